From an optimization exercise on the open Yosys and OpenROAD flow, aimed at small area; shortcuts taken in it are not production practice. At most, simulation tests tie the RTL to the original design; equivalence was not proved. The runs stand in the order in which they began. Some may have run side by side, so a run need not build on the results above it, and the first need not be the original design. Not every run is shown, and edits may drop behaviour that the tests do not exercise. For runs 3 and 8, only the layout was checked, not whether the RTL still works. Power is estimated from default activity; no workload was simulated.

`flow/design.v`:
```
`timescale 1ns / 1ps
package mde_pkg;
    localparam int INT_W   = 10;
    localparam int DEN_W   = 20;
    localparam int SCALE_W = 7;
    localparam int Q_W     = DEN_W + SCALE_W;
    localparam int SUM_W   = Q_W + 1;
    localparam int P1_W    = 18;
    localparam int DIV_STEPS = Q_W;
    localparam logic REQ_PLL = 1'b0;
    localparam logic REQ_OUT = 1'b1;
    localparam logic [INT_W-1:0] PLL_A_MIN = 10'd15;
    localparam logic [INT_W-1:0] PLL_A_MAX = 10'd90;
    localparam logic [INT_W-1:0] OUT_A_MIN = 10'd8;
    localparam logic [INT_W-1:0] OUT_A_MAX = 10'd900;
    localparam logic [2:0] CLK_IDX_MAX    = 3'd5;
    localparam logic [2:0] TARGET_MS_BASE = 3'd2;
    localparam logic [2:0] TARGET_NONE    = 3'd0;
    localparam logic [SUM_W-1:0] P1_BASE = SUM_W'(512);
    localparam logic [SUM_W-1:0] P1_TOP  = SUM_W'(512 + (1 << P1_W) - 1);
    typedef struct packed {
        logic        req_type;
        logic        pll_select;
        logic [2:0]  clock_index;
        logic [9:0]  int_part;
        logic [19:0] numerator;
        logic [19:0] denominator;
        logic [7:0]  r_divider;
        logic [7:0]  phase;
    } t_mde_in;
    typedef struct packed {
        logic       ok;
        logic [2:0] target;
        logic [7:0] phase_out;
        logic [7:0] param_byte0;
        logic [7:0] param_byte1;
        logic [7:0] param_byte2;
        logic [7:0] param_byte3;
        logic [7:0] param_byte4;
        logic [7:0] param_byte5;
        logic [7:0] param_byte6;
        logic [7:0] param_byte7;
    } t_mde_out;
    typedef struct packed {
        logic             ok;
        logic [2:0]       target;
        logic [7:0]       phase_out;
        logic [2:0]       r_code;
        logic [INT_W-1:0] int_part;
        logic [DEN_W-1:0] den;
        logic [DEN_W-1:0] rem;
        logic [Q_W-1:0]   dq;
    } t_div_stage;
endpackage
`timescale 1ns / 1ps
import mde_pkg::*;
module mde_div_pipe
(
    input  logic       i_clk,
    input  logic       i_rst_n,
    input  logic       i_en,
    input  logic       i_valid,
    input  mde_pkg::t_div_stage i_stg,
    output logic       o_valid,
    output mde_pkg::t_div_stage o_stg
);
    localparam int STG_W = 1 + 3 + 8 + 3 + INT_W + 2 * DEN_W + Q_W;
    logic [DIV_STEPS-1:0][STG_W-1:0] r_stg;
    logic [DIV_STEPS-1:0]            r_vld;
    for (genvar k = 0; k < DIV_STEPS; k++) begin : g_step
        mde_pkg::t_div_stage     s_prev;
        mde_pkg::t_div_stage     n_stg;
        logic           v_prev;
        logic [DEN_W:0] trial;
        logic [DEN_W+1:0] diff;
        logic           ge;
        if (k == 0) begin : g_first
            assign s_prev = i_stg;
            assign v_prev = i_valid;
        end else begin : g_rest
            assign s_prev = mde_pkg::t_div_stage'(r_stg[k-1]);
            assign v_prev = r_vld[k-1];
        end
        assign trial = {s_prev.rem, s_prev.dq[Q_W-1]};
        assign diff  = {1'b0, trial} - {2'b00, s_prev.den};
        assign ge    = ~diff[DEN_W+1];
        always_comb begin
            n_stg     = s_prev;
            n_stg.rem = ge ? diff[DEN_W-1:0] : trial[DEN_W-1:0];
            n_stg.dq  = {s_prev.dq[Q_W-2:0], ge};
        end
        always_ff @(posedge i_clk) begin
            if (!i_rst_n) begin
                r_vld[k] <= 1'b0;
            end else if (i_en) begin
                r_vld[k] <= v_prev;
            end
        end
        always_ff @(posedge i_clk) begin
            if (i_en) begin
                r_stg[k] <= n_stg;
            end
        end
    end
    assign o_valid = r_vld[DIV_STEPS-1];
    assign o_stg   = mde_pkg::t_div_stage'(r_stg[DIV_STEPS-1]);
endmodule
`timescale 1ns / 1ps
import mde_pkg::*;
module multisynth_divider_encoder
(
    input  logic     i_clk,
    input  logic     i_rst_n,
    input  logic     i_valid,
    input  logic [70:0] i_data,     
    output logic     o_stall,
    output logic     o_valid,
    output logic [75:0] o_data,     
    input  logic     i_stall
);
    mde_pkg::t_mde_in    req;
    assign req = mde_pkg::t_mde_in'(i_data);
    logic en;
    mde_pkg::t_div_stage n_front;
    mde_pkg::t_div_stage r_front;
    logic       r_front_vld;
    logic       div_vld;
    mde_pkg::t_div_stage div_stg;
    mde_pkg::t_mde_out   n_out;
    mde_pkg::t_mde_out   r_out;
    logic       r_out_valid;
    logic [2:0] rdiv_code;
    logic       a_ok;
    assign en      = ~r_out_valid | ~i_stall;
    assign o_stall = ~en;
    always_comb begin
        rdiv_code = 3'd0;
        for (int k = 0; k < 8; k++) begin
            if (req.r_divider[k]) begin
                rdiv_code = 3'(k);
            end
        end
    end
    always_comb begin
        n_front           = '0;
        n_front.int_part  = req.int_part;
        n_front.den       = req.denominator;
        n_front.rem       = '0;
        n_front.dq        = {req.numerator, {SCALE_W{1'b0}}};
        a_ok              = 1'b0;
        if (req.req_type == REQ_PLL) begin
            n_front.target    = {2'b00, req.pll_select};
            n_front.phase_out = '0;
            n_front.r_code    = '0;
            a_ok = (req.int_part >= PLL_A_MIN) && (req.int_part <= PLL_A_MAX);
            n_front.ok = a_ok;
        end else begin
            n_front.phase_out = req.phase;
            n_front.r_code    = rdiv_code;
            a_ok = (req.int_part >= OUT_A_MIN) && (req.int_part <= OUT_A_MAX);
            if (req.clock_index <= CLK_IDX_MAX) begin
                n_front.target = req.clock_index + TARGET_MS_BASE;
                n_front.ok     = a_ok && $onehot(req.r_divider);
            end else begin
                n_front.target = TARGET_NONE;
                n_front.ok     = 1'b0;
            end
        end
        if (req.denominator == '0) begin
            n_front.ok = 1'b0;
        end
    end
    always_ff @(posedge i_clk) begin
        if (!i_rst_n) begin
            r_front_vld <= 1'b0;
        end else if (en) begin
            r_front_vld <= i_valid;
        end
    end
    always_ff @(posedge i_clk) begin
        if (en) begin
            r_front <= n_front;
        end
    end
    mde_div_pipe u_div (
        .i_clk   (i_clk),
        .i_rst_n (i_rst_n),
        .i_en    (en),
        .i_valid (r_front_vld),
        .i_stg   (r_front),
        .o_valid (div_vld),
        .o_stg   (div_stg)
    );
    logic [SUM_W-1:0] sum;
    logic [SUM_W-1:0] p1_full;
    logic [P1_W-1:0]  p1;
    logic [DEN_W-1:0] p2;
    logic [DEN_W-1:0] p3;
    logic             ok;
    assign sum     = SUM_W'({div_stg.int_part, {SCALE_W{1'b0}}}) + SUM_W'(div_stg.dq);
    assign p1_full = sum - P1_BASE;
    assign p1      = p1_full[P1_W-1:0];
    assign p2      = div_stg.rem;
    assign p3      = div_stg.den;
    assign ok      = div_stg.ok && (sum >= P1_BASE) && (sum <= P1_TOP);
    always_comb begin
        n_out           = '0;
        n_out.ok        = ok;
        n_out.target    = div_stg.target;
        n_out.phase_out = div_stg.phase_out;
        if (ok) begin
            n_out.param_byte0 = p3[15:8];
            n_out.param_byte1 = p3[7:0];
            n_out.param_byte2 = {1'b0, div_stg.r_code, 2'b00, p1[17:16]};
            n_out.param_byte3 = p1[15:8];
            n_out.param_byte4 = p1[7:0];
            n_out.param_byte5 = {p3[19:16], p2[19:16]};
            n_out.param_byte6 = p2[15:8];
            n_out.param_byte7 = p2[7:0];
        end
    end
    always_ff @(posedge i_clk) begin
        if (!i_rst_n) begin
            r_out_valid <= 1'b0;
        end else if (en) begin
            r_out_valid <= div_vld;
        end
    end
    always_ff @(posedge i_clk) begin
        if (en) begin
            r_out <= n_out;
        end
    end
    assign o_valid = r_out_valid;
    assign o_data  = r_out;
endmodule
```
`flow/run.sh`:
```
#!/bin/bash
# synth_recipe.tcl (not shown) runs the flow's synth.tcl, then flattens the netlist and writes it again
# the make line also repeats each setting of config.mk as NAME=value (left out here)
make -C /OpenROAD-flow-scripts/flow DESIGN_CONFIG=/design/flow/config.mk WORK_HOME=/design/flow/orfs CLKGATE_MAP_FILE= SYNTH_SCRIPT=/design/flow/synth_recipe.tcl finish
```
`flow/config.mk`:
```
export PLATFORM = sky130hd
export DESIGN_NAME = multisynth_divider_encoder
export DESIGN_NICKNAME = multisynth_divider_encoder
export VERILOG_FILES = /design/flow/design.v
export SDC_FILE = /design/flow/constraint.sdc
export NUM_CORES = 4
export LEC_CHECK = 0
export CAP_MARGIN = 20
export CORE_MARGIN = 2
export CORE_UTILIZATION = 40
export SLEW_MARGIN = 20
```
`flow/constraint.sdc`:
```
create_clock -name core_clock -period 5.0 [get_ports {i_clk}]
set_input_delay 1.0000 -clock core_clock [delete_from_list [all_inputs] [get_ports {i_clk}]]
set_output_delay 1.0000 -clock core_clock [all_outputs]
set_load 0.01 [all_outputs]
```
==> results.ini, run 1 <==
[final_layout]
layout_cell_share_with_drive_strength_beyond_1=0.100
mostFrequentLayoutCell=sky130_fd_sc_hd__edfxtp_1
post-route-cell-area_mm2=0.123
final_core_utilization=0.459
most_frequent_cells_in_the_layout=sky130_fd_sc_hd__edfxtp_1, sky130_fd_sc_hd__inv_1, sky130_fd_sc_hd__ha_1, sky130_fd_sc_hd__nand2_1, sky130_fd_sc_hd__o21ai_0
fin_nets=8402
syn2layout_area_growth_pct=14.1

[yosys]
async_flop_share=0
synth-edff-count=2461
synth_top_flop_cell=sky130_fd_sc_hd__edfxtp_1
synthDominantAreaCellType=sky130_fd_sc_hd__edfxtp_1
part_of_the_yosys_area_used_for_sequential_elements=0.693
yosys-top-cells-area=sky130_fd_sc_hd__edfxtp_1, sky130_fd_sc_hd__ha_1, sky130_fd_sc_hd__mux2_2, sky130_fd_sc_hd__inv_1, sky130_fd_sc_hd__xnor2_1
syn-instance-count=7352
postSynthRegisterBits=2490
yosys.area.top_type_share=0.687
syn_area_per_cell_um2=14.6
yosysUniqueCellTypes=87
ys.warnings.count=2
cell_area_after_technology_mapping_mm2=0.108

[clock_tree]
cts_inserted_buffers=285
clk_transition_reported_paths_ns=0.05
worstSkewPairLatency_ns=0.83
postCtsSetupBuffers=0
cts.hold.buffers_added=0
root_buffer=sky130_fd_sc_hd__clkbuf_16
clock_tree.buffer_depth=4
total_clock_sinks=2490
tritoncts_clock_tree=built
postCtsResizedCells=0
htree_levels=5

[placed_design]
place_ws_ns=0.391
gp_congestion=0.813
placed_cell_area_mm2=0.114
port_buffers=149
dpl.hpwl_um=133000

[die]
io-pin-count=153
die-height_um=523
initial_core_util=0.402
placementRows=190
die_width_um=523
fp.dieArea_mm2=0.273
floorplan.core_area_mm2=0.268

[critical_path]
reg_to_reg_setup_timing_slack_ns=1.09
setup.worst_path.end_class=register
startpoint=u_div.r_stg[2238]$_DFFE_PN_
worst_r2r_path_depth=8
worstPathArrival_ns=4.46
cp-start-kind=register
crit_path_max_fanout=20
worstReg2RegEnd=u_div.r_stg[2337]$_DFFE_PN_
worst_ep_required_time_ns=5.55
critical_path_class=reg -> reg
regToRegStartpoint=u_div.r_stg[2238]$_DFFE_PN_
critical_path.endpoint=u_div.r_stg[2337]$_DFFE_PN_

[power]
switch_pwr_mw=22.5
design_power_total_mw=73.6
p_seq_frac=0.418
share_clk_of_total_power=0.268
worst_ir_drop_vdd_mv=0.310
power_report.internal_total_mw=51.2
p_per_area_mw_per_mm2=600
p_comb_frac=0.314
power_switching_share=0.305
leakage_power_nw=48.7

[sta]
final_period_minus_worst_setup_slack_ns=3.91
setup_violations=0
max_clock_freq_mhz=256
worst_clock_skew_ns=0.0554
setup_total_negative_slack_ns=0
rsz_0062_raised_after_global_routing=false
slew_viol_final=0
timing.slew.headroom=0.307
final-hold-violation-count=0
worst_slew_pin_slew_ns=1.04
finalCritPeriodShare=0.782
layout_setup_ws_ns=1.09

[job]
max-cap-violations=0

[hold_path]
hold_path.class=reg -> reg

[grt]
grt_antenna_before_repair=4
grt.overflow.total=0
gr-usage-all-layers=0.139
grt_start_max_net_pins=180
grt_pass1_vias=58800
first_pass_grt_wire_length_um=310000

[drt]
detail_route.wirelength_um=193000
detailroute.via_count=57800
routed_via_density=5.01
antenna_left=0
wl_per_cell_um=16.7
drt_drc=0
detail_route.first_pass.iterations=5
initialDrtViolationCount=3485

[run_status]
status=no timing/DRC/antenna violations

[final cells by class]
class	instances	area, um2
Antenna cell	7	17.5
Clock buffer	353	7510
Tap cell	3552	4440
Sequential cell	2490	74500
Timing Repair Buffer	208	2130
Fill cell	23400	145000
Clock inverter	145	1350
Inverter	683	2560
Multi-Input combinational cell	4098	30200
[worst min-delay path by stage]
stage                                startpoint  slack [ns]  depth (start not counted)                          end
global route         u_div.r_stg[367]$_DFFE_PN_        0.37                          0   u_div.r_stg[459]$_DFFE_PN_
CTS                   u_div.r_stg[74]$_DFFE_PN_        0.36                          0   u_div.r_stg[166]$_DFFE_PN_
finish               u_div.r_stg[367]$_DFFE_PN_        0.37                          0   u_div.r_stg[459]$_DFFE_PN_
global placement     u_div.r_stg[347]$_DFFE_PN_        0.40                          0   u_div.r_stg[439]$_DFFE_PN_
floorplan           u_div.r_stg[2472]$_DFFE_PN_        0.40                          0          r_out[64]$_DFFE_PN_
detailed placement   u_div.r_stg[911]$_DFFE_PN_        0.40                          0  u_div.r_stg[1003]$_DFFE_PN_
[worst max-delay path, stage by stage (launching register included)]
cell and delay, ns:
sky130_fd_sc_hd__edfxtp_1 0.39, sky130_fd_sc_hd__ha_1 0.34, sky130_fd_sc_hd__a21o_1 0.21, sky130_fd_sc_hd__or4_1 0.51, sky130_fd_sc_hd__o211ai_1 0.46, sky130_fd_sc_hd__a211oi_1 0.21, sky130_fd_sc_hd__o311ai_1 0.39, sky130_fd_sc_hd__nand2_1 0.61
sky130_fd_sc_hd__mux2_2 0.50
[cell usage after synthesis (all sizes together), types with 8 or more instances]
library cell,number
a221o,9
edfxtp,2461
o211ai,29
nor2,361
a211oi,51
nand4,33
a21boi,52
nor4,17
mux2,283
nand3b,8
a2111oi,15
o31ai,30
or3,17
mux2i,43
xor2,153
nand3,82
nand2b,70
o21a,102
a211o,11
o31a,24
ha,530
fa,31
o21bai,33
dfxtp,29
or2,29
a21o,150
a31oi,66
a21oi,321
nor3,113
a31o,11
nor2b,72
o21ai,371
or4,14
clkbuf,63
and2,109
and3,45
a221oi,10
o311ai,16
inv,681
nand2,406
o2111ai,25
buf,29
xnor2,233
a311oi,16
[logic make-up after synthesis]
family | share of synthesized area
flops | 0.693
compound gates | 0.0852
simple gates | 0.0623
buf+inv | 0.0275
fa+ha+maj | 0.0674
xor+xnor | 0.0314
mux | 0.0336
other cells | 0.0000349
[stage by stage]
stage / hold WS (ns) / instances
CTS: 0.363 / 11500
floorplan: 0.400 / 7363
finish: 0.372 / 11500
global route: 0.371 / 11500
global placement: 0.400 / 11000
detailed placement: 0.405 / 11000
[state kept, by name (all words and copies together), names as in the netlist]
register / flops
u_div.r_stg: 2323
r_out: 73
r_front: 65
u_div.r_vld: 27
r_front_vld: 1
r_out_valid: 1
[power groups by stage]
| stage | clock network (mW) | registers [mW] | logic, mW |
|---|---|---|---|
| after floorplan | 0 | 30.3 | 18.1 |
| after detailed placement | 0 | 31.3 | 22.9 |
| after global routing | 21.2 | 31.2 | 25.9 |
| after CTS | 20.4 | 30.9 | 23.2 |
| final | 19.7 | 30.8 | 23.1 |
| after global placement | 0 | 31.1 | 22.5 |
[layer usage]
| layer | up-vias | track usage | wire length (um) |
|---|---|---|---|
| met4 | 0 | 0.0465 | 5660 |
| met1 | 28200 | 0.167 | 80600 |
| met2 | 933 | 0.253 | 100000 |
| met3 | 376 | 0.0212 | 6270 |
| li1 | 28300 | - | - |
| met5 | - | 0 | 0 |
==> inputs of run 2 (changes only) <==
==> flow/design.v (replaced) <==
`timescale 1ns / 1ps
package mde_pkg;
    localparam int INT_W   = 10;
    localparam int DEN_W   = 20;
    localparam int SCALE_W = 7;
    localparam int Q_W     = DEN_W + SCALE_W;
    localparam int SUM_W   = Q_W + 1;
    localparam int P1_W    = 18;
    localparam int DIV_STEPS = Q_W;
    localparam logic REQ_PLL = 1'b0;
    localparam logic REQ_OUT = 1'b1;
    localparam logic [INT_W-1:0] PLL_A_MIN = 10'd15;
    localparam logic [INT_W-1:0] PLL_A_MAX = 10'd90;
    localparam logic [INT_W-1:0] OUT_A_MIN = 10'd8;
    localparam logic [INT_W-1:0] OUT_A_MAX = 10'd900;
    localparam logic [2:0] CLK_IDX_MAX    = 3'd5;
    localparam logic [2:0] TARGET_MS_BASE = 3'd2;
    localparam logic [2:0] TARGET_NONE    = 3'd0;
    localparam logic [SUM_W-1:0] P1_BASE = SUM_W'(512);
    localparam logic [SUM_W-1:0] P1_TOP  = SUM_W'(512 + (1 << P1_W) - 1);
    typedef struct packed {
        logic        req_type;
        logic        pll_select;
        logic [2:0]  clock_index;
        logic [9:0]  int_part;
        logic [19:0] numerator;
        logic [19:0] denominator;
        logic [7:0]  r_divider;
        logic [7:0]  phase;
    } t_mde_in;
    typedef struct packed {
        logic       ok;
        logic [2:0] target;
        logic [7:0] phase_out;
        logic [7:0] param_byte0;
        logic [7:0] param_byte1;
        logic [7:0] param_byte2;
        logic [7:0] param_byte3;
        logic [7:0] param_byte4;
        logic [7:0] param_byte5;
        logic [7:0] param_byte6;
        logic [7:0] param_byte7;
    } t_mde_out;
    typedef struct packed {
        logic             ok;
        logic [2:0]       target;
        logic [7:0]       phase_out;
        logic [2:0]       r_code;
        logic [INT_W-1:0] int_part;
        logic [DEN_W-1:0] den;
        logic [DEN_W-1:0] rem;
        logic [Q_W-1:0]   dq;
    } t_div_stage;
endpackage
`timescale 1ns / 1ps
`timescale 1ns / 1ps
import mde_pkg::*;
module multisynth_divider_encoder
(
    input  logic        i_clk,
    input  logic        i_rst_n,
    input  logic        i_valid,
    input  logic [70:0] i_data,     
    output logic        o_stall,
    output logic        o_valid,
    output logic [75:0] o_data,     
    input  logic        i_stall
);
    mde_pkg::t_mde_in req;
    assign req = mde_pkg::t_mde_in'(i_data);
    logic en;
    logic vld_out;
    assign en      = ~(vld_out & i_stall);
    assign o_stall = ~en;
    logic [2:0] d_rc;
    logic       d_onehot;
    logic       d_aok_pll, d_aok_out, d_ok;
    logic       d_big;
    logic [2:0] d_tgt;
    logic [7:0] d_ph;
    logic [2:0] d_renc;
    assign d_renc[0] = req.r_divider[1] | req.r_divider[3] | req.r_divider[5] | req.r_divider[7];
    assign d_renc[1] = req.r_divider[2] | req.r_divider[3] | req.r_divider[6] | req.r_divider[7];
    assign d_renc[2] = req.r_divider[4] | req.r_divider[5] | req.r_divider[6] | req.r_divider[7];
    assign d_rc = req.req_type ? d_renc : 3'd0;
    assign d_onehot  = $onehot(req.r_divider);
    assign d_aok_pll = (req.int_part >= PLL_A_MIN) && (req.int_part <= PLL_A_MAX);
    assign d_aok_out = (req.int_part >= OUT_A_MIN) && (req.int_part <= OUT_A_MAX);
    assign d_big = (req.denominator[19:9] == 11'd0) && (req.numerator[19:11] >= req.denominator[8:0]);
    always_comb begin
        if (req.req_type == REQ_PLL) begin
            d_tgt = {2'b00, req.pll_select};
            d_ok  = d_aok_pll;
        end else if (req.clock_index <= CLK_IDX_MAX) begin
            d_tgt = req.clock_index + TARGET_MS_BASE;
            d_ok  = d_aok_out & d_onehot;
        end else begin
            d_tgt = TARGET_NONE;
            d_ok  = 1'b0;
        end
    end
    assign d_ph = req.req_type ? req.phase : 8'd0;
    logic [10:0] t0_d;
    logic        t0_ge;
    logic [19:0] t0_x;
    assign t0_d  = {1'b0, req.numerator[19:10]} - {1'b0, req.denominator[9:0]};
    assign t0_ge = ~t0_d[10] & (req.denominator[19:10] == 10'd0);
    assign t0_x  = {t0_ge ? t0_d[9:0] : req.numerator[19:10], req.numerator[9:0]};
    logic [11:0] t1_d;
    logic        t1_ge;
    logic [19:0] t1_x;
    assign t1_d  = {1'b0, t0_x[19:9]} - {1'b0, req.denominator[10:0]};
    assign t1_ge = ~t1_d[11] & (req.denominator[19:11] == 9'd0);
    assign t1_x  = {t1_ge ? t1_d[10:0] : t0_x[19:9], t0_x[8:0]};
    logic [12:0] t2_d;
    logic        t2_ge;
    logic [19:0] t2_x;
    assign t2_d  = {1'b0, t1_x[19:8]} - {1'b0, req.denominator[11:0]};
    assign t2_ge = ~t2_d[12] & (req.denominator[19:12] == 8'd0);
    assign t2_x  = {t2_ge ? t2_d[11:0] : t1_x[19:8], t1_x[7:0]};
    logic r3_vld;
    logic [0:0] r3_ok;
    logic [2:0] r3_tgt;
    logic [7:0] r3_ph;
    logic [2:0] r3_rc;
    logic [19:0] r3_c;
    logic [19:0] r3_x;
    logic [9:0] r3_a;
    logic [17:15] r3_q;
    always_ff @(posedge i_clk) begin
        if (!i_rst_n) begin
            r3_vld <= 1'b0;
        end else if (en) begin
            r3_vld <= i_valid;
        end
    end
    always_ff @(posedge i_clk) begin
        if (en) begin
            r3_ok <= d_ok & ~d_big;
            r3_tgt <= d_tgt;
            r3_ph <= d_ph;
            r3_rc <= d_rc;
            r3_c <= req.denominator;
            r3_x <= t2_x;
            r3_a <= req.int_part;
            r3_q <= {{t0_ge, t1_ge}, t2_ge};
        end
    end
    logic [13:0] t3_d;
    logic        t3_ge;
    logic [19:0] t3_x;
    assign t3_d  = {1'b0, r3_x[19:7]} - {1'b0, r3_c[12:0]};
    assign t3_ge = ~t3_d[13] & (r3_c[19:13] == 7'd0);
    assign t3_x  = {t3_ge ? t3_d[12:0] : r3_x[19:7], r3_x[6:0]};
    logic [14:0] t4_d;
    logic        t4_ge;
    logic [19:0] t4_x;
    assign t4_d  = {1'b0, t3_x[19:6]} - {1'b0, r3_c[13:0]};
    assign t4_ge = ~t4_d[14] & (r3_c[19:14] == 6'd0);
    assign t4_x  = {t4_ge ? t4_d[13:0] : t3_x[19:6], t3_x[5:0]};
    logic r5_vld;
    logic [0:0] r5_ok;
    logic [2:0] r5_tgt;
    logic [7:0] r5_ph;
    logic [2:0] r5_rc;
    logic [19:0] r5_c;
    logic [19:0] r5_x;
    logic [9:0] r5_a;
    logic [17:13] r5_q;
    always_ff @(posedge i_clk) begin
        if (!i_rst_n) begin
            r5_vld <= 1'b0;
        end else if (en) begin
            r5_vld <= r3_vld;
        end
    end
    always_ff @(posedge i_clk) begin
        if (en) begin
            r5_ok <= r3_ok;
            r5_tgt <= r3_tgt;
            r5_ph <= r3_ph;
            r5_rc <= r3_rc;
            r5_c <= r3_c;
            r5_x <= t4_x;
            r5_a <= r3_a;
            r5_q <= {{r3_q, t3_ge}, t4_ge};
        end
    end
    logic [15:0] t5_d;
    logic        t5_ge;
    logic [19:0] t5_x;
    assign t5_d  = {1'b0, r5_x[19:5]} - {1'b0, r5_c[14:0]};
    assign t5_ge = ~t5_d[15] & (r5_c[19:15] == 5'd0);
    assign t5_x  = {t5_ge ? t5_d[14:0] : r5_x[19:5], r5_x[4:0]};
    logic [16:0] t6_d;
    logic        t6_ge;
    logic [19:0] t6_x;
    assign t6_d  = {1'b0, t5_x[19:4]} - {1'b0, r5_c[15:0]};
    assign t6_ge = ~t6_d[16] & (r5_c[19:16] == 4'd0);
    assign t6_x  = {t6_ge ? t6_d[15:0] : t5_x[19:4], t5_x[3:0]};
    logic r7_vld;
    logic [0:0] r7_ok;
    logic [2:0] r7_tgt;
    logic [7:0] r7_ph;
    logic [2:0] r7_rc;
    logic [19:0] r7_c;
    logic [19:0] r7_x;
    logic [9:0] r7_a;
    logic [17:11] r7_q;
    always_ff @(posedge i_clk) begin
        if (!i_rst_n) begin
            r7_vld <= 1'b0;
        end else if (en) begin
            r7_vld <= r5_vld;
        end
    end
    always_ff @(posedge i_clk) begin
        if (en) begin
            r7_ok <= r5_ok;
            r7_tgt <= r5_tgt;
            r7_ph <= r5_ph;
            r7_rc <= r5_rc;
            r7_c <= r5_c;
            r7_x <= t6_x;
            r7_a <= r5_a;
            r7_q <= {{r5_q, t5_ge}, t6_ge};
        end
    end
    logic [17:0] t7_d;
    logic        t7_ge;
    logic [19:0] t7_x;
    assign t7_d  = {1'b0, r7_x[19:3]} - {1'b0, r7_c[16:0]};
    assign t7_ge = ~t7_d[17] & (r7_c[19:17] == 3'd0);
    assign t7_x  = {t7_ge ? t7_d[16:0] : r7_x[19:3], r7_x[2:0]};
    logic [18:0] t8_d;
    logic        t8_ge;
    logic [19:0] t8_x;
    assign t8_d  = {1'b0, t7_x[19:2]} - {1'b0, r7_c[17:0]};
    assign t8_ge = ~t8_d[18] & (r7_c[19:18] == 2'd0);
    assign t8_x  = {t8_ge ? t8_d[17:0] : t7_x[19:2], t7_x[1:0]};
    logic r9_vld;
    logic [0:0] r9_ok;
    logic [2:0] r9_tgt;
    logic [7:0] r9_ph;
    logic [2:0] r9_rc;
    logic [19:0] r9_c;
    logic [19:0] r9_x;
    logic [9:0] r9_a;
    logic [17:9] r9_q;
    always_ff @(posedge i_clk) begin
        if (!i_rst_n) begin
            r9_vld <= 1'b0;
        end else if (en) begin
            r9_vld <= r7_vld;
        end
    end
    always_ff @(posedge i_clk) begin
        if (en) begin
            r9_ok <= r7_ok;
            r9_tgt <= r7_tgt;
            r9_ph <= r7_ph;
            r9_rc <= r7_rc;
            r9_c <= r7_c;
            r9_x <= t8_x;
            r9_a <= r7_a;
            r9_q <= {{r7_q, t7_ge}, t8_ge};
        end
    end
    logic [19:0] t9_d;
    logic        t9_ge;
    logic [19:0] t9_x;
    assign t9_d  = {1'b0, r9_x[19:1]} - {1'b0, r9_c[18:0]};
    assign t9_ge = ~t9_d[19] & (r9_c[19:19] == 1'd0);
    assign t9_x  = {t9_ge ? t9_d[18:0] : r9_x[19:1], r9_x[0:0]};
    logic [20:0] t10_d;
    logic        t10_ge;
    logic [19:0] t10_x;
    assign t10_d  = {1'b0, t9_x[19:0]} - {1'b0, r9_c[19:0]};
    assign t10_ge = ~t10_d[20];
    assign t10_x  = t10_ge ? t10_d[19:0] : t9_x;
    logic r11_vld;
    logic [0:0] r11_ok;
    logic [2:0] r11_tgt;
    logic [7:0] r11_ph;
    logic [2:0] r11_rc;
    logic [19:0] r11_c;
    logic [19:0] r11_x;
    logic [9:0] r11_a;
    logic [17:7] r11_q;
    always_ff @(posedge i_clk) begin
        if (!i_rst_n) begin
            r11_vld <= 1'b0;
        end else if (en) begin
            r11_vld <= r9_vld;
        end
    end
    always_ff @(posedge i_clk) begin
        if (en) begin
            r11_ok <= r9_ok;
            r11_tgt <= r9_tgt;
            r11_ph <= r9_ph;
            r11_rc <= r9_rc;
            r11_c <= r9_c;
            r11_x <= t10_x;
            r11_a <= r9_a;
            r11_q <= {{r9_q, t9_ge}, t10_ge};
        end
    end
    logic [11:0] f_hi;
    assign f_hi = 12'(r11_a) + 12'(r11_q[17:7]) - 12'd4;
    logic [21:0] t11_d;
    logic        t11_ge;
    logic [19:0] t11_x;
    assign t11_d  = {1'b0, r11_x, 1'b0} - {2'b00, r11_c};
    assign t11_ge = ~t11_d[21];
    assign t11_x  = t11_ge ? t11_d[19:0] : {r11_x[18:0], 1'b0};
    logic [21:0] t12_d;
    logic        t12_ge;
    logic [19:0] t12_x;
    assign t12_d  = {1'b0, t11_x, 1'b0} - {2'b00, r11_c};
    assign t12_ge = ~t12_d[21];
    assign t12_x  = t12_ge ? t12_d[19:0] : {t11_x[18:0], 1'b0};
    logic r13_vld;
    logic [0:0] r13_ok;
    logic [2:0] r13_tgt;
    logic [7:0] r13_ph;
    logic [2:0] r13_rc;
    logic [19:0] r13_c;
    logic [19:0] r13_x;
    logic [10:0] r13_hi;
    logic [6:5] r13_q;
    always_ff @(posedge i_clk) begin
        if (!i_rst_n) begin
            r13_vld <= 1'b0;
        end else if (en) begin
            r13_vld <= r11_vld;
        end
    end
    always_ff @(posedge i_clk) begin
        if (en) begin
            r13_ok <= (r11_ok & ~f_hi[11]);
            r13_tgt <= r11_tgt;
            r13_ph <= r11_ph;
            r13_rc <= r11_rc;
            r13_c <= r11_c;
            r13_x <= t12_x;
            r13_hi <= f_hi[10:0];
            r13_q <= {t11_ge, t12_ge};
        end
    end
    logic [21:0] t13_d;
    logic        t13_ge;
    logic [19:0] t13_x;
    assign t13_d  = {1'b0, r13_x, 1'b0} - {2'b00, r13_c};
    assign t13_ge = ~t13_d[21];
    assign t13_x  = t13_ge ? t13_d[19:0] : {r13_x[18:0], 1'b0};
    logic [21:0] t14_d;
    logic        t14_ge;
    logic [19:0] t14_x;
    assign t14_d  = {1'b0, t13_x, 1'b0} - {2'b00, r13_c};
    assign t14_ge = ~t14_d[21];
    assign t14_x  = t14_ge ? t14_d[19:0] : {t13_x[18:0], 1'b0};
    logic r15_vld;
    logic [0:0] r15_ok;
    logic [2:0] r15_tgt;
    logic [7:0] r15_ph;
    logic [2:0] r15_rc;
    logic [19:0] r15_c;
    logic [19:0] r15_x;
    logic [10:0] r15_hi;
    logic [6:3] r15_q;
    always_ff @(posedge i_clk) begin
        if (!i_rst_n) begin
            r15_vld <= 1'b0;
        end else if (en) begin
            r15_vld <= r13_vld;
        end
    end
    always_ff @(posedge i_clk) begin
        if (en) begin
            r15_ok <= r13_ok;
            r15_tgt <= r13_tgt;
            r15_ph <= r13_ph;
            r15_rc <= r13_rc;
            r15_c <= r13_c;
            r15_x <= t14_x;
            r15_hi <= r13_hi;
            r15_q <= {{r13_q, t13_ge}, t14_ge};
        end
    end
    logic [21:0] t15_d;
    logic        t15_ge;
    logic [19:0] t15_x;
    assign t15_d  = {1'b0, r15_x, 1'b0} - {2'b00, r15_c};
    assign t15_ge = ~t15_d[21];
    assign t15_x  = t15_ge ? t15_d[19:0] : {r15_x[18:0], 1'b0};
    logic [21:0] t16_d;
    logic        t16_ge;
    logic [19:0] t16_x;
    assign t16_d  = {1'b0, t15_x, 1'b0} - {2'b00, r15_c};
    assign t16_ge = ~t16_d[21];
    assign t16_x  = t16_ge ? t16_d[19:0] : {t15_x[18:0], 1'b0};
    logic r17_vld;
    logic [0:0] r17_ok;
    logic [2:0] r17_tgt;
    logic [7:0] r17_ph;
    logic [2:0] r17_rc;
    logic [19:0] r17_c;
    logic [19:0] r17_x;
    logic [10:0] r17_hi;
    logic [6:1] r17_q;
    always_ff @(posedge i_clk) begin
        if (!i_rst_n) begin
            r17_vld <= 1'b0;
        end else if (en) begin
            r17_vld <= r15_vld;
        end
    end
    always_ff @(posedge i_clk) begin
        if (en) begin
            r17_ok <= r15_ok;
            r17_tgt <= r15_tgt;
            r17_ph <= r15_ph;
            r17_rc <= r15_rc;
            r17_c <= r15_c;
            r17_x <= t16_x;
            r17_hi <= r15_hi;
            r17_q <= {{r15_q, t15_ge}, t16_ge};
        end
    end
    logic [21:0] t17_d;
    logic        t17_ge;
    logic [19:0] t17_x;
    assign t17_d  = {1'b0, r17_x, 1'b0} - {2'b00, r17_c};
    assign t17_ge = ~t17_d[21];
    assign t17_x  = t17_ge ? t17_d[19:0] : {r17_x[18:0], 1'b0};
    logic        o_ok;
    logic [17:0] o_p1;
    logic [19:0] o_p2, o_p3;
    logic [63:0] o_bytes;
    assign vld_out = r17_vld;
    assign o_ok = r17_ok;
    assign o_p1 = {r17_hi, {r17_q, t17_ge}};
    assign o_p2 = t17_x;
    assign o_p3 = r17_c;
    assign o_bytes = {o_p3[15:8], o_p3[7:0], 1'b0, r17_rc, 2'b00, o_p1[17:16], o_p1[15:8], o_p1[7:0],
                      o_p3[19:16], o_p2[19:16], o_p2[15:8], o_p2[7:0]};
    assign o_valid = vld_out;
    assign o_data  = {o_ok, r17_tgt, r17_ph, o_ok ? o_bytes : 64'd0};
endmodule
==> run 2 against run 1 <==
- the layout now fails its checks (negative setup slack)
- die area shrank 66%
- fmax is 41% lower
- combinational power shrank 23%
- largest cell class is now multi-input gates
- largest power group is now combinational cells
- highest routed layer is now met5
==> results.ini, run 2 <==
[run_status]
status=finished with violations  ; was no timing/DRC/antenna violations
failed_layout_checks=negative setup slack

[final_layout]
fin_nets=4541  ; was 8402
most_frequent_cells_in_the_layout=sky130_fd_sc_hd__buf_4, sky130_fd_sc_hd__edfxtp_1, sky130_fd_sc_hd__ha_1, sky130_fd_sc_hd__inv_1, sky130_fd_sc_hd__nor2_1  ; was sky130_fd_sc_hd__edfxtp_1, sky130_fd_sc_hd__inv_1, sky130_fd_sc_hd__ha_1, sky130_fd_sc_hd__nand2_1, sky130_fd_sc_hd__o21ai_0
final_core_utilization=0.552  ; was 0.459
layout_cell_share_with_drive_strength_beyond_1=0.327  ; was 0.100
syn2layout_area_growth_pct=36.8  ; was 14.1%
n_antenna_cell=0  ; was 7
multi_input_area_mm2=0.0188  ; was 0.0302 mm2
n_fill_cell=7572  ; was 23400
area.sequential_mm2=0.0173  ; was 0.0745 mm2
mostFrequentLayoutCell=sky130_fd_sc_hd__buf_4  ; was sky130_fd_sc_hd__edfxtp_1

[power]
power_report.internal_total_mw=19.4  ; was 51.2 mW
share_clk_of_total_power=0.165  ; was 0.268
switch_pwr_mw=9.98  ; was 22.5 mW
p_per_area_mw_per_mm2=603  ; was 600 mW/mm2
worst_ir_drop_vdd_mv=0.573  ; was 0.310 mV
p_seq_frac=0.234  ; was 0.418
p_comb_frac=0.601  ; was 0.314
leakage_power_nw=21.5  ; was 48.7 nW
power_switching_share=0.339  ; was 0.305

[critical_path]
worstPathArrival_ns=6.92  ; was 4.46 ns
setup.worst_path.end_class=register  ; unchanged
critical_path_class=in -> reg  ; was reg -> reg
cp_slowest_stage_delay_ns=0.40  ; was 0.61 ns
slowest_stage=sky130_fd_sc_hd__o41a_1  ; was sky130_fd_sc_hd__nand2_1
timing.critical_path.max_delay_family=compound AO/OA/AOI/OAI gates  ; unchanged
worst-path-stages=32  ; was 8
crit_path_max_fanout=3  ; was 20
timing.critical_path.mode_cell=sky130_fd_sc_hd__a21oi_2
worstPathBufferInverterCount=5  ; was 0
worst_r2r_path_depth=23  ; was 8
cp-start-kind=input port  ; was register
worst_ep_required_time_ns=5.35  ; was 5.55 ns

[die]
die-height_um=303  ; was 523 um
placementRows=109  ; was 190
die_width_um=303  ; was 523 um
initial_core_util=0.404  ; was 0.402
fp.dieArea_mm2=0.0916  ; was 0.273 mm2
io-pin-count=153  ; unchanged
floorplan.core_area_mm2=0.0884  ; was 0.268 mm2

[sta]
slew_viol_final=0  ; unchanged
timing.slew.headroom=0.312  ; was 0.307
max_clock_freq_mhz=152  ; was 256 MHz
setup_violations=106  ; was 0
worst_slew_pin_slew_ns=1.03  ; was 1.04 ns
final_period_minus_worst_setup_slack_ns=6.58  ; was 3.91 ns
rsz_0062_raised_after_global_routing=true  ; was false
layout_setup_ws_ns=-1.58  ; was 1.09 ns
setup_total_negative_slack_ns=-40.14  ; was 0 ns
final-hold-violation-count=0  ; unchanged
worst_clock_skew_ns=0.0274  ; was 0.0554 ns
finalCritPeriodShare=1.32  ; was 0.782

[yosys]
postSynthRegisterBits=578  ; was 2490
part_of_the_yosys_area_used_for_sequential_elements=0.484  ; was 0.693
synthMuxAreaShare=0.0700  ; was 0.0336
synth_xor_xnor_area_share=0.0555  ; was 0.0314
synth_most_common_cell=sky130_fd_sc_hd__edfxtp_1  ; unchanged
yosys-top-cells-area=sky130_fd_sc_hd__edfxtp_1, sky130_fd_sc_hd__ha_1, sky130_fd_sc_hd__mux2_2, sky130_fd_sc_hd__xnor2_1, sky130_fd_sc_hd__inv_1  ; was sky130_fd_sc_hd__edfxtp_1, sky130_fd_sc_hd__ha_1, sky130_fd_sc_hd__mux2_2, sky130_fd_sc_hd__inv_1, sky130_fd_sc_hd__xnor2_1
most_frequent_cells_after_synthesis=sky130_fd_sc_hd__edfxtp_1, sky130_fd_sc_hd__ha_1, sky130_fd_sc_hd__inv_1, sky130_fd_sc_hd__nor2_1, sky130_fd_sc_hd__a21oi_1  ; was sky130_fd_sc_hd__edfxtp_1, sky130_fd_sc_hd__inv_1, sky130_fd_sc_hd__ha_1, sky130_fd_sc_hd__nand2_1, sky130_fd_sc_hd__o21ai_0
synth_compound_area_frac=0.127  ; was 0.0852
yosysUniqueCellTypes=79  ; was 87
synth_top_flop_cell=sky130_fd_sc_hd__edfxtp_1  ; unchanged
synth-simple-area-share=0.0981  ; was 0.0623
ys.warnings.count=1  ; was 2
synth_comb_area_leader=adder cells  ; was compound AO/OA/AOI/OAI gates
synthDominantAreaCellType=sky130_fd_sc_hd__edfxtp_1  ; unchanged
synth-edff-count=570  ; was 2461
area_share_of_fa_ha_maj_cells_after_synthesis=0.128  ; was 0.0674
cell_area_after_technology_mapping_mm2=0.0357  ; was 0.108 mm2
syn_area_per_cell_um2=11.4  ; was 14.6 um2
syn-instance-count=3138  ; was 7352
yosys.area.top_type_share=0.480  ; was 0.687
async_flop_share=0  ; unchanged

[placed_design]
port_buffers=149  ; unchanged
dpl.hpwl_um=57400  ; was 133000 um
gp_congestion=0.862  ; was 0.813
place_ws_ns=-3.32  ; was 0.391 ns

[grt]
grt_start_max_net_pins=201  ; was 180
first_pass_grt_wire_length_um=124000  ; was 310000 um
grt_antenna_before_repair=1  ; was 4
grt.overflow.total=0  ; unchanged
grt_pass1_vias=26500  ; was 58800
gr-usage-all-layers=0.166  ; was 0.139

[clock_tree]
clock_tree.buffer_depth=3  ; was 4
clk_transition_reported_paths_ns=0.06  ; was 0.05 ns
htree_levels=3  ; was 5
worstSkewPairLatency_ns=0.62  ; was 0.83 ns
root_buffer=sky130_fd_sc_hd__clkbuf_16  ; unchanged
cts_inserted_buffers=68  ; was 285
cts.hold.buffers_added=0  ; unchanged
tritoncts_clock_tree=built  ; unchanged
total_clock_sinks=578  ; was 2490

[drt]
antenna_left=0  ; unchanged
wl_per_cell_um=14.2  ; was 16.7 um
drt_drc=0  ; unchanged
detail_route.first_pass.iterations=5  ; unchanged
detail_route.wirelength_um=75800  ; was 193000 um
detailroute.via_count=25900  ; was 57800
initialDrtViolationCount=922  ; was 3485
routed_via_density=4.85  ; was 5.01

[hold_path]
hold_path.class=reg -> reg  ; unchanged
whs_path_depth=0  ; unchanged

[job]
max-cap-violations=0  ; unchanged

## run 2: changes by cell type after synthesis, moves of 43 or more
cell	change
sky130_fd_sc_hd__a21oi_1	-119
sky130_fd_sc_hd__nor2_1	-151
sky130_fd_sc_hd__inv_1	-379
sky130_fd_sc_hd__a31oi_1	-43
sky130_fd_sc_hd__mux2_2	-90
sky130_fd_sc_hd__nand2_1	-249
sky130_fd_sc_hd__o21a_1	-47
sky130_fd_sc_hd__xor2_1	-78
sky130_fd_sc_hd__o21ai_0	-240
sky130_fd_sc_hd__ha_1	-198
sky130_fd_sc_hd__nor3_1	-49
sky130_fd_sc_hd__xnor2_1	-82
sky130_fd_sc_hd__edfxtp_1	-1891
sky130_fd_sc_hd__a21o_1	-63
## run 2: repair_timing
action / in CTS / in global routing
gates cloned: 5 / 1
pin swaps: 80 / 68
endpoints found under the setup margin: 162 / 166
setup buffers: 61 / 35
resized for setup: 200 / 120
## run 2: power groups by stage
stage	combinational (mW)	clock [mW]	sequential, mW
finish	17.7	4.84	6.89
global route	19.4	5.18	6.97
CTS	16.7	4.99	6.88
detailed placement	15.0	0	6.98
global placement	14.8	0	6.96
floorplan	9.90	0	6.84
## run 2: final timing paths
| kind | start | to | slack [ns] |
|---|---|---|---|
| max | i_data[46] | r3_x[19]$_DFFE_PN_ | -1.58 |
| min | r5_x[0]$_DFFE_PN_ | r7_x[0]$_DFFE_PN_ | 0.41 |
| max reg2reg | r13_x[0]$_SDFFCE_PP0N_ | r15_x[13]$_DFFE_PN_ | -0.58 |
| min reg2reg | r5_x[0]$_DFFE_PN_ | r7_x[0]$_DFFE_PN_ | 0.41 |
## run 2: per-stage QoR
stage | cell area (um2) | hold WS (ns) | std cells | power [mW]
2_1_floorplan | 36400 | 0.400 | 3140 | 16.7
3_3_place_gp | 44500 | 0.400 | 5117 | 21.8
3_5_place_dp | 44500 | 0.405 | 5117 | 22.0
4_1_cts | 48100 | 0.403 | 5304 | 28.5
5_1_grt | 48800 | 0.416 | 5334 | 31.6
6_report | 48800 | 0.408 | 5334 | 29.4
## run 2: metal layers
metal / global-route usage / vias to the layer above / wire (um)
li1: - / 13400 / -
met5: 0 / - / 11
met4: 0.0623 / 2 / 2590
met1: 0.175 / 12000 / 29900
met2: 0.330 / 259 / 41500
met3: 0.0240 / 134 / 1810
## run 2: cell families (layout without fill, tap and decap cells)
logic type / after synthesis / in the layout
other: 1 / 3
AND/OR/NAND/NOR: 719 / 719
adder cells (fa/ha/maj): 352 / 352
AO/OA/AOI/OAI: 692 / 692
flip-flops: 578 / 578
buffers and inverters: 349 / 1378
XOR/XNOR: 226 / 226
multiplexers: 221 / 221
## run 2: layout make-up
cell class | count | share of cell area
clock buffer | 79 | 0.0362
clock inverter | 46 | 0.00910
inverter | 303 | 0.0239
multi-input combinational | 2213 | 0.385
sequential | 578 | 0.354
tap | 1165 | 0.0299
timing repair buffer | 950 | 0.162
## run 2: worst register-to-register path, cell delays in order, from the launching register on
cell and delay, ns:
sky130_fd_sc_hd__edfxtp_1 0.39, sky130_fd_sc_hd__ha_1 0.29, sky130_fd_sc_hd__nor2b_4 0.13, sky130_fd_sc_hd__o31a_1 0.26
sky130_fd_sc_hd__or4b_4 0.49, sky130_fd_sc_hd__a21o_1 0.24, sky130_fd_sc_hd__a211oi_4 0.29, sky130_fd_sc_hd__o211ai_2 0.12
sky130_fd_sc_hd__and3_4 0.21, sky130_fd_sc_hd__nor3_4 0.15, sky130_fd_sc_hd__buf_6 0.19, sky130_fd_sc_hd__mux2_4 0.34
sky130_fd_sc_hd__ha_4 0.22, sky130_fd_sc_hd__o21a_1 0.17, sky130_fd_sc_hd__o21ai_2 0.18, sky130_fd_sc_hd__nand2_2 0.10
sky130_fd_sc_hd__o21ai_4 0.11, sky130_fd_sc_hd__a311oi_4 0.15, sky130_fd_sc_hd__a221oi_4 0.30, sky130_fd_sc_hd__o2111ai_2 0.17
sky130_fd_sc_hd__a31oi_4 0.25, sky130_fd_sc_hd__clkinv_4 0.11, sky130_fd_sc_hd__buf_12 0.16, sky130_fd_sc_hd__mux2_4 0.30
==> inputs of run 3 (changes only) <==
--- a/flow/design.v
+++ b/flow/design.v
@@ -160,30 +160,2 @@
     assign t4_x  = {t4_ge ? t4_d[13:0] : t3_x[19:6], t3_x[5:0]};
-    logic r5_vld;
-    logic [0:0] r5_ok;
-    logic [2:0] r5_tgt;
-    logic [7:0] r5_ph;
-    logic [2:0] r5_rc;
-    logic [19:0] r5_c;
-    logic [19:0] r5_x;
-    logic [9:0] r5_a;
-    logic [17:13] r5_q;
-    always_ff @(posedge i_clk) begin
-        if (!i_rst_n) begin
-            r5_vld <= 1'b0;
-        end else if (en) begin
-            r5_vld <= r3_vld;
-        end
-    end
-    always_ff @(posedge i_clk) begin
-        if (en) begin
-            r5_ok <= r3_ok;
-            r5_tgt <= r3_tgt;
-            r5_ph <= r3_ph;
-            r5_rc <= r3_rc;
-            r5_c <= r3_c;
-            r5_x <= t4_x;
-            r5_a <= r3_a;
-            r5_q <= {{r3_q, t3_ge}, t4_ge};
-        end
-    end
     logic [15:0] t5_d;
@@ -191,25 +163,19 @@
     logic [19:0] t5_x;
-    assign t5_d  = {1'b0, r5_x[19:5]} - {1'b0, r5_c[14:0]};
-    assign t5_ge = ~t5_d[15] & (r5_c[19:15] == 5'd0);
-    assign t5_x  = {t5_ge ? t5_d[14:0] : r5_x[19:5], r5_x[4:0]};
-    logic [16:0] t6_d;
-    logic        t6_ge;
-    logic [19:0] t6_x;
-    assign t6_d  = {1'b0, t5_x[19:4]} - {1'b0, r5_c[15:0]};
-    assign t6_ge = ~t6_d[16] & (r5_c[19:16] == 4'd0);
-    assign t6_x  = {t6_ge ? t6_d[15:0] : t5_x[19:4], t5_x[3:0]};
-    logic r7_vld;
-    logic [0:0] r7_ok;
-    logic [2:0] r7_tgt;
-    logic [7:0] r7_ph;
-    logic [2:0] r7_rc;
-    logic [19:0] r7_c;
-    logic [19:0] r7_x;
-    logic [9:0] r7_a;
-    logic [17:11] r7_q;
+    assign t5_d  = {1'b0, t4_x[19:5]} - {1'b0, r3_c[14:0]};
+    assign t5_ge = ~t5_d[15] & (r3_c[19:15] == 5'd0);
+    assign t5_x  = {t5_ge ? t5_d[14:0] : t4_x[19:5], t4_x[4:0]};
+    logic r6_vld;
+    logic [0:0] r6_ok;
+    logic [2:0] r6_tgt;
+    logic [7:0] r6_ph;
+    logic [2:0] r6_rc;
+    logic [19:0] r6_c;
+    logic [19:0] r6_x;
+    logic [9:0] r6_a;
+    logic [17:12] r6_q;
     always_ff @(posedge i_clk) begin
         if (!i_rst_n) begin
-            r7_vld <= 1'b0;
+            r6_vld <= 1'b0;
         end else if (en) begin
-            r7_vld <= r5_vld;
+            r6_vld <= r3_vld;
         end
@@ -218,12 +184,18 @@
         if (en) begin
-            r7_ok <= r5_ok;
-            r7_tgt <= r5_tgt;
-            r7_ph <= r5_ph;
-            r7_rc <= r5_rc;
-            r7_c <= r5_c;
-            r7_x <= t6_x;
-            r7_a <= r5_a;
-            r7_q <= {{r5_q, t5_ge}, t6_ge};
+            r6_ok <= r3_ok;
+            r6_tgt <= r3_tgt;
+            r6_ph <= r3_ph;
+            r6_rc <= r3_rc;
+            r6_c <= r3_c;
+            r6_x <= t5_x;
+            r6_a <= r3_a;
+            r6_q <= {{{r3_q, t3_ge}, t4_ge}, t5_ge};
         end
     end
+    logic [16:0] t6_d;
+    logic        t6_ge;
+    logic [19:0] t6_x;
+    assign t6_d  = {1'b0, r6_x[19:4]} - {1'b0, r6_c[15:0]};
+    assign t6_ge = ~t6_d[16] & (r6_c[19:16] == 4'd0);
+    assign t6_x  = {t6_ge ? t6_d[15:0] : r6_x[19:4], r6_x[3:0]};
     logic [17:0] t7_d;
@@ -231,5 +203,5 @@
     logic [19:0] t7_x;
-    assign t7_d  = {1'b0, r7_x[19:3]} - {1'b0, r7_c[16:0]};
-    assign t7_ge = ~t7_d[17] & (r7_c[19:17] == 3'd0);
-    assign t7_x  = {t7_ge ? t7_d[16:0] : r7_x[19:3], r7_x[2:0]};
+    assign t7_d  = {1'b0, t6_x[19:3]} - {1'b0, r6_c[16:0]};
+    assign t7_ge = ~t7_d[17] & (r6_c[19:17] == 3'd0);
+    assign t7_x  = {t7_ge ? t7_d[16:0] : t6_x[19:3], t6_x[2:0]};
     logic [18:0] t8_d;
@@ -237,4 +209,4 @@
     logic [19:0] t8_x;
-    assign t8_d  = {1'b0, t7_x[19:2]} - {1'b0, r7_c[17:0]};
-    assign t8_ge = ~t8_d[18] & (r7_c[19:18] == 2'd0);
+    assign t8_d  = {1'b0, t7_x[19:2]} - {1'b0, r6_c[17:0]};
+    assign t8_ge = ~t8_d[18] & (r6_c[19:18] == 2'd0);
     assign t8_x  = {t8_ge ? t8_d[17:0] : t7_x[19:2], t7_x[1:0]};
@@ -253,3 +225,3 @@
         end else if (en) begin
-            r9_vld <= r7_vld;
+            r9_vld <= r6_vld;
         end
@@ -258,10 +230,10 @@
         if (en) begin
-            r9_ok <= r7_ok;
-            r9_tgt <= r7_tgt;
-            r9_ph <= r7_ph;
-            r9_rc <= r7_rc;
-            r9_c <= r7_c;
+            r9_ok <= r6_ok;
+            r9_tgt <= r6_tgt;
+            r9_ph <= r6_ph;
+            r9_rc <= r6_rc;
+            r9_c <= r6_c;
             r9_x <= t8_x;
-            r9_a <= r7_a;
-            r9_q <= {{r7_q, t7_ge}, t8_ge};
+            r9_a <= r6_a;
+            r9_q <= {{{r6_q, t6_ge}, t7_ge}, t8_ge};
         end
@@ -280,16 +252,22 @@
     assign t10_x  = t10_ge ? t10_d[19:0] : t9_x;
-    logic r11_vld;
-    logic [0:0] r11_ok;
-    logic [2:0] r11_tgt;
-    logic [7:0] r11_ph;
-    logic [2:0] r11_rc;
-    logic [19:0] r11_c;
-    logic [19:0] r11_x;
-    logic [9:0] r11_a;
-    logic [17:7] r11_q;
+    logic [21:0] t11_d;
+    logic        t11_ge;
+    logic [19:0] t11_x;
+    assign t11_d  = {1'b0, t10_x, 1'b0} - {2'b00, r9_c};
+    assign t11_ge = ~t11_d[21];
+    assign t11_x  = t11_ge ? t11_d[19:0] : {t10_x[18:0], 1'b0};
+    logic r12_vld;
+    logic [0:0] r12_ok;
+    logic [2:0] r12_tgt;
+    logic [7:0] r12_ph;
+    logic [2:0] r12_rc;
+    logic [19:0] r12_c;
+    logic [19:0] r12_x;
+    logic [9:0] r12_a;
+    logic [17:6] r12_q;
     always_ff @(posedge i_clk) begin
         if (!i_rst_n) begin
-            r11_vld <= 1'b0;
+            r12_vld <= 1'b0;
         end else if (en) begin
-            r11_vld <= r9_vld;
+            r12_vld <= r9_vld;
         end
@@ -298,10 +276,10 @@
         if (en) begin
-            r11_ok <= r9_ok;
-            r11_tgt <= r9_tgt;
-            r11_ph <= r9_ph;
-            r11_rc <= r9_rc;
-            r11_c <= r9_c;
-            r11_x <= t10_x;
-            r11_a <= r9_a;
-            r11_q <= {{r9_q, t9_ge}, t10_ge};
+            r12_ok <= r9_ok;
+            r12_tgt <= r9_tgt;
+            r12_ph <= r9_ph;
+            r12_rc <= r9_rc;
+            r12_c <= r9_c;
+            r12_x <= t11_x;
+            r12_a <= r9_a;
+            r12_q <= {{{r9_q, t9_ge}, t10_ge}, t11_ge};
         end
@@ -309,9 +287,3 @@
     logic [11:0] f_hi;
-    assign f_hi = 12'(r11_a) + 12'(r11_q[17:7]) - 12'd4;
-    logic [21:0] t11_d;
-    logic        t11_ge;
-    logic [19:0] t11_x;
-    assign t11_d  = {1'b0, r11_x, 1'b0} - {2'b00, r11_c};
-    assign t11_ge = ~t11_d[21];
-    assign t11_x  = t11_ge ? t11_d[19:0] : {r11_x[18:0], 1'b0};
+    assign f_hi = 12'(r12_a) + 12'(r12_q[17:7]) - 12'd4;
     logic [21:0] t12_d;
@@ -319,19 +291,25 @@
     logic [19:0] t12_x;
-    assign t12_d  = {1'b0, t11_x, 1'b0} - {2'b00, r11_c};
+    assign t12_d  = {1'b0, r12_x, 1'b0} - {2'b00, r12_c};
     assign t12_ge = ~t12_d[21];
-    assign t12_x  = t12_ge ? t12_d[19:0] : {t11_x[18:0], 1'b0};
-    logic r13_vld;
-    logic [0:0] r13_ok;
-    logic [2:0] r13_tgt;
-    logic [7:0] r13_ph;
-    logic [2:0] r13_rc;
-    logic [19:0] r13_c;
-    logic [19:0] r13_x;
-    logic [10:0] r13_hi;
-    logic [6:5] r13_q;
+    assign t12_x  = t12_ge ? t12_d[19:0] : {r12_x[18:0], 1'b0};
+    logic [21:0] t13_d;
+    logic        t13_ge;
+    logic [19:0] t13_x;
+    assign t13_d  = {1'b0, t12_x, 1'b0} - {2'b00, r12_c};
+    assign t13_ge = ~t13_d[21];
+    assign t13_x  = t13_ge ? t13_d[19:0] : {t12_x[18:0], 1'b0};
+    logic r14_vld;
+    logic [0:0] r14_ok;
+    logic [2:0] r14_tgt;
+    logic [7:0] r14_ph;
+    logic [2:0] r14_rc;
+    logic [19:0] r14_c;
+    logic [19:0] r14_x;
+    logic [10:0] r14_hi;
+    logic [6:4] r14_q;
     always_ff @(posedge i_clk) begin
         if (!i_rst_n) begin
-            r13_vld <= 1'b0;
+            r14_vld <= 1'b0;
         end else if (en) begin
-            r13_vld <= r11_vld;
+            r14_vld <= r12_vld;
         end
@@ -340,18 +318,12 @@
         if (en) begin
-            r13_ok <= (r11_ok & ~f_hi[11]);
-            r13_tgt <= r11_tgt;
-            r13_ph <= r11_ph;
-            r13_rc <= r11_rc;
-            r13_c <= r11_c;
-            r13_x <= t12_x;
-            r13_hi <= f_hi[10:0];
-            r13_q <= {t11_ge, t12_ge};
+            r14_ok <= (r12_ok & ~f_hi[11]);
+            r14_tgt <= r12_tgt;
+            r14_ph <= r12_ph;
+            r14_rc <= r12_rc;
+            r14_c <= r12_c;
+            r14_x <= t13_x;
+            r14_hi <= f_hi[10:0];
+            r14_q <= {{r12_q[6:6], t12_ge}, t13_ge};
         end
     end
-    logic [21:0] t13_d;
-    logic        t13_ge;
-    logic [19:0] t13_x;
-    assign t13_d  = {1'b0, r13_x, 1'b0} - {2'b00, r13_c};
-    assign t13_ge = ~t13_d[21];
-    assign t13_x  = t13_ge ? t13_d[19:0] : {r13_x[18:0], 1'b0};
     logic [21:0] t14_d;
@@ -359,19 +331,25 @@
     logic [19:0] t14_x;
-    assign t14_d  = {1'b0, t13_x, 1'b0} - {2'b00, r13_c};
+    assign t14_d  = {1'b0, r14_x, 1'b0} - {2'b00, r14_c};
     assign t14_ge = ~t14_d[21];
-    assign t14_x  = t14_ge ? t14_d[19:0] : {t13_x[18:0], 1'b0};
-    logic r15_vld;
-    logic [0:0] r15_ok;
-    logic [2:0] r15_tgt;
-    logic [7:0] r15_ph;
-    logic [2:0] r15_rc;
-    logic [19:0] r15_c;
-    logic [19:0] r15_x;
-    logic [10:0] r15_hi;
-    logic [6:3] r15_q;
+    assign t14_x  = t14_ge ? t14_d[19:0] : {r14_x[18:0], 1'b0};
+    logic [21:0] t15_d;
+    logic        t15_ge;
+    logic [19:0] t15_x;
+    assign t15_d  = {1'b0, t14_x, 1'b0} - {2'b00, r14_c};
+    assign t15_ge = ~t15_d[21];
+    assign t15_x  = t15_ge ? t15_d[19:0] : {t14_x[18:0], 1'b0};
+    logic r16_vld;
+    logic [0:0] r16_ok;
+    logic [2:0] r16_tgt;
+    logic [7:0] r16_ph;
+    logic [2:0] r16_rc;
+    logic [19:0] r16_c;
+    logic [19:0] r16_x;
+    logic [10:0] r16_hi;
+    logic [6:2] r16_q;
     always_ff @(posedge i_clk) begin
         if (!i_rst_n) begin
-            r15_vld <= 1'b0;
+            r16_vld <= 1'b0;
         end else if (en) begin
-            r15_vld <= r13_vld;
+            r16_vld <= r14_vld;
         end
@@ -380,18 +358,12 @@
         if (en) begin
-            r15_ok <= r13_ok;
-            r15_tgt <= r13_tgt;
-            r15_ph <= r13_ph;
-            r15_rc <= r13_rc;
-            r15_c <= r13_c;
-            r15_x <= t14_x;
-            r15_hi <= r13_hi;
-            r15_q <= {{r13_q, t13_ge}, t14_ge};
+            r16_ok <= r14_ok;
+            r16_tgt <= r14_tgt;
+            r16_ph <= r14_ph;
+            r16_rc <= r14_rc;
+            r16_c <= r14_c;
+            r16_x <= t15_x;
+            r16_hi <= r14_hi;
+            r16_q <= {{r14_q, t14_ge}, t15_ge};
         end
     end
-    logic [21:0] t15_d;
-    logic        t15_ge;
-    logic [19:0] t15_x;
-    assign t15_d  = {1'b0, r15_x, 1'b0} - {2'b00, r15_c};
-    assign t15_ge = ~t15_d[21];
-    assign t15_x  = t15_ge ? t15_d[19:0] : {r15_x[18:0], 1'b0};
     logic [21:0] t16_d;
@@ -399,19 +371,25 @@
     logic [19:0] t16_x;
-    assign t16_d  = {1'b0, t15_x, 1'b0} - {2'b00, r15_c};
+    assign t16_d  = {1'b0, r16_x, 1'b0} - {2'b00, r16_c};
     assign t16_ge = ~t16_d[21];
-    assign t16_x  = t16_ge ? t16_d[19:0] : {t15_x[18:0], 1'b0};
-    logic r17_vld;
-    logic [0:0] r17_ok;
-    logic [2:0] r17_tgt;
-    logic [7:0] r17_ph;
-    logic [2:0] r17_rc;
-    logic [19:0] r17_c;
-    logic [19:0] r17_x;
-    logic [10:0] r17_hi;
-    logic [6:1] r17_q;
+    assign t16_x  = t16_ge ? t16_d[19:0] : {r16_x[18:0], 1'b0};
+    logic [21:0] t17_d;
+    logic        t17_ge;
+    logic [19:0] t17_x;
+    assign t17_d  = {1'b0, t16_x, 1'b0} - {2'b00, r16_c};
+    assign t17_ge = ~t17_d[21];
+    assign t17_x  = t17_ge ? t17_d[19:0] : {t16_x[18:0], 1'b0};
+    logic r18_vld;
+    logic [0:0] r18_ok;
+    logic [2:0] r18_tgt;
+    logic [7:0] r18_ph;
+    logic [2:0] r18_rc;
+    logic [19:0] r18_c;
+    logic [19:0] r18_x;
+    logic [10:0] r18_hi;
+    logic [6:0] r18_q;
     always_ff @(posedge i_clk) begin
         if (!i_rst_n) begin
-            r17_vld <= 1'b0;
+            r18_vld <= 1'b0;
         end else if (en) begin
-            r17_vld <= r15_vld;
+            r18_vld <= r16_vld;
         end
@@ -420,18 +398,12 @@
         if (en) begin
-            r17_ok <= r15_ok;
-            r17_tgt <= r15_tgt;
-            r17_ph <= r15_ph;
-            r17_rc <= r15_rc;
-            r17_c <= r15_c;
-            r17_x <= t16_x;
-            r17_hi <= r15_hi;
-            r17_q <= {{r15_q, t15_ge}, t16_ge};
+            r18_ok <= r16_ok;
+            r18_tgt <= r16_tgt;
+            r18_ph <= r16_ph;
+            r18_rc <= r16_rc;
+            r18_c <= r16_c;
+            r18_x <= t17_x;
+            r18_hi <= r16_hi;
+            r18_q <= {{r16_q, t16_ge}, t17_ge};
         end
     end
-    logic [21:0] t17_d;
-    logic        t17_ge;
-    logic [19:0] t17_x;
-    assign t17_d  = {1'b0, r17_x, 1'b0} - {2'b00, r17_c};
-    assign t17_ge = ~t17_d[21];
-    assign t17_x  = t17_ge ? t17_d[19:0] : {r17_x[18:0], 1'b0};
     logic        o_ok;
@@ -440,11 +412,11 @@
     logic [63:0] o_bytes;
-    assign vld_out = r17_vld;
-    assign o_ok = r17_ok;
-    assign o_p1 = {r17_hi, {r17_q, t17_ge}};
-    assign o_p2 = t17_x;
-    assign o_p3 = r17_c;
-    assign o_bytes = {o_p3[15:8], o_p3[7:0], 1'b0, r17_rc, 2'b00, o_p1[17:16], o_p1[15:8], o_p1[7:0],
+    assign vld_out = r18_vld;
+    assign o_ok = r18_ok;
+    assign o_p1 = {r18_hi, r18_q};
+    assign o_p2 = r18_x;
+    assign o_p3 = r18_c;
+    assign o_bytes = {o_p3[15:8], o_p3[7:0], 1'b0, r18_rc, 2'b00, o_p1[17:16], o_p1[15:8], o_p1[7:0],
                       o_p3[19:16], o_p2[19:16], o_p2[15:8], o_p2[7:0]};
     assign o_valid = vld_out;
-    assign o_data  = {o_ok, r17_tgt, r17_ph, o_ok ? o_bytes : 64'd0};
+    assign o_data  = {o_ok, r18_tgt, r18_ph, o_ok ? o_bytes : 64'd0};
 endmodule
--- a/flow/config.mk
+++ b/flow/config.mk
@@ -7,5 +7,7 @@
 export LEC_CHECK = 0
+export ABC_AREA = 1
 export CAP_MARGIN = 20
 export CORE_MARGIN = 2
-export CORE_UTILIZATION = 40
+export CORE_UTILIZATION = 50
+export GPL_TIMING_DRIVEN = 0
 export SLEW_MARGIN = 20
==> run 3 against run 2 <==
- the layout still fails its checks (negative setup slack)
- fmax grew 17%
- sequential power shrank 7.1%
- global-route usage rose by 12 points
- critical path depth increased by 5
- first-iteration DRC count grew to 2.8 times the previous value
- synthesized cell count increased by 44%
- utilization increased by 11 points
- count of clock-buffer cells in the layout down 12
- power is 7.0% lower
- hold slack lost 0.015 ns
- critical path type is now reg -> reg
- largest power group unchanged
==> results.ini, run 3 <==
[grt]
grt.overflow.total=0  ; unchanged
grt_antenna_before_repair=1  ; unchanged
grt_start_max_net_pins=103  ; was 201
first_pass_grt_wire_length_um=172000  ; was 124000 um
gr-usage-all-layers=0.282  ; was 0.166
grt_pass1_vias=31900  ; was 26500

[clock_tree]
clock_tree.buffer_depth=3  ; unchanged
cts.hold.buffers_added=0  ; unchanged
root_buffer=sky130_fd_sc_hd__clkbuf_16  ; unchanged
clk_transition_reported_paths_ns=0.06  ; about the same
htree_levels=2  ; was 3
cts_inserted_buffers=57  ; was 68
worstSkewPairLatency_ns=0.65  ; was 0.62 ns
tritoncts_clock_tree=built  ; unchanged
total_clock_sinks=510  ; was 578

[yosys]
ys.warnings.count=1  ; unchanged
yosys.area.top_type_share=0.404  ; was 0.480
yosys-top-cells-area=sky130_fd_sc_hd__edfxtp_1, sky130_fd_sc_hd__nand2_1, sky130_fd_sc_hd__ha_1, sky130_fd_sc_hd__inv_1, sky130_fd_sc_hd__a21oi_1  ; was sky130_fd_sc_hd__edfxtp_1, sky130_fd_sc_hd__ha_1, sky130_fd_sc_hd__mux2_2, sky130_fd_sc_hd__xnor2_1, sky130_fd_sc_hd__inv_1
yosysUniqueCellTypes=60  ; was 79
most_frequent_cells_after_synthesis=sky130_fd_sc_hd__nand2_1, sky130_fd_sc_hd__inv_1, sky130_fd_sc_hd__edfxtp_1, sky130_fd_sc_hd__ha_1, sky130_fd_sc_hd__a21oi_1  ; was sky130_fd_sc_hd__edfxtp_1, sky130_fd_sc_hd__ha_1, sky130_fd_sc_hd__inv_1, sky130_fd_sc_hd__nor2_1, sky130_fd_sc_hd__a21oi_1
syn_area_per_cell_um2=8.26  ; was 11.4 um2
cell_area_after_technology_mapping_mm2=0.0374  ; was 0.0357 mm2
synthDominantAreaCellType=sky130_fd_sc_hd__edfxtp_1  ; unchanged
part_of_the_yosys_area_used_for_sequential_elements=0.408  ; was 0.484
synth-edff-count=503  ; was 570
synth_most_common_cell=sky130_fd_sc_hd__nand2_1  ; was sky130_fd_sc_hd__edfxtp_1
syn-instance-count=4523  ; was 3138
synth_top_flop_cell=sky130_fd_sc_hd__edfxtp_1  ; unchanged
postSynthRegisterBits=510  ; was 578
async_flop_share=0  ; unchanged

[sta]
max_clock_freq_mhz=178  ; was 152 MHz
slew_viol_final=0  ; unchanged
setup_total_negative_slack_ns=-18.27  ; was -40.14 ns
setup_violations=51  ; was 106
worst_slew_pin_slew_ns=0.782  ; was 1.03 ns
final_period_minus_worst_setup_slack_ns=5.62  ; was 6.58 ns
layout_setup_ws_ns=-0.621  ; was -1.58 ns
rsz_0062_raised_after_global_routing=true  ; unchanged
timing.slew.headroom=0.474  ; was 0.312
finalCritPeriodShare=1.12  ; was 1.32
final-hold-violation-count=0  ; unchanged
worst_clock_skew_ns=0.0398  ; was 0.0274 ns

[drt]
detailroute.via_count=33200  ; was 25900
detail_route.wirelength_um=113000  ; was 75800 um
detail_route.first_pass.iterations=6  ; was 5
drt_drc=0  ; unchanged
initialDrtViolationCount=2546  ; was 922
routed_via_density=5.44  ; was 4.85
wl_per_cell_um=18.5  ; was 14.2 um
antenna_left=0  ; unchanged

[placed_design]
gp_congestion=0.959  ; was 0.862
dpl.hpwl_um=80700  ; was 57400 um
place_ws_ns=-1.71  ; was -3.32 ns
port_buffers=148  ; was 149

[final_layout]
fin_nets=5515  ; was 4541
syn2layout_area_growth_pct=32.0  ; was 36.8%
final_core_utilization=0.664  ; was 0.552
multi_input_area_mm2=0.0232  ; was 0.0188 mm2
n_fill_cell=5997  ; was 7572
mostFrequentLayoutCell=sky130_fd_sc_hd__nand2_1  ; was sky130_fd_sc_hd__buf_4
area.sequential_mm2=0.0152  ; was 0.0173 mm2
most_frequent_cells_in_the_layout=sky130_fd_sc_hd__nand2_1, sky130_fd_sc_hd__inv_1, sky130_fd_sc_hd__edfxtp_1, sky130_fd_sc_hd__buf_4, sky130_fd_sc_hd__a21oi_1  ; was sky130_fd_sc_hd__buf_4, sky130_fd_sc_hd__edfxtp_1, sky130_fd_sc_hd__ha_1, sky130_fd_sc_hd__inv_1, sky130_fd_sc_hd__nor2_1
layout_cell_share_with_drive_strength_beyond_1=0.247  ; was 0.327

[power]
worst_ir_drop_vdd_mv=0.300  ; was 0.573 mV
leakage_power_nw=22.6  ; was 21.5 nW
p_per_area_mw_per_mm2=555  ; was 603 mW/mm2
power_report.internal_total_mw=15.1  ; was 19.4 mW
p_seq_frac=0.234  ; about the same
power_switching_share=0.448  ; was 0.339
share_clk_of_total_power=0.151  ; was 0.165
p_comb_frac=0.615  ; was 0.601
switch_pwr_mw=12.3  ; was 9.98 mW

[critical_path]
worstPathArrival_ns=5.98  ; was 6.92 ns
critical_path_class=reg -> reg  ; was in -> reg
cp-start-kind=register  ; was input port
setup.worst_path.end_class=register  ; unchanged
worst_ep_required_time_ns=5.36  ; was 5.35 ns
crit_path_max_fanout=8  ; was 3
cp_slowest_stage_delay_ns=0.47  ; was 0.40 ns
worstPathBufferInverterCount=11  ; was 5
slowest_stage=sky130_fd_sc_hd__edfxtp_1  ; was sky130_fd_sc_hd__o41a_1
timing.critical_path.mode_cell=sky130_fd_sc_hd__nand2_2  ; was sky130_fd_sc_hd__a21oi_2
timing.critical_path.max_delay_family=simple AND/OR/NAND/NOR gates  ; was compound AO/OA/AOI/OAI gates

[run_status]
status=finished with violations  ; unchanged
failed_layout_checks=negative setup slack   ; unchanged

[die]
io-pin-count=153  ; unchanged
die_width_um=277  ; was 303 um
fp.dieArea_mm2=0.0769  ; was 0.0916 mm2
floorplan.core_area_mm2=0.0742  ; was 0.0884 mm2
placementRows=100  ; was 109
die-height_um=277  ; was 303 um
initial_core_util=0.503  ; was 0.404

[job]
max-cap-violations=0  ; unchanged

[hold_path]
hold_path.class=reg -> reg  ; unchanged

[run 3: cell count changes in the layout (fill, tap and decap cells not counted), sizes merged, moves of 41 or more]
| cell | change |
|---|---|
| edfxtp | -67 |
| buf | -392 |
| nand3 | +259 |
| inv | +320 |
| mux2 | -202 |
| a21o | -66 |
| a21oi | +127 |
| o21ai | +158 |
| nand4 | +49 |
| xnor2 | -41 |
| nand2 | +1091 |
| nor2b | -65 |
[run 3: routing by layer]
| layer | GRT usage | share of wire | up-vias |
|---|---|---|---|
| met1 | 0.370 | 0.43 | 15500 |
| met5 | 0 | 0 | - |
| met2 | 0.480 | 0.48 | 1072 |
| li1 | - | - | 16400 |
| met3 | 0.0265 | 0.052 | 305 |
| met4 | 0.113 | 0.042 | 0 |
[run 3: metrics by stage]
stage	instances	cell area, um2	hold slack (ns)	power (mW)
6_report	6106	49300	0.393	27.3
5_1_grt	6106	49300	0.398	29.4
4_1_cts	6030	47400	0.383	26.4
3_5_place_dp	5647	40400	0.405	20.3
3_3_place_gp	5642	40300	0.400	20.2
2_1_floorplan	4525	37600	0.400	16.9
[run 3: final cells by class]
class                   instances  share of cell area
clock inverters                40             0.00728
flip-flops and latches        510               0.309
plain buffers                  65              0.0140
clock buffers                  67              0.0301
repair inverters                1            0.000152
diodes                          1           0.0000508
well taps                     969              0.0246
repair buffers                504              0.0930
multi-input cells            3319               0.471
inverters                     630              0.0507
[run 3: path summary, 6_finish.rpt]
kind / from / end / slack, ns / depth (start not counted)
hold reg to reg: r9_a[2]$_DFFE_PN_ / r12_a[2]$_DFFE_PN_ / 0.39 / 0
setup / recovery: r6_x[4]$_DFFE_PN_ / r9_x[15]$_DFFE_PN_ / -0.62 / 37
hold / removal: r9_a[2]$_DFFE_PN_ / r12_a[2]$_DFFE_PN_ / 0.39 / 0
setup reg to reg: r6_x[4]$_DFFE_PN_ / r9_x[15]$_DFFE_PN_ / -0.62 / 37
[run 3: logic make-up after synthesis]
logic type,Yosys count,share of synthesized area
AOI/OAI and AO/OA,739,0.108
xor gates and xnor gates,222,0.0521
adders and majority gates,352,0.122
buffers and inverters,696,0.0748
DFF,510,0.408
other,1,0.000100
and+or+nand+nor,2003,0.235
[run 3: what timing repair did]
| item | in CTS | in global routing |
|---|---|---|
| setup endpoints to repair | 75 | 88 |
| cloned | 22 | 1 |
| resized for setup | 698 | 349 |
| endpoints found under the hold margin | 0 | 0 |
| setup buffers | 255 | 75 |
| pin swaps | 204 | 160 |
[run 3: power groups by stage]
stage | Sequential [mW] | Combinational (mW) | Clock [mW]
floorplan | 6.26 | 10.6 | 0
global placement | 6.46 | 13.7 | 0
detailed placement | 6.47 | 13.8 | 0
CTS | 6.40 | 15.8 | 4.22
global route | 6.47 | 18.5 | 4.38
finish | 6.40 | 16.8 | 4.12
==> inputs of run 4 (changes only) <==
==> flow/design.v (replaced) <==
`timescale 1ns / 1ps
package mde_pkg;
    localparam int INT_W   = 10;
    localparam int DEN_W   = 20;
    localparam int SCALE_W = 7;
    localparam int Q_W     = DEN_W + SCALE_W;
    localparam int SUM_W   = Q_W + 1;
    localparam int P1_W    = 18;
    localparam int DIV_STEPS = Q_W;
    localparam logic REQ_PLL = 1'b0;
    localparam logic REQ_OUT = 1'b1;
    localparam logic [INT_W-1:0] PLL_A_MIN = 10'd15;
    localparam logic [INT_W-1:0] PLL_A_MAX = 10'd90;
    localparam logic [INT_W-1:0] OUT_A_MIN = 10'd8;
    localparam logic [INT_W-1:0] OUT_A_MAX = 10'd900;
    localparam logic [2:0] CLK_IDX_MAX    = 3'd5;
    localparam logic [2:0] TARGET_MS_BASE = 3'd2;
    localparam logic [2:0] TARGET_NONE    = 3'd0;
    localparam logic [SUM_W-1:0] P1_BASE = SUM_W'(512);
    localparam logic [SUM_W-1:0] P1_TOP  = SUM_W'(512 + (1 << P1_W) - 1);
    typedef struct packed {
        logic        req_type;
        logic        pll_select;
        logic [2:0]  clock_index;
        logic [9:0]  int_part;
        logic [19:0] numerator;
        logic [19:0] denominator;
        logic [7:0]  r_divider;
        logic [7:0]  phase;
    } t_mde_in;
    typedef struct packed {
        logic       ok;
        logic [2:0] target;
        logic [7:0] phase_out;
        logic [7:0] param_byte0;
        logic [7:0] param_byte1;
        logic [7:0] param_byte2;
        logic [7:0] param_byte3;
        logic [7:0] param_byte4;
        logic [7:0] param_byte5;
        logic [7:0] param_byte6;
        logic [7:0] param_byte7;
    } t_mde_out;
    typedef struct packed {
        logic             ok;
        logic [2:0]       target;
        logic [7:0]       phase_out;
        logic [2:0]       r_code;
        logic [INT_W-1:0] int_part;
        logic [DEN_W-1:0] den;
        logic [DEN_W-1:0] rem;
        logic [Q_W-1:0]   dq;
    } t_div_stage;
endpackage
`timescale 1ns / 1ps
`timescale 1ns / 1ps
import mde_pkg::*;
module multisynth_divider_encoder
(
    input  logic        i_clk,
    input  logic        i_rst_n,
    input  logic        i_valid,
    input  logic [70:0] i_data,     
    output logic        o_stall,
    output logic        o_valid,
    output logic [75:0] o_data,     
    input  logic        i_stall
);
    mde_pkg::t_mde_in req;
    assign req = mde_pkg::t_mde_in'(i_data);
    logic en;
    logic vld_out;
    assign en      = ~(vld_out & i_stall);
    assign o_stall = ~en;
    logic [2:0] d_rc;
    logic       d_onehot;
    logic       d_aok_pll, d_aok_out, d_ok;
    logic       d_big;
    logic [2:0] d_tgt;
    logic [7:0] d_ph;
    logic [2:0] d_renc;
    assign d_renc[0] = req.r_divider[1] | req.r_divider[3] | req.r_divider[5] | req.r_divider[7];
    assign d_renc[1] = req.r_divider[2] | req.r_divider[3] | req.r_divider[6] | req.r_divider[7];
    assign d_renc[2] = req.r_divider[4] | req.r_divider[5] | req.r_divider[6] | req.r_divider[7];
    assign d_rc = req.req_type ? d_renc : 3'd0;
    assign d_onehot  = $onehot(req.r_divider);
    assign d_aok_pll = (req.int_part >= PLL_A_MIN) && (req.int_part <= PLL_A_MAX);
    assign d_aok_out = (req.int_part >= OUT_A_MIN) && (req.int_part <= OUT_A_MAX);
    assign d_big = (req.denominator[19:9] == 11'd0) && (req.numerator[19:11] >= req.denominator[8:0]);
    always_comb begin
        if (req.req_type == REQ_PLL) begin
            d_tgt = {2'b00, req.pll_select};
            d_ok  = d_aok_pll;
        end else if (req.clock_index <= CLK_IDX_MAX) begin
            d_tgt = req.clock_index + TARGET_MS_BASE;
            d_ok  = d_aok_out & d_onehot;
        end else begin
            d_tgt = TARGET_NONE;
            d_ok  = 1'b0;
        end
    end
    assign d_ph = req.req_type ? req.phase : 8'd0;
    logic [12:0] r4_c3;
    logic [11:0] r4_d1, r4_d2;
    logic [13:0] r4_d3;
    logic        r4_g1, r4_g2, r4_g3;
    logic [10:0] r4_rem;
    logic [19:0] t1_x;
    assign r4_c3 = {2'b00, req.denominator[10:0]} + {1'b0, req.denominator[10:0], 1'b0};
    assign r4_d1 = {1'b0, req.numerator[19:9]} - {1'b0, req.denominator[10:0]};
    assign r4_d2 = {1'b0, req.numerator[19:9]} - {1'b0, req.denominator[9:0], 1'b0};
    assign r4_d3 = {3'b000, req.numerator[19:9]} - {1'b0, r4_c3};
    assign r4_g1 = ~r4_d1[11] & (req.denominator[19:11] == 9'd0);
    assign r4_g2 = ~r4_d2[11] & (req.denominator[19:10] == 10'd0);
    assign r4_g3 = ~r4_d3[13] & (req.denominator[19:11] == 9'd0);
    assign r4_rem = r4_g3 ? r4_d3[10:0] : r4_g2 ? r4_d2[10:0] : r4_g1 ? r4_d1[10:0] : req.numerator[19:9];
    assign t1_x = {r4_rem, req.numerator[8:0]};
    logic [12:0] t2_d;
    logic        t2_ge;
    logic [19:0] t2_x;
    assign t2_d  = {1'b0, t1_x[19:8]} - {1'b0, req.denominator[11:0]};
    assign t2_ge = ~t2_d[12] & (req.denominator[19:12] == 8'd0);
    assign t2_x  = {t2_ge ? t2_d[11:0] : t1_x[19:8], t1_x[7:0]};
    logic r3_vld;
    logic [0:0] r3_ok;
    logic [2:0] r3_tgt;
    logic [7:0] r3_ph;
    logic [2:0] r3_rc;
    logic [19:0] r3_c;
    logic [19:0] r3_x;
    logic [9:0] r3_a;
    logic [17:15] r3_q;
    always_ff @(posedge i_clk) begin
        if (!i_rst_n) begin
            r3_vld <= 1'b0;
        end else if (en) begin
            r3_vld <= i_valid;
        end
    end
    always_ff @(posedge i_clk) begin
        if (en) begin
            r3_ok <= d_ok & ~d_big;
            r3_tgt <= d_tgt;
            r3_ph <= d_ph;
            r3_rc <= d_rc;
            r3_c <= req.denominator;
            r3_x <= t2_x;
            r3_a <= req.int_part;
            r3_q <= {{r4_g2, r4_g3 | (r4_g1 & ~r4_g2)}, t2_ge};
        end
    end
    logic [13:0] t3_d;
    logic        t3_ge;
    logic [19:0] t3_x;
    assign t3_d  = {1'b0, r3_x[19:7]} - {1'b0, r3_c[12:0]};
    assign t3_ge = ~t3_d[13] & (r3_c[19:13] == 7'd0);
    assign t3_x  = {t3_ge ? t3_d[12:0] : r3_x[19:7], r3_x[6:0]};
    logic [14:0] t4_d;
    logic        t4_ge;
    logic [19:0] t4_x;
    assign t4_d  = {1'b0, t3_x[19:6]} - {1'b0, r3_c[13:0]};
    assign t4_ge = ~t4_d[14] & (r3_c[19:14] == 6'd0);
    assign t4_x  = {t4_ge ? t4_d[13:0] : t3_x[19:6], t3_x[5:0]};
    logic r5_vld;
    logic [0:0] r5_ok;
    logic [2:0] r5_tgt;
    logic [7:0] r5_ph;
    logic [2:0] r5_rc;
    logic [19:0] r5_c;
    logic [19:0] r5_x;
    logic [9:0] r5_a;
    logic [17:13] r5_q;
    always_ff @(posedge i_clk) begin
        if (!i_rst_n) begin
            r5_vld <= 1'b0;
        end else if (en) begin
            r5_vld <= r3_vld;
        end
    end
    always_ff @(posedge i_clk) begin
        if (en) begin
            r5_ok <= r3_ok;
            r5_tgt <= r3_tgt;
            r5_ph <= r3_ph;
            r5_rc <= r3_rc;
            r5_c <= r3_c;
            r5_x <= t4_x;
            r5_a <= r3_a;
            r5_q <= {{r3_q, t3_ge}, t4_ge};
        end
    end
    logic [15:0] t5_d;
    logic        t5_ge;
    logic [19:0] t5_x;
    assign t5_d  = {1'b0, r5_x[19:5]} - {1'b0, r5_c[14:0]};
    assign t5_ge = ~t5_d[15] & (r5_c[19:15] == 5'd0);
    assign t5_x  = {t5_ge ? t5_d[14:0] : r5_x[19:5], r5_x[4:0]};
    logic [16:0] t6_d;
    logic        t6_ge;
    logic [19:0] t6_x;
    assign t6_d  = {1'b0, t5_x[19:4]} - {1'b0, r5_c[15:0]};
    assign t6_ge = ~t6_d[16] & (r5_c[19:16] == 4'd0);
    assign t6_x  = {t6_ge ? t6_d[15:0] : t5_x[19:4], t5_x[3:0]};
    logic r7_vld;
    logic [0:0] r7_ok;
    logic [2:0] r7_tgt;
    logic [7:0] r7_ph;
    logic [2:0] r7_rc;
    logic [19:0] r7_c;
    logic [19:0] r7_x;
    logic [9:0] r7_a;
    logic [17:11] r7_q;
    always_ff @(posedge i_clk) begin
        if (!i_rst_n) begin
            r7_vld <= 1'b0;
        end else if (en) begin
            r7_vld <= r5_vld;
        end
    end
    always_ff @(posedge i_clk) begin
        if (en) begin
            r7_ok <= r5_ok;
            r7_tgt <= r5_tgt;
            r7_ph <= r5_ph;
            r7_rc <= r5_rc;
            r7_c <= r5_c;
            r7_x <= t6_x;
            r7_a <= r5_a;
            r7_q <= {{r5_q, t5_ge}, t6_ge};
        end
    end
    logic [17:0] t7_d;
    logic        t7_ge;
    logic [19:0] t7_x;
    assign t7_d  = {1'b0, r7_x[19:3]} - {1'b0, r7_c[16:0]};
    assign t7_ge = ~t7_d[17] & (r7_c[19:17] == 3'd0);
    assign t7_x  = {t7_ge ? t7_d[16:0] : r7_x[19:3], r7_x[2:0]};
    logic [18:0] t8_d;
    logic        t8_ge;
    logic [19:0] t8_x;
    assign t8_d  = {1'b0, t7_x[19:2]} - {1'b0, r7_c[17:0]};
    assign t8_ge = ~t8_d[18] & (r7_c[19:18] == 2'd0);
    assign t8_x  = {t8_ge ? t8_d[17:0] : t7_x[19:2], t7_x[1:0]};
    logic r9_vld;
    logic [0:0] r9_ok;
    logic [2:0] r9_tgt;
    logic [7:0] r9_ph;
    logic [2:0] r9_rc;
    logic [19:0] r9_c;
    logic [19:0] r9_x;
    logic [9:0] r9_a;
    logic [17:9] r9_q;
    always_ff @(posedge i_clk) begin
        if (!i_rst_n) begin
            r9_vld <= 1'b0;
        end else if (en) begin
            r9_vld <= r7_vld;
        end
    end
    always_ff @(posedge i_clk) begin
        if (en) begin
            r9_ok <= r7_ok;
            r9_tgt <= r7_tgt;
            r9_ph <= r7_ph;
            r9_rc <= r7_rc;
            r9_c <= r7_c;
            r9_x <= t8_x;
            r9_a <= r7_a;
            r9_q <= {{r7_q, t7_ge}, t8_ge};
        end
    end
    logic [11:0] pf_hp;
    assign pf_hp = 12'(r9_a) + (12'(r9_q) << 2) - 12'd4;
    logic [19:0] t9_d;
    logic        t9_ge;
    logic [19:0] t9_x;
    assign t9_d  = {1'b0, r9_x[19:1]} - {1'b0, r9_c[18:0]};
    assign t9_ge = ~t9_d[19] & (r9_c[19:19] == 1'd0);
    assign t9_x  = {t9_ge ? t9_d[18:0] : r9_x[19:1], r9_x[0:0]};
    logic [20:0] t10_d;
    logic        t10_ge;
    logic [19:0] t10_x;
    assign t10_d  = {1'b0, t9_x[19:0]} - {1'b0, r9_c[19:0]};
    assign t10_ge = ~t10_d[20];
    assign t10_x  = t10_ge ? t10_d[19:0] : t9_x;
    logic r11_vld;
    logic [0:0] r11_ok;
    logic [2:0] r11_tgt;
    logic [7:0] r11_ph;
    logic [2:0] r11_rc;
    logic [19:0] r11_c;
    logic [19:0] r11_x;
    logic [11:0] r11_hp;
    logic [8:7] r11_q;
    always_ff @(posedge i_clk) begin
        if (!i_rst_n) begin
            r11_vld <= 1'b0;
        end else if (en) begin
            r11_vld <= r9_vld;
        end
    end
    always_ff @(posedge i_clk) begin
        if (en) begin
            r11_ok <= r9_ok;
            r11_tgt <= r9_tgt;
            r11_ph <= r9_ph;
            r11_rc <= r9_rc;
            r11_c <= r9_c;
            r11_x <= t10_x;
            r11_hp <= pf_hp;
            r11_q <= {t9_ge, t10_ge};
        end
    end
    logic [11:0] f_hi;
    logic [8:7] f_q;
    assign f_q  = r11_q;
    assign f_hi = r11_hp + 12'(f_q[8:7]);
    logic [21:0] t11_d;
    logic        t11_ge;
    logic [19:0] t11_x;
    assign t11_d  = {1'b0, r11_x, 1'b0} - {2'b00, r11_c};
    assign t11_ge = ~t11_d[21];
    assign t11_x  = t11_ge ? t11_d[19:0] : {r11_x[18:0], 1'b0};
    logic [21:0] t12_d;
    logic        t12_ge;
    logic [19:0] t12_x;
    assign t12_d  = {1'b0, t11_x, 1'b0} - {2'b00, r11_c};
    assign t12_ge = ~t12_d[21];
    assign t12_x  = t12_ge ? t12_d[19:0] : {t11_x[18:0], 1'b0};
    logic r13_vld;
    logic [0:0] r13_ok;
    logic [2:0] r13_tgt;
    logic [7:0] r13_ph;
    logic [2:0] r13_rc;
    logic [19:0] r13_c;
    logic [19:0] r13_x;
    logic [10:0] r13_hi;
    logic [6:5] r13_q;
    always_ff @(posedge i_clk) begin
        if (!i_rst_n) begin
            r13_vld <= 1'b0;
        end else if (en) begin
            r13_vld <= r11_vld;
        end
    end
    always_ff @(posedge i_clk) begin
        if (en) begin
            r13_ok <= (r11_ok & ~f_hi[11]);
            r13_tgt <= r11_tgt;
            r13_ph <= r11_ph;
            r13_rc <= r11_rc;
            r13_c <= r11_c;
            r13_x <= t12_x;
            r13_hi <= f_hi[10:0];
            r13_q <= {t11_ge, t12_ge};
        end
    end
    logic [21:0] t13_d;
    logic        t13_ge;
    logic [19:0] t13_x;
    assign t13_d  = {1'b0, r13_x, 1'b0} - {2'b00, r13_c};
    assign t13_ge = ~t13_d[21];
    assign t13_x  = t13_ge ? t13_d[19:0] : {r13_x[18:0], 1'b0};
    logic [21:0] t14_d;
    logic        t14_ge;
    logic [19:0] t14_x;
    assign t14_d  = {1'b0, t13_x, 1'b0} - {2'b00, r13_c};
    assign t14_ge = ~t14_d[21];
    assign t14_x  = t14_ge ? t14_d[19:0] : {t13_x[18:0], 1'b0};
    logic r15_vld;
    logic [0:0] r15_ok;
    logic [2:0] r15_tgt;
    logic [7:0] r15_ph;
    logic [2:0] r15_rc;
    logic [19:0] r15_c;
    logic [19:0] r15_x;
    logic [10:0] r15_hi;
    logic [6:3] r15_q;
    always_ff @(posedge i_clk) begin
        if (!i_rst_n) begin
            r15_vld <= 1'b0;
        end else if (en) begin
            r15_vld <= r13_vld;
        end
    end
    always_ff @(posedge i_clk) begin
        if (en) begin
            r15_ok <= r13_ok;
            r15_tgt <= r13_tgt;
            r15_ph <= r13_ph;
            r15_rc <= r13_rc;
            r15_c <= r13_c;
            r15_x <= t14_x;
            r15_hi <= r13_hi;
            r15_q <= {{r13_q, t13_ge}, t14_ge};
        end
    end
    logic [21:0] t15_d;
    logic        t15_ge;
    logic [19:0] t15_x;
    assign t15_d  = {1'b0, r15_x, 1'b0} - {2'b00, r15_c};
    assign t15_ge = ~t15_d[21];
    assign t15_x  = t15_ge ? t15_d[19:0] : {r15_x[18:0], 1'b0};
    logic [21:0] t16_d;
    logic        t16_ge;
    logic [19:0] t16_x;
    assign t16_d  = {1'b0, t15_x, 1'b0} - {2'b00, r15_c};
    assign t16_ge = ~t16_d[21];
    assign t16_x  = t16_ge ? t16_d[19:0] : {t15_x[18:0], 1'b0};
    logic r17_vld;
    logic [0:0] r17_ok;
    logic [2:0] r17_tgt;
    logic [7:0] r17_ph;
    logic [2:0] r17_rc;
    logic [19:0] r17_c;
    logic [19:0] r17_x;
    logic [10:0] r17_hi;
    logic [6:1] r17_q;
    always_ff @(posedge i_clk) begin
        if (!i_rst_n) begin
            r17_vld <= 1'b0;
        end else if (en) begin
            r17_vld <= r15_vld;
        end
    end
    always_ff @(posedge i_clk) begin
        if (en) begin
            r17_ok <= r15_ok;
            r17_tgt <= r15_tgt;
            r17_ph <= r15_ph;
            r17_rc <= r15_rc;
            r17_c <= r15_c;
            r17_x <= t16_x;
            r17_hi <= r15_hi;
            r17_q <= {{r15_q, t15_ge}, t16_ge};
        end
    end
    logic [21:0] t17_d;
    logic        t17_ge;
    logic [19:0] t17_x;
    assign t17_d  = {1'b0, r17_x, 1'b0} - {2'b00, r17_c};
    assign t17_ge = ~t17_d[21];
    assign t17_x  = t17_ge ? t17_d[19:0] : {r17_x[18:0], 1'b0};
    logic        o_ok;
    logic [17:0] o_p1;
    logic [19:0] o_p2, o_p3;
    logic [63:0] o_bytes;
    assign vld_out = r17_vld;
    assign o_ok = r17_ok;
    assign o_p1 = {r17_hi, {r17_q, t17_ge}};
    assign o_p2 = t17_x;
    assign o_p3 = r17_c;
    assign o_bytes = {o_p3[15:8], o_p3[7:0], 1'b0, r17_rc, 2'b00, o_p1[17:16], o_p1[15:8], o_p1[7:0],
                      o_p3[19:16], o_p2[19:16], o_p2[15:8], o_p2[7:0]};
    assign o_valid = vld_out;
    assign o_data  = {o_ok, r17_tgt, r17_ph, o_ok ? o_bytes : 64'd0};
endmodule
==> run 4 against run 3 <==
- now clean on timing, DRC and antenna
- clock power grew 19%
- register-to-register slack improved by 0.95 ns
- count of clock-buffer cells in the layout up 11
- synthesized cell count rose by 10%
- critical path depth fell by 15
- final cell count is 3.9% higher
- clock skew fell by 0.017 ns
- routed wire length fell by 1.8%
- sequential power up 9.7%
- critical path type is now in -> reg
- largest cell class unchanged
==> results.ini, run 4 <==
[clock_tree]
clock_tree.buffer_depth=3  ; unchanged
total_clock_sinks=571  ; was 510
htree_levels=3  ; was 2
clk_transition_reported_paths_ns=0.06  ; about the same
cts_inserted_buffers=66  ; was 57
root_buffer=sky130_fd_sc_hd__clkbuf_16  ; unchanged
tritoncts_clock_tree=built  ; unchanged
worstSkewPairLatency_ns=0.60  ; was 0.65 ns

[sta]
slew_viol_final=0  ; unchanged
worst_clock_skew_ns=0.0223  ; was 0.0398 ns
finalCritPeriodShare=0.955  ; was 1.12
timing.slew.headroom=0.422  ; was 0.474
final_period_minus_worst_setup_slack_ns=4.77  ; was 5.62 ns
layout_setup_ws_ns=0.226  ; was -0.621 ns
max_clock_freq_mhz=209  ; was 178 MHz
setup_violations=0  ; was 51
setup_total_negative_slack_ns=0  ; was -18.27 ns
worst_slew_pin_slew_ns=0.860  ; was 0.782 ns
final-hold-violation-count=0  ; unchanged

[yosys]
synth-edff-count=563  ; was 503
synth_most_common_cell=sky130_fd_sc_hd__nand2_1  ; unchanged
syn-instance-count=4987  ; was 4523
ys.warnings.count=1  ; unchanged
synthDominantAreaCellType=sky130_fd_sc_hd__edfxtp_1  ; unchanged
yosys.area.top_type_share=0.412  ; was 0.404
syn_area_per_cell_um2=8.23  ; was 8.26 um2
synth_top_flop_cell=sky130_fd_sc_hd__edfxtp_1  ; unchanged
most_frequent_cells_after_synthesis=sky130_fd_sc_hd__nand2_1, sky130_fd_sc_hd__inv_1, sky130_fd_sc_hd__edfxtp_1, sky130_fd_sc_hd__ha_1, sky130_fd_sc_hd__a21oi_1  ; unchanged
cell_area_after_technology_mapping_mm2=0.0411  ; was 0.0374 mm2
yosys-top-cells-area=sky130_fd_sc_hd__edfxtp_1, sky130_fd_sc_hd__nand2_1, sky130_fd_sc_hd__ha_1, sky130_fd_sc_hd__inv_1, sky130_fd_sc_hd__a21oi_1  ; unchanged
part_of_the_yosys_area_used_for_sequential_elements=0.416  ; was 0.408
yosysUniqueCellTypes=54  ; was 60
async_flop_share=0  ; unchanged
postSynthRegisterBits=571  ; was 510

[grt]
grt_pass1_vias=31800  ; was 31900
first_pass_grt_wire_length_um=173000  ; was 172000 um
grt_antenna_before_repair=0  ; was 1
grt_start_max_net_pins=103  ; unchanged
gr-usage-all-layers=0.260  ; was 0.282
grt.overflow.total=0  ; unchanged

[final_layout]
instances_no_fill=6343  ; was 6106
fin_nets=5676  ; was 5515
most_frequent_cells_in_the_layout=sky130_fd_sc_hd__nand2_1, sky130_fd_sc_hd__inv_1, sky130_fd_sc_hd__edfxtp_1, sky130_fd_sc_hd__a21oi_1, sky130_fd_sc_hd__ha_1  ; was sky130_fd_sc_hd__nand2_1, sky130_fd_sc_hd__inv_1, sky130_fd_sc_hd__edfxtp_1, sky130_fd_sc_hd__buf_4, sky130_fd_sc_hd__a21oi_1
layout_cell_share_with_drive_strength_beyond_1=0.0590  ; was 0.247
syn2layout_area_growth_pct=13.4  ; was 32.0%
n_antenna_cell=0  ; was 1
mostFrequentLayoutCell=sky130_fd_sc_hd__nand2_1  ; unchanged
final_core_utilization=0.570  ; was 0.664

[drt]
detail_route.first_pass.iterations=5  ; was 6
routed_via_density=5.31  ; was 5.44
detailroute.via_count=33700  ; was 33200
antenna_left=0  ; unchanged
detail_route.wirelength_um=111000  ; was 113000 um
initialDrtViolationCount=2392  ; was 2546
drt_drc=0  ; unchanged
wl_per_cell_um=17.5  ; was 18.5 um

[power]
leakage_power_nw=22.4  ; was 22.6 nW
p_per_area_mw_per_mm2=567  ; was 555 mW/mm2
design_power_total_mw=26.4  ; was 27.3 mW
worst_ir_drop_vdd_mv=0.309  ; was 0.300 mV

[critical_path]
worstPathArrival_ns=5.12  ; was 5.98 ns
crit_path_max_fanout=10  ; was 8
cp-start-kind=input port  ; was register
worst_ep_required_time_ns=5.35  ; was 5.36 ns
critical_path_class=in -> reg  ; was reg -> reg
setup.worst_path.end_class=register  ; unchanged

[placed_design]
dpl.hpwl_um=90700  ; was 80700 um
numPlacedInstances=6214  ; was 5647
port_buffers=149  ; was 148
gp_congestion=0.937  ; was 0.959
place_ws_ns=-1.36  ; was -1.71 ns

[die]
initial_core_util=0.503  ; about the same
io-pin-count=153  ; unchanged
fp.dieArea_mm2=0.0844  ; was 0.0769 mm2
floorplan.core_area_mm2=0.0817  ; was 0.0742 mm2
die-height_um=291  ; was 277 um
die_width_um=291  ; was 277 um
placementRows=105  ; was 100

[job]
max-cap-violations=0  ; unchanged

[hold_path]
hold_path.class=reg -> reg  ; unchanged

[run_status]
status=no timing/DRC/antenna violations  ; was finished with violations

-- run 4: what timing repair did --
item                                    4_1_cts  5_1_grt
endpoints found under the setup margin       13       41
resized for setup                            16       46
setup buffers                                 2       11
cloned                                        0        0
pin swaps                                     0        7
hold buffers                                  0        0
-- run 4: power breakdown --
group / total (mW) / internal [mW] / switching (mW)
clock: 4.89 / 2.92 / 1.97
sequential: 7.02 / 6.50 / 0.523
combinational: 14.5 / 5.22 / 9.27
-- run 4: worst paths after layout --
kind | startpoint | to | slack (ns) | cells past startpoint
worst max-delay path | i_data[26] | r3_x[11]$_DFFE_PN_ | 0.23 | 22
worst min-delay path | r11_tgt[1]$_DFFE_PN_ | r13_tgt[1]$_DFFE_PN_ | 0.41 | 0
worst max register to register | r9_c[14]$_DFFE_PN_ | r11_x[0]$_DFFE_PN_ | 0.33 | 21
worst min register to register | r11_tgt[1]$_DFFE_PN_ | r13_tgt[1]$_DFFE_PN_ | 0.41 | 0
-- run 4: stage by stage --
step | hold slack (ns) | instance area, um2
floorplan | 0.400 | 41100
global placement | 0.400 | 43900
detailed placement | 0.405 | 44100
CTS | 0.408 | 46300
global route | 0.419 | 46600
finish | 0.406 | 46600
-- run 4: area by class of cell --
class,instances,area [um2]
fill,7659,35200
inverter,759,2870
multi-input combinational,3598,20900
sequential,571,17100
timing repair buffer,168,1750
clock inverter,38,498
buffer,61,454
tap,1070,1340
clock buffer,78,1700
-- run 4: logic make-up after synthesis --
logic type	synth area share
DFF	0.416
xor gates and xnor gates	0.0459
buffers and inverters	0.0800
AOI/OAI and AO/OA	0.0974
other	0.0000913
and+or+nand+nor	0.241
adders and majority gates	0.120
-- run 4: critical path, cell delays in order --
cell and delay [ns]:
sky130_fd_sc_hd__clkdlybuf4s50_1 0.66, sky130_fd_sc_hd__inv_2 0.16, sky130_fd_sc_hd__fa_1 0.48, sky130_fd_sc_hd__ha_1 0.35, sky130_fd_sc_hd__inv_1 0.08, sky130_fd_sc_hd__nor4_2 0.28, sky130_fd_sc_hd__nand3_1 0.13, sky130_fd_sc_hd__nand2_2 0.12
sky130_fd_sc_hd__nand2_4 0.10, sky130_fd_sc_hd__inv_6 0.13, sky130_fd_sc_hd__buf_4 0.11, sky130_fd_sc_hd__nand2_1 0.05, sky130_fd_sc_hd__and2_1 0.16, sky130_fd_sc_hd__ha_1 0.34, sky130_fd_sc_hd__nand2_1 0.10, sky130_fd_sc_hd__o21ai_2 0.21
sky130_fd_sc_hd__nand4_1 0.10, sky130_fd_sc_hd__nand3_1 0.13, sky130_fd_sc_hd__nand2_4 0.10, sky130_fd_sc_hd__buf_6 0.16, sky130_fd_sc_hd__nand3_1 0.10, sky130_fd_sc_hd__nand2_1 0.06
-- run 4: metal layers --
metal | up-vias | global-route usage | wire length, um
met4 | 0 | 0.0622 | 2340
met3 | 140 | 0.0315 | 5490
met2 | 836 | 0.437 | 51700
met5 | - | 0 | 0
met1 | 15500 | 0.359 | 51500
li1 | 17200 | - | -
==> inputs of run 5 (changes only) <==
--- a/flow/config.mk
+++ b/flow/config.mk
@@ -10,3 +10,5 @@
 export CORE_MARGIN = 2
-export CORE_UTILIZATION = 50
+export CORE_UTILIZATION = 60
+export CTS_BUF_LIST = sky130_fd_sc_hd__clkbuf_8
+export CTS_CLUSTER_SIZE = 24
 export GPL_TIMING_DRIVEN = 0
==> run 5 against run 4 <==
- critical path type unchanged
- final cell count shrank 2.5%
- first-iteration DRC count grew 20%
- routed wire length shrank 4.6%
- clock power shrank 16%
- synthesized cell count is the same
- synthesized area is the same
==> results.ini, run 5 <==
[clock_tree]
clock_tree.buffer_depth=3  ; unchanged
htree_levels=3  ; unchanged
clk_transition_reported_paths_ns=0.07  ; was 0.06 ns
tritoncts_clock_tree=built  ; unchanged
cts_inserted_buffers=95  ; was 66
worstSkewPairLatency_ns=0.75  ; was 0.60 ns
cts.hold.buffers_added=0  ; unchanged
total_clock_sinks=571  ; unchanged
root_buffer=sky130_fd_sc_hd__clkbuf_8  ; was sky130_fd_sc_hd__clkbuf_16

[hold_path]
hold_path.class=reg -> reg  ; unchanged

[sta]
hold-worst-slack_ns=0.350  ; was 0.406 ns
timing.slew.headroom=0.552  ; was 0.422
setup_violations=0  ; unchanged
final_period_minus_worst_setup_slack_ns=4.80  ; was 4.77 ns
finalCritPeriodShare=0.960  ; was 0.955
worst_slew_pin_slew_ns=0.665  ; was 0.860 ns
final-hold-violation-count=0  ; unchanged
max_clock_freq_mhz=208  ; was 209 MHz
slew_viol_final=0  ; unchanged
worst_clock_skew_ns=0.0809  ; was 0.0223 ns

[yosys]
yosysUniqueCellTypes=54  ; unchanged
synth_compound_area_frac=0.0974  ; unchanged
area_share_of_fa_ha_maj_cells_after_synthesis=0.120  ; unchanged
ys.warnings.count=1  ; unchanged
cell_area_after_technology_mapping_mm2=0.0411  ; unchanged
yosys-top-cells-area=sky130_fd_sc_hd__edfxtp_1, sky130_fd_sc_hd__nand2_1, sky130_fd_sc_hd__ha_1, sky130_fd_sc_hd__inv_1, sky130_fd_sc_hd__a21oi_1  ; unchanged
synth_xor_xnor_area_share=0.0459  ; unchanged
synthMuxAreaShare=0  ; unchanged
syn-instance-count=4987  ; unchanged
synth_most_common_cell=sky130_fd_sc_hd__nand2_1  ; unchanged
syn_area_per_cell_um2=8.23  ; unchanged
yosys.area.top_type_share=0.412  ; unchanged
synthDominantAreaCellType=sky130_fd_sc_hd__edfxtp_1  ; unchanged
async_flop_share=0  ; unchanged
part_of_the_yosys_area_used_for_sequential_elements=0.416  ; unchanged
postSynthRegisterBits=571  ; unchanged
synth_comb_area_leader=simple AND/OR/NAND/NOR gates  ; unchanged
synth-simple-area-share=0.241  ; unchanged
most_frequent_cells_after_synthesis=sky130_fd_sc_hd__nand2_1, sky130_fd_sc_hd__inv_1, sky130_fd_sc_hd__edfxtp_1, sky130_fd_sc_hd__ha_1, sky130_fd_sc_hd__a21oi_1  ; unchanged
synth-edff-count=563  ; unchanged
synth_top_flop_cell=sky130_fd_sc_hd__edfxtp_1  ; unchanged

[drt]
drt_drc=0  ; unchanged
detail_route.wirelength_um=106000  ; was 111000 um
antenna_left=0  ; unchanged
detailroute.via_count=34100  ; was 33700
initialDrtViolationCount=2867  ; was 2392
detail_route.first_pass.iterations=6  ; was 5
wl_per_cell_um=17.1  ; was 17.5 um
routed_via_density=5.52  ; was 5.31

[grt]
gr-usage-all-layers=0.299  ; was 0.260
grt_antenna_before_repair=1  ; was 0
grt.overflow.total=0  ; unchanged
grt_start_max_net_pins=107  ; was 103
first_pass_grt_wire_length_um=167000  ; was 173000 um
grt_pass1_vias=32000  ; was 31800

[die]
die_width_um=266  ; was 291 um
fp.dieArea_mm2=0.0705  ; was 0.0844 mm2
floorplan.core_area_mm2=0.0675  ; was 0.0817 mm2
initial_core_util=0.608  ; was 0.503
io-pin-count=153  ; unchanged
die-height_um=266  ; was 291 um
placementRows=95  ; was 105

[power]
p_per_area_mw_per_mm2=558  ; was 567 mW/mm2
worst_ir_drop_vdd_mv=0.356  ; was 0.309 mV
leakage_power_nw=22.3  ; was 22.4 nW

[critical_path]
worst_r2r_path_depth=20  ; was 21
worst_ep_required_time_ns=5.41  ; was 5.35 ns
cp-start-kind=input port  ; unchanged
regToRegStartpoint=r3_c[4]$_DFFE_PN_  ; was r9_c[14]$_DFFE_PN_
worstReg2RegEnd=r5_x[12]$_DFFE_PN_  ; was r11_x[0]$_DFFE_PN_
critical_path_class=in -> reg  ; unchanged
worstPathArrival_ns=5.21  ; was 5.12 ns
crit_path_max_fanout=10  ; unchanged
reg_to_reg_setup_timing_slack_ns=0.40  ; was 0.33 ns
setup.worst_path.end_class=register  ; unchanged
startpoint=i_data[19]  ; was i_data[26]
critical_path.endpoint=r3_x[18]$_DFFE_PN_  ; was r3_x[11]$_DFFE_PN_

[final_layout]
syn2layout_area_growth_pct=11.6  ; was 13.4%
most_frequent_cells_in_the_layout=sky130_fd_sc_hd__nand2_1, sky130_fd_sc_hd__inv_1, sky130_fd_sc_hd__edfxtp_1, sky130_fd_sc_hd__ha_1, sky130_fd_sc_hd__a21oi_1  ; was sky130_fd_sc_hd__nand2_1, sky130_fd_sc_hd__inv_1, sky130_fd_sc_hd__edfxtp_1, sky130_fd_sc_hd__a21oi_1, sky130_fd_sc_hd__ha_1
layout_cell_share_with_drive_strength_beyond_1=0.0586  ; was 0.0590
fin_nets=5698  ; was 5676
mostFrequentLayoutCell=sky130_fd_sc_hd__nand2_1  ; unchanged
post-route-cell-area_mm2=0.0458  ; was 0.0466 mm2
instances_no_fill=6185  ; was 6343
final_core_utilization=0.679  ; was 0.570

[placed_design]
port_buffers=149  ; unchanged
numPlacedInstances=6017  ; was 6214
placed_cell_area_mm2=0.0438  ; was 0.0441 mm2
dpl.hpwl_um=85100  ; was 90700 um
gp_congestion=0.991  ; was 0.937

[job]
max-cap-violations=0  ; unchanged

[run_status]
status=no timing/DRC/antenna violations  ; unchanged

run 5: cell counts after synthesis:
Identical to the previous run, type by type.
run 5: per-layer routing:
metal / up-vias / share of wire / GRT usage
met2: 1047 / 0.46 / 0.494
met1: 15700 / 0.45 / 0.409
li1: 17200 / - / -
met4: 0 / 0.035 / 0.108
met5: - / 0 / 0
met3: 219 / 0.056 / 0.0343
run 5: cell families after synthesis:
group | count (synthesis)
buffers and inverters | 820
adder cells (fa/ha/maj) | 376
flip-flops | 571
AO/OA/AOI/OAI | 726
AND/OR/NAND/NOR | 2278
other | 1
XOR/XNOR | 215
run 5: layout make-up:
type | instances | area, um2
antenna | 1 | 2.50
buffer | 61 | 444
clock buffer | 95 | 1310
clock inverter | 66 | 551
fill | 5778 | 21700
inverter | 759 | 2860
multi-input combinational | 3598 | 20800
sequential | 571 | 17100
tap | 873 | 1090
timing repair buffer | 161 | 1700
run 5: what timing repair did:
action                     4_1_cts  5_1_grt
setup buffers                    0        6
gates resized for setup          8       29
setup endpoints to repair       13       29
pin swaps                        0        3
run 5: how the worst min path moves through the flow:
stage / from / endpoint / cells after the start
after floorplan: r9_a[0]$_DFFE_PN_ / r11_hp[0]$_DFFE_PN_ / 0
after global placement: r5_x[0]$_DFFE_PN_ / r7_x[0]$_DFFE_PN_ / 0
after detailed placement: r9_a[1]$_DFFE_PN_ / r11_hp[1]$_DFFE_PN_ / 0
after CTS: r15_hi[5]$_DFFE_PN_ / r17_hi[5]$_DFFE_PN_ / 0
after global routing: r15_hi[5]$_DFFE_PN_ / r17_hi[5]$_DFFE_PN_ / 0
final: r15_hi[5]$_DFFE_PN_ / r17_hi[5]$_DFFE_PN_ / 0
run 5: where the power goes:
group / total, mW / internal (mW) / leakage [nW] / switching, mW
clock: 4.12 / 2.17 / 1.01 / 1.96
sequential: 7.00 / 6.50 / 6.18 / 0.504
combinational: 14.4 / 5.21 / 15.2 / 9.23
run 5: worst max-delay path, stage by stage:
cell and delay [ns]:
sky130_fd_sc_hd__clkdlybuf4s50_1 0.50, sky130_fd_sc_hd__inv_1 0.16, sky130_fd_sc_hd__fa_1 0.51, sky130_fd_sc_hd__ha_2 0.39, sky130_fd_sc_hd__nand2_1 0.08, sky130_fd_sc_hd__nor2_1 0.08
sky130_fd_sc_hd__nand2_1 0.06, sky130_fd_sc_hd__nand3_2 0.12, sky130_fd_sc_hd__nand3_1 0.09, sky130_fd_sc_hd__nand2_1 0.14, sky130_fd_sc_hd__nand2_2 0.14, sky130_fd_sc_hd__or2_2 0.34
sky130_fd_sc_hd__and2_1 0.16, sky130_fd_sc_hd__ha_1 0.34, sky130_fd_sc_hd__nand2_1 0.12, sky130_fd_sc_hd__o21ai_2 0.20, sky130_fd_sc_hd__nand4_1 0.11, sky130_fd_sc_hd__nand3_1 0.11
sky130_fd_sc_hd__nand2_2 0.13, sky130_fd_sc_hd__clkbuf_4 0.23, sky130_fd_sc_hd__nand3_1 0.10, sky130_fd_sc_hd__nand2_1 0.07
run 5: through the flow:
stage	worst slack, ns	power, mW	TNS [ns]
finish	0.201	25.6	0
CTS	0.0182	25.4	0
detailed placement	-1.36	21.2	-16.64
global route	-0.0222	27.6	-0.0801
floorplan	-0.0878	17.6	-0.0878
global placement	-2.22	21.0	-32.01
==> inputs of run 6 (changes only) <==
--- a/flow/design.v
+++ b/flow/design.v
@@ -128,3 +128,5 @@
     logic [2:0] r3_rc;
+    logic [19:0] r3_cn;
     logic [19:0] r3_c;
+    assign r3_c = ~r3_cn;
     logic [19:0] r3_x;
@@ -145,3 +147,3 @@
             r3_rc <= d_rc;
-            r3_c <= req.denominator;
+            r3_cn <= ~req.denominator;
             r3_x <= t2_x;
@@ -168,3 +170,5 @@
     logic [2:0] r5_rc;
+    logic [19:0] r5_cn;
     logic [19:0] r5_c;
+    assign r5_c = ~r5_cn;
     logic [19:0] r5_x;
@@ -185,3 +189,3 @@
             r5_rc <= r3_rc;
-            r5_c <= r3_c;
+            r5_cn <= ~r3_c;
             r5_x <= t4_x;
@@ -208,3 +212,5 @@
     logic [2:0] r7_rc;
+    logic [19:0] r7_cn;
     logic [19:0] r7_c;
+    assign r7_c = ~r7_cn;
     logic [19:0] r7_x;
@@ -225,3 +231,3 @@
             r7_rc <= r5_rc;
-            r7_c <= r5_c;
+            r7_cn <= ~r5_c;
             r7_x <= t6_x;
@@ -248,3 +254,5 @@
     logic [2:0] r9_rc;
+    logic [19:0] r9_cn;
     logic [19:0] r9_c;
+    assign r9_c = ~r9_cn;
     logic [19:0] r9_x;
@@ -265,3 +273,3 @@
             r9_rc <= r7_rc;
-            r9_c <= r7_c;
+            r9_cn <= ~r7_c;
             r9_x <= t8_x;
@@ -290,3 +298,5 @@
     logic [2:0] r11_rc;
+    logic [19:0] r11_cn;
     logic [19:0] r11_c;
+    assign r11_c = ~r11_cn;
     logic [19:0] r11_x;
@@ -307,3 +317,3 @@
             r11_rc <= r9_rc;
-            r11_c <= r9_c;
+            r11_cn <= ~r9_c;
             r11_x <= t10_x;
@@ -334,3 +344,5 @@
     logic [2:0] r13_rc;
+    logic [19:0] r13_cn;
     logic [19:0] r13_c;
+    assign r13_c = ~r13_cn;
     logic [19:0] r13_x;
@@ -351,3 +363,3 @@
             r13_rc <= r11_rc;
-            r13_c <= r11_c;
+            r13_cn <= ~r11_c;
             r13_x <= t12_x;
@@ -374,3 +386,5 @@
     logic [2:0] r15_rc;
+    logic [19:0] r15_cn;
     logic [19:0] r15_c;
+    assign r15_c = ~r15_cn;
     logic [19:0] r15_x;
@@ -391,3 +405,3 @@
             r15_rc <= r13_rc;
-            r15_c <= r13_c;
+            r15_cn <= ~r13_c;
             r15_x <= t14_x;
@@ -414,3 +428,5 @@
     logic [2:0] r17_rc;
+    logic [19:0] r17_cn;
     logic [19:0] r17_c;
+    assign r17_c = ~r17_cn;
     logic [19:0] r17_x;
@@ -431,3 +447,3 @@
             r17_rc <= r15_rc;
-            r17_c <= r15_c;
+            r17_cn <= ~r15_c;
             r17_x <= t16_x;
--- a/flow/config.mk
+++ b/flow/config.mk
@@ -10,5 +10,3 @@
 export CORE_MARGIN = 2
-export CORE_UTILIZATION = 60
-export CTS_BUF_LIST = sky130_fd_sc_hd__clkbuf_8
-export CTS_CLUSTER_SIZE = 24
+export CORE_UTILIZATION = 50
 export GPL_TIMING_DRIVEN = 0
==> run 6 against run 5 <==
- setup slack got worse by 0.017 ns
- utilization shrank 11 points
- routed wire length grew 2.8%
- final cell count down 0.82%
- sequential share of layout area rose by 0.12 points
- critical path depth unchanged
- fmax is 0.36% lower
- via count fell by 3.8%
- power increased by 1.6%
- hold slack gained 0.048 ns
- die area up 17%
- critical path type unchanged
==> results.ini, run 6 <==
[drt]
routed_via_density=5.36  ; was 5.52
detail_route.wirelength_um=109000  ; was 106000 um
drt_drc=0  ; unchanged
initialDrtViolationCount=2365  ; was 2867
detail_route.first_pass.iterations=6  ; unchanged
antenna_left=0  ; unchanged
detailroute.via_count=32900  ; was 34100
wl_per_cell_um=17.7  ; was 17.1 um

[clock_tree]
cts.hold.buffers_added=0  ; unchanged
root_buffer=sky130_fd_sc_hd__clkbuf_16  ; was sky130_fd_sc_hd__clkbuf_8
clk_transition_reported_paths_ns=0.06  ; was 0.07 ns
htree_levels=3  ; unchanged
cts_inserted_buffers=67  ; was 95
worstSkewPairLatency_ns=0.61  ; was 0.75 ns
tritoncts_clock_tree=built  ; unchanged
clock_tree.buffer_depth=3  ; unchanged
total_clock_sinks=571  ; unchanged

[placed_design]
dpl.hpwl_um=87200  ; was 85100 um
port_buffers=148  ; was 149
gp_congestion=0.939  ; was 0.991
placed_cell_area_mm2=0.0432  ; was 0.0438 mm2
numPlacedInstances=5997  ; was 6017
place_ws_ns=-1.34  ; was -1.36 ns

[yosys]
syn-instance-count=4782  ; was 4987
async_flop_share=0  ; unchanged
yosys-top-cells-area=sky130_fd_sc_hd__edfxtp_1, sky130_fd_sc_hd__nand2_1, sky130_fd_sc_hd__ha_1, sky130_fd_sc_hd__inv_1, sky130_fd_sc_hd__a21oi_1  ; unchanged
postSynthRegisterBits=571  ; unchanged
yosys.area.top_type_share=0.420  ; was 0.412
cell_area_after_technology_mapping_mm2=0.0402  ; was 0.0411 mm2
yosysUniqueCellTypes=64  ; was 54
part_of_the_yosys_area_used_for_sequential_elements=0.424  ; was 0.416
most_frequent_cells_after_synthesis=sky130_fd_sc_hd__nand2_1, sky130_fd_sc_hd__edfxtp_1, sky130_fd_sc_hd__inv_1, sky130_fd_sc_hd__ha_1, sky130_fd_sc_hd__a21oi_1  ; was sky130_fd_sc_hd__nand2_1, sky130_fd_sc_hd__inv_1, sky130_fd_sc_hd__edfxtp_1, sky130_fd_sc_hd__ha_1, sky130_fd_sc_hd__a21oi_1
syn_area_per_cell_um2=8.41  ; was 8.23 um2
synth-edff-count=563  ; unchanged
synthDominantAreaCellType=sky130_fd_sc_hd__edfxtp_1  ; unchanged
ys.warnings.count=1  ; unchanged
synth_top_flop_cell=sky130_fd_sc_hd__edfxtp_1  ; unchanged
synth_most_common_cell=sky130_fd_sc_hd__nand2_1  ; unchanged

[critical_path]
worstPathCellList=clkdlybuf4s50_1 -> clkinvlp_4 -> fa_1 -> ha_1 -> nand2_1 -> nor2_1 -> nand2_1 -> nand3_2 -> nand3_1 -> nand2_1 -> nand2_4 -> or2_2 -> and2_1 -> ha_1 -> nand2_1 -> o21ai_2 -> nand4_1 -> nand3_1 -> nand2_4 -> buf_6 -> nand3_1 -> nand2_1  ; was clkdlybuf4s50_1 -> inv_1 -> fa_1 -> ha_2 -> nand2_1 -> nor2_1 -> nand2_1 -> nand3_2 -> nand3_1 -> nand2_1 -> nand2_2 -> or2_2 -> and2_1 -> ha_1 -> nand2_1 -> o21ai_2 -> nand4_1 -> nand3_1 -> nand2_2 -> clkbuf_4 -> nand3_1 -> nand2_1
slowest_stage=sky130_fd_sc_hd__clkdlybuf4s50_1  ; was sky130_fd_sc_hd__fa_1
setup.worst_path.end_class=register  ; unchanged
worst_ep_required_time_ns=5.36  ; was 5.41 ns
timing.critical_path.mode_cell=sky130_fd_sc_hd__nand2_1  ; unchanged
cp-start-kind=input port  ; unchanged
cp_slowest_stage_delay_ns=0.51  ; about the same
crit_path_max_fanout=10  ; unchanged
critical_path_class=in -> reg  ; unchanged
worstPathArrival_ns=5.18  ; was 5.21 ns
timing.critical_path.max_delay_family=simple AND/OR/NAND/NOR gates  ; unchanged
worstPathBufferInverterCount=3  ; unchanged

[grt]
grt_start_max_net_pins=103  ; was 107
first_pass_grt_wire_length_um=169000  ; was 167000 um
grt_pass1_vias=31000  ; was 32000
gr-usage-all-layers=0.261  ; was 0.299
grt_antenna_before_repair=1  ; unchanged
grt.overflow.total=0  ; unchanged

[power]
worst_ir_drop_vdd_mv=0.300  ; was 0.356 mV
design_power_total_mw=26.0  ; was 25.6 mW
leakage_power_nw=21.3  ; was 22.3 nW
power_report.internal_total_mw=14.4  ; was 13.9 mW
p_per_area_mw_per_mm2=569  ; was 558 mW/mm2
p_seq_frac=0.269  ; was 0.274
p_comb_frac=0.547  ; was 0.565
switch_pwr_mw=11.6  ; was 11.7 mW
power_switching_share=0.447  ; was 0.457
share_clk_of_total_power=0.183  ; was 0.161

[sta]
hold-worst-slack_ns=0.398  ; was 0.350 ns
finalCritPeriodShare=0.963  ; was 0.960
final-hold-violation-count=0  ; unchanged
worst_slew_pin_slew_ns=0.830  ; was 0.665 ns
setup_violations=0  ; unchanged
layout_setup_ws_ns=0.183  ; was 0.201 ns
final_period_minus_worst_setup_slack_ns=4.82  ; was 4.80 ns
timing.slew.headroom=0.442  ; was 0.552
slew_viol_final=0  ; unchanged
max_clock_freq_mhz=208  ; about the same
worst_clock_skew_ns=0.0283  ; was 0.0809 ns
setup_total_negative_slack_ns=0  ; unchanged

[final_layout]
multi_input_area_mm2=0.0208  ; about the same
final_core_utilization=0.570  ; was 0.679
most_frequent_cells_in_the_layout=sky130_fd_sc_hd__nand2_1, sky130_fd_sc_hd__edfxtp_1, sky130_fd_sc_hd__inv_1, sky130_fd_sc_hd__ha_1, sky130_fd_sc_hd__a21oi_1  ; was sky130_fd_sc_hd__nand2_1, sky130_fd_sc_hd__inv_1, sky130_fd_sc_hd__edfxtp_1, sky130_fd_sc_hd__ha_1, sky130_fd_sc_hd__a21oi_1
instances_no_fill=6134  ; was 6185
post-route-cell-area_mm2=0.0457  ; was 0.0458 mm2
syn2layout_area_growth_pct=13.5  ; was 11.6%
mostFrequentLayoutCell=sky130_fd_sc_hd__nand2_1  ; unchanged
fin_nets=5476  ; was 5698
n_fill_cell=7467  ; was 5778
area.sequential_mm2=0.0171  ; unchanged
layout_cell_share_with_drive_strength_beyond_1=0.0658  ; was 0.0586

[die]
fp.dieArea_mm2=0.0828  ; was 0.0705 mm2
die-height_um=288  ; was 266 um
floorplan.core_area_mm2=0.0802  ; was 0.0675 mm2
die_width_um=288  ; was 266 um
placementRows=104  ; was 95
initial_core_util=0.502  ; was 0.608
io-pin-count=153  ; unchanged

[hold_path]
hold_path.class=reg -> reg  ; unchanged

[run_status]
status=no timing/DRC/antenna violations  ; unchanged

[job]
max-cap-violations=0  ; unchanged

[run 6: power by group through the flow]
stage | clock, mW | sequential [mW] | combinational (mW)
after floorplan | 0 | 6.81 | 10.6
after global placement | 0 | 7.09 | 14.0
after detailed placement | 0 | 7.10 | 14.0
after CTS | 4.91 | 7.00 | 14.1
after global routing | 5.06 | 7.05 | 16.0
final | 4.76 | 7.00 | 14.2
[run 6: cells by family (layout without fill, tap and decap cells)]
| logic type | Yosys count | in the layout | share of synthesized area |
|---|---|---|---|
| DFF | 571 | 571 | 0.424 |
| adders and majority gates | 375 | 375 | 0.122 |
| xor gates and xnor gates | 208 | 208 | 0.0453 |
| other | 1 | 4 | 0.0000932 |
| and+or+nand+nor | 2283 | 2283 | 0.244 |
| AOI/OAI and AO/OA | 719 | 719 | 0.101 |
| buffers and inverters | 625 | 914 | 0.0632 |
[run 6: what timing repair did]
item	CTS	global route
setup endpoints to repair	13	15
setup buffers	17	3
gates resized for setup	19	38
pin swaps	0	2
[run 6: path summary, 6_finish.rpt]
kind                           from                   to  slack [ns]  cells past startpoint
setup / recovery         i_data[18]   r3_x[18]$_DFFE_PN_        0.18                     22
setup reg to reg  r9_x[1]$_DFFE_PN_  r11_x[13]$_DFFE_PN_        0.35                     21
hold / removal      r7_ok$_DFFE_PN_      r9_ok$_DFFE_PN_        0.40                      0
hold reg to reg     r7_ok$_DFFE_PN_      r9_ok$_DFFE_PN_        0.40                      0
[run 6: cell type report]
class	instances	area share
clock buffers	82	0.0388
flip-flops and latches	571	0.374
diodes	1	0.0000548
clock inverters	34	0.00786
plain buffers	67	0.0101
well taps	1060	0.0290
repair buffers	173	0.0387
multi-input cells	3588	0.455
inverters	558	0.0470
[run 6: layer usage]
layer  vias up  routed length, um  GRT usage
met4         0               2620     0.0644
met5         -                  0          0
met2       739              50800      0.436
li1      16700                  -          -
met1     15300              50700      0.362
met3       154               4700     0.0303
==> inputs of run 7 (changes only) <==
--- a/flow/config.mk
+++ b/flow/config.mk
@@ -10,3 +10,5 @@
 export CORE_MARGIN = 2
-export CORE_UTILIZATION = 50
+export CORE_UTILIZATION = 70
+export CTS_BUF_LIST = sky130_fd_sc_hd__clkbuf_4 sky130_fd_sc_hd__clkbuf_8
+export CTS_CLUSTER_SIZE = 30
 export GPL_TIMING_DRIVEN = 0
==> run 7 against run 6 <==
- sequential cell count stayed put
- setup slack better by 0.030 ns
- count of clock-buffer cells in the layout increased by 38
- utilization is 22 points higher
- largest power group unchanged
- non-clock buffer count fell by 7
- critical path depth decreased by 3
- synthesized cell count is the same
- global-route usage is 12 points higher
- power is 0.69% lower
- critical path type is now reg -> reg
- via count up 8.8%
- fmax rose by 0.62%
- sequential power is essentially flat
==> results.ini, run 7 <==
[die]
die-height_um=244  ; was 288 um
initial_core_util=0.711  ; was 0.502
fp.dieArea_mm2=0.0594  ; was 0.0828 mm2
die_width_um=244  ; was 288 um
io-pin-count=153  ; unchanged
placementRows=87  ; was 104
floorplan.core_area_mm2=0.0566  ; was 0.0802 mm2

[yosys]
most_frequent_cells_after_synthesis=sky130_fd_sc_hd__nand2_1, sky130_fd_sc_hd__edfxtp_1, sky130_fd_sc_hd__inv_1, sky130_fd_sc_hd__ha_1, sky130_fd_sc_hd__a21oi_1  ; unchanged
yosysUniqueCellTypes=64  ; unchanged
synth_comb_area_leader=simple AND/OR/NAND/NOR gates  ; unchanged
synth-simple-area-share=0.244  ; unchanged
synth_top_flop_cell=sky130_fd_sc_hd__edfxtp_1  ; unchanged
yosys-top-cells-area=sky130_fd_sc_hd__edfxtp_1, sky130_fd_sc_hd__nand2_1, sky130_fd_sc_hd__ha_1, sky130_fd_sc_hd__inv_1, sky130_fd_sc_hd__a21oi_1  ; unchanged
syn-instance-count=4782  ; unchanged
synthDominantAreaCellType=sky130_fd_sc_hd__edfxtp_1  ; unchanged
synth_xor_xnor_area_share=0.0453  ; unchanged
cell_area_after_technology_mapping_mm2=0.0402  ; unchanged
yosys.area.top_type_share=0.420  ; unchanged
synth-edff-count=563  ; unchanged
synthMuxAreaShare=0  ; unchanged
postSynthRegisterBits=571  ; unchanged
area_share_of_fa_ha_maj_cells_after_synthesis=0.122  ; unchanged
async_flop_share=0  ; unchanged
synth_compound_area_frac=0.101  ; unchanged
synth_most_common_cell=sky130_fd_sc_hd__nand2_1  ; unchanged
syn_area_per_cell_um2=8.41  ; unchanged
ys.warnings.count=1  ; unchanged
part_of_the_yosys_area_used_for_sequential_elements=0.424  ; unchanged

[critical_path]
setup.worst_path.end_class=register  ; unchanged
cp-start-kind=register  ; was input port
worst_ep_required_time_ns=5.47  ; was 5.36 ns
worstPathArrival_ns=5.26  ; was 5.18 ns
crit_path_max_fanout=10  ; unchanged
regToRegStartpoint=r7_cn[8]$_DFFE_PN_  ; was r9_x[1]$_DFFE_PN_
startpoint=r7_cn[8]$_DFFE_PN_  ; was i_data[18]
critical_path_class=reg -> reg  ; was in -> reg

[final_layout]
post-route-cell-area_mm2=0.0449  ; was 0.0457 mm2
fin_nets=5494  ; was 5476
instances_no_fill=5866  ; was 6134
syn2layout_area_growth_pct=11.5  ; was 13.5%
layout_cell_share_with_drive_strength_beyond_1=0.0705  ; was 0.0658
mostFrequentLayoutCell=sky130_fd_sc_hd__nand2_1  ; unchanged
most_frequent_cells_in_the_layout=sky130_fd_sc_hd__nand2_1, sky130_fd_sc_hd__edfxtp_1, sky130_fd_sc_hd__inv_1, sky130_fd_sc_hd__ha_1, sky130_fd_sc_hd__a21oi_1  ; unchanged

[hold_path]
holdCritStartpoint=r7_q[11]$_DFFE_PN_  ; was r7_ok$_DFFE_PN_
hold_path.class=reg -> reg  ; unchanged

[placed_design]
port_buffers=148  ; unchanged
dpl.hpwl_um=86600  ; was 87200 um
numPlacedInstances=5693  ; was 5997
placed_cell_area_mm2=0.0428  ; was 0.0432 mm2
place_ws_ns=-1.20  ; was -1.34 ns
gp_congestion=0.990  ; was 0.939

[clock_tree]
clock_tree.buffer_depth=3  ; unchanged
cts_inserted_buffers=92  ; was 67
root_buffer=sky130_fd_sc_hd__clkbuf_8  ; was sky130_fd_sc_hd__clkbuf_16
htree_levels=3  ; unchanged
worstSkewPairLatency_ns=0.74  ; was 0.61 ns
tritoncts_clock_tree=built  ; unchanged
total_clock_sinks=571  ; unchanged
cts.hold.buffers_added=0  ; unchanged
clk_transition_reported_paths_ns=0.07  ; was 0.06 ns

[drt]
wl_per_cell_um=19.6  ; was 17.7 um
detailroute.via_count=35800  ; was 32900
initialDrtViolationCount=4091  ; was 2365
antenna_left=0  ; unchanged
drt_drc=0  ; unchanged
routed_via_density=6.09  ; was 5.36
detail_route.first_pass.iterations=10  ; was 6
detail_route.wirelength_um=115000  ; was 109000 um

[power]
p_per_area_mw_per_mm2=575  ; was 569 mW/mm2
leakage_power_nw=21.2  ; was 21.3 nW
worst_ir_drop_vdd_mv=0.689  ; was 0.300 mV

[sta]
final-hold-violation-count=0  ; unchanged
slew_viol_final=0  ; unchanged
worst_slew_pin_slew_ns=1.14  ; was 0.830 ns
hold-worst-slack_ns=0.403  ; was 0.398 ns
finalCritPeriodShare=0.957  ; was 0.963
timing.slew.headroom=0.233  ; was 0.442
layout_setup_ws_ns=0.213  ; was 0.183 ns
worst_clock_skew_ns=0.0464  ; was 0.0283 ns
max_clock_freq_mhz=209  ; was 208 MHz
final_period_minus_worst_setup_slack_ns=4.79  ; was 4.82 ns
setup_violations=0  ; unchanged

[grt]
grt_pass1_vias=33400  ; was 31000
grt_start_max_net_pins=107  ; was 103
first_pass_grt_wire_length_um=178000  ; was 169000 um
grt_antenna_before_repair=2  ; was 1
gr-usage-all-layers=0.382  ; was 0.261
grt.overflow.total=0  ; unchanged

[run_status]
status=no timing/DRC/antenna violations  ; unchanged

[job]
max-cap-violations=0  ; unchanged

==> run 7: cell count changes in the layout (fill, tap and decap cells not counted), moves of 5 or more <==
cell,before,now
sky130_fd_sc_hd__buf_4,35,27
sky130_fd_sc_hd__clkbuf_1,18,6
sky130_fd_sc_hd__clkbuf_16,68,0
sky130_fd_sc_hd__clkbuf_4,0,28
sky130_fd_sc_hd__clkbuf_8,2,93
sky130_fd_sc_hd__clkinv_1,11,22
sky130_fd_sc_hd__clkinv_4,5,0
sky130_fd_sc_hd__ha_1,337,342
==> run 7: worst paths after layout <==
| check | endpoint | slack, ns | depth (start not counted) |
|---|---|---|---|
| worst max-delay path | r9_x[17]$_DFFE_PN_ | 0.21 | 19 |
| worst min-delay path | r9_q[11]$_DFFE_PN_ | 0.40 | 0 |
| worst max register to register | r9_x[17]$_DFFE_PN_ | 0.21 | 19 |
| worst min register to register | r9_q[11]$_DFFE_PN_ | 0.40 | 0 |
==> run 7: kinds of logic (layout without fill, tap and decap cells) <==
group | after synthesis | count (layout)
and+or+nand+nor | 2283 | 2283
AOI/OAI and AO/OA | 719 | 719
buffers and inverters | 625 | 950
DFF | 571 | 571
adders and majority gates | 375 | 375
xor gates and xnor gates | 208 | 208
other | 1 | 4
==> run 7: metal layers <==
layer	share of wire	global-route usage
met1	0.40	0.522
met2	0.45	0.599
met3	0.10	0.0666
met4	0.047	0.170
met5	0.000096	0
==> run 7: repair_timing <==
| item | in CTS | in global routing |
|---|---|---|
| gates cloned | 0 | 0 |
| hold endpoints to repair | 0 | 0 |
| pin swaps | 0 | 1 |
| setup buffers | 6 | 8 |
| resized for setup | 12 | 23 |
| setup endpoints to repair | 13 | 40 |
==> run 7: area by class of cell <==
type / count / area, um2
multi-input cells: 3588 / 20700
flip-flops and latches: 571 / 17100
fillers: 3751 / 11700
inverters: 558 / 2130
repair buffers: 167 / 1740
clock buffers: 120 / 1480
well taps: 756 / 946
plain buffers: 66 / 447
clock inverters: 39 / 324
diodes: 1 / 2.50
==> run 7: metrics by stage <==
| step | utilization | setup TNS (ns) | total power [mW] |
|---|---|---|---|
| 2_1_floorplan | - | -0.0878 | 17.4 |
| 3_3_place_gp | 0.754 | -23.08 | 20.7 |
| 3_5_place_dp | 0.757 | -14.62 | 21.1 |
| 4_1_cts | 0.790 | 0 | 25.3 |
| 5_1_grt | 0.793 | -0.257 | 27.5 |
| 6_report | 0.793 | 0 | 25.8 |
==> run 7: critical path, cell delays in order, from the launching register on <==
cell and delay [ns]:
sky130_fd_sc_hd__edfxtp_1 0.48, sky130_fd_sc_hd__ha_1 0.40, sky130_fd_sc_hd__a21oi_1 0.20, sky130_fd_sc_hd__a21boi_1 0.29, sky130_fd_sc_hd__nand2_1 0.08, sky130_fd_sc_hd__nand2_1 0.07
sky130_fd_sc_hd__nand3_1 0.10, sky130_fd_sc_hd__nand2_2 0.23, sky130_fd_sc_hd__buf_2 0.30, sky130_fd_sc_hd__nand2_1 0.14, sky130_fd_sc_hd__and2_1 0.21, sky130_fd_sc_hd__ha_1 0.38
sky130_fd_sc_hd__nand2_1 0.25, sky130_fd_sc_hd__nor4_4 0.45, sky130_fd_sc_hd__nand4_1 0.14, sky130_fd_sc_hd__nand3_1 0.12, sky130_fd_sc_hd__nand2_2 0.13, sky130_fd_sc_hd__buf_2 0.25
sky130_fd_sc_hd__nand3_1 0.17, sky130_fd_sc_hd__nand2_1 0.10
==> run 7: where the power goes <==
part / switching [mW] / internal, mW / total (mW)
logic: 9.53 / 5.13 / 14.7
clock network: 1.96 / 2.15 / 4.11
registers: 0.540 / 6.48 / 7.02
total: 12.0 / 13.8 / 25.8
==> inputs of run 8 (changes only) <==
--- a/flow/design.v
+++ b/flow/design.v
@@ -102,17 +102,17 @@
     assign d_ph = req.req_type ? req.phase : 8'd0;
-    logic [12:0] r4_c3;
-    logic [11:0] r4_d1, r4_d2;
-    logic [13:0] r4_d3;
-    logic        r4_g1, r4_g2, r4_g3;
-    logic [10:0] r4_rem;
+    logic [11:0] r4s0_d1, r4s0_d2;
+    logic [13:0] r4s0_d3;
+    logic        r4s0_g1, r4s0_g2, r4s0_g3;
+    logic [10:0] r4s0_rem;
     logic [19:0] t1_x;
-    assign r4_c3 = {2'b00, req.denominator[10:0]} + {1'b0, req.denominator[10:0], 1'b0};
-    assign r4_d1 = {1'b0, req.numerator[19:9]} - {1'b0, req.denominator[10:0]};
-    assign r4_d2 = {1'b0, req.numerator[19:9]} - {1'b0, req.denominator[9:0], 1'b0};
-    assign r4_d3 = {3'b000, req.numerator[19:9]} - {1'b0, r4_c3};
-    assign r4_g1 = ~r4_d1[11] & (req.denominator[19:11] == 9'd0);
-    assign r4_g2 = ~r4_d2[11] & (req.denominator[19:10] == 10'd0);
-    assign r4_g3 = ~r4_d3[13] & (req.denominator[19:11] == 9'd0);
-    assign r4_rem = r4_g3 ? r4_d3[10:0] : r4_g2 ? r4_d2[10:0] : r4_g1 ? r4_d1[10:0] : req.numerator[19:9];
-    assign t1_x = {r4_rem, req.numerator[8:0]};
+    logic [12:0] r4s0_c3;
+    assign r4s0_c3 = {2'b00, req.denominator[10:0]} + {1'b0, req.denominator[10:0], 1'b0};
+    assign r4s0_d1 = {1'b0, req.numerator[19:9]} - {1'b0, req.denominator[10:0]};
+    assign r4s0_d2 = {1'b0, req.numerator[19:9]} - {1'b0, req.denominator[9:0], 1'b0};
+    assign r4s0_d3 = {3'b000, req.numerator[19:9]} - {1'b0, r4s0_c3};
+    assign r4s0_g1 = ~r4s0_d1[11] & (req.denominator[19:11] == 9'd0);
+    assign r4s0_g2 = ~r4s0_d2[11] & (req.denominator[19:10] == 10'd0);
+    assign r4s0_g3 = ~r4s0_d3[13] & (req.denominator[19:11] == 9'd0);
+    assign r4s0_rem = r4s0_g3 ? r4s0_d3[10:0] : r4s0_g2 ? r4s0_d2[10:0] : r4s0_g1 ? r4s0_d1[10:0] : req.numerator[19:9];
+    assign t1_x = {r4s0_rem, req.numerator[8:0]};
     logic [12:0] t2_d;
@@ -150,5 +150,7 @@
             r3_a <= req.int_part;
-            r3_q <= {{r4_g2, r4_g3 | (r4_g1 & ~r4_g2)}, t2_ge};
+            r3_q <= {{r4s0_g2, r4s0_g3 | (r4s0_g1 & ~r4s0_g2)}, t2_ge};
         end
     end
+    logic [21:0] c3_6;
+    assign c3_6 = {2'b00, r3_c} + {1'b0, r3_c, 1'b0};
     logic [13:0] t3_d;
@@ -165,32 +167,2 @@
     assign t4_x  = {t4_ge ? t4_d[13:0] : t3_x[19:6], t3_x[5:0]};
-    logic r5_vld;
-    logic [0:0] r5_ok;
-    logic [2:0] r5_tgt;
-    logic [7:0] r5_ph;
-    logic [2:0] r5_rc;
-    logic [19:0] r5_cn;
-    logic [19:0] r5_c;
-    assign r5_c = ~r5_cn;
-    logic [19:0] r5_x;
-    logic [9:0] r5_a;
-    logic [17:13] r5_q;
-    always_ff @(posedge i_clk) begin
-        if (!i_rst_n) begin
-            r5_vld <= 1'b0;
-        end else if (en) begin
-            r5_vld <= r3_vld;
-        end
-    end
-    always_ff @(posedge i_clk) begin
-        if (en) begin
-            r5_ok <= r3_ok;
-            r5_tgt <= r3_tgt;
-            r5_ph <= r3_ph;
-            r5_rc <= r3_rc;
-            r5_cn <= ~r3_c;
-            r5_x <= t4_x;
-            r5_a <= r3_a;
-            r5_q <= {{r3_q, t3_ge}, t4_ge};
-        end
-    end
     logic [15:0] t5_d;
@@ -198,27 +170,22 @@
     logic [19:0] t5_x;
-    assign t5_d  = {1'b0, r5_x[19:5]} - {1'b0, r5_c[14:0]};
-    assign t5_ge = ~t5_d[15] & (r5_c[19:15] == 5'd0);
-    assign t5_x  = {t5_ge ? t5_d[14:0] : r5_x[19:5], r5_x[4:0]};
-    logic [16:0] t6_d;
-    logic        t6_ge;
-    logic [19:0] t6_x;
-    assign t6_d  = {1'b0, t5_x[19:4]} - {1'b0, r5_c[15:0]};
-    assign t6_ge = ~t6_d[16] & (r5_c[19:16] == 4'd0);
-    assign t6_x  = {t6_ge ? t6_d[15:0] : t5_x[19:4], t5_x[3:0]};
-    logic r7_vld;
-    logic [0:0] r7_ok;
-    logic [2:0] r7_tgt;
-    logic [7:0] r7_ph;
-    logic [2:0] r7_rc;
-    logic [19:0] r7_cn;
-    logic [19:0] r7_c;
-    assign r7_c = ~r7_cn;
-    logic [19:0] r7_x;
-    logic [9:0] r7_a;
-    logic [17:11] r7_q;
+    assign t5_d  = {1'b0, t4_x[19:5]} - {1'b0, r3_c[14:0]};
+    assign t5_ge = ~t5_d[15] & (r3_c[19:15] == 5'd0);
+    assign t5_x  = {t5_ge ? t5_d[14:0] : t4_x[19:5], t4_x[4:0]};
+    logic r6_vld;
+    logic [0:0] r6_ok;
+    logic [2:0] r6_tgt;
+    logic [7:0] r6_ph;
+    logic [2:0] r6_rc;
+    logic [19:0] r6_cn;
+    logic [19:0] r6_c;
+    assign r6_c = ~r6_cn;
+    logic [19:0] r6_x;
+    logic [9:0] r6_a;
+    logic [17:12] r6_q;
+    logic [21:0] r6_c3;
     always_ff @(posedge i_clk) begin
         if (!i_rst_n) begin
-            r7_vld <= 1'b0;
+            r6_vld <= 1'b0;
         end else if (en) begin
-            r7_vld <= r5_vld;
+            r6_vld <= r3_vld;
         end
@@ -227,18 +194,26 @@
         if (en) begin
-            r7_ok <= r5_ok;
-            r7_tgt <= r5_tgt;
-            r7_ph <= r5_ph;
-            r7_rc <= r5_rc;
-            r7_cn <= ~r5_c;
-            r7_x <= t6_x;
-            r7_a <= r5_a;
-            r7_q <= {{r5_q, t5_ge}, t6_ge};
+            r6_ok <= r3_ok;
+            r6_tgt <= r3_tgt;
+            r6_ph <= r3_ph;
+            r6_rc <= r3_rc;
+            r6_cn <= ~r3_c;
+            r6_x <= t5_x;
+            r6_a <= r3_a;
+            r6_q <= {{{r3_q, t3_ge}, t4_ge}, t5_ge};
+            r6_c3 <= c3_6;
         end
     end
-    logic [17:0] t7_d;
-    logic        t7_ge;
+    logic [17:0] r4s6_d1, r4s6_d2;
+    logic [19:0] r4s6_d3;
+    logic        r4s6_g1, r4s6_g2, r4s6_g3;
+    logic [16:0] r4s6_rem;
     logic [19:0] t7_x;
-    assign t7_d  = {1'b0, r7_x[19:3]} - {1'b0, r7_c[16:0]};
-    assign t7_ge = ~t7_d[17] & (r7_c[19:17] == 3'd0);
-    assign t7_x  = {t7_ge ? t7_d[16:0] : r7_x[19:3], r7_x[2:0]};
+    assign r4s6_d1 = {1'b0, r6_x[19:3]} - {1'b0, r6_c[16:0]};
+    assign r4s6_d2 = {1'b0, r6_x[19:3]} - {1'b0, r6_c[15:0], 1'b0};
+    assign r4s6_d3 = {3'b000, r6_x[19:3]} - {1'b0, r6_c3[18:0]};
+    assign r4s6_g1 = ~r4s6_d1[17] & (r6_c[19:17] == 3'd0);
+    assign r4s6_g2 = ~r4s6_d2[17] & (r6_c[19:16] == 4'd0);
+    assign r4s6_g3 = ~r4s6_d3[19] & (r6_c[19:17] == 3'd0);
+    assign r4s6_rem = r4s6_g3 ? r4s6_d3[16:0] : r4s6_g2 ? r4s6_d2[16:0] : r4s6_g1 ? r4s6_d1[16:0] : r6_x[19:3];
+    assign t7_x = {r4s6_rem, r6_x[2:0]};
     logic [18:0] t8_d;
@@ -246,4 +221,4 @@
     logic [19:0] t8_x;
-    assign t8_d  = {1'b0, t7_x[19:2]} - {1'b0, r7_c[17:0]};
-    assign t8_ge = ~t8_d[18] & (r7_c[19:18] == 2'd0);
+    assign t8_d  = {1'b0, t7_x[19:2]} - {1'b0, r6_c[17:0]};
+    assign t8_ge = ~t8_d[18] & (r6_c[19:18] == 2'd0);
     assign t8_x  = {t8_ge ? t8_d[17:0] : t7_x[19:2], t7_x[1:0]};
@@ -264,3 +239,3 @@
         end else if (en) begin
-            r9_vld <= r7_vld;
+            r9_vld <= r6_vld;
         end
@@ -269,10 +244,10 @@
         if (en) begin
-            r9_ok <= r7_ok;
-            r9_tgt <= r7_tgt;
-            r9_ph <= r7_ph;
-            r9_rc <= r7_rc;
-            r9_cn <= ~r7_c;
+            r9_ok <= r6_ok;
+            r9_tgt <= r6_tgt;
+            r9_ph <= r6_ph;
+            r9_rc <= r6_rc;
+            r9_cn <= ~r6_c;
             r9_x <= t8_x;
-            r9_a <= r7_a;
-            r9_q <= {{r7_q, t7_ge}, t8_ge};
+            r9_a <= r6_a;
+            r9_q <= {{r6_q, r4s6_g2, r4s6_g3 | (r4s6_g1 & ~r4s6_g2)}, t8_ge};
         end
--- a/flow/config.mk
+++ b/flow/config.mk
@@ -10,5 +10,3 @@
 export CORE_MARGIN = 2
-export CORE_UTILIZATION = 70
-export CTS_BUF_LIST = sky130_fd_sc_hd__clkbuf_4 sky130_fd_sc_hd__clkbuf_8
-export CTS_CLUSTER_SIZE = 30
+export CORE_UTILIZATION = 50
 export GPL_TIMING_DRIVEN = 0
==> run 8 against run 7 <==
- clock power rose by 8.5%
- sequential share of layout area fell by 4.7 points
- power fell by 0.94%
- first-iteration DRC count fell by 40%
- fmax fell by 2.6%
- die area rose by 38%
- largest power group unchanged
- register-to-register slack got worse by 0.13 ns
- critical endpoint is now r6_x[14]$_DFFE_PN_
==> results.ini, run 8 <==
[grt]
grt_antenna_before_repair=1  ; was 2
grt_start_max_net_pins=106  ; was 107
grt_pass1_vias=31500  ; was 33400
first_pass_grt_wire_length_um=172000  ; was 178000 um
grt.overflow.total=0  ; unchanged
gr-usage-all-layers=0.264  ; was 0.382

[sta]
slew_viol_final=0  ; unchanged
layout_setup_ws_ns=0.0834  ; was 0.213 ns
finalCritPeriodShare=0.983  ; was 0.957
worst_clock_skew_ns=0.0259  ; was 0.0464 ns
final-hold-violation-count=0  ; unchanged
worst_slew_pin_slew_ns=0.825  ; was 1.14 ns
final_period_minus_worst_setup_slack_ns=4.92  ; was 4.79 ns
hold-worst-slack_ns=0.414  ; was 0.403 ns
max_clock_freq_mhz=203  ; was 209 MHz
setup_violations=0  ; unchanged
timing.slew.headroom=0.450  ; was 0.233

[yosys]
yosysUniqueCellTypes=64  ; unchanged
yosys-top-cells-area=sky130_fd_sc_hd__edfxtp_1, sky130_fd_sc_hd__ha_1, sky130_fd_sc_hd__nand2_1, sky130_fd_sc_hd__inv_1, sky130_fd_sc_hd__a21oi_1  ; was sky130_fd_sc_hd__edfxtp_1, sky130_fd_sc_hd__nand2_1, sky130_fd_sc_hd__ha_1, sky130_fd_sc_hd__inv_1, sky130_fd_sc_hd__a21oi_1
postSynthRegisterBits=518  ; was 571
synth_compound_area_frac=0.119  ; was 0.101
synth-edff-count=511  ; was 563
synth_top_flop_cell=sky130_fd_sc_hd__edfxtp_1  ; unchanged
synthMuxAreaShare=0  ; unchanged
most_frequent_cells_after_synthesis=sky130_fd_sc_hd__nand2_1, sky130_fd_sc_hd__inv_1, sky130_fd_sc_hd__edfxtp_1, sky130_fd_sc_hd__a21oi_1, sky130_fd_sc_hd__ha_1  ; was sky130_fd_sc_hd__nand2_1, sky130_fd_sc_hd__edfxtp_1, sky130_fd_sc_hd__inv_1, sky130_fd_sc_hd__ha_1, sky130_fd_sc_hd__a21oi_1
syn-instance-count=4844  ; was 4782
synthDominantAreaCellType=sky130_fd_sc_hd__edfxtp_1  ; unchanged
synth-simple-area-share=0.231  ; was 0.244
syn_area_per_cell_um2=8.22  ; was 8.41 um2
cell_area_after_technology_mapping_mm2=0.0398  ; was 0.0402 mm2
async_flop_share=0  ; unchanged
synth_comb_area_leader=simple AND/OR/NAND/NOR gates  ; unchanged
ys.warnings.count=1  ; unchanged
area_share_of_fa_ha_maj_cells_after_synthesis=0.137  ; was 0.122
synth_xor_xnor_area_share=0.0550  ; was 0.0453
part_of_the_yosys_area_used_for_sequential_elements=0.389  ; was 0.424
synth_most_common_cell=sky130_fd_sc_hd__nand2_1  ; unchanged
yosys.area.top_type_share=0.386  ; was 0.420

[drt]
routed_met1_length_um=51500  ; was 46300 um
detailroute.via_count=33700  ; was 35800
routed_via_density=5.40  ; was 6.09
drt_drc=0  ; unchanged
route.top_layer_used=met4  ; was met5
detail_route.first_pass.iterations=6  ; was 10
wl_per_cell_um=17.8  ; was 19.6 um
detail_route.wirelength_um=111000  ; was 115000 um
initialDrtViolationCount=2462  ; was 4091
dr_wl_met3_um=5760  ; was 11500 um
antenna_left=0  ; unchanged
route.met2.wl_um=50500  ; was 51700 um

[clock_tree]
tritoncts_clock_tree=built  ; unchanged
clk_transition_reported_paths_ns=0.06  ; was 0.07 ns
cts_inserted_buffers=57  ; was 92
root_buffer=sky130_fd_sc_hd__clkbuf_16  ; was sky130_fd_sc_hd__clkbuf_8
htree_levels=2  ; was 3
clock_tree.buffer_depth=3  ; unchanged
cts.hold.buffers_added=0  ; unchanged
worstSkewPairLatency_ns=0.64  ; was 0.74 ns
total_clock_sinks=518  ; was 571

[job]
max-cap-violations=0  ; unchanged

[power]
leakage_power_nw=21.6  ; was 21.2 nW
switch_pwr_mw=11.4  ; was 12.0 mW
power_switching_share=0.447  ; was 0.466
power_report.internal_total_mw=14.1  ; was 13.8 mW
p_seq_frac=0.258  ; was 0.272
p_per_area_mw_per_mm2=550  ; was 575 mW/mm2
p_comb_frac=0.568  ; was 0.569
worst_ir_drop_vdd_mv=0.430  ; was 0.689 mV
share_clk_of_total_power=0.174  ; was 0.159

[hold_path]
hold_path.class=reg -> reg  ; unchanged
whs_path_depth=0  ; unchanged

[critical_path]
crit_path_max_fanout=10  ; unchanged
cp_slowest_stage_delay_ns=0.47  ; was 0.48 ns
timing.critical_path.mode_cell=sky130_fd_sc_hd__nand2_2  ; was sky130_fd_sc_hd__nand2_1
setup.worst_path.end_class=register  ; unchanged
worstPathArrival_ns=5.30  ; was 5.26 ns
worst_r2r_path_depth=32  ; was 19
critical_path_class=reg -> reg  ; unchanged
slowest_stage=sky130_fd_sc_hd__edfxtp_1  ; unchanged
worst_ep_required_time_ns=5.38  ; was 5.47 ns
cp-start-kind=register  ; unchanged

[die]
io-pin-count=153  ; unchanged
initial_core_util=0.505  ; was 0.711
fp.dieArea_mm2=0.0819  ; was 0.0594 mm2
floorplan.core_area_mm2=0.0789  ; was 0.0566 mm2
die_width_um=286  ; was 244 um
die-height_um=286  ; was 244 um
placementRows=103  ; was 87

[placed_design]
port_buffers=148  ; unchanged
place_ws_ns=-1.30  ; was -1.20 ns
numPlacedInstances=6049  ; was 5693
gp_congestion=0.929  ; was 0.990
dpl.hpwl_um=88500  ; was 86600 um

[final_layout]
final_core_utilization=0.589  ; was 0.793
syn2layout_area_growth_pct=16.8  ; was 11.5%
mostFrequentLayoutCell=sky130_fd_sc_hd__nand2_1  ; unchanged
n_antenna_cell=0  ; was 1
layout_cell_share_with_drive_strength_beyond_1=0.0992  ; was 0.0705
fin_nets=5626  ; was 5494
instances_no_fill=6231  ; was 5866
most_frequent_cells_in_the_layout=sky130_fd_sc_hd__nand2_1, sky130_fd_sc_hd__inv_1, sky130_fd_sc_hd__edfxtp_1, sky130_fd_sc_hd__a21oi_1, sky130_fd_sc_hd__ha_1  ; was sky130_fd_sc_hd__nand2_1, sky130_fd_sc_hd__edfxtp_1, sky130_fd_sc_hd__inv_1, sky130_fd_sc_hd__ha_1, sky130_fd_sc_hd__a21oi_1

[run_status]
status=no timing/DRC/antenna violations  ; unchanged

run 8: area by class of cell:
class,instances,area [um2]
fillers,7277,32400
clock inverters,35,472
plain buffers,65,514
clock buffers,70,1530
well taps,1050,1310
flip-flops and latches,518,15500
multi-input cells,3649,22500
inverters,614,2360
repair buffers,230,2290
run 8: final timing paths:
check,start,to,slack [ns]
worst max register to register,r3_x[7]$_DFFE_PN_,r6_x[14]$_DFFE_PN_,0.08
worst max-delay path,r3_x[7]$_DFFE_PN_,r6_x[14]$_DFFE_PN_,0.08
worst min register to register,r6_ph[7]$_DFFE_PN_,r9_ph[7]$_DFFE_PN_,0.41
worst min-delay path,r6_ph[7]$_DFFE_PN_,r9_ph[7]$_DFFE_PN_,0.41
run 8: critical path, delay by kind of cell, from the launching register on:
family,cells,cell delay [ns]
XOR/XNOR,1,0.15
AO/OA/AOI/OAI,7,0.94
buffers and inverters,6,0.64
AND/OR/NAND/NOR,14,1.37
flip-flops,1,0.47
adder cells (fa/ha/maj),4,1.11
run 8: timing repair:
action | in CTS | in global routing
gates resized for setup | 66 | 197
setup endpoints to repair | 44 | 68
gates cloned | 0 | 5
pin swaps | 8 | 50
setup buffers | 39 | 33
run 8: per-layer routing:
metal  GRT usage  vias up
li1            -    17100
met1       0.373    15600
met2       0.429      838
met3      0.0287      148
met4      0.0810        0
met5           0        -
run 8: through the flow:
stage / TNS (ns) / instance area (um2) / power, mW
2_1_floorplan: 0 / 39800 / 17.1
3_3_place_gp: -38.81 / 42600 / 20.7
3_5_place_dp: -33.26 / 42800 / 20.7
4_1_cts: 0 / 45300 / 25.3
5_1_grt: -2.38 / 46500 / 27.6
6_report: 0 / 46500 / 25.6
run 8: kinds of logic (layout without fill, tap and decap cells):
| logic type | after synthesis | after routing |
|---|---|---|
| compound gates | 849 | 849 |
| xor+xnor | 250 | 250 |
| fa+ha+maj | 416 | 416 |
| buf+inv | 679 | 1014 |
| flops | 518 | 518 |
| other cells | 1 | 3 |
| simple gates | 2131 | 2131 |
run 8: power groups by stage:
| stage | Sequential, mW | Clock (mW) | Combinational [mW] |
|---|---|---|---|
| after floorplan | 6.40 | 0 | 10.7 |
| after global placement | 6.68 | 0 | 14.0 |
| after detailed placement | 6.69 | 0 | 14.0 |
| after CTS | 6.59 | 4.57 | 14.2 |
| after global routing | 6.66 | 4.72 | 16.2 |
| final | 6.58 | 4.46 | 14.5 |
==> inputs of run 9 (changes only) <==
==> flow/design.v: back to that of run 6 <==
==> flow/flow/run.sh (new file) <==
#!/bin/bash
# The standard layout (standard.sh: the standard flow's synthesis and ORFS flow, unchanged), except that
# the port buffers that global placement puts on every input and output are the smallest
# buffer, sky130_fd_sc_hd__buf_1, instead of the resizer's default choice
# (clkdlybuf4s50_1, a slow delay cell). Timing repair may still resize them.
# The make output goes to standard.log; ORFS keeps each step's own log under orfs/logs/.
set -euo pipefail
bash standard.sh "BUFFER_PORTS_ARGS=-buffer_cell sky130_fd_sc_hd__buf_1" finish > standard.log 2>&1
==> flow/standard.sh (new file) <==
#!/bin/bash
# synth_recipe.tcl (not shown) runs the flow's synth.tcl, then flattens the netlist and writes it again
# the make line also repeats each setting of config.mk as NAME=value (left out here)
make -C /OpenROAD-flow-scripts/flow DESIGN_CONFIG=/design/flow/config.mk WORK_HOME=/design/flow/orfs CLKGATE_MAP_FILE= SYNTH_SCRIPT=/design/flow/synth_recipe.tcl "${@:-finish}"
--- a/flow/config.mk
+++ b/flow/config.mk
@@ -10,3 +10,5 @@
 export CORE_MARGIN = 2
-export CORE_UTILIZATION = 50
+export CORE_UTILIZATION = 65
+export CTS_BUF_LIST = sky130_fd_sc_hd__clkbuf_8
+export CTS_CLUSTER_SIZE = 24
 export GPL_TIMING_DRIVEN = 0
removed: flow/run.sh
==> run 9 against run 8 <==
- sequential power is 5.9% higher
- sequential share of layout area up 5.5 points
- synthesized cell count is 1.3% lower
- final cell count is 5.0% lower
- still clean on timing, DRC and antenna
- non-clock buffer count decreased by 50
- highest routed layer unchanged
- routed wire length is 8.4% lower
- fmax increased by 3.9%
- critical endpoint is now r3_x[14]$_DFFE_PN_
- hold slack got worse by 0.0077 ns
- synthesized area increased by 1.1%
==> results.ini, run 9 <==
[clock_tree]
htree_levels=3  ; was 2
tritoncts_clock_tree=built  ; unchanged
total_clock_sinks=571  ; was 518
cts.hold.buffers_added=0  ; unchanged
worstSkewPairLatency_ns=0.72  ; was 0.64 ns
clk_transition_reported_paths_ns=0.06  ; about the same
root_buffer=sky130_fd_sc_hd__clkbuf_8  ; was sky130_fd_sc_hd__clkbuf_16
clock_tree.buffer_depth=3  ; unchanged
cts_inserted_buffers=90  ; was 57

[grt]
gr-usage-all-layers=0.315  ; was 0.264
first_pass_grt_wire_length_um=159000  ; was 172000 um
grt_antenna_before_repair=3  ; was 1
grt.overflow.total=0  ; unchanged
grt_pass1_vias=30900  ; was 31500
grt_start_max_net_pins=108  ; was 106

[final_layout]
most_frequent_cells_in_the_layout=sky130_fd_sc_hd__nand2_1, sky130_fd_sc_hd__inv_1, sky130_fd_sc_hd__edfxtp_1, sky130_fd_sc_hd__ha_1, sky130_fd_sc_hd__a21oi_1  ; was sky130_fd_sc_hd__nand2_1, sky130_fd_sc_hd__inv_1, sky130_fd_sc_hd__edfxtp_1, sky130_fd_sc_hd__a21oi_1, sky130_fd_sc_hd__ha_1
syn2layout_area_growth_pct=9.32  ; was 16.8%
area.sequential_mm2=0.0171  ; was 0.0155 mm2
multi_input_area_mm2=0.0207  ; was 0.0225 mm2
layout_cell_share_with_drive_strength_beyond_1=0.0669  ; was 0.0992
fin_nets=5504  ; was 5626
n_fill_cell=4995  ; was 7277
mostFrequentLayoutCell=sky130_fd_sc_hd__nand2_1  ; unchanged

[yosys]
yosys-top-cells-area=sky130_fd_sc_hd__edfxtp_1, sky130_fd_sc_hd__nand2_1, sky130_fd_sc_hd__ha_1, sky130_fd_sc_hd__inv_1, sky130_fd_sc_hd__a21oi_1  ; was sky130_fd_sc_hd__edfxtp_1, sky130_fd_sc_hd__ha_1, sky130_fd_sc_hd__nand2_1, sky130_fd_sc_hd__inv_1, sky130_fd_sc_hd__a21oi_1
yosysUniqueCellTypes=64  ; unchanged
synth_most_common_cell=sky130_fd_sc_hd__nand2_1  ; unchanged
synthDominantAreaCellType=sky130_fd_sc_hd__edfxtp_1  ; unchanged
most_frequent_cells_after_synthesis=sky130_fd_sc_hd__nand2_1, sky130_fd_sc_hd__edfxtp_1, sky130_fd_sc_hd__inv_1, sky130_fd_sc_hd__ha_1, sky130_fd_sc_hd__a21oi_1  ; was sky130_fd_sc_hd__nand2_1, sky130_fd_sc_hd__inv_1, sky130_fd_sc_hd__edfxtp_1, sky130_fd_sc_hd__a21oi_1, sky130_fd_sc_hd__ha_1
syn_area_per_cell_um2=8.41  ; was 8.22 um2
async_flop_share=0  ; unchanged
synth_top_flop_cell=sky130_fd_sc_hd__edfxtp_1  ; unchanged
syn-instance-count=4782  ; was 4844
part_of_the_yosys_area_used_for_sequential_elements=0.424  ; was 0.389
postSynthRegisterBits=571  ; was 518
yosys.area.top_type_share=0.420  ; was 0.386
synth-edff-count=563  ; was 511
ys.warnings.count=1  ; unchanged
cell_area_after_technology_mapping_mm2=0.0402  ; was 0.0398 mm2

[critical_path]
worst_ep_required_time_ns=5.58  ; was 5.38 ns
reg_to_reg_setup_timing_slack_ns=0.32  ; was 0.08 ns
crit_path_max_fanout=10  ; unchanged
slowest_stage=sky130_fd_sc_hd__fa_1  ; was sky130_fd_sc_hd__edfxtp_1
setup.worst_path.end_class=register  ; unchanged
worstPathCellList=buf_1 -> ha_1 -> inv_1 -> fa_1 -> nand3_1 -> nand3_1 -> nand2_1 -> buf_1 -> nand2_1 -> o21ai_0 -> nand2_1 -> and2_1 -> ha_1 -> a21oi_1 -> nor2_1 -> o21ai_0 -> nand3_1 -> nand2_2 -> clkbuf_4 -> nand3_1 -> nand2_1
regToRegStartpoint=r9_x[1]$_DFFE_PN_  ; was r3_x[7]$_DFFE_PN_
critical_path_class=in -> reg  ; was reg -> reg
cp-start-kind=input port  ; was register
cp_slowest_stage_delay_ns=0.46  ; was 0.47 ns
worstPathArrival_ns=5.31  ; was 5.30 ns
worstReg2RegEnd=r11_x[17]$_DFFE_PN_  ; was r6_x[14]$_DFFE_PN_
worst_r2r_path_depth=22  ; was 32

[sta]
layout_setup_ws_ns=0.270  ; was 0.0834 ns
timing.slew.headroom=0.386  ; was 0.450
slew_viol_final=0  ; unchanged
setup_total_negative_slack_ns=0  ; unchanged
final-hold-violation-count=0  ; unchanged
final_period_minus_worst_setup_slack_ns=4.73  ; was 4.92 ns
finalCritPeriodShare=0.946  ; was 0.983
worst_slew_pin_slew_ns=0.913  ; was 0.825 ns
max_clock_freq_mhz=211  ; was 203 MHz
worst_clock_skew_ns=0.0449  ; was 0.0259 ns
setup_violations=0  ; unchanged

[drt]
wl_per_cell_um=17.2  ; was 17.8 um
detailroute.via_count=33700  ; about the same
detail_route.wirelength_um=102000  ; was 111000 um
drt_drc=0  ; unchanged
antenna_left=0  ; unchanged
initialDrtViolationCount=2747  ; was 2462
routed_via_density=5.70  ; was 5.40
detail_route.first_pass.iterations=6  ; unchanged

[hold_path]
hold_endpoint=r13_ph[5]$_DFFE_PN_  ; was r9_ph[7]$_DFFE_PN_
hold_path.class=reg -> reg  ; unchanged
whs_path_depth=0  ; unchanged
holdCritStartpoint=r11_ph[5]$_DFFE_PN_  ; was r6_ph[7]$_DFFE_PN_

[power]
p_per_area_mw_per_mm2=567  ; was 550 mW/mm2
worst_ir_drop_vdd_mv=0.365  ; was 0.430 mV
leakage_power_nw=20.9  ; was 21.6 nW

[die]
die_width_um=253  ; was 286 um
initial_core_util=0.654  ; was 0.505
io-pin-count=153  ; unchanged
placementRows=91  ; was 103
floorplan.core_area_mm2=0.0615  ; was 0.0789 mm2
die-height_um=253  ; was 286 um
fp.dieArea_mm2=0.0639  ; was 0.0819 mm2

[placed_design]
place_ws_ns=-0.971  ; was -1.30 ns
port_buffers=148  ; unchanged
dpl.hpwl_um=80600  ; was 88500 um
gp_congestion=0.987  ; was 0.929

[job]
max-cap-violations=0  ; unchanged

[run_status]
status=no timing/DRC/antenna violations  ; unchanged

==> run 9: metrics by stage <==
stage | util | instance area (um2) | std cells | power, mW | hold slack (ns)
global route | 0.716 | 44000 | 5922 | 26.9 | 0.404
floorplan | - | 40300 | 4784 | 17.4 | 0.400
global placement | 0.680 | 41800 | 5722 | 20.5 | 0.400
detailed placement | 0.683 | 42000 | 5728 | 20.7 | 0.405
finish | 0.716 | 44000 | 5922 | 25.0 | 0.407
CTS | 0.712 | 43800 | 5896 | 24.8 | 0.389
==> run 9: cell type report <==
class / instances / area share
clock buffer: 90 / 0.0282
timing repair buffer: 178 / 0.0205
tap: 790 / 0.0225
buffer: 67 / 0.0102
inverter: 558 / 0.0485
multi-input combinational: 3588 / 0.470
antenna: 3 / 0.000171
clock inverter: 77 / 0.0125
sequential: 571 / 0.388
==> run 9: kinds of logic (layout without fill, tap and decap cells) <==
kind of cell,after synthesis,in the layout,share of synthesized area
compound gates,719,719,0.101
xor+xnor,208,208,0.0453
fa+ha+maj,375,375,0.122
buf+inv,625,970,0.0632
flops,571,571,0.424
other cells,1,6,0.0000932
simple gates,2283,2283,0.244
==> run 9: how the worst max path moves through the flow <==
stage	startpoint	to	slack, ns	cells after the start
after floorplan	i_stall	o_stall	-0.09	2
after global placement	i_stall	o_stall	-1.37	4
after detailed placement	i_data[17]	r3_x[15]$_DFFE_PN_	-0.97	22
after CTS	i_data[17]	r3_x[14]$_DFFE_PN_	0.02	22
after global routing	i_data[17]	r3_x[16]$_DFFE_PN_	-0.01	23
final	i_data[16]	r3_x[14]$_DFFE_PN_	0.27	21
==> run 9: metal layers <==
layer,GRT usage,part of all wire,vias up
li1,-,-,16800
met1,0.433,0.44,15600
met3,0.0462,0.065,244
met4,0.116,0.033,0
met5,0,0,-
met2,0.511,0.46,1137
==> run 9: critical path, delay by kind of cell <==
kind,cells,cell delay (ns)
fa+ha+maj,3,1.02
compound gates,3,0.78
buf+inv,4,1.10
simple gates,11,1.38
==> run 9: where the power goes <==
part	leakage [nW]	internal [mW]	switching, mW
Clock	1.01	2.04	1.89
Combinational	13.7	5.01	9.04
Sequential	6.18	6.48	0.493
Total	20.9	13.5	11.4
==> run 9: repair_timing <==
item,CTS,global route
setup buffers,1,23
endpoints found under the setup margin,11,14
gates resized for setup,3,15
==> inputs of run 10 (changes only) <==
--- a/flow/config.mk
+++ b/flow/config.mk
@@ -10,5 +10,6 @@
 export CORE_MARGIN = 2
-export CORE_UTILIZATION = 65
-export CTS_BUF_LIST = sky130_fd_sc_hd__clkbuf_8
-export CTS_CLUSTER_SIZE = 24
+export CORE_UTILIZATION = 72
+export CTS_BUF_LIST = sky130_fd_sc_hd__clkbuf_16
+export CTS_CLUSTER_DIAMETER = 120
+export CTS_CLUSTER_SIZE = 30
 export GPL_TIMING_DRIVEN = 0
==> run 10 against run 9 <==
- critical endpoint is now r3_x[9]$_DFFE_PN_
- first-iteration DRC count up 34%
- count of clock-buffer cells in the layout down 67
- combinational power about the same
==> results.ini, run 10 <==
[critical_path]
worst_ep_required_time_ns=5.37  ; was 5.58 ns
setup.worst_path.end_class=register  ; unchanged
worstPathArrival_ns=5.19  ; was 5.31 ns
regToRegStartpoint=r7_cn[14]$_DFFE_PN_  ; was r9_x[1]$_DFFE_PN_
worstReg2RegEnd=r9_x[15]$_DFFE_PN_  ; was r11_x[17]$_DFFE_PN_
critical_path_class=in -> reg  ; unchanged
timing.critical_path.mode_cell=sky130_fd_sc_hd__nand2_1
slowest_stage=sky130_fd_sc_hd__fa_1  ; unchanged
crit_path_max_fanout=10  ; unchanged
startpoint=i_data[25]  ; was i_data[16]
worst_r2r_path_depth=19  ; was 22
worstPathCellList=buf_1 -> inv_1 -> fa_1 -> ha_1 -> inv_1 -> nor4_1 -> nand3_1 -> nand2_1 -> nand2_2 -> buf_2 -> nand2_1 -> nand2_1 -> fa_1 -> o21ai_1 -> nand4_1 -> nand3_1 -> nand2_2 -> clkbuf_4 -> nand3_1 -> nand2_1  ; was buf_1 -> ha_1 -> inv_1 -> fa_1 -> nand3_1 -> nand3_1 -> nand2_1 -> buf_1 -> nand2_1 -> o21ai_0 -> nand2_1 -> and2_1 -> ha_1 -> a21oi_1 -> nor2_1 -> o21ai_0 -> nand3_1 -> nand2_2 -> clkbuf_4 -> nand3_1 -> nand2_1
reg_to_reg_setup_timing_slack_ns=0.23  ; was 0.32 ns
cp-start-kind=input port  ; unchanged
critical_path.endpoint=r3_x[9]$_DFFE_PN_  ; was r3_x[14]$_DFFE_PN_
cp_slowest_stage_delay_ns=0.54  ; was 0.46 ns

[clock_tree]
total_clock_sinks=571  ; unchanged
clock_tree.buffer_depth=3  ; unchanged
htree_levels=1  ; was 3
clk_transition_reported_paths_ns=0.12  ; was 0.06 ns
root_buffer=sky130_fd_sc_hd__clkbuf_16  ; was sky130_fd_sc_hd__clkbuf_8
worstSkewPairLatency_ns=0.61  ; was 0.72 ns
tritoncts_clock_tree=built  ; unchanged
cts.hold.buffers_added=0  ; unchanged
cts_inserted_buffers=23  ; was 90

[drt]
detailroute.via_count=34700  ; was 33700
detail_route.first_pass.iterations=9  ; was 6
routed_via_density=6.05  ; was 5.70
wl_per_cell_um=19.2  ; was 17.2 um
initialDrtViolationCount=3689  ; was 2747
detail_route.wirelength_um=110000  ; was 102000 um
drt_drc=0  ; unchanged
antenna_left=0  ; unchanged

[yosys]
async_flop_share=0  ; unchanged
yosys.area.top_type_share=0.420  ; unchanged
synth_top_flop_cell=sky130_fd_sc_hd__edfxtp_1  ; unchanged
yosysUniqueCellTypes=64  ; unchanged
postSynthRegisterBits=571  ; unchanged
syn_area_per_cell_um2=8.41  ; unchanged
ys.warnings.count=1  ; unchanged
most_frequent_cells_after_synthesis=sky130_fd_sc_hd__nand2_1, sky130_fd_sc_hd__edfxtp_1, sky130_fd_sc_hd__inv_1, sky130_fd_sc_hd__ha_1, sky130_fd_sc_hd__a21oi_1  ; unchanged
synthDominantAreaCellType=sky130_fd_sc_hd__edfxtp_1  ; unchanged
synth_most_common_cell=sky130_fd_sc_hd__nand2_1  ; unchanged
yosys-top-cells-area=sky130_fd_sc_hd__edfxtp_1, sky130_fd_sc_hd__nand2_1, sky130_fd_sc_hd__ha_1, sky130_fd_sc_hd__inv_1, sky130_fd_sc_hd__a21oi_1  ; unchanged
syn-instance-count=4782  ; unchanged
synth-edff-count=563  ; unchanged
cell_area_after_technology_mapping_mm2=0.0402  ; unchanged
part_of_the_yosys_area_used_for_sequential_elements=0.424  ; unchanged

[hold_path]
hold_path.class=reg -> reg  ; unchanged

[sta]
setup_violations=0  ; unchanged
slew_viol_final=0  ; unchanged
worst_clock_skew_ns=0.0194  ; was 0.0449 ns
max_clock_freq_mhz=207  ; was 211 MHz
worst_slew_pin_slew_ns=1.20  ; was 0.913 ns
finalCritPeriodShare=0.965  ; was 0.946
timing.slew.headroom=0.189  ; was 0.386
final_period_minus_worst_setup_slack_ns=4.83  ; was 4.73 ns
setup_total_negative_slack_ns=0  ; unchanged
final-hold-violation-count=0  ; unchanged

[final_layout]
multi_input_area_mm2=0.0207  ; about the same
final_core_utilization=0.773  ; was 0.716
most_frequent_cells_in_the_layout=sky130_fd_sc_hd__nand2_1, sky130_fd_sc_hd__edfxtp_1, sky130_fd_sc_hd__inv_1, sky130_fd_sc_hd__ha_1, sky130_fd_sc_hd__a21oi_1  ; was sky130_fd_sc_hd__nand2_1, sky130_fd_sc_hd__inv_1, sky130_fd_sc_hd__edfxtp_1, sky130_fd_sc_hd__ha_1, sky130_fd_sc_hd__a21oi_1
instances_no_fill=5731  ; was 5922
mostFrequentLayoutCell=sky130_fd_sc_hd__nand2_1  ; unchanged
layout_cell_share_with_drive_strength_beyond_1=0.0474  ; was 0.0669
syn2layout_area_growth_pct=6.05  ; was 9.32%
area.sequential_mm2=0.0171  ; unchanged
n_fill_cell=3916  ; was 4995
fin_nets=5423  ; was 5504
n_antenna_cell=0  ; was 3

[run_status]
status=no timing/DRC/antenna violations  ; unchanged

[grt]
grt_start_max_net_pins=111  ; was 108
grt_antenna_before_repair=0  ; was 3
gr-usage-all-layers=0.377  ; was 0.315
grt.overflow.total=0  ; unchanged
first_pass_grt_wire_length_um=170000  ; was 159000 um
grt_pass1_vias=32100  ; was 30900

[power]
p_seq_frac=0.296  ; was 0.279
switch_pwr_mw=11.3  ; was 11.4 mW
share_clk_of_total_power=0.098  ; was 0.157
leakage_power_nw=20.2  ; was 20.9 nW
power_report.internal_total_mw=12.3  ; was 13.5 mW
worst_ir_drop_vdd_mv=0.533  ; was 0.365 mV
design_power_total_mw=23.7  ; was 25.0 mW
p_comb_frac=0.606  ; was 0.563
p_per_area_mw_per_mm2=555  ; was 567 mW/mm2
power_switching_share=0.478  ; was 0.458

[die]
die_width_um=240  ; was 253 um
die-height_um=240  ; was 253 um
initial_core_util=0.729  ; was 0.654
fp.dieArea_mm2=0.0578  ; was 0.0639 mm2
floorplan.core_area_mm2=0.0552  ; was 0.0615 mm2
placementRows=86  ; was 91
io-pin-count=153  ; unchanged

[placed_design]
numPlacedInstances=5685  ; was 5728
dpl.hpwl_um=86500  ; was 80600 um
port_buffers=148  ; unchanged
gp_congestion=0.983  ; was 0.987

[job]
max-cap-violations=0  ; unchanged

==> run 10: cell counts after synthesis <==
Identical to the previous run, type by type.
==> run 10: stage by stage <==
step / setup WS, ns / hold WS (ns) / cell area [um2]
CTS: 0.0621 / 0.423 / 42500
global route: -0.0442 / 0.432 / 42700
detailed placement: -0.855 / 0.405 / 41900
global placement: -1.32 / 0.400 / 41800
finish: 0.173 / 0.417 / 42700
floorplan: -0.0878 / 0.400 / 40300
==> run 10: worst min path at each step <==
stage	start	end	slack, ns	cells after the start
finish	r11_ph[2]$_DFFE_PN_	r13_ph[2]$_DFFE_PN_	0.42	0
global route	r5_x[3]$_DFFE_PN_	r7_x[3]$_DFFE_PN_	0.43	0
CTS	r11_ph[2]$_DFFE_PN_	r13_ph[2]$_DFFE_PN_	0.42	0
detailed placement	r11_ph[2]$_DFFE_PN_	r13_ph[2]$_DFFE_PN_	0.40	0
global placement	r3_ph[0]$_SDFFCE_PN0N_	r5_ph[0]$_DFFE_PN_	0.40	0
floorplan	r9_a[0]$_DFFE_PN_	r11_hp[0]$_DFFE_PN_	0.40	0
==> run 10: area by class of cell <==
class / instances / share of cell area
well taps: 748 / 0.0219
repair buffers: 164 / 0.0185
inverters: 558 / 0.0496
multi-input cells: 3588 / 0.484
clock buffers: 23 / 0.0135
clock inverters: 12 / 0.00173
flip-flops and latches: 571 / 0.400
plain buffers: 67 / 0.0105
==> run 10: per-layer routing <==
metal	wire (um)	share of wire	GRT usage
met5	0	0	0
met4	5280	0.048	0.163
met1	44800	0.41	0.517
met2	50200	0.46	0.609
met3	9820	0.089	0.0444
==> run 10: worst max-delay path, delay by kind of cell <==
kind / cells / cell delay, ns
adders and majority gates: 3 / 1.35
AOI/OAI and AO/OA: 1 / 0.28
buffers and inverters: 5 / 1.08
and+or+nand+nor: 11 / 1.51
==> run 10: power groups by stage <==
stage	logic, mW	registers (mW)	clock network (mW)
2_1_floorplan	10.6	6.81	0
3_3_place_gp	13.5	7.05	0
3_5_place_dp	13.8	7.09	0
4_1_cts	14.0	6.99	2.33
5_1_grt	15.8	7.06	2.47
6_report	14.3	7.01	2.33
==> run 10: cell families (layout without fill, tap and decap cells) <==
logic type               count (synthesis)  after routing  synth area share
other                                    1              3         0.0000932
AO/OA/AOI/OAI                          719            719             0.101
adder cells (fa/ha/maj)                375            375             0.122
buffers and inverters                  625            824            0.0632
XOR/XNOR                               208            208            0.0453
flip-flops                             571            571             0.424
AND/OR/NAND/NOR                       2283           2283             0.244
==> run 10: repair_timing <==
| action | in CTS | in global routing |
|---|---|---|
| endpoints found under the setup margin | 11 | 25 |
| gates resized for setup | 4 | 14 |
| cloned | 0 | 0 |
| setup buffers | 0 | 11 |
| hold endpoints to repair | 0 | 0 |
==> inputs of run 11 (changes only) <==
--- a/flow/config.mk
+++ b/flow/config.mk
@@ -12,4 +12,4 @@
 export CTS_BUF_LIST = sky130_fd_sc_hd__clkbuf_16
-export CTS_CLUSTER_DIAMETER = 120
-export CTS_CLUSTER_SIZE = 30
+export CTS_CLUSTER_DIAMETER = 100
+export CTS_CLUSTER_SIZE = 24
 export GPL_TIMING_DRIVEN = 0
==> run 11 against run 10 <==
- global-route usage grew 0.18 points
- register-to-register slack lost 0.04 ns
- largest cell class unchanged
- cell area grew 0.38%
- sequential share of layout area down 0.15 points
- still clean on timing, DRC and antenna
- hold slack better by 0.0020 ns
==> results.ini, run 11 <==
[run_status]
status=no timing/DRC/antenna violations  ; unchanged

[critical_path]
critical_path_class=reg -> reg  ; was in -> reg
slowest_stage=sky130_fd_sc_hd__edfxtp_1  ; was sky130_fd_sc_hd__fa_1
crit_path_max_fanout=10  ; unchanged
cp_slowest_stage_delay_ns=0.52  ; was 0.54 ns
worst_r2r_path_depth=20  ; was 19
worstPathArrival_ns=5.20  ; was 5.19 ns
worstPathBufferInverterCount=4  ; was 5
timing.critical_path.max_delay_family=simple AND/OR/NAND/NOR gates  ; unchanged
worstReg2RegEnd=r9_x[5]$_DFFE_PN_  ; was r9_x[15]$_DFFE_PN_
reg_to_reg_setup_timing_slack_ns=0.19  ; was 0.23 ns
regToRegStartpoint=r7_cn[14]$_DFFE_PN_  ; unchanged
worstPathCellList=ha_1 -> nand2_1 -> nor2_1 -> and2b_1 -> nand4_1 -> nand3_1 -> nand2_2 -> inv_2 -> buf_2 -> nand2_1 -> and2_1 -> ha_1 -> nand2_1 -> nor4_2 -> nand4_1 -> nand3_1 -> nand2_2 -> inv_1 -> buf_2 -> o21ai_0  ; was buf_1 -> inv_1 -> fa_1 -> ha_1 -> inv_1 -> nor4_1 -> nand3_1 -> nand2_1 -> nand2_2 -> buf_2 -> nand2_1 -> nand2_1 -> fa_1 -> o21ai_1 -> nand4_1 -> nand3_1 -> nand2_2 -> clkbuf_4 -> nand3_1 -> nand2_1
worst_ep_required_time_ns=5.39  ; was 5.37 ns
timing.critical_path.mode_cell=sky130_fd_sc_hd__nand2_1  ; unchanged
worst-path-stages=20  ; unchanged
setup.worst_path.end_class=register  ; unchanged
cp-start-kind=register  ; was input port

[sta]
timing.slew.headroom=0.229  ; was 0.189
final_period_minus_worst_setup_slack_ns=4.81  ; was 4.83 ns
worst_clock_skew_ns=0.0388  ; was 0.0194 ns
rsz_0062_raised_after_global_routing=true
max_clock_freq_mhz=208  ; was 207 MHz
finalCritPeriodShare=0.962  ; was 0.965
final-hold-violation-count=0  ; unchanged
setup_violations=0  ; unchanged
slew_viol_final=0  ; unchanged
worst_slew_pin_slew_ns=1.14  ; was 1.20 ns
layout_setup_ws_ns=0.192  ; was 0.173 ns

[placed_design]
port_buffers=148  ; unchanged
gp_congestion=0.983  ; unchanged
place_ws_ns=-0.855  ; unchanged
placed_cell_area_mm2=0.0419  ; unchanged
dpl.hpwl_um=86500  ; unchanged

[drt]
routed_via_density=6.09  ; was 6.05
detail_route.wirelength_um=111000  ; was 110000 um
detailroute.via_count=34900  ; was 34700
initialDrtViolationCount=3776  ; was 3689
drt_drc=0  ; unchanged
wl_per_cell_um=19.3  ; was 19.2 um
detail_route.first_pass.iterations=7  ; was 9
antenna_left=0  ; unchanged

[grt]
first_pass_grt_wire_length_um=171000  ; was 170000 um
grt_antenna_before_repair=1  ; was 0
grt_pass1_vias=32200  ; was 32100
grt_start_max_net_pins=111  ; unchanged
grt.overflow.total=0  ; unchanged
gr-usage-all-layers=0.379  ; was 0.377

[final_layout]
mostFrequentLayoutCell=sky130_fd_sc_hd__nand2_1  ; unchanged
syn2layout_area_growth_pct=6.45  ; was 6.05%
post-route-cell-area_mm2=0.0428  ; was 0.0427 mm2
fin_nets=5424  ; was 5423
n_antenna_cell=0  ; unchanged
most_frequent_cells_in_the_layout=sky130_fd_sc_hd__nand2_1, sky130_fd_sc_hd__edfxtp_1, sky130_fd_sc_hd__inv_1, sky130_fd_sc_hd__ha_1, sky130_fd_sc_hd__a21oi_1  ; unchanged
layout_cell_share_with_drive_strength_beyond_1=0.0473  ; was 0.0474
final_core_utilization=0.776  ; was 0.773

[clock_tree]
total_clock_sinks=571  ; unchanged
worstSkewPairLatency_ns=0.66  ; was 0.61 ns
htree_levels=1  ; unchanged
clk_transition_reported_paths_ns=0.10  ; was 0.12 ns
clock_tree.buffer_depth=3  ; unchanged
cts.hold.buffers_added=0  ; unchanged
cts_inserted_buffers=29  ; was 23
root_buffer=sky130_fd_sc_hd__clkbuf_16  ; unchanged
tritoncts_clock_tree=built  ; unchanged

[yosys]
async_flop_share=0  ; unchanged
synth_xor_xnor_area_share=0.0453  ; unchanged
yosysUniqueCellTypes=64  ; unchanged
syn-instance-count=4782  ; unchanged
cell_area_after_technology_mapping_mm2=0.0402  ; unchanged
yosys-top-cells-area=sky130_fd_sc_hd__edfxtp_1, sky130_fd_sc_hd__nand2_1, sky130_fd_sc_hd__ha_1, sky130_fd_sc_hd__inv_1, sky130_fd_sc_hd__a21oi_1  ; unchanged
syn_area_per_cell_um2=8.41  ; unchanged
yosys.area.top_type_share=0.420  ; unchanged
synth-edff-count=563  ; unchanged
part_of_the_yosys_area_used_for_sequential_elements=0.424  ; unchanged
synthMuxAreaShare=0  ; unchanged
synth_compound_area_frac=0.101  ; unchanged
synth-simple-area-share=0.244  ; unchanged
most_frequent_cells_after_synthesis=sky130_fd_sc_hd__nand2_1, sky130_fd_sc_hd__edfxtp_1, sky130_fd_sc_hd__inv_1, sky130_fd_sc_hd__ha_1, sky130_fd_sc_hd__a21oi_1  ; unchanged
postSynthRegisterBits=571  ; unchanged
synth_top_flop_cell=sky130_fd_sc_hd__edfxtp_1  ; unchanged
ys.warnings.count=1  ; unchanged
area_share_of_fa_ha_maj_cells_after_synthesis=0.122  ; unchanged
synth_comb_area_leader=simple AND/OR/NAND/NOR gates  ; unchanged
synth_most_common_cell=sky130_fd_sc_hd__nand2_1  ; unchanged
synthDominantAreaCellType=sky130_fd_sc_hd__edfxtp_1  ; unchanged

[die]
fp.dieArea_mm2=0.0578  ; unchanged
die-height_um=240  ; unchanged
die_width_um=240  ; unchanged
initial_core_util=0.729  ; unchanged
io-pin-count=153  ; unchanged
floorplan.core_area_mm2=0.0552  ; unchanged
placementRows=86  ; unchanged

[power]
leakage_power_nw=20.3  ; was 20.2 nW
worst_ir_drop_vdd_mv=0.518  ; was 0.533 mV
design_power_total_mw=24.0  ; was 23.7 mW
p_per_area_mw_per_mm2=561  ; was 555 mW/mm2

[hold_path]
hold_path.class=reg -> reg  ; unchanged
holdCritStartpoint=r13_ph[0]$_DFFE_PN_  ; was r11_ph[2]$_DFFE_PN_
whs_path_depth=0  ; unchanged
hold_endpoint=r15_ph[0]$_DFFE_PN_  ; was r13_ph[2]$_DFFE_PN_

[job]
max-cap-violations=0  ; unchanged

-- run 11: cell counts after synthesis --
No cell type changed its count.
-- run 11: worst max-delay path by stage --
stage | from | slack (ns) | endpoint
5_1_grt | i_data[20] | -0.04 | r3_x[18]$_DFFE_PN_
6_report | r7_cn[14]$_DFFE_PN_ | 0.19 | r9_x[5]$_DFFE_PN_
3_3_place_gp | i_stall | -1.32 | o_stall
2_1_floorplan | i_stall | -0.09 | o_stall
3_5_place_dp | i_data[17] | -0.85 | r3_x[18]$_DFFE_PN_
4_1_cts | i_data[17] | 0.09 | r3_x[18]$_DFFE_PN_
-- run 11: logic make-up (layout without fill, tap and decap cells) --
family | Yosys count | after routing
AO/OA/AOI/OAI | 719 | 719
XOR/XNOR | 208 | 208
adder cells (fa/ha/maj) | 375 | 375
buffers and inverters | 625 | 831
flip-flops | 571 | 571
other | 1 | 3
AND/OR/NAND/NOR | 2283 | 2283
-- run 11: layout make-up --
type	instances	area, um2
multi-input cells	3588	20700
flip-flops and latches	571	17100
fillers	3890	12400
inverters	558	2110
well taps	748	936
repair buffers	159	752
clock buffers	29	726
plain buffers	67	449
clock inverters	18	130
-- run 11: where the power goes --
part           leakage (nW)  internal (mW)  switching, mW
sequential             6.18           6.47          0.544
clock                 0.448           1.08           1.56
combinational          13.6           5.02           9.35
total                  20.3           12.6           11.4
-- run 11: timing repair --
item | CTS | global route
setup buffers | 0 | 6
endpoints found under the setup margin | 11 | 28
resized for setup | 4 | 12
cloned | 0 | 0
-- run 11: metal layers --
layer	global-route usage	part of all wire	up-vias
li1	-	-	16600
met1	0.517	0.41	16100
met2	0.615	0.46	1906
met3	0.0454	0.090	372
met4	0.161	0.048	2
met5	0	0.000063	-
-- run 11: metrics by stage --
| step | TNS (ns) | cells | hold WS, ns |
|---|---|---|---|
| floorplan | -0.0878 | 4784 | 0.400 |
| global placement | -14.24 | 5680 | 0.400 |
| detailed placement | -9.93 | 5685 | 0.405 |
| CTS | 0 | 5732 | 0.421 |
| global route | -0.239 | 5738 | 0.424 |
| finish | 0 | 5738 | 0.419 |

[separate check: timing with driven ports]
How much do the figures lean on ideal ports? The routed layouts below were timed once more, with nothing changed but the port constraints.
Step 1 (the two cells are an assumption about what drives the block):
set clk [get_ports {i_clk}]
set_driving_cell -lib_cell sky130_fd_sc_hd__clkbuf_16 $clk
set_driving_cell -lib_cell sky130_fd_sc_hd__buf_2 [delete_from_list [all_inputs] $clk]
Step 2, shift: input delay + t, output delay - t, t = (earliest + latest rising clock arrival at the registers) / 2. This alone moves slack from input paths to output paths.
Three values: no drivers, after step 1, after step 2; two values: the first two.
| run | t, ns | slack for setup (ns) | worst data-port slew with drivers (ns) | cell pins on the clock port's net |
|---|---|---|---|---|
| run 1 | 0.906 | 1.089 / 1.089 / 0.356 | 0.16 | 1 |
| run 2 | 0.662 | -1.578 / -1.550 / -2.212 | 0.07 | 1 |
| run 3 | 0.697 | -0.621 / -0.621 / -0.621 | 0.10 | 1 |
| run 4 | 0.655 | 0.226 / 0.269 / -0.387 | 0.08 | 1 |
| run 5 | 0.762 | 0.201 / 0.232 / -0.530 | 0.05 | 1 |
| run 6 | 0.670 | 0.183 / 0.223 / -0.447 | 0.09 | 1 |
| run 7 | 0.786 | 0.213 / 0.213 / -0.513 | 0.06 | 1 |
| run 8 | 0.696 | 0.083 / 0.083 / -0.426 | 0.07 | 1 |
| run 9 | 0.760 | 0.270 / 0.307 / -0.453 | 0.10 | 1 |
| run 10 | 0.664 | 0.173 / 0.215 / -0.449 | 0.08 | 1 |
| run 11 | 0.699 | 0.192 / 0.192 / -0.406 | 0.08 | 1 |
With both steps, setup timing fails in 8 of these runs, where it was met with ideal ports. The setup slack of run 1, which loses most, moves by 0.000 ns with the drivers and by -0.733 ns with both steps.
